This is an optimization exercise on Yosys and OpenROAD, whose aim is a short achievable clock period and few clock cycles, not a production implementation.
Only simulation tests tie the RTL to the original design; equivalence was not proved.
Order is by start time. A run may have started before the one above it ended, and the first run may already hold edits.
Some runs may be left out. An edit can pass the tests and still lose a function that they never use.
Power figures rest on the tool's default switching activity, not on a simulated workload.

==> flow/design.v <==
package gpu_pkg;
  localparam int LANES = 4;
  localparam int WORD_W = 16;
  typedef logic [WORD_W-1:0] word_t;
  localparam int MEM_ROWS = 64;
  localparam int ROW_AW = $clog2(MEM_ROWS);
  typedef logic [ROW_AW-1:0] row_t;
  typedef logic [LANES*WORD_W-1:0] lane_row_t;
  localparam int NUM_REGS = 32;
  typedef logic [$clog2(NUM_REGS)-1:0] reg_idx_t;
  localparam int IMEM_DEPTH = 32;
  localparam int PC_W = $clog2(IMEM_DEPTH);
  typedef logic [PC_W-1:0] pc_t;
  typedef logic [31:0] instr_t;
  localparam int OPC_MSB = 31;
  localparam int OPC_LSB = 26;
  localparam int DST_MSB = 25;
  localparam int DST_LSB = 21;
  localparam int SRC0_MSB = 20;
  localparam int SRC0_LSB = 16;
  localparam int SRC1_MSB = 15;
  localparam int SRC1_LSB = 11;
  localparam int IMMD_MSB = 10;
  localparam int IMMD_LSB = 0;
  localparam int IMMD_W = IMMD_MSB - IMMD_LSB + 1;
  typedef enum logic [5:0] {
    OP_NOP    = 6'd0,
    OP_ADD    = 6'd1,
    OP_SUB    = 6'd2,
    OP_AND    = 6'd3,
    OP_XOR    = 6'd4,
    OP_ADDI   = 6'd5,
    OP_LOAD   = 6'd6,
    OP_STORE  = 6'd7,
    OP_MATADD = 6'd8
  } opcode_t;
endpackage
module lane_memory (
  input  logic                       clk,
  input  gpu_pkg::row_t              rd_addr_a,
  input  gpu_pkg::row_t              rd_addr_b,
  output gpu_pkg::lane_row_t         rd_data_a,
  output gpu_pkg::lane_row_t         rd_data_b,
  input  logic [gpu_pkg::LANES-1:0]  wr_en,
  input  gpu_pkg::row_t              wr_addr,
  input  gpu_pkg::lane_row_t         wr_data
);
  for (genvar l = 0; l < gpu_pkg::LANES; l++) begin : g_bank
    gpu_pkg::word_t bank [gpu_pkg::MEM_ROWS];
    always_ff @(posedge clk) begin
      if (wr_en[l]) begin
        bank[wr_addr] <= wr_data[l*gpu_pkg::WORD_W +: gpu_pkg::WORD_W];
      end
      rd_data_a[l*gpu_pkg::WORD_W +: gpu_pkg::WORD_W] <= bank[rd_addr_a];
      rd_data_b[l*gpu_pkg::WORD_W +: gpu_pkg::WORD_W] <= bank[rd_addr_b];
    end
  end
endmodule
module mem_arbiter (
  input  logic                       clk,
  input  logic                       rst_n,
  input  logic                       eng_req,
  input  gpu_pkg::row_t              eng_rd_addr_a,
  input  gpu_pkg::row_t              eng_rd_addr_b,
  input  logic [gpu_pkg::LANES-1:0]  eng_wr_en,
  input  gpu_pkg::row_t              eng_wr_addr,
  input  gpu_pkg::lane_row_t         eng_wr_data,
  input  logic                       lane_exec,
  input  gpu_pkg::row_t              lane_rd_addr,
  input  logic [gpu_pkg::LANES-1:0]  lane_wr_en,
  input  gpu_pkg::row_t              lane_wr_addr,
  input  gpu_pkg::lane_row_t         lane_wr_data,
  input  logic                       host_we,
  input  logic                       host_re,
  input  gpu_pkg::row_t              host_addr,
  input  gpu_pkg::lane_row_t         host_wdata,
  output logic                       host_ready,
  output gpu_pkg::lane_row_t         host_rdata,
  output logic                       host_rvalid,
  output gpu_pkg::row_t              mem_rd_addr_a,
  output gpu_pkg::row_t              mem_rd_addr_b,
  input  gpu_pkg::lane_row_t         mem_rd_data_a,
  output logic [gpu_pkg::LANES-1:0]  mem_wr_en,
  output gpu_pkg::row_t              mem_wr_addr,
  output gpu_pkg::lane_row_t         mem_wr_data
);
  logic lane_req;
  assign lane_req = lane_exec || (|lane_wr_en);
  assign host_ready = !eng_req && !lane_req;
  always_comb begin
    mem_rd_addr_a = host_addr;
    mem_rd_addr_b = '0;
    mem_wr_en = '0;
    mem_wr_addr = host_addr;
    mem_wr_data = host_wdata;
    if (eng_req) begin
      mem_rd_addr_a = eng_rd_addr_a;
      mem_rd_addr_b = eng_rd_addr_b;
      mem_wr_en = eng_wr_en;
      mem_wr_addr = eng_wr_addr;
      mem_wr_data = eng_wr_data;
    end else if (lane_req) begin
      mem_rd_addr_a = lane_rd_addr;
      mem_wr_en = lane_wr_en;
      mem_wr_addr = lane_wr_addr;
      mem_wr_data = lane_wr_data;
    end else if (host_we) begin
      mem_wr_en = {gpu_pkg::LANES{1'b1}};
    end
  end
  assign host_rdata = mem_rd_data_a;
  always_ff @(posedge clk or negedge rst_n) begin
    if (!rst_n) begin
      host_rvalid <= 1'b0;
    end else begin
      host_rvalid <= host_re && host_ready;
    end
  end
endmodule
module matadd_engine (
  input  logic                       clk,
  input  logic                       rst_n,
  input  logic                       start,
  input  gpu_pkg::row_t              base_a,
  input  gpu_pkg::row_t              base_b,
  input  gpu_pkg::row_t              base_c,
  input  logic [gpu_pkg::ROW_AW:0]   length,
  output logic                       done,
  output gpu_pkg::row_t              rd_addr_a,
  output gpu_pkg::row_t              rd_addr_b,
  input  gpu_pkg::lane_row_t         rd_data_a,
  input  gpu_pkg::lane_row_t         rd_data_b,
  output logic [gpu_pkg::LANES-1:0]  wr_en,
  output gpu_pkg::row_t              wr_addr,
  output gpu_pkg::lane_row_t         wr_data,
  output logic                       req
);
  gpu_pkg::row_t base_a_q;
  gpu_pkg::row_t base_b_q;
  gpu_pkg::row_t base_c_q;
  gpu_pkg::row_t wr_row;
  logic [gpu_pkg::ROW_AW:0] len_q;
  logic [gpu_pkg::ROW_AW:0] rd_idx;
  logic reading;
  logic rd_last;
  logic wr_pending;
  logic wr_last;
  assign rd_last = ((rd_idx + 1'b1) == len_q);
  assign rd_addr_a = base_a_q + rd_idx[gpu_pkg::ROW_AW-1:0];
  assign rd_addr_b = base_b_q + rd_idx[gpu_pkg::ROW_AW-1:0];
  assign wr_en = {gpu_pkg::LANES{wr_pending}};
  assign wr_addr = wr_row;
  always_comb begin
    for (int l = 0; l < gpu_pkg::LANES; l++) begin
      wr_data[l*gpu_pkg::WORD_W +: gpu_pkg::WORD_W] = rd_data_a[l*gpu_pkg::WORD_W +: gpu_pkg::WORD_W] + rd_data_b[l*gpu_pkg::WORD_W +: gpu_pkg::WORD_W];
    end
  end
  assign req = reading || wr_pending;
  always_ff @(posedge clk) begin
    if (start) begin
      base_a_q <= base_a;
      base_b_q <= base_b;
      base_c_q <= base_c;
    end
    wr_row <= base_c_q + rd_idx[gpu_pkg::ROW_AW-1:0];
  end
  always_ff @(posedge clk or negedge rst_n) begin
    if (!rst_n) begin
      len_q <= '0;
      rd_idx <= '0;
      reading <= 1'b0;
      wr_pending <= 1'b0;
      wr_last <= 1'b0;
      done <= 1'b0;
    end else begin
      done <= wr_pending && wr_last;
      wr_pending <= reading;
      wr_last <= reading && rd_last;
      if (start) begin
        len_q <= length;
        rd_idx <= '0;
        reading <= (length != '0);
        if (length == '0) begin
          done <= 1'b1;
        end
      end else if (reading) begin
        rd_idx <= rd_idx + 1'b1;
        if (rd_last) begin
          reading <= 1'b0;
        end
      end
    end
  end
endmodule
module lane_array (
  input  logic                          clk,
  input  logic                          rst_n,
  input  logic                          exec,
  input  logic                          commit,
  input  gpu_pkg::opcode_t              opcode,
  input  gpu_pkg::reg_idx_t             dst,
  input  gpu_pkg::reg_idx_t             src0,
  input  gpu_pkg::reg_idx_t             src1,
  input  logic [gpu_pkg::IMMD_W-1:0]    immd,
  output gpu_pkg::word_t                lane0_src0,
  output gpu_pkg::word_t                lane0_src1,
  output gpu_pkg::word_t                lane0_dst,
  output gpu_pkg::row_t                 rd_addr,
  input  gpu_pkg::lane_row_t            rd_data,
  output logic [gpu_pkg::LANES-1:0]     wr_en,
  output gpu_pkg::row_t                 wr_addr,
  output gpu_pkg::lane_row_t            wr_data
);
  gpu_pkg::lane_row_t src0_vals;
  gpu_pkg::lane_row_t src1_vals;
  gpu_pkg::lane_row_t dst_vals;
  gpu_pkg::word_t immd_ext;
  logic reg_we;
  assign immd_ext = {{(gpu_pkg::WORD_W - gpu_pkg::IMMD_W){1'b0}}, immd};
  always_comb begin
    case (opcode)
      gpu_pkg::OP_ADD, gpu_pkg::OP_SUB, gpu_pkg::OP_AND, gpu_pkg::OP_XOR, gpu_pkg::OP_ADDI, gpu_pkg::OP_LOAD: reg_we = commit;
      default: reg_we = 1'b0;
    endcase
  end
  assign rd_addr = immd[gpu_pkg::ROW_AW-1:0];
  assign wr_addr = immd[gpu_pkg::ROW_AW-1:0];
  assign wr_en = {gpu_pkg::LANES{exec && (opcode == gpu_pkg::OP_STORE)}};
  assign wr_data = src0_vals;
  assign lane0_src0 = src0_vals[gpu_pkg::WORD_W-1:0];
  assign lane0_src1 = src1_vals[gpu_pkg::WORD_W-1:0];
  assign lane0_dst = dst_vals[gpu_pkg::WORD_W-1:0];
  for (genvar l = 0; l < gpu_pkg::LANES; l++) begin : g_lane
    gpu_pkg::word_t rf [gpu_pkg::NUM_REGS];
    gpu_pkg::word_t op_a;
    gpu_pkg::word_t op_b;
    gpu_pkg::word_t result;
    assign op_a = rf[src0];
    assign op_b = rf[src1];
    assign src0_vals[l*gpu_pkg::WORD_W +: gpu_pkg::WORD_W] = op_a;
    assign src1_vals[l*gpu_pkg::WORD_W +: gpu_pkg::WORD_W] = op_b;
    assign dst_vals[l*gpu_pkg::WORD_W +: gpu_pkg::WORD_W] = rf[dst];
    always_comb begin
      case (opcode)
        gpu_pkg::OP_ADD: result = op_a + op_b;
        gpu_pkg::OP_SUB: result = op_a - op_b;
        gpu_pkg::OP_AND: result = op_a & op_b;
        gpu_pkg::OP_XOR: result = op_a ^ op_b;
        gpu_pkg::OP_ADDI: result = op_a + immd_ext;
        gpu_pkg::OP_LOAD: result = rd_data[l*gpu_pkg::WORD_W +: gpu_pkg::WORD_W];
        default: result = op_a;
      endcase
    end
    always_ff @(posedge clk or negedge rst_n) begin
      if (!rst_n) begin
        for (int r = 0; r < gpu_pkg::NUM_REGS; r++) begin
          rf[r] <= '0;
        end
      end else if (reg_we) begin
        rf[dst] <= result;
      end
    end
  end
endmodule
module gpu_sequencer (
  input  logic                       clk,
  input  logic                       rst_n,
  input  logic                       imem_we,
  input  gpu_pkg::pc_t               imem_addr,
  input  gpu_pkg::instr_t            imem_wdata,
  input  logic                       start,
  input  logic [gpu_pkg::PC_W:0]     instr_count,
  output logic                       busy,
  output logic                       done,
  output logic                       exec,
  output logic                       commit,
  output gpu_pkg::opcode_t           opcode,
  output gpu_pkg::reg_idx_t          dst,
  output gpu_pkg::reg_idx_t          src0,
  output gpu_pkg::reg_idx_t          src1,
  output logic [gpu_pkg::IMMD_W-1:0] immd,
  input  gpu_pkg::word_t             lane0_src0,
  input  gpu_pkg::word_t             lane0_src1,
  input  gpu_pkg::word_t             lane0_dst,
  output logic                       mat_start,
  output gpu_pkg::row_t              base_a,
  output gpu_pkg::row_t              base_b,
  output gpu_pkg::row_t              base_c,
  output logic [gpu_pkg::ROW_AW:0]   length,
  input  logic                       mat_done
);
  typedef enum logic [2:0] {S_IDLE, S_FETCH, S_EXEC, S_COMMIT, S_MAT_WAIT} state_t;
  gpu_pkg::instr_t imem [gpu_pkg::IMEM_DEPTH];
  state_t state;
  gpu_pkg::pc_t pc;
  gpu_pkg::instr_t instr_q;
  logic [gpu_pkg::PC_W:0] count_q;
  logic [gpu_pkg::PC_W:0] pc_next;
  logic last_instr;
  logic is_matadd;
  always_ff @(posedge clk) begin
    if (imem_we) begin
      imem[imem_addr] <= imem_wdata;
    end
    if (state == S_FETCH) begin
      instr_q <= imem[pc];
    end
  end
  assign opcode = gpu_pkg::opcode_t'(instr_q[gpu_pkg::OPC_MSB:gpu_pkg::OPC_LSB]);
  assign dst = instr_q[gpu_pkg::DST_MSB:gpu_pkg::DST_LSB];
  assign src0 = instr_q[gpu_pkg::SRC0_MSB:gpu_pkg::SRC0_LSB];
  assign src1 = instr_q[gpu_pkg::SRC1_MSB:gpu_pkg::SRC1_LSB];
  assign immd = instr_q[gpu_pkg::IMMD_MSB:gpu_pkg::IMMD_LSB];
  assign is_matadd = (opcode == gpu_pkg::OP_MATADD);
  assign pc_next = {1'b0, pc} + 1'b1;
  assign last_instr = (pc_next == count_q);
  assign exec = (state == S_EXEC) && !is_matadd;
  assign commit = (state == S_COMMIT);
  assign mat_start = (state == S_EXEC) && is_matadd;
  assign base_a = lane0_src0[gpu_pkg::ROW_AW-1:0];
  assign base_b = lane0_src1[gpu_pkg::ROW_AW-1:0];
  assign base_c = lane0_dst[gpu_pkg::ROW_AW-1:0];
  assign length = immd[gpu_pkg::ROW_AW:0];
  always_ff @(posedge clk or negedge rst_n) begin
    if (!rst_n) begin
      state <= S_IDLE;
      pc <= '0;
      count_q <= '0;
      busy <= 1'b0;
      done <= 1'b0;
    end else begin
      done <= 1'b0;
      case (state)
        S_IDLE: begin
          if (start) begin
            pc <= '0;
            count_q <= instr_count;
            if (instr_count == '0) begin
              done <= 1'b1;
            end else begin
              busy <= 1'b1;
              state <= S_FETCH;
            end
          end
        end
        S_FETCH: state <= S_EXEC;
        S_EXEC: state <= is_matadd ? S_MAT_WAIT : S_COMMIT;
        S_COMMIT, S_MAT_WAIT: begin
          if (state == S_COMMIT || mat_done) begin
            pc <= pc + 1'b1;
            if (last_instr) begin
              busy <= 1'b0;
              done <= 1'b1;
              state <= S_IDLE;
            end else begin
              state <= S_FETCH;
            end
          end
        end
        default: state <= S_IDLE;
      endcase
    end
  end
endmodule
module gpu_top (
  input  logic                      clk,
  input  logic                      rst_n,
  input  logic                      imem_we,
  input  gpu_pkg::pc_t              imem_addr,
  input  gpu_pkg::instr_t           imem_wdata,
  input  logic                      start,
  input  logic [gpu_pkg::PC_W:0]    instr_count,
  output logic                      busy,
  output logic                      done,
  input  logic                      host_we,
  input  logic                      host_re,
  input  gpu_pkg::row_t             host_addr,
  input  gpu_pkg::lane_row_t        host_wdata,
  output logic                      host_ready,
  output gpu_pkg::lane_row_t        host_rdata,
  output logic                      host_rvalid
);
  logic exec;
  logic commit;
  gpu_pkg::opcode_t opcode;
  gpu_pkg::reg_idx_t dst;
  gpu_pkg::reg_idx_t src0;
  gpu_pkg::reg_idx_t src1;
  logic [gpu_pkg::IMMD_W-1:0] immd;
  gpu_pkg::word_t lane0_src0;
  gpu_pkg::word_t lane0_src1;
  gpu_pkg::word_t lane0_dst;
  logic mat_start;
  logic mat_done;
  gpu_pkg::row_t base_a;
  gpu_pkg::row_t base_b;
  gpu_pkg::row_t base_c;
  logic [gpu_pkg::ROW_AW:0] length;
  gpu_pkg::row_t lane_rd_addr;
  logic [gpu_pkg::LANES-1:0] lane_wr_en;
  gpu_pkg::row_t lane_wr_addr;
  gpu_pkg::lane_row_t lane_wr_data;
  logic eng_req;
  gpu_pkg::row_t eng_rd_addr_a;
  gpu_pkg::row_t eng_rd_addr_b;
  logic [gpu_pkg::LANES-1:0] eng_wr_en;
  gpu_pkg::row_t eng_wr_addr;
  gpu_pkg::lane_row_t eng_wr_data;
  gpu_pkg::row_t mem_rd_addr_a;
  gpu_pkg::row_t mem_rd_addr_b;
  gpu_pkg::lane_row_t mem_rd_data_a;
  gpu_pkg::lane_row_t mem_rd_data_b;
  logic [gpu_pkg::LANES-1:0] mem_wr_en;
  gpu_pkg::row_t mem_wr_addr;
  gpu_pkg::lane_row_t mem_wr_data;
  gpu_sequencer i_sequencer (
    .clk(clk), .rst_n(rst_n), .imem_we(imem_we), .imem_addr(imem_addr),
    .imem_wdata(imem_wdata), .start(start), .instr_count(instr_count),
    .busy(busy), .done(done), .exec(exec), .commit(commit), .opcode(opcode),
    .dst(dst), .src0(src0), .src1(src1), .immd(immd),
    .lane0_src0(lane0_src0), .lane0_src1(lane0_src1), .lane0_dst(lane0_dst),
    .mat_start(mat_start), .base_a(base_a), .base_b(base_b), .base_c(base_c),
    .length(length), .mat_done(mat_done)
  );
  lane_array i_lanes (
    .clk(clk), .rst_n(rst_n), .exec(exec), .commit(commit), .opcode(opcode),
    .dst(dst), .src0(src0), .src1(src1), .immd(immd),
    .lane0_src0(lane0_src0), .lane0_src1(lane0_src1), .lane0_dst(lane0_dst),
    .rd_addr(lane_rd_addr), .rd_data(mem_rd_data_a), .wr_en(lane_wr_en),
    .wr_addr(lane_wr_addr), .wr_data(lane_wr_data)
  );
  matadd_engine i_matadd (
    .clk(clk), .rst_n(rst_n), .start(mat_start), .base_a(base_a), .base_b(base_b),
    .base_c(base_c), .length(length), .done(mat_done),
    .rd_addr_a(eng_rd_addr_a), .rd_addr_b(eng_rd_addr_b),
    .rd_data_a(mem_rd_data_a), .rd_data_b(mem_rd_data_b),
    .wr_en(eng_wr_en), .wr_addr(eng_wr_addr), .wr_data(eng_wr_data), .req(eng_req)
  );
  mem_arbiter i_arbiter (
    .clk(clk), .rst_n(rst_n),
    .eng_req(eng_req), .eng_rd_addr_a(eng_rd_addr_a), .eng_rd_addr_b(eng_rd_addr_b),
    .eng_wr_en(eng_wr_en), .eng_wr_addr(eng_wr_addr), .eng_wr_data(eng_wr_data),
    .lane_exec(exec), .lane_rd_addr(lane_rd_addr), .lane_wr_en(lane_wr_en),
    .lane_wr_addr(lane_wr_addr), .lane_wr_data(lane_wr_data),
    .host_we(host_we), .host_re(host_re), .host_addr(host_addr),
    .host_wdata(host_wdata), .host_ready(host_ready), .host_rdata(host_rdata),
    .host_rvalid(host_rvalid),
    .mem_rd_addr_a(mem_rd_addr_a), .mem_rd_addr_b(mem_rd_addr_b),
    .mem_rd_data_a(mem_rd_data_a), .mem_wr_en(mem_wr_en),
    .mem_wr_addr(mem_wr_addr), .mem_wr_data(mem_wr_data)
  );
  lane_memory i_memory (
    .clk(clk), .rd_addr_a(mem_rd_addr_a), .rd_addr_b(mem_rd_addr_b),
    .rd_data_a(mem_rd_data_a), .rd_data_b(mem_rd_data_b), .wr_en(mem_wr_en),
    .wr_addr(mem_wr_addr), .wr_data(mem_wr_data)
  );
endmodule
==> flow/run.sh <==
#!/bin/bash
# synth_recipe.tcl (not shown) runs the flow's synth.tcl, then flattens the netlist and writes it again
# the make line also repeats each setting of config.mk as NAME=value (left out here)
make -C /OpenROAD-flow-scripts/flow DESIGN_CONFIG=/design/flow/config.mk WORK_HOME=/design/flow/orfs CLKGATE_MAP_FILE= SYNTH_SCRIPT=/design/flow/synth_recipe.tcl finish
==> flow/config.mk <==
export PLATFORM = sky130hd
export DESIGN_NAME = gpu_top
export DESIGN_NICKNAME = gpu_top
export VERILOG_FILES = /design/flow/design.v
export SDC_FILE = /design/flow/constraint.sdc
export NUM_CORES = 8
export LEC_CHECK = 0
export CAP_MARGIN = 20
export CORE_MARGIN = 2
export CORE_UTILIZATION = 28
export SLEW_MARGIN = 20
==> flow/constraint.sdc <==
create_clock -name core_clock -period 10.0 [get_ports {clk}]
set_input_delay 2.0000 -clock core_clock [delete_from_list [all_inputs] [get_ports {clk}]]
set_output_delay 2.0000 -clock core_clock [all_outputs]
set_load 0.01 [all_outputs]
==> results.txt, run 1 <==
* ANT nets after route at 0
* #FFs+latches synth at 7387
* Vias in the first global route at around 260k
* # DRC at 0
* Global-route wire length before repair at roughly 2200000 um
* Ports at about 190
* CP max FO at 32
* YS warnings at 9
* Synth async-reset ratio at ~28%
* Num Clock Sinks at 7387
* Top_reg_cell synth: edfxtp_1
* Fraction of layout cells with a size suffix above 1 at 14.92%
* Num rows at 405
* Gp weighted congestion at a little over 1
* CP Capture Type: flip-flop
* Clock latency on the worst-skew pair at 1.22 ns
* Mapped cell area at approximately 340000 sq um
* Static Leak at around 130 nW
* Die ar. at ~1200000 sq um
* GR Overflow Total at 0
* Synth top area cells: edfxtp_1, dfrtp_1, mux4_2
* Final setup viols at 0
* Worst hold path startpoint: i_lanes.g_lane[0].rf[18][11]$_DFFE_PN0P_
* Layout Skew at approximately 0.26 ns
* Post-synth cell types at a little over 90
* Sequential share of the synthesized area at 61.45%
* Final Net Count at roughly 27000
* First-pass DRT Iterations at 13
* Via/cell ratio at 6.312
* Count leader, synth: edfxtp_1
* Reg2reg path depth at 25
* Fin. Hold Viols at 0
* Startpoint types: flip-flop
* Net Sw Frac at 40.36%
* Worst ir drop on vdd at roughly 330 uV
* Area of the multi-input gates at about 120000 sq um
* Pwr Density at 300.9 nW/um^2
* DR WL/cell at around 36 um
* Syn Area/Cell at roughly 13 sq um
* PortBufs at approximately 190
* Crit Path Category: reg -> reg
* Reg2Reg Launch Point: i_sequencer.instr_q[14]$_DFFE_PP_
* Detailed Route Iter0 Violations at between 40000 and 50000
* Slew HR at under 10%
* Setup repair bufs after CTS at 0
* Die Wd at 1109 um
* Hold depth at 2
* Post-layout minimum cycle time at just under 9 ns
* Crit. Startpoint: i_sequencer.instr_q[14]$_DFFE_PP_
* Core box area at approximately 1200000 sq um
* Comb pwr share at around two fifths
* Top-area cell type share of the netlist area at between 40 and 50%
* Reg area at 210100 sq um
* RSZ-0062 raised after global routing: false
* Psw at around 0.048 W
* Worst slew pin tran at ~1.3 ns
* Worst-path clk slew at 0.07 ns
* HPWL after DPL at 913800 um
* CP required at 10.90 ns
* Syn-to-layout area delta at 14.96%
* Reg power frac at 34.9%
* TNS Setup at 0 ns
* Largest net degree at the start of global routing at ~170
* Critical path arrival at between 9 and 10 ns
* Clk root buf: clkbuf_16
* Fin. max-slew vios at 0
* Post-CTS Hold Fix Bufs at 0
* Initial Util at 28.10%
* Chip height at approximately 1100 um
* CTS Buffer Depth at 5
* Final period utilization at 88.31%
* Htree depth at 6
* Run status: finished clean
* Overall routing resource usage at 24.74%
* Clock power share at between 20 and 30%
* CTS tree: built
* Initial antenna violation count at between 100 and 150
* Most frequent cells after synthesis: edfxtp_1, nand2_1, clkbuf_1
* Max cap viols at 0
* FMAX at about 0.11 GHz
* Internal Power at roughly 0.07 W
* Hold Crit Class: reg -> reg
* CTS Buf Count at about 760
* Post-synth top area cell: edfxtp_1
* Synthesized instance count at between 20000 and 30000
* FILL cells at 118900
* Final Util at about a third
* Post-CTS sizing at 0
* Final WL at about 1600000 um
* DR vias at approximately 280k
* EDFF count, synth at a little over 5000
==> metrics by stage <==
step	std cells	total power, W	hold WS [ns]	cell area (sq um)	setup WS, ns
after global routing	43670	0.1207	0.5246	392700	1.124
after floorplan	27250	0.06785	0.3645	341800	3.609
after detailed placement	42200	0.08717	0.4892	367100	1.720
after global placement	42190	0.08643	0.4768	366800	1.638
final	43770	0.1182	0.5024	393000	1.169
after CTS	43580	0.1164	0.5026	392400	1.697
==> critical path: stages (launching register included) <==
cell	delay (ns)
edfxtp_1	0.90
or3b_1	0.62
nor2_4	0.90
buf_4	0.57
a2111oi_0	0.18
and4_1	0.25
a21oi_1	0.86
buf_4	0.30
inv_1	0.06
ha_1	0.24
xor2_1	0.17
o21ai_0	0.20
ha_1	0.29
nor2b_1	0.14
o21ai_0	0.24
a21boi_0	0.14
o21ai_0	0.22
a21boi_0	0.22
o21ai_0	0.29
a21oi_1	0.19
or3_1	0.39
a31o_2	0.25
xor2_1	0.15
a21oi_2	0.32
buf_4	0.37
o21ai_0	0.14
==> power by group through the flow <==
stage / logic (W) / clock network, W / registers (W)
6_report: 0.0473 / 0.0297 / 0.0413
5_1_grt: 0.0485 / 0.0309 / 0.0414
4_1_cts: 0.0455 / 0.0297 / 0.0412
3_5_place_dp: 0.0454 / 0 / 0.0418
3_3_place_gp: 0.0447 / 0 / 0.0417
2_1_floorplan: 0.0268 / 0 / 0.0410
==> cells in the final DEF (no fill, tap or decap), drive strengths merged, types with 85 or more instances in the layout <==
cell type      count
xnor2             95
nor2             638
a22oi            806
a211oi           405
dfrtp           2083
clkbuf          1028
mux2i             85
a31oi            268
o21ai           1933
o32a              99
a311oi          1011
clkinv           235
a221oi           442
nand2           4675
mux4            1352
and2             275
buf             1011
nor3             578
clkdlybuf4s50    181
a22o             419
nand4            321
ha               205
o22ai           1024
nand3            454
diode            187
a2111oi          108
edfxtp          5170
inv              123
a21oi           1096
and3             343
dfxtp            134
==> layer usage <==
| metal | up-vias | share of wire [%] | GRT usage [%] | routed length [um] |
|---|---|---|---|---|
| met3 | 7160 | 15 | 9.043 | 232000 |
| met1 | 138000 | 34 | 29.69 | 539000 |
| met4 | 74 | 9.5 | 19.31 | 151100 |
| li1 | 105900 | - | - | - |
| met2 | 25100 | 42 | 35.95 | 669200 |
| met5 | - | 0.037 | 0.09260 | 591 |
==> sequential cells by signal, summed over array words and instances, names as in the netlist, 3 cells and up <==
register              cells
i_lanes.g_lane.rf      2048
i_matadd.base_a_q         6
i_memory.rd_data_a       64
i_memory.g_bank.bank   4096
i_memory.rd_data_b       64
i_sequencer.count_q       6
i_matadd.len_q            7
i_matadd.rd_idx           7
i_sequencer.state         3
i_sequencer.pc            5
i_matadd.base_b_q         6
i_sequencer.instr_q      32
i_matadd.wr_row           6
i_sequencer.imem       1024
i_matadd.base_c_q         6
==> area by class of cell <==
type / instances / share of cell area (%)
diodes: 187 / 0.1191
clock inverters: 360 / 1.030
inverters: 95 / 0.09074
clock buffers: 1027 / 5.403
repair buffers: 1193 / 2.910
flip-flops and latches: 7387 / 53.46
multi-input cells: 17240 / 31.80
well taps: 16280 / 5.184
==> final timing paths <==
path | slack [ns] | to
setup reg to reg | 1.17 | i_lanes.g_lane[2].rf[26][14]$_DFFE_PN0P_
hold reg to reg | 0.50 | i_lanes.g_lane[0].rf[18][11]$_DFFE_PN0P_
max in group asynchronous | 6.50 | i_sequencer.pc[3]$_DFFE_PN0P_
setup / recovery | 1.17 | i_lanes.g_lane[2].rf[26][14]$_DFFE_PN0P_
min in group asynchronous | 0.75 | i_lanes.g_lane[1].rf[8][4]$_DFFE_PN0P_
hold / removal | 0.50 | i_lanes.g_lane[0].rf[18][11]$_DFFE_PN0P_
==> kinds of logic (layout without fill, tap and decap cells) <==
family / Yosys count / count (layout) / synth area share [%]
compound gates: 7842 / 7842 / 15.46
xor+xnor: 144 / 144 / 0.3690
fa+ha+maj: 216 / 216 / 0.8148
buf+inv: 2615 / 2675 / 2.947
flops: 7387 / 7387 / 61.45
mux: 1490 / 1490 / 9.332
other cells: 0 / 187 / 0
simple gates: 7552 / 7552 / 9.627
Testbench counts, summed over its fixed seeds: cycles 38,718.
==> run 2, diff against run 1 <==
==> flow/design.v (replaced) <==
package gpu_pkg;
  localparam int LANES = 4;
  localparam int WORD_W = 16;
  localparam int MEM_ROWS = 64;
  localparam int NUM_REGS = 32;
  localparam int IMEM_DEPTH = 32;
  localparam int SLOTS = 4;
  localparam int NBANK = 8;
  localparam int LNBANK = 3;
endpackage
module gpu_top (
  input  logic        clk,
  input  logic        rst_n,
  input  logic        imem_we,
  input  logic [4:0]  imem_addr,
  input  logic [31:0] imem_wdata,
  input  logic        start,
  input  logic [5:0]  instr_count,
  output logic        busy,
  output logic        done,
  input  logic        host_we,
  input  logic        host_re,
  input  logic [5:0]  host_addr,
  input  logic [63:0] host_wdata,
  output logic        host_ready,
  output logic [63:0] host_rdata,
  output logic        host_rvalid
);
  localparam int W   = gpu_pkg::SLOTS;
  localparam int NB  = gpu_pkg::NBANK;
  localparam int LNB = gpu_pkg::LNBANK;
  localparam int RPB = 64 / NB;           
  localparam int NP  = 32 + W;            
  localparam int SIW = 34;                
  localparam int F_ADD = 0, F_SUB = 1, F_AND = 2, F_XOR = 3, F_ADDI = 4,
                 F_LD = 5, F_ST = 6, F_MAT = 7, F_D = 8, F_S0 = 13, F_S1 = 18,
                 F_IMM = 23;
  logic        running;       
  logic        wait1, wait2;  
  logic        eng_busy;      
  logic [5:0]  cnt_q;
  logic        hz1, hz1s, hz2;      
  logic [1023:0] imem_q;
  always_ff @(posedge clk) begin
    for (int p = 0; p < 32; p++) begin
      if (imem_we && imem_addr == p[4:0]) imem_q[p*32 +: 32] <= imem_wdata;
    end
  end
  logic [NP*SIW-1:0] sic;
  logic [NP-1:0] c_wr, c_rd0, c_rd1, c_zid, c_mat, c_ld, c_st, c_ex;
  always_comb begin
    sic = '0;
    c_wr = '0; c_rd0 = '0; c_rd1 = '0; c_zid = '0; c_mat = '0; c_ld = '0; c_st = '0; c_ex = '0;
    for (int p = 0; p < 32; p++) begin
      sic[p*SIW + F_ADD]  = imem_q[p*32+26 +: 6] == 6'd1;
      sic[p*SIW + F_SUB]  = imem_q[p*32+26 +: 6] == 6'd2;
      sic[p*SIW + F_AND]  = imem_q[p*32+26 +: 6] == 6'd3;
      sic[p*SIW + F_XOR]  = imem_q[p*32+26 +: 6] == 6'd4;
      sic[p*SIW + F_ADDI] = imem_q[p*32+26 +: 6] == 6'd5;
      sic[p*SIW + F_LD]   = imem_q[p*32+26 +: 6] == 6'd6;
      sic[p*SIW + F_ST]   = imem_q[p*32+26 +: 6] == 6'd7;
      sic[p*SIW + F_MAT]  = imem_q[p*32+26 +: 6] == 6'd8;
      sic[p*SIW + F_D  +: 5]  = imem_q[p*32+21 +: 5];
      sic[p*SIW + F_S0 +: 5]  = imem_q[p*32+16 +: 5];
      sic[p*SIW + F_S1 +: 5]  = imem_q[p*32+11 +: 5];
      sic[p*SIW + F_IMM +: 11] = imem_q[p*32 +: 11];
      c_ex[p]  = 1'b1;
      c_wr[p]  = |sic[p*SIW +: 6];
      c_rd0[p] = |sic[p*SIW +: 5] | sic[p*SIW + F_ST] | sic[p*SIW + F_MAT];
      c_rd1[p] = |sic[p*SIW +: 4] | sic[p*SIW + F_MAT];
      c_zid[p] = (sic[p*SIW + F_SUB] | sic[p*SIW + F_XOR]) &&
                 (imem_q[p*32+16 +: 5] == imem_q[p*32+11 +: 5]);
      c_mat[p] = sic[p*SIW + F_MAT];
      c_ld[p]  = sic[p*SIW + F_LD];
      c_st[p]  = sic[p*SIW + F_ST];
    end
  end
  logic [32*W-1:0] c_inb, c_z0, c_z1, c_ldf, c_lp;
  logic [32*3-1:0] c_len;
  logic b_ok, b_f0, b_q0, b_f1, b_q1, b_ldf;
  logic [2:0] b_nld, b_nst, b_len;
  always_comb begin
    c_inb = '0; c_z0 = '0; c_z1 = '0; c_ldf = '0; c_lp = '0; c_len = '0;
    b_ok = 1'b0; b_f0 = 1'b0; b_q0 = 1'b0; b_f1 = 1'b0; b_q1 = 1'b0; b_ldf = 1'b0;
    b_nld = '0; b_nst = '0; b_len = '0;
    for (int p = 0; p < 32; p++) begin
      b_ok = 1'b1; b_nld = '0; b_nst = '0; b_len = '0;
      for (int j = 0; j < W; j++) begin
        b_f0 = 1'b0; b_q0 = 1'b0; b_f1 = 1'b0; b_q1 = 1'b0; b_ldf = 1'b0;
        for (int i = 0; i < j; i++) begin
          if (c_wr[p+i] && sic[(p+i)*SIW + F_D +: 5] == sic[(p+j)*SIW + F_S0 +: 5]) begin
            b_f0 = 1'b1; b_q0 = c_zid[p+i];
          end
          if (c_wr[p+i] && sic[(p+i)*SIW + F_D +: 5] == sic[(p+j)*SIW + F_S1 +: 5]) begin
            b_f1 = 1'b1; b_q1 = c_zid[p+i];
          end
          if (c_st[p+i] && sic[(p+i)*SIW + F_IMM +: 6] == sic[(p+j)*SIW + F_IMM +: 6]) begin
            b_ldf = 1'b1;
          end
        end
        if (!c_ex[p+j]) b_ok = 1'b0;
        if (j > 0 && (c_mat[p] || c_mat[p+j])) b_ok = 1'b0;
        if (c_rd0[p+j] && b_f0 && !b_q0) b_ok = 1'b0;
        if (c_rd1[p+j] && b_f1 && !b_q1) b_ok = 1'b0;
        if (c_ld[p+j] && b_nld >= 3'd2) b_ok = 1'b0;
        if (c_st[p+j] && b_nst >= 3'd1) b_ok = 1'b0;
        c_inb[p*W+j] = b_ok;
        c_z0[p*W+j] = b_f0 & b_q0;
        c_z1[p*W+j] = b_f1 & b_q1;
        c_ldf[p*W+j] = b_ldf & c_ld[p+j];
        c_lp[p*W+j] = b_nld[0];
        if (b_ok) begin
          b_len = b_len + 3'd1;
          if (c_ld[p+j]) b_nld = b_nld + 3'd1;
          if (c_st[p+j]) b_nst = b_nst + 3'd1;
        end
      end
      c_len[p*3 +: 3] = b_len;
    end
  end
  logic [NP*SIW-1:0] si_q;
  logic [NP-1:0] s_wr, s_zid;
  logic [32*W-1:0] s_inb, s_z0, s_z1, s_ldf, s_lp;
  logic [32*3-1:0] s_len;
  always_ff @(posedge clk) begin
    si_q <= sic;
    s_wr <= c_wr;
    s_zid <= c_zid;
    s_inb <= c_inb; s_z0 <= c_z0; s_z1 <= c_z1; s_ldf <= c_ldf; s_lp <= c_lp;
    s_len <= c_len;
  end
  logic [5:0]        pcP_q;               
  logic [5:0]        r_pc;
  logic [2:0]        r_len;
  logic [W*SIW-1:0]  r_si;
  logic [W-1:0]      r_inb, r_z0, r_z1, r_ldf, r_lp, r_wr;
  logic [W*W-1:0]    r_fw0, r_fw1;        
  logic [W-1:0]      r_fwc;               
  logic [W*32-1:0]   r_s0oh, r_s1oh;
  logic [31:0]       pcoh;
  logic [W*SIW-1:0]  p_si;
  logic [W-1:0]      p_inb, p_z0, p_z1, p_ldf, p_lp, p_wr;
  logic [2:0]        p_len;
  logic [W*W-1:0]    p_fw0, p_fw1;
  logic [W-1:0]      p_fwc;
  logic [W*32-1:0]   p_s0oh, p_s1oh, q_s0oh, q_s1oh;
  logic [W-1:0]      h0, h1, hc;
  always_comb begin
    for (int p = 0; p < 32; p++) pcoh[p] = (pcP_q == p[5:0]);
    p_si = '0; p_inb = '0; p_z0 = '0; p_z1 = '0; p_ldf = '0; p_lp = '0; p_wr = '0; p_len = '0;
    for (int p = 0; p < 32; p++) begin
      for (int j = 0; j < W; j++) begin
        p_si[j*SIW +: SIW] = p_si[j*SIW +: SIW] | ({SIW{pcoh[p]}} & si_q[(p+j)*SIW +: SIW]);
        p_wr[j] = p_wr[j] | (pcoh[p] & s_wr[p+j]);
      end
      p_inb = p_inb | ({W{pcoh[p]}} & s_inb[p*W +: W]);
      p_z0 = p_z0 | ({W{pcoh[p]}} & s_z0[p*W +: W]);
      p_z1 = p_z1 | ({W{pcoh[p]}} & s_z1[p*W +: W]);
      p_ldf = p_ldf | ({W{pcoh[p]}} & s_ldf[p*W +: W]);
      p_lp = p_lp | ({W{pcoh[p]}} & s_lp[p*W +: W]);
      p_len = p_len | ({3{pcoh[p]}} & s_len[p*3 +: 3]);
    end
    p_fw0 = '0; p_fw1 = '0; p_fwc = '0;
    h0 = '0; h1 = '0; hc = '0;
    for (int j = 0; j < W; j++) begin
      for (int i = 0; i < W; i++) begin
        h0[i] = r_inb[i] & r_wr[i] & (r_si[i*SIW + F_D +: 5] == p_si[j*SIW + F_S0 +: 5]);
        h1[i] = r_inb[i] & r_wr[i] & (r_si[i*SIW + F_D +: 5] == p_si[j*SIW + F_S1 +: 5]);
        hc[i] = r_inb[i] & r_wr[i] & (r_si[i*SIW + F_D +: 5] == p_si[j*SIW + F_D +: 5]);
      end
      for (int i = 0; i < W; i++) begin
        p_fw0[j*W+i] = h0[i] & ~(|(h0 >> (i+1)));
        p_fw1[j*W+i] = h1[i] & ~(|(h1 >> (i+1)));
        if (j == 0) p_fwc[i] = hc[i] & ~(|(hc >> (i+1)));
      end
    end
    for (int j = 0; j < W; j++) begin
      for (int r = 0; r < 32; r++) begin
        p_s0oh[j*32+r] = (p_si[j*SIW + F_S0 +: 5] == r[4:0]);
        p_s1oh[j*32+r] = (p_si[j*SIW + F_S1 +: 5] == r[4:0]);
        q_s0oh[j*32+r] = (si_q[j*SIW + F_S0 +: 5] == r[4:0]);
        q_s1oh[j*32+r] = (si_q[j*SIW + F_S1 +: 5] == r[4:0]);
      end
    end
  end
  logic idle;
  logic go;        
  logic adv;       
  logic hold;      
  logic exec;
  assign idle = !busy;
  assign go = idle && start && (instr_count != 6'd0) && !hz1 && !hz2;
  assign hold = running && eng_busy;
  assign adv = go || wait2 || (running && !eng_busy);
  assign exec = running && !eng_busy;
  always_ff @(posedge clk) begin
    if (adv) begin
      pcP_q <= pcP_q + {3'd0, p_len};
      r_pc <= pcP_q;
      r_len <= p_len;
      r_si <= p_si;
      r_inb <= p_inb; r_z0 <= p_z0; r_z1 <= p_z1; r_ldf <= p_ldf; r_lp <= p_lp; r_wr <= p_wr;
      r_fw0 <= p_fw0; r_fw1 <= p_fw1; r_fwc <= p_fwc;
      r_s0oh <= p_s0oh; r_s1oh <= p_s1oh;
    end else if (!hold) begin
      pcP_q <= {3'd0, s_len[2:0]};
      r_pc <= 6'd0;
      r_len <= s_len[2:0];
      r_si <= si_q[W*SIW-1:0];
      r_inb <= s_inb[W-1:0]; r_z0 <= s_z0[W-1:0]; r_z1 <= s_z1[W-1:0];
      r_ldf <= s_ldf[W-1:0]; r_lp <= s_lp[W-1:0]; r_wr <= s_wr[W-1:0];
      r_fw0 <= '0; r_fw1 <= '0; r_fwc <= '0;
      r_s0oh <= q_s0oh; r_s1oh <= q_s1oh;
    end
  end
  logic [4*32*16-1:0] rf_q;
  logic [31:0] rf_v;            
  logic [W*64-1:0] e_res;
  logic [5:0] cnt_eff;
  assign cnt_eff = idle ? instr_count : cnt_q;
  logic [W*64-1:0] r_v0, r_v1, r_opa, r_opb;
  logic [5:0]      r_vc;
  logic [W-1:0]    r_vm;
  logic [W*32-1:0] r_doh;
  logic [127:0]    r_lrow;
  logic [63:0]     r_strow;
  logic [W-1:0]    r_stsl;
  logic [W*32-1:0] s0sel, s1sel;
  logic [W*64-1:0] r_ta, r_tb;
  always_comb begin
    for (int j = 0; j < W; j++) begin
      s0sel[j*32 +: 32] = r_s0oh[j*32 +: 32] & rf_v;
      s1sel[j*32 +: 32] = r_s1oh[j*32 +: 32] & rf_v;
    end
    r_v0 = '0; r_v1 = '0;
    for (int j = 0; j < W; j++) begin
      for (int l = 0; l < 4; l++) begin
        for (int r = 0; r < 32; r++) begin
          r_v0[j*64+l*16 +: 16] = r_v0[j*64+l*16 +: 16] | ({16{s0sel[j*32+r]}} & rf_q[(l*32+r)*16 +: 16]);
          r_v1[j*64+l*16 +: 16] = r_v1[j*64+l*16 +: 16] | ({16{s1sel[j*32+r]}} & rf_q[(l*32+r)*16 +: 16]);
        end
      end
    end
    r_opa = '0; r_opb = '0;
    for (int j = 0; j < W; j++) begin
      r_ta[j*64 +: 64] = (|r_fw0[j*W +: W]) ? 64'd0 : r_v0[j*64 +: 64];
      r_tb[j*64 +: 64] = (|r_fw1[j*W +: W]) ? 64'd0 : r_v1[j*64 +: 64];
      for (int i = 0; i < W; i++) begin
        r_ta[j*64 +: 64] = r_ta[j*64 +: 64] | ({64{r_fw0[j*W+i]}} & e_res[i*64 +: 64]);
        r_tb[j*64 +: 64] = r_tb[j*64 +: 64] | ({64{r_fw1[j*W+i]}} & e_res[i*64 +: 64]);
      end
      if (r_z0[j]) r_ta[j*64 +: 64] = 64'd0;
      if (r_z1[j]) r_tb[j*64 +: 64] = 64'd0;
      r_opa[j*64 +: 64] = r_ta[j*64 +: 64];
      for (int l = 0; l < 4; l++) begin
        if (r_si[j*SIW + F_ADDI])
          r_opb[j*64+l*16 +: 16] = {5'd0, r_si[j*SIW + F_IMM +: 11]};
        else if (r_si[j*SIW + F_SUB])
          r_opb[j*64+l*16 +: 16] = ~r_tb[j*64+l*16 +: 16];
        else
          r_opb[j*64+l*16 +: 16] = r_tb[j*64+l*16 +: 16];
      end
    end
    r_vc = '0;
    for (int r = 0; r < 32; r++)
      r_vc = r_vc | ({6{r_si[F_D +: 5] == r[4:0] && rf_v[r]}} & rf_q[r*16 +: 6]);
    if (|r_fwc) begin
      r_vc = '0;
      for (int i = 0; i < W; i++) r_vc = r_vc | ({6{r_fwc[i]}} & e_res[i*64 +: 6]);
    end
    for (int j = 0; j < W; j++)
      r_vm[j] = r_inb[j] && ({1'b0, r_pc} + j[6:0] < {1'b0, cnt_eff});
    for (int j = 0; j < W; j++)
      for (int r = 0; r < 32; r++)
        r_doh[j*32+r] = (r_si[j*SIW + F_D +: 5] == r[4:0]);
    r_lrow = '0; r_strow = '0; r_stsl = '0;
    for (int j = 0; j < W; j++) begin
      for (int x = 0; x < 64; x++) begin
        if (r_si[j*SIW + F_LD] && r_inb[j] && r_si[j*SIW + F_IMM +: 6] == x[5:0]) begin
          if (r_lp[j]) r_lrow[64+x] = 1'b1; else r_lrow[x] = 1'b1;
        end
        if (r_si[j*SIW + F_ST] && r_inb[j] && r_si[j*SIW + F_IMM +: 6] == x[5:0]) r_strow[x] = 1'b1;
      end
      r_stsl[j] = r_si[j*SIW + F_ST] & r_inb[j];
    end
  end
  logic [W*64-1:0] e_opa, e_opb;
  logic [5:0]      e_c;
  logic [W-1:0]    e_vm, e_cin, e_ldf, e_lp, e_st;
  logic [W-1:0]    e_add, e_and, e_xor, e_ld, e_wr;
  logic            e_mat;
  logic [6:0]      e_n;
  logic [W*32-1:0] e_doh;
  logic [127:0]    e_lrow;
  logic [63:0]     e_strow;
  logic            e_last;
  always_ff @(posedge clk) begin
    if (!hold) begin
      e_opa <= r_opa; e_opb <= r_opb; e_c <= r_vc;
      e_vm <= r_vm;
      e_ldf <= r_ldf; e_lp <= r_lp;
      e_st <= r_stsl & r_vm;
      for (int j = 0; j < W; j++) begin
        e_cin[j] <= r_si[j*SIW + F_SUB];
        e_add[j] <= r_si[j*SIW + F_ADD] | r_si[j*SIW + F_SUB] | r_si[j*SIW + F_ADDI];
        e_and[j] <= r_si[j*SIW + F_AND];
        e_xor[j] <= r_si[j*SIW + F_XOR];
        e_ld[j]  <= r_si[j*SIW + F_LD];
        e_wr[j]  <= r_wr[j] & r_vm[j];
      end
      e_mat <= r_si[F_MAT] & r_vm[0];
      e_n <= r_si[F_IMM +: 7];
      e_doh <= r_doh;
      e_lrow <= r_lrow; e_strow <= r_strow;
      e_last <= (pcP_q >= cnt_eff);
    end
  end
  logic [4095:0] mem_q;
  logic [63:0] e_std, e_lp0, e_lp1;
  logic [W*64-1:0] e_ldv, e_sum;
  always_comb begin
    e_std = '0;
    for (int j = 0; j < W; j++) e_std = e_std | ({64{e_st[j]}} & e_opa[j*64 +: 64]);
    e_lp0 = '0; e_lp1 = '0;
    for (int x = 0; x < 64; x++) begin
      e_lp0 = e_lp0 | ({64{e_lrow[x]}} & mem_q[x*64 +: 64]);
      e_lp1 = e_lp1 | ({64{e_lrow[64+x]}} & mem_q[x*64 +: 64]);
    end
    for (int j = 0; j < W; j++) begin
      e_ldv[j*64 +: 64] = e_ldf[j] ? e_std : (e_lp[j] ? e_lp1 : e_lp0);
      for (int l = 0; l < 4; l++) begin
        e_sum[j*64+l*16 +: 16] = e_opa[j*64+l*16 +: 16] + e_opb[j*64+l*16 +: 16] + {15'd0, e_cin[j]};
      end
      e_res[j*64 +: 64] = ({64{e_add[j]}} & e_sum[j*64 +: 64]) |
                          ({64{e_and[j]}} & (e_opa[j*64 +: 64] & e_opb[j*64 +: 64])) |
                          ({64{e_xor[j]}} & (e_opa[j*64 +: 64] ^ e_opb[j*64 +: 64])) |
                          ({64{e_ld[j]}} & e_ldv[j*64 +: 64]);
    end
  end
  logic [W*32-1:0] wsel;
  logic [31:0] wen;
  always_comb begin
    wen = '0;
    for (int r = 0; r < 32; r++) begin
      for (int j = W-1; j >= 0; j--) begin
        wsel[j*32+r] = exec && e_wr[j] && e_doh[j*32+r] && !wen[r];
        wen[r] = wen[r] | wsel[j*32+r];
      end
    end
  end
  logic [4*32*16-1:0] rf_d;
  always_comb begin
    rf_d = '0;
    for (int r = 0; r < 32; r++)
      for (int l = 0; l < 4; l++)
        for (int j = 0; j < W; j++)
          rf_d[(l*32+r)*16 +: 16] = rf_d[(l*32+r)*16 +: 16] | ({16{wsel[j*32+r]}} & e_res[j*64+l*16 +: 16]);
  end
  always_ff @(posedge clk) begin
    for (int r = 0; r < 32; r++)
      for (int l = 0; l < 4; l++)
        if (wen[r]) rf_q[(l*32+r)*16 +: 16] <= rf_d[(l*32+r)*16 +: 16];
  end
  always_ff @(posedge clk or negedge rst_n) begin
    if (!rst_n) rf_v <= '0;
    else rf_v <= rf_v | wen;
  end
  logic [5:0]       eg_a, eg_b, eg_c;
  logic [6:0]       eg_rem;
  logic [4:0]       eg_rb, eg_m;
  logic             eg_d1a, eg_d1b, eg_last;
  logic [LNB-1:0]   eg_ra, eg_rbk;                
  logic [NB-1:0]    eg_wact;
  logic [NB*RPB-1:0] eg_widx, eg_ria, eg_rib;
  logic [NB*NB-1:0] eg_rota, eg_rotb;             
  logic [NB-1:0]    eg_laa, eg_lab;
  logic [63:0]      eg_lasel, eg_la;
  logic             en_setup;
  logic [5:0]       n_a, n_b, n_c, n_dac, n_dbc;
  logic [6:0]       n_rem;
  logic [4:0]       n_rb, n_m, n_lima, n_limb;
  logic             n_d1a, n_d1b, n_first;
  logic [LNB-1:0]   n_ra, n_rbk;
  logic [NB-1:0]    n_wact, n_laa, n_lab;
  logic [NB*RPB-1:0] n_widx, n_ria, n_rib;
  logic [NB*NB-1:0] n_rota, n_rotb;
  logic [63:0]      n_lasel;
  logic [5:0]       n_lrow;
  logic [LNB-1:0]   n_off;
  logic [LNB:0]     n_bi;
  assign en_setup = exec && e_mat;
  always_comb begin
    if (en_setup) begin
      n_a = e_opa[5:0]; n_b = e_opb[5:0]; n_c = e_c;
      n_rem = e_n;
      n_dac = e_c - e_opa[5:0];
      n_dbc = e_c - e_opb[5:0];
      n_lima = (n_dac < 6'd2 || n_dac >= 6'(NB)) ? 5'(NB) : n_dac[4:0];
      n_limb = (n_dbc < 6'd2 || n_dbc >= 6'(NB)) ? 5'(NB) : n_dbc[4:0];
      n_rb = (n_lima < n_limb) ? n_lima : n_limb;
      n_d1a = (n_dac == 6'd1);
      n_d1b = (n_dbc == 6'd1);
      n_ra = e_opa[LNB-1:0] - e_c[LNB-1:0];
      n_rbk = e_opb[LNB-1:0] - e_c[LNB-1:0];
      n_first = 1'b1;
    end else begin
      n_a = eg_a + {1'b0, eg_m}; n_b = eg_b + {1'b0, eg_m}; n_c = eg_c + {1'b0, eg_m};
      n_rem = eg_rem - {2'd0, eg_m};
      n_dac = '0; n_dbc = '0; n_lima = '0; n_limb = '0;
      n_rb = eg_rb;
      n_d1a = eg_d1a; n_d1b = eg_d1b;
      n_ra = eg_ra; n_rbk = eg_rbk;
      n_first = 1'b0;
    end
    n_m = ({2'd0, n_rb} < n_rem) ? n_rb : n_rem[4:0];
    for (int b = 0; b < NB; b++) begin
      n_off = b[LNB-1:0] - n_c[LNB-1:0];
      n_wact[b] = ({2'd0, n_off} < n_m);
      n_laa[b] = !n_first && n_d1a && (n_c[LNB-1:0] == b[LNB-1:0]);
      n_lab[b] = !n_first && n_d1b && (n_c[LNB-1:0] == b[LNB-1:0]);
      for (int i = 0; i < RPB; i++) begin
        n_widx[b*RPB+i] = (n_c[5:LNB] + ((b[LNB-1:0] < n_c[LNB-1:0]) ? 1 : 0)) % RPB == i;
        n_ria[b*RPB+i]  = (n_a[5:LNB] + ((b[LNB-1:0] < n_a[LNB-1:0]) ? 1 : 0)) % RPB == i;
        n_rib[b*RPB+i]  = (n_b[5:LNB] + ((b[LNB-1:0] < n_b[LNB-1:0]) ? 1 : 0)) % RPB == i;
      end
      for (int s = 0; s < NB; s++) begin
        n_rota[b*NB+s] = !n_laa[b] && (s[LNB-1:0] == b[LNB-1:0] + n_ra);
        n_rotb[b*NB+s] = !n_lab[b] && (s[LNB-1:0] == b[LNB-1:0] + n_rbk);
      end
    end
    n_lrow = n_c + {1'b0, n_m} - 6'd1;
    for (int x = 0; x < 64; x++) n_lasel[x] = (n_lrow == x[5:0]);
  end
  logic eg_fin;    
  assign eg_fin = eng_busy && (n_rem == 7'd0);
  always_ff @(posedge clk) begin
    if (en_setup || eng_busy) begin
      eg_a <= n_a; eg_b <= n_b; eg_c <= n_c;
      eg_rem <= n_rem; eg_rb <= n_rb; eg_m <= n_m;
      eg_d1a <= n_d1a; eg_d1b <= n_d1b;
      eg_ra <= n_ra; eg_rbk <= n_rbk;
      eg_wact <= n_wact; eg_widx <= n_widx; eg_ria <= n_ria; eg_rib <= n_rib;
      eg_rota <= n_rota; eg_rotb <= n_rotb; eg_laa <= n_laa; eg_lab <= n_lab;
      eg_lasel <= n_lasel;
    end
    if (en_setup) eg_last <= e_last;
    if (eng_busy) eg_la <= eg_lad;
  end
  logic [NB*64-1:0] eg_rda, eg_rdb, eg_sum, eg_va, eg_vb;
  logic [63:0] eg_lad;
  always_comb begin
    eg_lad = '0;
    for (int x = 0; x < 64; x++) eg_lad = eg_lad | ({64{eg_lasel[x]}} & mem_q[x*64 +: 64]);
    eg_rda = '0; eg_rdb = '0;
    for (int s = 0; s < NB; s++) begin
      for (int i = 0; i < RPB; i++) begin
        eg_rda[s*64 +: 64] = eg_rda[s*64 +: 64] | ({64{eg_ria[s*RPB+i]}} & mem_q[(s+NB*i)*64 +: 64]);
        eg_rdb[s*64 +: 64] = eg_rdb[s*64 +: 64] | ({64{eg_rib[s*RPB+i]}} & mem_q[(s+NB*i)*64 +: 64]);
      end
    end
    for (int b = 0; b < NB; b++) begin
      eg_va[b*64 +: 64] = {64{eg_laa[b]}} & eg_la;
      eg_vb[b*64 +: 64] = {64{eg_lab[b]}} & eg_la;
      for (int s = 0; s < NB; s++) begin
        eg_va[b*64 +: 64] = eg_va[b*64 +: 64] | ({64{eg_rota[b*NB+s]}} & eg_rda[s*64 +: 64]);
        eg_vb[b*64 +: 64] = eg_vb[b*64 +: 64] | ({64{eg_rotb[b*NB+s]}} & eg_rdb[s*64 +: 64]);
      end
      for (int l = 0; l < 4; l++)
        eg_sum[b*64+l*16 +: 16] = eg_va[b*64+l*16 +: 16] + eg_vb[b*64+l*16 +: 16];
    end
  end
  logic        hw_q;
  logic [5:0]  hw_addr;
  logic [63:0] hw_data;
  always_ff @(posedge clk) begin
    hw_q <= host_we && idle;
    hw_addr <= host_addr;
    hw_data <= host_wdata;
  end
  always_ff @(posedge clk) begin
    for (int x = 0; x < 64; x++) begin
      if (exec && (|e_st) && e_strow[x])
        mem_q[x*64 +: 64] <= e_std;
      else if (eng_busy && eg_wact[x % NB] && eg_widx[(x % NB)*RPB + x / NB])
        mem_q[x*64 +: 64] <= eg_sum[(x % NB)*64 +: 64];
      else if (hw_q && hw_addr == x[5:0])
        mem_q[x*64 +: 64] <= hw_data;
    end
  end
  logic [511:0] hr_cand;
  logic [8:0]   hr_sel;
  logic [63:0]  hr_byp;
  logic         hr_hit;
  assign hr_hit = hw_q && (hw_addr == host_addr);
  logic [511:0] hr_cd;
  always_comb begin
    hr_cd = '0;
    for (int j = 0; j < 8; j++)
      for (int g = 0; g < 8; g++)
        hr_cd[j*64 +: 64] = hr_cd[j*64 +: 64] | ({64{host_addr[5:3] == g[2:0]}} & mem_q[(g*8+j)*64 +: 64]);
  end
  always_ff @(posedge clk) begin
    hr_cand <= hr_cd;
    for (int j = 0; j < 8; j++) begin
      hr_sel[j] <= (host_addr[2:0] == j[2:0]) && !hr_hit;
    end
    hr_sel[8] <= hr_hit;
    hr_byp <= hw_data;
  end
  always_comb begin
    host_rdata = {64{hr_sel[8]}} & hr_byp;
    for (int j = 0; j < 8; j++) host_rdata = host_rdata | ({64{hr_sel[j]}} & hr_cand[j*64 +: 64]);
  end
  logic ready_q;
  assign host_ready = ready_q;
  always_ff @(posedge clk or negedge rst_n) begin
    if (!rst_n) begin
      running <= 1'b0;
      wait1 <= 1'b0;
      wait2 <= 1'b0;
      eng_busy <= 1'b0;
      busy <= 1'b0;
      done <= 1'b0;
      ready_q <= 1'b1;
      host_rvalid <= 1'b0;
      hz1 <= 1'b1;
      hz1s <= 1'b1;
      hz2 <= 1'b1;
      cnt_q <= '0;
    end else begin
      done <= 1'b0;
      host_rvalid <= host_re && idle;
      hz1 <= imem_we && (imem_addr < 5'd8);
      hz1s <= imem_we && (imem_addr < 5'd4);
      hz2 <= hz1s;
      wait2 <= wait1;
      if (wait2) running <= 1'b1;
      wait1 <= 1'b0;
      if (idle && start) begin
        cnt_q <= instr_count;
        if (instr_count == 6'd0) begin
          done <= 1'b1;
        end else begin
          busy <= 1'b1;
          ready_q <= 1'b0;
          if (hz1 || hz2) wait1 <= 1'b1;
          else running <= 1'b1;
        end
      end
      if (exec) begin
        if (e_mat && e_n != 7'd0) begin
          eng_busy <= 1'b1;
        end else if (e_last) begin
          running <= 1'b0;
          busy <= 1'b0;
          ready_q <= 1'b1;
          done <= 1'b1;
        end
      end
      if (eng_busy && eg_fin) begin
        eng_busy <= 1'b0;
        if (eg_last) begin
          running <= 1'b0;
          busy <= 1'b0;
          ready_q <= 1'b1;
          done <= 1'b1;
        end
      end
    end
  end
endmodule
==> results.txt, run 2 <==
* Gp weighted congestion at 1.462 (+44%)
* Top-area cell type share of the netlist area at 32.20% (-13 points)
* YS warnings at 1 (-8)
* Post-synth cell types at 112 (+20%)
* Log Error: [ERROR GRT-0116] Global routing finished with congestion. Check the congestion regions in the DRC Viewer.
* Largest net degree at the start of global routing at between 150 and 200
* Cell Area, Placed at 952600 sq um (+160%)
* Sequential share of the synthesized area at 37.82% (-24 points)
* Mapped cell area at 837600 sq um (+150%)
* Clk root buf: clkbuf_16
* Placed Cells at 128900 (+210%)
* CTS Buffer Depth at 6 (+1)
* #FFs+latches synth at 11320 (+53%)
* Vias in the first global route at approximately 1500k
* GR Overflow Total at 195700
* PortBufs at 186 (unchanged)
* Count leader, synth: a22oi_1
* Synth async-reset ratio at 0.4329% (-28 points)
* EDFF count, synth at 8980 (+74%)
* Num Clock Sinks at 11320 (+53%)
* Run status: aborted with a tool error
* Chip height at 1734 um (+56%)
* Overall routing resource usage at 105.0%
* Post-synth top area cell: edfxtp_1
* Syn Area/Cell at 9.207 sq um (-27%)
* Synthesized instance count at 90970 (+230%)
* Global-route wire length before repair at approximately 21000000 um
* HPWL after DPL at 11240000 um (+1100%)
* Top_reg_cell synth: edfxtp_1
* Ports at 187 (unchanged)
* Initial Util at 28.04% (-0.050 points)
* Most frequent cells after synthesis: a22oi_1, clkbuf_1, edfxtp_1
* CTS Buf Count at 1484 (+95%)
* Pre-CTS WS at -1.192 ns (-2.913 ns)
* Num rows at 635 (+57%)
* Fail Step: global routing (5_1_grt)
* Synth top area cells: edfxtp_1, a22oi_1, a221oi_1
* Die Wd at 1734 um (+56%)
* Post-CTS Hold Fix Bufs at 0 (unchanged)
* Htree depth at 7 (+1)
run 2: power by group through the flow:
stage          sequential [W]  combinational (W)  clock, W
4_1_cts                 0.113              0.598    0.0579
3_5_place_dp            0.114              0.596         0
3_3_place_gp            0.116              0.604         0
2_1_floorplan          0.0873              0.186         0
run 2: worst min-delay path by stage:
| stage | from | end | slack [ns] |
|---|---|---|---|
| floorplan | imem_q[73]$_DFFE_PP_ | si_q[100]$_DFF_P_ | 0.32 |
| global placement | imem_q[678]$_DFFE_PP_ | si_q[743]$_DFF_P_ | 0.32 |
| detailed placement | imem_q[999]$_DFFE_PP_ | si_q[1084]$_DFF_P_ | 0.33 |
| CTS | rst_n | rf_v[23]$_DFF_PN0_ | 0.29 |
run 2: repair_timing:
| action | CTS |
|---|---|
| endpoints found under the setup margin | 66 |
| hold endpoints to repair | 0 |
| setup buffers | 4 |
| pin swaps | 8 |
| gates resized for setup | 57 |
run 2: cells by family after synthesis:
| family | count (synthesis) | share of synthesized area [%] |
|---|---|---|
| xor gates and xnor gates | 2559 | 2.676 |
| other | 2 | 0.0008966 |
| and+or+nand+nor | 19110 | 11.24 |
| adders and majority gates | 1219 | 1.888 |
| buffers and inverters | 14370 | 6.533 |
| muxes | 541 | 0.6616 |
| DFF | 11320 | 37.82 |
| AOI/OAI and AO/OA | 41850 | 39.18 |
run 2: per-layer routing:
| metal | GRT usage (%) | GRT overflow |
|---|---|---|
| met2 | 111.3 | 84230 |
| met1 | 102.5 | 42170 |
| met3 | 102.6 | 34930 |
| met4 | 103.8 | 30270 |
| met5 | 96.56 | 4057 |
run 2: through the flow:
stage,total power (W),utilization [%],TNS [ns]
floorplan,0.2738,-,0
global placement,0.7201,31.77,-182.31
detailed placement,0.7100,31.89,-68.83
CTS,0.7694,33.57,0
Testbench counts for the RTL of run 2, summed over its fixed seeds: cycles 6,192.
==> run 3, diff against run 2 <==
==> flow/design.v (replaced) <==
package gpu_pkg;
  localparam int LANES = 4;
  localparam int WORD_W = 16;
  localparam int MEM_ROWS = 64;
  localparam int NUM_REGS = 32;
  localparam int IMEM_DEPTH = 32;
  localparam int SLOTS = 4;
  localparam int NBANK = 8;
  localparam int LNBANK = 3;
endpackage
module pfx_add #(parameter int N = 16) (
  input  logic [N-1:0] a,
  input  logic [N-1:0] b,
  input  logic         cin,
  output logic [N-1:0] s,
  output logic         cout
);
  localparam int L = $clog2(N + 1);
  logic [(L+1)*(N+1)-1:0] g, p;
  assign g[N:0] = {a & b, cin};
  assign p[N:0] = {a ^ b, 1'b0};
  for (genvar k = 0; k < L; k++) begin : g_lv
    for (genvar i = 0; i <= N; i++) begin : g_bit
      if (((i >> k) & 1) == 1) begin : g_op
        assign g[(k+1)*(N+1)+i] = g[k*(N+1)+i] | (p[k*(N+1)+i] & g[k*(N+1)+((i>>k)<<k)-1]);
        assign p[(k+1)*(N+1)+i] = p[k*(N+1)+i] & p[k*(N+1)+((i>>k)<<k)-1];
      end else begin : g_pass
        assign g[(k+1)*(N+1)+i] = g[k*(N+1)+i];
        assign p[(k+1)*(N+1)+i] = p[k*(N+1)+i];
      end
    end
  end
  assign s = (a ^ b) ^ g[L*(N+1) +: N];
  assign cout = g[L*(N+1)+N];
endmodule
module gpu_top (
  input  logic        clk,
  input  logic        rst_n,
  input  logic        imem_we,
  input  logic [4:0]  imem_addr,
  input  logic [31:0] imem_wdata,
  input  logic        start,
  input  logic [5:0]  instr_count,
  output logic        busy,
  output logic        done,
  input  logic        host_we,
  input  logic        host_re,
  input  logic [5:0]  host_addr,
  input  logic [63:0] host_wdata,
  output logic        host_ready,
  output logic [63:0] host_rdata,
  output logic        host_rvalid
);
  localparam int W   = gpu_pkg::SLOTS;
  localparam int NB  = gpu_pkg::NBANK;
  localparam int LNB = gpu_pkg::LNBANK;
  localparam int RPB = 64 / NB;           
  localparam int NP  = 32 + W;            
  localparam int SIW = 34;                
  localparam int F_ADD = 0, F_SUB = 1, F_AND = 2, F_XOR = 3, F_ADDI = 4,
                 F_LD = 5, F_ST = 6, F_MAT = 7, F_D = 8, F_S0 = 13, F_S1 = 18,
                 F_IMM = 23;
  function automatic logic [SIW-1:0] dec(input logic [31:0] w);
    dec = '0;
    dec[F_ADD]  = w[31:26] == 6'd1;
    dec[F_SUB]  = w[31:26] == 6'd2;
    dec[F_AND]  = w[31:26] == 6'd3;
    dec[F_XOR]  = w[31:26] == 6'd4;
    dec[F_ADDI] = w[31:26] == 6'd5;
    dec[F_LD]   = w[31:26] == 6'd6;
    dec[F_ST]   = w[31:26] == 6'd7;
    dec[F_MAT]  = w[31:26] == 6'd8;
    dec[F_D +: 5]    = w[25:21];
    dec[F_S0 +: 5]   = w[20:16];
    dec[F_S1 +: 5]   = w[15:11];
    dec[F_IMM +: 11] = w[10:0];
  endfunction
  logic        running;       
  logic        eng_busy;      
  logic [5:0]  cnt_q;
  logic        primed;        
  logic        iw_q;          
  logic [4:0]  iw_addr;
  logic [1023:0] imem_q, imem_d;
  always_comb begin
    imem_d = imem_q;
    for (int p = 0; p < 32; p++)
      if (imem_we && imem_addr == p[4:0]) imem_d[p*32 +: 32] = imem_wdata;
  end
  always_ff @(posedge clk) imem_q <= imem_d;
  logic [NP*SIW-1:0] siq;
  always_comb begin
    siq = '0;
    for (int p = 0; p < 32; p++) siq[p*SIW +: SIW] = dec(imem_q[p*32 +: 32]);
  end
  logic [NP*SIW-1:0] sic;
  logic [NP-1:0] c_wr, c_rd0, c_rd1, c_zid, c_mat, c_ld, c_st, c_ex;
  always_comb begin
    sic = '0;
    c_wr = '0; c_rd0 = '0; c_rd1 = '0; c_zid = '0; c_mat = '0; c_ld = '0; c_st = '0; c_ex = '0;
    for (int p = 0; p < 32; p++) begin
      sic[p*SIW +: SIW] = dec(imem_d[p*32 +: 32]);
      c_ex[p]  = 1'b1;
      c_wr[p]  = |sic[p*SIW +: 6];
      c_rd0[p] = |sic[p*SIW +: 5] | sic[p*SIW + F_ST] | sic[p*SIW + F_MAT];
      c_rd1[p] = |sic[p*SIW +: 4] | sic[p*SIW + F_MAT];
      c_zid[p] = (sic[p*SIW + F_SUB] | sic[p*SIW + F_XOR]) &&
                 (sic[p*SIW + F_S0 +: 5] == sic[p*SIW + F_S1 +: 5]);
      c_mat[p] = sic[p*SIW + F_MAT];
      c_ld[p]  = sic[p*SIW + F_LD];
      c_st[p]  = sic[p*SIW + F_ST];
    end
  end
  logic [32*W-1:0] c_inb, c_z0, c_z1, c_ldf, c_lp, c_ok;
  logic [32*W*2-1:0] c_sp;
  logic [32*4-1:0] c_len;
  logic f_rn0, f_rz0, f_rn1, f_rz1, f_ldf, f_two, f_pok;
  logic [3:0] f_nld, f_nst, f_nsp;
  always_comb begin
    c_inb = '0; c_z0 = '0; c_z1 = '0; c_ldf = '0; c_lp = '0; c_len = '0; c_sp = '0; c_ok = '0;
    f_rn0 = 1'b0; f_rz0 = 1'b0; f_rn1 = 1'b0; f_rz1 = 1'b0; f_ldf = 1'b0; f_two = 1'b0; f_pok = 1'b0;
    f_nld = '0; f_nst = '0; f_nsp = '0;
    for (int p = 0; p < 32; p++) begin
      for (int j = 0; j < W; j++) begin
        f_rn0 = 1'b0; f_rz0 = 1'b0; f_rn1 = 1'b0; f_rz1 = 1'b0; f_ldf = 1'b0;
        f_nld = '0; f_nst = '0; f_nsp = '0;
        for (int i = 0; i < j; i++) begin
          if (c_wr[p+i] && sic[(p+i)*SIW + F_D +: 5] == sic[(p+j)*SIW + F_S0 +: 5]) begin
            if (c_zid[p+i]) f_rz0 = 1'b1; else f_rn0 = 1'b1;
          end
          if (c_wr[p+i] && sic[(p+i)*SIW + F_D +: 5] == sic[(p+j)*SIW + F_S1 +: 5]) begin
            if (c_zid[p+i]) f_rz1 = 1'b1; else f_rn1 = 1'b1;
          end
          if (c_st[p+i] && sic[(p+i)*SIW + F_IMM +: 6] == sic[(p+j)*SIW + F_IMM +: 6]) f_ldf = 1'b1;
          f_nld = f_nld + {3'd0, c_ld[p+i]};
          f_nst = f_nst + {3'd0, c_st[p+i]};
          f_nsp = f_nsp + {3'd0, c_rd1[p+i] && !c_zid[p+i] &&
                                 (sic[(p+i)*SIW + F_S0 +: 5] != sic[(p+i)*SIW + F_S1 +: 5])};
        end
        f_two = c_rd1[p+j] && !c_zid[p+j] && !f_rz1 &&
                (sic[(p+j)*SIW + F_S0 +: 5] != sic[(p+j)*SIW + F_S1 +: 5]);
        c_ok[p*W+j] = c_ex[p+j] && !(j > 0 && (c_mat[p] || c_mat[p+j])) &&
                      !(c_rd0[p+j] && f_rn0) && !(c_rd1[p+j] && f_rn1) &&
                      !(c_ld[p+j] && f_nld >= 4'd2) && !(c_st[p+j] && f_nst >= 4'd1) &&
                      !(f_two && f_nsp >= 4'd2);
        c_z0[p*W+j] = f_rz0;
        c_z1[p*W+j] = f_rz1;
        c_ldf[p*W+j] = f_ldf & c_ld[p+j];
        c_lp[p*W+j] = f_nld[0];
        c_sp[(p*W+j)*2 +: 2] = !f_two ? 2'b00 : (f_nsp == 4'd0) ? 2'b01 : 2'b10;
      end
      f_pok = 1'b1;
      for (int j = 0; j < W; j++) begin
        f_pok = f_pok & c_ok[p*W+j];
        c_inb[p*W+j] = f_pok;
        if (!c_inb[p*W+j]) c_sp[(p*W+j)*2 +: 2] = 2'b00;
        c_len[p*4 +: 4] = c_len[p*4 +: 4] + {3'd0, c_inb[p*W+j]};
      end
    end
  end
  logic [32*W-1:0] s_inb, s_z0, s_z1, s_ldf, s_lp;
  logic [32*W*2-1:0] s_sp;
  logic [32*4-1:0] s_len;
  always_ff @(posedge clk) begin
    s_inb <= c_inb; s_z0 <= c_z0; s_z1 <= c_z1; s_ldf <= c_ldf; s_lp <= c_lp; s_sp <= c_sp;
    s_len <= c_len;
  end
  logic go;        
  logic adv;       
  logic hold;      
  logic eg_fin;    
  logic e_ok;      
  logic [5:0] pcsel;
  assign go = !busy && start && (instr_count != 6'd0) && e_ok;
  assign adv = running || go;
  assign hold = eng_busy && !eg_fin;
  assign pcsel = adv ? pcP_q : {2'd0, s_len[3:0]};
  logic [31:0] pcP_oh, pcoh;
  always_comb
    for (int p = 0; p < 32; p++) pcoh[p] = adv ? pcP_oh[p] : (s_len[3:0] == p[3:0] && p <= W);
  logic [5:0]        pcP_q;               
  logic [5:0]        r_pc;
  logic [W*SIW-1:0]  r_si;
  logic [W-1:0]      r_inb, r_z0, r_z1, r_ldf, r_lp;
  logic [W*W-1:0]    r_fw0;               
  logic [W*2-1:0]    r_sp;                
  logic [9:0]        r_spr;               
  logic [2*W-1:0]    r_fws;               
  logic [W*32-1:0]   r_s0oh;              
  logic [2*32-1:0]   r_spoh;              
  logic [W-1:0]      r_fwc;               
  logic [5:0]        x_pc;
  logic [W*SIW-1:0]  x_si;
  logic [W-1:0]      x_inb, x_z0, x_z1, x_ldf, x_lp, x_wr;
  logic [W*W-1:0]    x_fw0;
  logic [W*2-1:0]    x_sp;
  logic [9:0]        x_spr;
  logic [2*W-1:0]    x_fws;
  logic [W*32-1:0]   x_s0oh;
  logic [2*32-1:0]   x_spoh;
  logic [W-1:0]      x_fwc;
  always_comb begin
    if (adv) begin
      x_pc = r_pc;
      x_si = r_si;
      x_inb = r_inb; x_z0 = r_z0; x_z1 = r_z1; x_ldf = r_ldf; x_lp = r_lp;
      x_fw0 = r_fw0; x_fwc = r_fwc;
      x_sp = r_sp; x_spr = r_spr; x_fws = r_fws;
      x_s0oh = r_s0oh; x_spoh = r_spoh;
    end else begin
      x_pc = 6'd0;
      x_si = siq[W*SIW-1:0];
      x_inb = s_inb[W-1:0]; x_z0 = s_z0[W-1:0]; x_z1 = s_z1[W-1:0];
      x_ldf = s_ldf[W-1:0]; x_lp = s_lp[W-1:0];
      x_fw0 = '0; x_fwc = '0;
      x_sp = s_sp[W*2-1:0]; x_fws = '0;
      x_spr = '0;
      for (int j = 0; j < W; j++) begin
        if (s_sp[j*2]) x_spr[4:0] = x_spr[4:0] | siq[j*SIW + F_S1 +: 5];
        if (s_sp[j*2+1]) x_spr[9:5] = x_spr[9:5] | siq[j*SIW + F_S1 +: 5];
      end
      for (int j = 0; j < W; j++)
        for (int r = 0; r < 32; r++) x_s0oh[j*32+r] = (siq[j*SIW + F_S0 +: 5] == r[4:0]);
      for (int k = 0; k < 2; k++)
        for (int r = 0; r < 32; r++) x_spoh[k*32+r] = (x_spr[k*5 +: 5] == r[4:0]);
    end
    for (int j = 0; j < W; j++) x_wr[j] = |x_si[j*SIW +: 6];
  end
  logic [W*SIW-1:0]  p_si;
  logic [W-1:0]      p_inb, p_z0, p_z1, p_ldf, p_lp;
  logic [3:0]        p_len;
  logic [W*W-1:0]    p_fw0;
  logic [W*2-1:0]    p_sp;
  logic [9:0]        p_spr;
  logic [2*W-1:0]    p_fws;
  logic [W-1:0]      hs0, hs1;
  logic [W-1:0]      p_fwc;
  logic [W-1:0]      h0, hc, x_ldm;
  logic              p_bub;
  always_comb for (int j = 0; j < W; j++) x_ldm[j] = x_si[j*SIW + F_LD];
  always_comb begin
    p_si = '0; p_inb = '0; p_z0 = '0; p_z1 = '0; p_ldf = '0; p_lp = '0; p_len = '0; p_sp = '0;
    for (int p = 0; p < 32; p++) begin
      for (int j = 0; j < W; j++)
        p_si[j*SIW +: SIW] = p_si[j*SIW +: SIW] | ({SIW{pcoh[p]}} & siq[(p+j)*SIW +: SIW]);
      p_inb = p_inb | ({W{pcoh[p]}} & s_inb[p*W +: W]);
      p_z0 = p_z0 | ({W{pcoh[p]}} & s_z0[p*W +: W]);
      p_z1 = p_z1 | ({W{pcoh[p]}} & s_z1[p*W +: W]);
      p_sp = p_sp | ({2*W{pcoh[p]}} & s_sp[p*W*2 +: 2*W]);
      p_ldf = p_ldf | ({W{pcoh[p]}} & s_ldf[p*W +: W]);
      p_lp = p_lp | ({W{pcoh[p]}} & s_lp[p*W +: W]);
      p_len = p_len | ({4{pcoh[p]}} & s_len[p*4 +: 4]);
    end
    p_fw0 = '0; p_fwc = '0;
    h0 = '0; hc = '0;
    p_spr = '0;
    for (int j = 0; j < W; j++) begin
      if (p_sp[j*2]) p_spr[4:0] = p_spr[4:0] | p_si[j*SIW + F_S1 +: 5];
      if (p_sp[j*2+1]) p_spr[9:5] = p_spr[9:5] | p_si[j*SIW + F_S1 +: 5];
    end
    for (int i = 0; i < W; i++) begin
      hs0[i] = x_inb[i] & x_wr[i] & (x_si[i*SIW + F_D +: 5] == p_spr[4:0]);
      hs1[i] = x_inb[i] & x_wr[i] & (x_si[i*SIW + F_D +: 5] == p_spr[9:5]);
    end
    for (int i = 0; i < W; i++) begin
      p_fws[i] = hs0[i] & ~(|(hs0 >> (i+1)));
      p_fws[W+i] = hs1[i] & ~(|(hs1 >> (i+1)));
    end
    for (int j = 0; j < W; j++) begin
      for (int i = 0; i < W; i++) begin
        h0[i] = x_inb[i] & x_wr[i] & (x_si[i*SIW + F_D +: 5] == p_si[j*SIW + F_S0 +: 5]);
        hc[i] = x_inb[i] & x_wr[i] & (x_si[i*SIW + F_D +: 5] == p_si[j*SIW + F_D +: 5]);
      end
      for (int i = 0; i < W; i++) begin
        p_fw0[j*W+i] = h0[i] & ~(|(h0 >> (i+1)));
        if (j == 0) p_fwc[i] = hc[i] & ~(|(hc >> (i+1)));
      end
    end
    p_bub = p_si[F_MAT] && (|((p_fw0[W-1:0] | p_fws[W-1:0] | p_fwc) & x_ldm));
  end
  always_ff @(posedge clk) begin
    if (!hold) begin
      pcP_q <= p_bub ? pcsel : p_pcn;
      pcP_oh <= p_bub ? pcoh : p_pcoh;
      r_pc <= pcsel;
      r_si <= p_si;
      r_inb <= p_bub ? '0 : p_inb;
      r_z0 <= p_z0; r_z1 <= p_z1; r_ldf <= p_ldf; r_lp <= p_lp;
      r_fw0 <= p_fw0; r_fwc <= p_fwc;
      r_sp <= p_sp; r_spr <= p_spr; r_fws <= p_fws;
      for (int j = 0; j < W; j++)
        for (int r = 0; r < 32; r++) r_s0oh[j*32+r] <= (p_si[j*SIW + F_S0 +: 5] == r[4:0]);
      for (int k = 0; k < 2; k++)
        for (int r = 0; r < 32; r++) r_spoh[k*32+r] <= (p_spr[k*5 +: 5] == r[4:0]);
    end
  end
  logic [5:0] p_pcn;
  pfx_add #(.N(6)) u_pcn (.a(pcsel), .b({2'd0, p_len}), .cin(1'b0), .s(p_pcn), .cout());
  logic [31:0] p_pcoh;
  always_comb begin
    p_pcoh = '0;
    for (int v = 1; v <= W; v++)
      if (p_len == 4'(v)) p_pcoh = pcoh << v;
  end
  logic [4*32*16-1:0] rf_q;
  logic [31:0] rf_v;            
  logic [W*64-1:0] e_res;
  logic [W*6-1:0]  e_res6;
  logic [5:0] cnt_eff;
  assign cnt_eff = busy ? cnt_q : instr_count;
  logic [W*64-1:0] r_v0, r_opa, r_opb;
  logic [5:0]      r_va, r_vb, r_vc;        
  logic [5:0]      r_fa, r_fb, r_fc;
  logic            r_vm0, r_pcge;
  pfx_add #(.N(6)) u_rpc (.a(x_pc), .b(~cnt_eff), .cin(1'b1), .s(), .cout(r_pcge));
  logic [2*RPB-1:0] r_lidx;                 
  logic [2*NB-1:0]  r_lbank;                
  logic [5:0]       r_strow;
  logic [W-1:0]    r_stsl;
  logic [W*32-1:0] s0sel;
  logic [2*32-1:0] spsel;
  logic [2*64-1:0] r_vs, r_fvs;
  logic [W*64-1:0] r_ta, r_tb;
  logic [W-1:0]    r_zid;
  always_comb begin
    for (int j = 0; j < W; j++) begin
      for (int r = 0; r < 32; r++) begin
        s0sel[j*32+r] = x_s0oh[j*32+r] && rf_v[r];
      end
    end
    for (int k = 0; k < 2; k++)
      for (int r = 0; r < 32; r++)
        spsel[k*32+r] = x_spoh[k*32+r] && rf_v[r];
    r_v0 = '0; r_vs = '0;
    for (int j = 0; j < W; j++) begin
      for (int l = 0; l < 4; l++) begin
        for (int r = 0; r < 32; r++) begin
          r_v0[j*64+l*16 +: 16] = r_v0[j*64+l*16 +: 16] | ({16{s0sel[j*32+r]}} & rf_q[(l*32+r)*16 +: 16]);
        end
      end
    end
    for (int k = 0; k < 2; k++)
      for (int l = 0; l < 4; l++)
        for (int r = 0; r < 32; r++)
          r_vs[k*64+l*16 +: 16] = r_vs[k*64+l*16 +: 16] | ({16{spsel[k*32+r]}} & rf_q[(l*32+r)*16 +: 16]);
    for (int k = 0; k < 2; k++) begin
      r_fvs[k*64 +: 64] = (|x_fws[k*W +: W]) ? 64'd0 : r_vs[k*64 +: 64];
      for (int i = 0; i < W; i++) r_fvs[k*64 +: 64] = r_fvs[k*64 +: 64] | ({64{x_fws[k*W+i]}} & e_res[i*64 +: 64]);
    end
    r_opa = '0; r_opb = '0;
    for (int j = 0; j < W; j++) begin
      r_ta[j*64 +: 64] = (|x_fw0[j*W +: W]) ? 64'd0 : r_v0[j*64 +: 64];
      for (int i = 0; i < W; i++)
        r_ta[j*64 +: 64] = r_ta[j*64 +: 64] | ({64{x_fw0[j*W+i]}} & e_res[i*64 +: 64]);
      r_tb[j*64 +: 64] = x_sp[j*2] ? r_fvs[63:0] : x_sp[j*2+1] ? r_fvs[127:64] : r_ta[j*64 +: 64];
      r_zid[j] = (x_si[j*SIW + F_SUB] | x_si[j*SIW + F_XOR]) && (x_si[j*SIW + F_S0 +: 5] == x_si[j*SIW + F_S1 +: 5]);
      if (x_z1[j] || r_zid[j]) r_tb[j*64 +: 64] = 64'd0;
      if (x_z0[j] || r_zid[j]) r_ta[j*64 +: 64] = 64'd0;
      r_opa[j*64 +: 64] = r_ta[j*64 +: 64];
      for (int l = 0; l < 4; l++) begin
        if (x_si[j*SIW + F_ADDI])
          r_opb[j*64+l*16 +: 16] = {5'd0, x_si[j*SIW + F_IMM +: 11]};
        else if (x_si[j*SIW + F_SUB])
          r_opb[j*64+l*16 +: 16] = ~r_tb[j*64+l*16 +: 16];
        else
          r_opb[j*64+l*16 +: 16] = r_tb[j*64+l*16 +: 16];
      end
    end
    r_fa = '0; r_fb = '0; r_fc = '0; r_vc = '0;
    for (int i = 0; i < W; i++) begin
      r_fa = r_fa | ({6{x_fw0[i]}} & e_res6[i*6 +: 6]);
      r_fb = r_fb | ({6{x_fws[i]}} & e_res6[i*6 +: 6]);
      r_fc = r_fc | ({6{x_fwc[i]}} & e_res6[i*6 +: 6]);
    end
    for (int r = 0; r < 32; r++)
      r_vc = r_vc | ({6{x_si[F_D +: 5] == r[4:0] && rf_v[r]}} & rf_q[r*16 +: 6]);
    r_va = (|x_fw0[W-1:0]) ? r_fa : r_v0[5:0];
    r_vb = !x_sp[0] ? r_va : (|x_fws[W-1:0]) ? r_fb : r_vs[5:0];
    if (|x_fwc) r_vc = r_fc;
    r_vm0 = x_inb[0] && !r_pcge;
    r_lidx = '0; r_lbank = '0; r_strow = '0; r_stsl = '0;
    for (int j = 0; j < W; j++) begin
      if (x_si[j*SIW + F_LD] && x_inb[j]) begin
        for (int i = 0; i < RPB; i++)
          if (x_si[j*SIW + F_IMM + LNB +: 6-LNB] == i[5-LNB:0]) r_lidx[(x_lp[j] ? RPB : 0) + i] = 1'b1;
        for (int t = 0; t < NB; t++)
          if (x_si[j*SIW + F_IMM +: LNB] == t[LNB-1:0]) r_lbank[(x_lp[j] ? NB : 0) + t] = 1'b1;
      end
      if (x_si[j*SIW + F_ST] && x_inb[j]) r_strow = r_strow | x_si[j*SIW + F_IMM +: 6];
      r_stsl[j] = x_si[j*SIW + F_ST] & x_inb[j];
    end
  end
  logic [W*64-1:0] e_opa, e_opb;
  logic [5:0]      e_pc, e_pcn;
  logic [W-1:0]    e_inb, e_cin, e_ldf, e_lp, e_stsl;
  logic [W-1:0]    e_add, e_and, e_xor, e_ld, e_wr;
  logic            e_mat;
  logic [W*5-1:0]  e_d;
  logic [2*NB-1:0]  e_lbank;
  logic [5:0]      e_strow;
  always_ff @(posedge clk) begin
    if (!hold) begin
      e_opa <= r_opa; e_opb <= r_opb;
      e_pc <= x_pc; e_pcn <= pcsel;
      e_inb <= x_inb;
      e_ldf <= x_ldf; e_lp <= x_lp;
      e_stsl <= r_stsl;
      for (int j = 0; j < W; j++) begin
        e_cin[j] <= x_si[j*SIW + F_SUB];
        e_add[j] <= x_si[j*SIW + F_ADD] | x_si[j*SIW + F_SUB] | x_si[j*SIW + F_ADDI];
        e_and[j] <= x_si[j*SIW + F_AND];
        e_xor[j] <= x_si[j*SIW + F_XOR];
        e_ld[j]  <= x_si[j*SIW + F_LD];
        e_wr[j]  <= x_wr[j];
      end
      e_mat <= x_si[F_MAT];
      for (int j = 0; j < W; j++) e_d[j*5 +: 5] <= x_si[j*SIW + F_D +: 5];
      e_lbank <= r_lbank; e_strow <= r_strow;
    end
  end
  logic [W-1:0] e_vm, e_st;
  logic         e_last, e_go;
  logic [5:0]   e_left;
  logic         e_nneg, e_pcnge;
  pfx_add #(.N(6)) u_eleft (.a(cnt_eff), .b(~e_pc), .cin(1'b1), .s(e_left), .cout(e_nneg));
  pfx_add #(.N(6)) u_elast (.a(e_pcn), .b(~cnt_eff), .cin(1'b1), .s(), .cout(e_pcnge));
  always_comb begin
    for (int j = 0; j < W; j++)
      e_vm[j] = e_inb[j] && e_nneg && (e_left > 6'(j));
    e_last = e_pcnge;
    e_go = running || go;
    e_st = e_stsl & e_vm;
  end
  logic [4095:0] mem_q;
  logic [63:0] e_std, e_lp0, e_lp1;
  logic [W*64-1:0] e_ldv, e_sum;
  logic [W*6-1:0]  e_sum6;
  for (genvar j = 0; j < W; j++) begin : g_alu
    for (genvar l = 0; l < 4; l++) begin : g_lane
      pfx_add #(.N(16)) u_add (.a(e_opa[j*64+l*16 +: 16]), .b(e_opb[j*64+l*16 +: 16]), .cin(e_cin[j]),
                               .s(e_sum[j*64+l*16 +: 16]), .cout());
    end
    pfx_add #(.N(6)) u_add6 (.a(e_opa[j*64 +: 6]), .b(e_opb[j*64 +: 6]), .cin(e_cin[j]),
                             .s(e_sum6[j*6 +: 6]), .cout());
  end
  always_comb begin
    e_std = '0;
    for (int j = 0; j < W; j++) e_std = e_std | ({64{e_stsl[j]}} & e_opa[j*64 +: 64]);
    e_lp0 = '0; e_lp1 = '0;
    for (int t = 0; t < NB; t++) begin
      e_lp0 = e_lp0 | ({64{host_re ? (host_addr[LNB-1:0] == t[LNB-1:0]) : e_lbank[t]}} & eg_rda[t*64 +: 64]);
      e_lp1 = e_lp1 | ({64{e_lbank[NB+t]}} & eg_rdb[t*64 +: 64]);
    end
    for (int j = 0; j < W; j++) begin
      e_ldv[j*64 +: 64] = e_ldf[j] ? e_std : (e_lp[j] ? e_lp1 : e_lp0);
      e_res[j*64 +: 64] = ({64{e_add[j]}} & e_sum[j*64 +: 64]) |
                          ({64{e_and[j]}} & (e_opa[j*64 +: 64] & e_opb[j*64 +: 64])) |
                          ({64{e_xor[j]}} & (e_opa[j*64 +: 64] ^ e_opb[j*64 +: 64])) |
                          ({64{e_ld[j]}} & e_ldv[j*64 +: 64]);
      e_res6[j*6 +: 6] = ({6{e_add[j]}} & e_sum6[j*6 +: 6]) |
                         ({6{e_and[j]}} & (e_opa[j*64 +: 6] & e_opb[j*64 +: 6])) |
                         ({6{e_xor[j]}} & (e_opa[j*64 +: 6] ^ e_opb[j*64 +: 6]));
    end
  end
  logic [W*32-1:0] wsel;
  logic [31:0] wen;
  always_comb begin
    wen = '0;
    for (int r = 0; r < 32; r++) begin
      for (int j = W-1; j >= 0; j--) begin
        wsel[j*32+r] = e_go && e_wr[j] && e_vm[j] && (e_d[j*5 +: 5] == r[4:0]) && !wen[r];
        wen[r] = wen[r] | wsel[j*32+r];
      end
    end
  end
  logic [4*32*16-1:0] rf_d;
  always_comb begin
    rf_d = '0;
    for (int r = 0; r < 32; r++)
      for (int l = 0; l < 4; l++)
        for (int j = 0; j < W; j++)
          rf_d[(l*32+r)*16 +: 16] = rf_d[(l*32+r)*16 +: 16] | ({16{wsel[j*32+r]}} & e_res[j*64+l*16 +: 16]);
  end
  always_ff @(posedge clk) begin
    for (int r = 0; r < 32; r++)
      for (int l = 0; l < 4; l++)
        if (wen[r]) rf_q[(l*32+r)*16 +: 16] <= rf_d[(l*32+r)*16 +: 16];
  end
  always_ff @(posedge clk or negedge rst_n) begin
    if (!rst_n) rf_v <= '0;
    else rf_v <= rf_v | wen;
  end
  logic [5:0]        eg_a, eg_b, eg_c;
  logic [6:0]        eg_rem;                       
  logic [NB-1:0]     eg_rbth;                      
  logic              eg_d1a, eg_d1b;               
  logic [NB-1:0]     eg_coh, eg_aoh, eg_boh;       
  logic [NB-1:0]     eg_wact, eg_wlast;
  logic [NB*RPB-1:0] eg_widx, eg_ria, eg_rib;
  logic [NB*NB-1:0]  eg_rotau, eg_rotbu;           
  logic [NB*NB-1:0]  eg_rota, eg_rotb;             
  logic [NB-1:0]     eg_laa, eg_lab;
  logic [63:0]       eg_la;
  logic [5:0]        su_dac, su_dbc;               
  logic [NB-1:0]     su_coh, su_aoh, su_boh, su_tha, su_thb, su_wact, su_wlast, su_cgt, su_agt, su_bgt;
  logic [NB*RPB-1:0] su_widx, su_ria, su_rib;
  logic [NB*NB-1:0]  su_rota, su_rotb;
  logic [6:0]        su_n;
  pfx_add #(.N(6)) u_dac (.a(r_vc), .b(~r_va), .cin(1'b1), .s(su_dac), .cout());
  pfx_add #(.N(6)) u_dbc (.a(r_vc), .b(~r_vb), .cin(1'b1), .s(su_dbc), .cout());
  always_comb begin
    su_n = x_si[F_IMM +: 7];
    for (int u = 0; u < NB; u++) begin
      su_coh[u] = (r_vc[LNB-1:0] == u[LNB-1:0]);
      su_aoh[u] = (r_va[LNB-1:0] == u[LNB-1:0]);
      su_boh[u] = (r_vb[LNB-1:0] == u[LNB-1:0]);
    end
    for (int k = 0; k < NB; k++) begin
      su_tha[k] = (su_dac == 6'd1) ? (k < NB-1) :
                  ((su_dac[5:LNB] != '0) || (su_dac[LNB-1:1] == '0) || (su_dac[LNB-1:0] > k[LNB-1:0]));
      su_thb[k] = (su_dbc == 6'd1) ? (k < NB-1) :
                  ((su_dbc[5:LNB] != '0) || (su_dbc[LNB-1:1] == '0) || (su_dbc[LNB-1:0] > k[LNB-1:0]));
    end
    for (int b = 0; b < NB; b++) begin
      su_cgt[b] = 1'b0; su_agt[b] = 1'b0; su_bgt[b] = 1'b0;
      for (int u = b + 1; u < NB; u++) begin
        su_cgt[b] = su_cgt[b] | su_coh[u];
        su_agt[b] = su_agt[b] | su_aoh[u];
        su_bgt[b] = su_bgt[b] | su_boh[u];
      end
    end
    for (int b = 0; b < NB; b++) begin
      su_wact[b] = 1'b0;
      for (int u = 0; u < NB; u++)
        su_wact[b] = su_wact[b] | (su_coh[u] && su_tha[(b - u + NB) % NB] && su_thb[(b - u + NB) % NB] &&
                                   ((su_n[6:LNB] != '0) || (su_n[LNB-1:0] > LNB'((b - u + NB) % NB))));
      for (int i = 0; i < RPB; i++) begin
        su_widx[b*RPB+i] = su_cgt[b] ? (r_vc[5:LNB] == (6-LNB)'((i + RPB - 1) % RPB)) : (r_vc[5:LNB] == (6-LNB)'(i));
        su_ria[b*RPB+i]  = su_agt[b] ? (r_va[5:LNB] == (6-LNB)'((i + RPB - 1) % RPB)) : (r_va[5:LNB] == (6-LNB)'(i));
        su_rib[b*RPB+i]  = su_bgt[b] ? (r_vb[5:LNB] == (6-LNB)'((i + RPB - 1) % RPB)) : (r_vb[5:LNB] == (6-LNB)'(i));
      end
      for (int t = 0; t < NB; t++) begin
        su_rota[b*NB+t] = 1'b0; su_rotb[b*NB+t] = 1'b0;
        for (int u = 0; u < NB; u++) begin
          su_rota[b*NB+t] = su_rota[b*NB+t] | (su_coh[u] & su_aoh[(u + t - b + NB) % NB]);
          su_rotb[b*NB+t] = su_rotb[b*NB+t] | (su_coh[u] & su_boh[(u + t - b + NB) % NB]);
        end
      end
    end
    for (int b = 0; b < NB; b++)
      su_wlast[b] = su_wact[b] && (!su_wact[(b+1) % NB] || su_coh[(b+1) % NB]);
  end
  logic [NB-1:0]     st_remth, st_mcth, st_coh, st_aoh, st_boh, st_nremth, st_wact, st_wlast, st_laa, st_lab;
  logic [NB-1:0]     st_cgt, st_agt, st_bgt;
  logic [NB:0]       st_mcoh;
  logic [4:0]        eg_mc;                        
  logic [5:0]        st_a, st_b, st_c;
  logic [6:0]        st_rem;
  logic [NB*RPB-1:0] st_widx, st_ria, st_rib;
  always_comb begin
    for (int k = 0; k < NB; k++) st_remth[k] = (eg_rem[6:LNB] != '0) || (eg_rem[LNB-1:0] > k[LNB-1:0]);
    st_mcth = st_remth & eg_rbth;
    st_mcoh[0] = 1'b0;
    for (int v = 1; v <= NB; v++) st_mcoh[v] = st_mcth[v-1] && (v == NB || !st_mcth[v % NB]);
    eg_mc = '0;
    for (int v = 1; v <= NB; v++) eg_mc = eg_mc | ({5{st_mcoh[v]}} & 5'(v));
  end
  logic eg_remle;    
  assign eg_remle = ((eg_rem[6:LNB] == '0) || (eg_rem == 7'(NB))) && !(|(st_remth & ~eg_rbth));
  assign eg_fin = eng_busy && eg_remle;
  pfx_add #(.N(6)) u_sta (.a(eg_a), .b({1'b0, eg_mc}), .cin(1'b0), .s(st_a), .cout());
  pfx_add #(.N(6)) u_stb (.a(eg_b), .b({1'b0, eg_mc}), .cin(1'b0), .s(st_b), .cout());
  pfx_add #(.N(6)) u_stc (.a(eg_c), .b({1'b0, eg_mc}), .cin(1'b0), .s(st_c), .cout());
  pfx_add #(.N(7)) u_str (.a(eg_rem), .b({2'b11, ~eg_mc}), .cin(1'b1), .s(st_rem), .cout());
  always_comb begin
    for (int u = 0; u < NB; u++) begin
      st_coh[u] = 1'b0; st_aoh[u] = 1'b0; st_boh[u] = 1'b0;
      for (int v = 1; v <= NB; v++) begin
        st_coh[u] = st_coh[u] | (st_mcoh[v] & eg_coh[(u - v + 2*NB) % NB]);
        st_aoh[u] = st_aoh[u] | (st_mcoh[v] & eg_aoh[(u - v + 2*NB) % NB]);
        st_boh[u] = st_boh[u] | (st_mcoh[v] & eg_boh[(u - v + 2*NB) % NB]);
      end
    end
    for (int k = 0; k < NB; k++) st_nremth[k] = (st_rem[6:LNB] != '0) || (st_rem[LNB-1:0] > k[LNB-1:0]);
    for (int b = 0; b < NB; b++) begin
      st_cgt[b] = 1'b0; st_agt[b] = 1'b0; st_bgt[b] = 1'b0;
      for (int u = b + 1; u < NB; u++) begin
        st_cgt[b] = st_cgt[b] | st_coh[u];
        st_agt[b] = st_agt[b] | st_aoh[u];
        st_bgt[b] = st_bgt[b] | st_boh[u];
      end
    end
    for (int b = 0; b < NB; b++) begin
      st_wact[b] = 1'b0;
      for (int u = 0; u < NB; u++)
        st_wact[b] = st_wact[b] | (st_coh[u] && eg_rbth[(b - u + NB) % NB] && st_nremth[(b - u + NB) % NB]);
      st_laa[b] = eg_d1a && st_coh[b];
      st_lab[b] = eg_d1b && st_coh[b];
      for (int i = 0; i < RPB; i++) begin
        st_widx[b*RPB+i] = st_cgt[b] ? (st_c[5:LNB] == (6-LNB)'((i + RPB - 1) % RPB)) : (st_c[5:LNB] == (6-LNB)'(i));
        st_ria[b*RPB+i]  = st_agt[b] ? (st_a[5:LNB] == (6-LNB)'((i + RPB - 1) % RPB)) : (st_a[5:LNB] == (6-LNB)'(i));
        st_rib[b*RPB+i]  = st_bgt[b] ? (st_b[5:LNB] == (6-LNB)'((i + RPB - 1) % RPB)) : (st_b[5:LNB] == (6-LNB)'(i));
      end
    end
    for (int b = 0; b < NB; b++)
      st_wlast[b] = st_wact[b] && (!st_wact[(b+1) % NB] || st_coh[(b+1) % NB]);
  end
  always_ff @(posedge clk) begin
    if (hold) begin
      eg_a <= st_a; eg_b <= st_b; eg_c <= st_c; eg_rem <= st_rem;
      eg_coh <= st_coh; eg_aoh <= st_aoh; eg_boh <= st_boh;
      eg_wact <= st_wact; eg_wlast <= st_wlast; eg_laa <= st_laa; eg_lab <= st_lab;
      eg_widx <= st_widx; eg_ria <= st_ria; eg_rib <= st_rib;
      for (int b = 0; b < NB; b++) begin
        eg_rota[b*NB +: NB] <= st_laa[b] ? '0 : eg_rotau[b*NB +: NB];
        eg_rotb[b*NB +: NB] <= st_lab[b] ? '0 : eg_rotbu[b*NB +: NB];
      end
    end else begin
      eg_a <= r_va; eg_b <= r_vb; eg_c <= r_vc; eg_rem <= su_n;
      eg_rbth <= su_tha & su_thb;
      eg_d1a <= (su_dac == 6'd1); eg_d1b <= (su_dbc == 6'd1);
      eg_coh <= su_coh; eg_aoh <= su_aoh; eg_boh <= su_boh;
      eg_wact <= su_wact; eg_wlast <= su_wlast; eg_laa <= '0; eg_lab <= '0;
      eg_widx <= su_widx;
      for (int t = 0; t < NB; t++) begin
        eg_ria[t*RPB +: RPB] <= x_si[F_MAT] ? su_ria[t*RPB +: RPB] : r_lidx[RPB-1:0];
        eg_rib[t*RPB +: RPB] <= x_si[F_MAT] ? su_rib[t*RPB +: RPB] : r_lidx[2*RPB-1:RPB];
      end
      eg_rotau <= su_rota; eg_rotbu <= su_rotb; eg_rota <= su_rota; eg_rotb <= su_rotb;
    end
    if (eng_busy) eg_la <= eg_lad;
  end
  logic [NB*64-1:0] eg_rda, eg_rdb, eg_sum, eg_va, eg_vb;
  logic [NB*RPB-1:0] pa_sel, pb_sel;
  logic [63:0]      eg_lad;
  always_comb begin
    eg_rda = '0; eg_rdb = '0;
    for (int s = 0; s < NB; s++) begin
      for (int i = 0; i < RPB; i++) begin
        pa_sel[s*RPB+i] = host_re ? (host_addr[5:LNB] == i[5-LNB:0]) : eg_ria[s*RPB+i];
        pb_sel[s*RPB+i] = eg_rib[s*RPB+i];
        eg_rda[s*64 +: 64] = eg_rda[s*64 +: 64] | ({64{pa_sel[s*RPB+i]}} & mem_q[(s+NB*i)*64 +: 64]);
        eg_rdb[s*64 +: 64] = eg_rdb[s*64 +: 64] | ({64{pb_sel[s*RPB+i]}} & mem_q[(s+NB*i)*64 +: 64]);
      end
    end
    eg_lad = '0;
    for (int s = 0; s < NB; s++)
      eg_lad = eg_lad | ({64{eg_wlast[s]}} & (eg_d1a ? eg_rda[s*64 +: 64] : eg_rdb[s*64 +: 64]));
    for (int b = 0; b < NB; b++) begin
      eg_va[b*64 +: 64] = {64{eg_laa[b]}} & eg_la;
      eg_vb[b*64 +: 64] = {64{eg_lab[b]}} & eg_la;
      for (int t = 0; t < NB; t++) begin
        eg_va[b*64 +: 64] = eg_va[b*64 +: 64] | ({64{eg_rota[b*NB+t]}} & eg_rda[t*64 +: 64]);
        eg_vb[b*64 +: 64] = eg_vb[b*64 +: 64] | ({64{eg_rotb[b*NB+t]}} & eg_rdb[t*64 +: 64]);
      end
    end
  end
  for (genvar b = 0; b < NB; b++) begin : g_eng
    for (genvar l = 0; l < 4; l++) begin : g_lane
      pfx_add #(.N(16)) u_add (.a(eg_va[b*64+l*16 +: 16]), .b(eg_vb[b*64+l*16 +: 16]), .cin(1'b0),
                               .s(eg_sum[b*64+l*16 +: 16]), .cout());
    end
  end
  logic        hw_q;
  logic [5:0]  hw_addr;
  logic [63:0] hw_data;
  always_ff @(posedge clk) begin
    hw_q <= host_we && !busy;
    hw_addr <= host_addr;
    hw_data <= host_wdata;
  end
  always_ff @(posedge clk) begin
    for (int x = 0; x < 64; x++) begin
      if (eng_busy && eg_wact[x % NB] && eg_widx[(x % NB)*RPB + x / NB])
        mem_q[x*64 +: 64] <= eg_sum[(x % NB)*64 +: 64];
      else if ((e_go && (|e_st) && e_strow == x[5:0]) || (hw_q && hw_addr == x[5:0]))
        mem_q[x*64 +: 64] <= hw_q ? hw_data : e_std;
    end
  end
  logic [63:0] hr_q, hr_d;
  logic        hr_hit;
  assign hr_hit = hw_q && (hw_addr == host_addr);
  always_comb begin
    hr_d = hr_hit ? hw_data : e_lp0;
  end
  always_ff @(posedge clk) hr_q <= hr_d;
  assign host_rdata = hr_q;
  assign e_ok = primed && !(iw_q && {1'b0, iw_addr} <= pcP_q) && !hw_q && !e_mat;
  logic ready_q;
  logic enter;       
  assign host_ready = ready_q;
  assign enter = (running && !hold) || (!busy && start && instr_count != 6'd0);
  always_ff @(posedge clk) begin
    iw_q <= imem_we;
    iw_addr <= imem_addr;
  end
  always_ff @(posedge clk or negedge rst_n) begin
    if (!rst_n) begin
      running <= 1'b0;
      eng_busy <= 1'b0;
      busy <= 1'b0;
      done <= 1'b0;
      ready_q <= 1'b1;
      host_rvalid <= 1'b0;
      primed <= 1'b0;
      cnt_q <= '0;
    end else begin
      done <= 1'b0;
      host_rvalid <= host_re && !busy;
      primed <= !adv && !busy;
      if (!busy && start) begin
        cnt_q <= instr_count;
        if (instr_count == 6'd0) begin
          done <= 1'b1;
        end else if (!go) begin
          busy <= 1'b1;
          ready_q <= 1'b0;
          running <= 1'b1;
        end else if (!e_last) begin
          busy <= 1'b1;
          ready_q <= 1'b0;
          running <= 1'b1;
        end else begin
          done <= 1'b1;
        end
      end
      if (hold) eng_busy <= 1'b1;
      else eng_busy <= enter && x_si[F_MAT] && r_vm0 && (x_si[F_IMM +: 7] != 7'd0);
      if (running && e_last && !hold) begin
        running <= 1'b0;
        busy <= 1'b0;
        ready_q <= 1'b1;
        done <= 1'b1;
        eng_busy <= 1'b0;
      end
    end
  end
endmodule
--- a/flow/config.mk
+++ b/flow/config.mk
@@ -8,4 +8,9 @@
 export CAP_MARGIN = 20
 export CORE_MARGIN = 2
-export CORE_UTILIZATION = 28
+export CORE_UTILIZATION = 32
+export PLACE_DENSITY = 0.45
+export SETUP_SLACK_MARGIN = 5
 export SLEW_MARGIN = 20
+export SYNTH_HIERARCHICAL = 1
+export SYNTH_MINIMUM_KEEP_SIZE = 0
+export TNS_END_PERCENT = 10
==> results.txt, run 3 <==
* Syn Area/Cell at 8.882 sq um (-3.5%)
* Vias in the first global route at between 900k and 1000k
* PortBufs at 186 (unchanged)
* Initial Util at 32.05% (+4.0 points)
* Mapped cell area at 707700 sq um (-16%)
* Chip height at 1491 um (-14%)
* CTS Buf Count at 1257 (-15%)
* Global-route wire length before repair at 11830000 um
* Htree depth at 7 (unchanged)
* Num rows at 546 (-14%)
* Num Clock Sinks at 9620 (-15%)
* Gp weighted congestion at 1.312 (-10%)
* HPWL after DPL at 6515000 um (-42%)
* Overall routing resource usage at between 80% and 90%
* Pre-CTS WS at -0.8002 ns (+0.3920 ns)
* GR Overflow Total at between 1000 and 1500
* Fail Step: global routing (5_1_grt)
* Die Wd at 1491 um (-14%)
* YS warnings at 7 (+6)
* Largest net degree at the start of global routing at 153
* CTS Buffer Depth at 6 (unchanged)
* Log Error: [ERROR GRT-0116] Global routing finished with congestion. Check the congestion regions in the DRC Viewer.
* Ports at 187 (unchanged)
* Clk root buf: clkbuf_16
* Run status: aborted with a tool error
* Synthesized instance count at 79670 (-12%)
run 3: metal layers:
metal	track usage, %	GRT overflow
met1	83.20	21
met2	90.14	567
met3	72.17	42
met4	76.03	425
met5	54.04	7
run 3: power by group through the flow:
stage,sequential (W),combinational (W),clock (W)
after detailed placement,0.0724,0.355,0
after global placement,0.0724,0.356,0
after floorplan,0.0620,0.135,0
after CTS,0.0717,0.375,0.0483
run 3: timing repair:
| item | CTS |
|---|---|
| endpoints found under the setup margin | 14470 |
| pin swaps | 1236 |
| hold buffers | 0 |
| cloned | 161 |
| setup buffers | 1976 |
| gates resized for setup | 4653 |
run 3: stage by stage:
stage               instance area [sq um]  setup TNS [ns]  util, %   cells  hold WS, ns
detailed placement                 824700          -22.20    37.35  110300       0.4558
CTS                                910600               0    41.24  114700       0.2098
global placement                   823700          -79.04    37.31  110200       0.4571
floorplan                          708400               0        -   79720       0.4351
run 3: how the worst min path moves through the flow:
stage	start	endpoint	slack, ns	depth (start not counted)
after floorplan	imem_q[223]$_DFF_P_	imem_q[223]$_DFF_P_	0.44	2
after global placement	imem_q[990]$_DFF_P_	imem_q[990]$_DFF_P_	0.46	1
after detailed placement	imem_q[222]$_DFF_P_	imem_q[222]$_DFF_P_	0.46	2
after CTS	rst_n	eng_busy$_DFF_PN0_	0.21	1
Testbench counts for the RTL of run 3, summed over its fixed seeds: cycles 5,057.
==> run 4, diff against run 3 <==
--- a/flow/design.v
+++ b/flow/design.v
@@ -79,7 +79,4 @@
   logic        eng_busy;      
   logic [5:0]  cnt_q;
-  logic        primed;        
-  logic        iw_q;          
-  logic [4:0]  iw_addr;
   logic [1023:0] imem_q, imem_d;
   always_comb begin
@@ -100,5 +97,5 @@
     c_wr = '0; c_rd0 = '0; c_rd1 = '0; c_zid = '0; c_mat = '0; c_ld = '0; c_st = '0; c_ex = '0;
     for (int p = 0; p < 32; p++) begin
-      sic[p*SIW +: SIW] = dec(imem_d[p*32 +: 32]);
+      sic[p*SIW +: SIW] = dec(imem_q[p*32 +: 32]);
       c_ex[p]  = 1'b1;
       c_wr[p]  = |sic[p*SIW +: 6];
@@ -170,13 +167,16 @@
   logic hold;      
   logic eg_fin;    
-  logic e_ok;      
+  logic wait_q;    
+  logic wait_b;    
+  logic prm_q;     
+  logic hz, hz2;   
+  logic hz1s;
   logic [5:0] pcsel;
-  assign go = !busy && start && (instr_count != 6'd0) && e_ok;
+  assign go = (!busy && start && (instr_count != 6'd0) && !hz && !hz2 && prm_q) || wait_b;
   assign adv = running || go;
   assign hold = eng_busy && !eg_fin;
-  assign pcsel = adv ? pcP_q : {2'd0, s_len[3:0]};
+  assign pcsel = adv ? pcP_q : 6'd0;
   logic [31:0] pcP_oh, pcoh;
-  always_comb
-    for (int p = 0; p < 32; p++) pcoh[p] = adv ? pcP_oh[p] : (s_len[3:0] == p[3:0] && p <= W);
+  assign pcoh = adv ? pcP_oh : 32'd1;
   logic [5:0]        pcP_q;               
   logic [5:0]        r_pc;
@@ -190,4 +190,8 @@
   logic [2*32-1:0]   r_spoh;              
   logic [W-1:0]      r_fwc;               
+  localparam int AS = W + 1;              
+  localparam int BS = W + 4;              
+  logic [W*AS-1:0]   r_asel, p_asel, s_asel;
+  logic [W*BS-1:0]   r_bsel, p_bsel, s_bsel;
   logic [5:0]        x_pc;
   logic [W*SIW-1:0]  x_si;
@@ -201,28 +205,10 @@
   logic [W-1:0]      x_fwc;
   always_comb begin
-    if (adv) begin
-      x_pc = r_pc;
-      x_si = r_si;
-      x_inb = r_inb; x_z0 = r_z0; x_z1 = r_z1; x_ldf = r_ldf; x_lp = r_lp;
-      x_fw0 = r_fw0; x_fwc = r_fwc;
-      x_sp = r_sp; x_spr = r_spr; x_fws = r_fws;
-      x_s0oh = r_s0oh; x_spoh = r_spoh;
-    end else begin
-      x_pc = 6'd0;
-      x_si = siq[W*SIW-1:0];
-      x_inb = s_inb[W-1:0]; x_z0 = s_z0[W-1:0]; x_z1 = s_z1[W-1:0];
-      x_ldf = s_ldf[W-1:0]; x_lp = s_lp[W-1:0];
-      x_fw0 = '0; x_fwc = '0;
-      x_sp = s_sp[W*2-1:0]; x_fws = '0;
-      x_spr = '0;
-      for (int j = 0; j < W; j++) begin
-        if (s_sp[j*2]) x_spr[4:0] = x_spr[4:0] | siq[j*SIW + F_S1 +: 5];
-        if (s_sp[j*2+1]) x_spr[9:5] = x_spr[9:5] | siq[j*SIW + F_S1 +: 5];
-      end
-      for (int j = 0; j < W; j++)
-        for (int r = 0; r < 32; r++) x_s0oh[j*32+r] = (siq[j*SIW + F_S0 +: 5] == r[4:0]);
-      for (int k = 0; k < 2; k++)
-        for (int r = 0; r < 32; r++) x_spoh[k*32+r] = (x_spr[k*5 +: 5] == r[4:0]);
-    end
+    x_pc = r_pc;
+    x_si = r_si;
+    x_inb = r_inb; x_z0 = r_z0; x_z1 = r_z1; x_ldf = r_ldf; x_lp = r_lp;
+    x_fw0 = r_fw0; x_fwc = r_fwc;
+    x_sp = r_sp; x_spr = r_spr; x_fws = r_fws;
+    x_s0oh = r_s0oh; x_spoh = r_spoh;
     for (int j = 0; j < W; j++) x_wr[j] = |x_si[j*SIW +: 6];
   end
@@ -236,6 +222,5 @@
   logic [W-1:0]      hs0, hs1;
   logic [W-1:0]      p_fwc;
-  logic [W-1:0]      h0, hc, x_ldm;
-  logic              p_bub;
+  logic [W-1:0]      h0, hc, x_ldm, p_zid, x_zid;
   always_comb for (int j = 0; j < W; j++) x_ldm[j] = x_si[j*SIW + F_LD];
   always_comb begin
@@ -277,16 +262,23 @@
       end
     end
-    p_bub = p_si[F_MAT] && (|((p_fw0[W-1:0] | p_fws[W-1:0] | p_fwc) & x_ldm));
   end
+  logic r_stall;
+  logic [W-1:0] e_ldin;
+  assign r_stall = adv && x_si[F_MAT] && x_inb[0] && (|((x_fw0[W-1:0] | x_fws[W-1:0] | x_fwc) & e_ldin));
   always_ff @(posedge clk) begin
-    if (!hold) begin
-      pcP_q <= p_bub ? pcsel : p_pcn;
-      pcP_oh <= p_bub ? pcoh : p_pcoh;
+    if (!hold && r_stall) begin
+      r_fw0 <= '0; r_fwc <= '0; r_fws <= '0;
+      r_asel <= s_asel; r_bsel <= s_bsel;
+    end
+    if (!hold && !r_stall) begin
+      pcP_q <= p_pcn;
+      pcP_oh <= p_pcoh;
       r_pc <= pcsel;
       r_si <= p_si;
-      r_inb <= p_bub ? '0 : p_inb;
+      r_inb <= p_inb;
       r_z0 <= p_z0; r_z1 <= p_z1; r_ldf <= p_ldf; r_lp <= p_lp;
-      r_fw0 <= p_fw0; r_fwc <= p_fwc;
-      r_sp <= p_sp; r_spr <= p_spr; r_fws <= p_fws;
+      r_fw0 <= adv ? p_fw0 : '0; r_fwc <= adv ? p_fwc : '0;
+      r_sp <= p_sp; r_spr <= p_spr; r_fws <= adv ? p_fws : '0;
+      r_asel <= p_asel; r_bsel <= p_bsel;
       for (int j = 0; j < W; j++)
         for (int r = 0; r < 32; r++) r_s0oh[j*32+r] <= (p_si[j*SIW + F_S0 +: 5] == r[4:0]);
@@ -295,4 +287,29 @@
     end
   end
+  always_comb begin
+    for (int j = 0; j < W; j++) begin
+      p_zid[j] = (p_si[j*SIW + F_SUB] | p_si[j*SIW + F_XOR]) && (p_si[j*SIW + F_S0 +: 5] == p_si[j*SIW + F_S1 +: 5]);
+      x_zid[j] = (x_si[j*SIW + F_SUB] | x_si[j*SIW + F_XOR]) && (x_si[j*SIW + F_S0 +: 5] == x_si[j*SIW + F_S1 +: 5]);
+    end
+    for (int j = 0; j < W; j++) begin
+      p_asel[j*AS] = !(p_z0[j] || p_zid[j]) && !(adv && |p_fw0[j*W +: W]);
+      for (int i = 0; i < W; i++) p_asel[j*AS+1+i] = !(p_z0[j] || p_zid[j]) && adv && p_fw0[j*W+i];
+      p_bsel[j*BS+3] = p_si[j*SIW + F_ADDI];
+      p_bsel[j*BS+0] = !p_si[j*SIW + F_ADDI] && !(p_z1[j] || p_zid[j]) && !p_sp[j*2] && !p_sp[j*2+1] &&
+                       !(adv && |p_fw0[j*W +: W]);
+      p_bsel[j*BS+1] = !p_si[j*SIW + F_ADDI] && !(p_z1[j] || p_zid[j]) && p_sp[j*2] && !(adv && |p_fws[W-1:0]);
+      p_bsel[j*BS+2] = !p_si[j*SIW + F_ADDI] && !(p_z1[j] || p_zid[j]) && p_sp[j*2+1] && !(adv && |p_fws[2*W-1:W]);
+      for (int i = 0; i < W; i++)
+        p_bsel[j*BS+4+i] = !p_si[j*SIW + F_ADDI] && !(p_z1[j] || p_zid[j]) && adv &&
+                           ((!p_sp[j*2] && !p_sp[j*2+1] && p_fw0[j*W+i]) || (p_sp[j*2] && p_fws[i]) || (p_sp[j*2+1] && p_fws[W+i]));
+      s_asel[j*AS] = !(x_z0[j] || x_zid[j]);
+      for (int i = 0; i < W; i++) s_asel[j*AS+1+i] = 1'b0;
+      s_bsel[j*BS+3] = x_si[j*SIW + F_ADDI];
+      s_bsel[j*BS+0] = !x_si[j*SIW + F_ADDI] && !(x_z1[j] || x_zid[j]) && !x_sp[j*2] && !x_sp[j*2+1];
+      s_bsel[j*BS+1] = !x_si[j*SIW + F_ADDI] && !(x_z1[j] || x_zid[j]) && x_sp[j*2];
+      s_bsel[j*BS+2] = !x_si[j*SIW + F_ADDI] && !(x_z1[j] || x_zid[j]) && x_sp[j*2+1];
+      for (int i = 0; i < W; i++) s_bsel[j*BS+4+i] = 1'b0;
+    end
+  end
   logic [5:0] p_pcn;
   pfx_add #(.N(6)) u_pcn (.a(pcsel), .b({2'd0, p_len}), .cin(1'b0), .s(p_pcn), .cout());
@@ -320,6 +337,6 @@
   logic [W*32-1:0] s0sel;
   logic [2*32-1:0] spsel;
-  logic [2*64-1:0] r_vs, r_fvs;
-  logic [W*64-1:0] r_ta, r_tb;
+  logic [2*64-1:0] r_vs;
+  logic [W*64-1:0] r_tb;
   logic [W-1:0]    r_zid;
   always_comb begin
@@ -344,26 +361,16 @@
         for (int r = 0; r < 32; r++)
           r_vs[k*64+l*16 +: 16] = r_vs[k*64+l*16 +: 16] | ({16{spsel[k*32+r]}} & rf_q[(l*32+r)*16 +: 16]);
-    for (int k = 0; k < 2; k++) begin
-      r_fvs[k*64 +: 64] = (|x_fws[k*W +: W]) ? 64'd0 : r_vs[k*64 +: 64];
-      for (int i = 0; i < W; i++) r_fvs[k*64 +: 64] = r_fvs[k*64 +: 64] | ({64{x_fws[k*W+i]}} & e_res[i*64 +: 64]);
-    end
     r_opa = '0; r_opb = '0;
     for (int j = 0; j < W; j++) begin
-      r_ta[j*64 +: 64] = (|x_fw0[j*W +: W]) ? 64'd0 : r_v0[j*64 +: 64];
-      for (int i = 0; i < W; i++)
-        r_ta[j*64 +: 64] = r_ta[j*64 +: 64] | ({64{x_fw0[j*W+i]}} & e_res[i*64 +: 64]);
-      r_tb[j*64 +: 64] = x_sp[j*2] ? r_fvs[63:0] : x_sp[j*2+1] ? r_fvs[127:64] : r_ta[j*64 +: 64];
-      r_zid[j] = (x_si[j*SIW + F_SUB] | x_si[j*SIW + F_XOR]) && (x_si[j*SIW + F_S0 +: 5] == x_si[j*SIW + F_S1 +: 5]);
-      if (x_z1[j] || r_zid[j]) r_tb[j*64 +: 64] = 64'd0;
-      if (x_z0[j] || r_zid[j]) r_ta[j*64 +: 64] = 64'd0;
-      r_opa[j*64 +: 64] = r_ta[j*64 +: 64];
-      for (int l = 0; l < 4; l++) begin
-        if (x_si[j*SIW + F_ADDI])
-          r_opb[j*64+l*16 +: 16] = {5'd0, x_si[j*SIW + F_IMM +: 11]};
-        else if (x_si[j*SIW + F_SUB])
-          r_opb[j*64+l*16 +: 16] = ~r_tb[j*64+l*16 +: 16];
-        else
-          r_opb[j*64+l*16 +: 16] = r_tb[j*64+l*16 +: 16];
+      r_opa[j*64 +: 64] = {64{r_asel[j*AS]}} & r_v0[j*64 +: 64];
+      r_tb[j*64 +: 64] = ({64{r_bsel[j*BS]}} & r_v0[j*64 +: 64]) |
+                         ({64{r_bsel[j*BS+1]}} & r_vs[63:0]) |
+                         ({64{r_bsel[j*BS+2]}} & r_vs[127:64]) |
+                         ({64{r_bsel[j*BS+3]}} & {4{5'd0, x_si[j*SIW + F_IMM +: 11]}});
+      for (int i = 0; i < W; i++) begin
+        r_opa[j*64 +: 64] = r_opa[j*64 +: 64] | ({64{r_asel[j*AS+1+i]}} & e_res[i*64 +: 64]);
+        r_tb[j*64 +: 64] = r_tb[j*64 +: 64] | ({64{r_bsel[j*BS+4+i]}} & e_res[i*64 +: 64]);
       end
+      r_opb[j*64 +: 64] = r_tb[j*64 +: 64] ^ {64{x_si[j*SIW + F_SUB]}};
     end
     r_fa = '0; r_fb = '0; r_fc = '0; r_vc = '0;
@@ -402,6 +409,6 @@
     if (!hold) begin
       e_opa <= r_opa; e_opb <= r_opb;
-      e_pc <= x_pc; e_pcn <= pcsel;
-      e_inb <= x_inb;
+      e_pc <= x_pc; e_pcn <= r_stall ? x_pc : pcsel;
+      e_inb <= r_stall ? '0 : x_inb;
       e_ldf <= x_ldf; e_lp <= x_lp;
       e_stsl <= r_stsl;
@@ -419,16 +426,23 @@
     end
   end
-  logic [W-1:0] e_vm, e_st;
-  logic         e_last, e_go;
-  logic [5:0]   e_left;
-  logic         e_nneg, e_pcnge;
-  pfx_add #(.N(6)) u_eleft (.a(cnt_eff), .b(~e_pc), .cin(1'b1), .s(e_left), .cout(e_nneg));
-  pfx_add #(.N(6)) u_elast (.a(e_pcn), .b(~cnt_eff), .cin(1'b1), .s(), .cout(e_pcnge));
+  assign e_ldin = e_ld & e_inb;
+  logic [W-1:0] e_vm, e_st, r_vm;
+  logic         e_last, e_go, r_last;
+  logic [5:0]   r_left;
+  logic         r_nneg, r_pcnge;
+  pfx_add #(.N(6)) u_rleft (.a(cnt_eff), .b(~x_pc), .cin(1'b1), .s(r_left), .cout(r_nneg));
+  pfx_add #(.N(6)) u_rlast (.a(pcsel), .b(~cnt_eff), .cin(1'b1), .s(), .cout(r_pcnge));
   always_comb begin
     for (int j = 0; j < W; j++)
-      e_vm[j] = e_inb[j] && e_nneg && (e_left > 6'(j));
-    e_last = e_pcnge;
-    e_go = running || go;
-    e_st = e_stsl & e_vm;
+      r_vm[j] = x_inb[j] && r_nneg && (r_left > 6'(j));
+    r_last = r_pcnge;
+    e_go = running;
+  end
+  always_ff @(posedge clk) begin
+    if (!hold) begin
+      e_vm <= r_stall ? '0 : r_vm;
+      e_st <= r_stall ? '0 : (r_stsl & r_vm);
+      e_last <= r_last && !r_stall;
+    end
   end
   logic [4095:0] mem_q;
@@ -449,5 +463,5 @@
     e_lp0 = '0; e_lp1 = '0;
     for (int t = 0; t < NB; t++) begin
-      e_lp0 = e_lp0 | ({64{host_re ? (host_addr[LNB-1:0] == t[LNB-1:0]) : e_lbank[t]}} & eg_rda[t*64 +: 64]);
+      e_lp0 = e_lp0 | ({64{e_lbank[t]}} & eg_rda[t*64 +: 64]);
       e_lp1 = e_lp1 | ({64{e_lbank[NB+t]}} & eg_rdb[t*64 +: 64]);
     end
@@ -496,5 +510,5 @@
   logic              eg_d1a, eg_d1b;               
   logic [NB-1:0]     eg_coh, eg_aoh, eg_boh;       
-  logic [NB-1:0]     eg_wact, eg_wlast;
+  logic [NB-1:0]     eg_wact, eg_wlast;          
   logic [NB*RPB-1:0] eg_widx, eg_ria, eg_rib;
   logic [NB*NB-1:0]  eg_rotau, eg_rotbu;           
@@ -502,6 +516,15 @@
   logic [NB-1:0]     eg_laa, eg_lab;
   logic [63:0]       eg_la;
+  always_comb begin
+    for (int b = 0; b < NB; b++) begin
+      eg_wact[b] = 1'b0;
+      for (int u = 0; u < NB; u++)
+        eg_wact[b] = eg_wact[b] | (eg_coh[u] && eg_rbth[(b - u + NB) % NB] && st_remth[(b - u + NB) % NB]);
+    end
+    for (int b = 0; b < NB; b++)
+      eg_wlast[b] = eg_wact[b] && (!eg_wact[(b+1) % NB] || eg_coh[(b+1) % NB]);
+  end
   logic [5:0]        su_dac, su_dbc;               
-  logic [NB-1:0]     su_coh, su_aoh, su_boh, su_tha, su_thb, su_wact, su_wlast, su_cgt, su_agt, su_bgt;
+  logic [NB-1:0]     su_coh, su_aoh, su_boh, su_tha, su_thb, su_cgt, su_agt, su_bgt;
   logic [NB*RPB-1:0] su_widx, su_ria, su_rib;
   logic [NB*NB-1:0]  su_rota, su_rotb;
@@ -531,8 +554,4 @@
     end
     for (int b = 0; b < NB; b++) begin
-      su_wact[b] = 1'b0;
-      for (int u = 0; u < NB; u++)
-        su_wact[b] = su_wact[b] | (su_coh[u] && su_tha[(b - u + NB) % NB] && su_thb[(b - u + NB) % NB] &&
-                                   ((su_n[6:LNB] != '0) || (su_n[LNB-1:0] > LNB'((b - u + NB) % NB))));
       for (int i = 0; i < RPB; i++) begin
         su_widx[b*RPB+i] = su_cgt[b] ? (r_vc[5:LNB] == (6-LNB)'((i + RPB - 1) % RPB)) : (r_vc[5:LNB] == (6-LNB)'(i));
@@ -548,8 +567,6 @@
       end
     end
-    for (int b = 0; b < NB; b++)
-      su_wlast[b] = su_wact[b] && (!su_wact[(b+1) % NB] || su_coh[(b+1) % NB]);
   end
-  logic [NB-1:0]     st_remth, st_mcth, st_coh, st_aoh, st_boh, st_nremth, st_wact, st_wlast, st_laa, st_lab;
+  logic [NB-1:0]     st_remth, st_mcth, st_coh, st_aoh, st_boh, st_laa, st_lab;
   logic [NB-1:0]     st_cgt, st_agt, st_bgt;
   logic [NB:0]       st_mcoh;
@@ -582,5 +599,4 @@
       end
     end
-    for (int k = 0; k < NB; k++) st_nremth[k] = (st_rem[6:LNB] != '0) || (st_rem[LNB-1:0] > k[LNB-1:0]);
     for (int b = 0; b < NB; b++) begin
       st_cgt[b] = 1'b0; st_agt[b] = 1'b0; st_bgt[b] = 1'b0;
@@ -592,7 +608,4 @@
     end
     for (int b = 0; b < NB; b++) begin
-      st_wact[b] = 1'b0;
-      for (int u = 0; u < NB; u++)
-        st_wact[b] = st_wact[b] | (st_coh[u] && eg_rbth[(b - u + NB) % NB] && st_nremth[(b - u + NB) % NB]);
       st_laa[b] = eg_d1a && st_coh[b];
       st_lab[b] = eg_d1b && st_coh[b];
@@ -603,6 +616,4 @@
       end
     end
-    for (int b = 0; b < NB; b++)
-      st_wlast[b] = st_wact[b] && (!st_wact[(b+1) % NB] || st_coh[(b+1) % NB]);
   end
   always_ff @(posedge clk) begin
@@ -610,5 +621,5 @@
       eg_a <= st_a; eg_b <= st_b; eg_c <= st_c; eg_rem <= st_rem;
       eg_coh <= st_coh; eg_aoh <= st_aoh; eg_boh <= st_boh;
-      eg_wact <= st_wact; eg_wlast <= st_wlast; eg_laa <= st_laa; eg_lab <= st_lab;
+      eg_laa <= st_laa; eg_lab <= st_lab;
       eg_widx <= st_widx; eg_ria <= st_ria; eg_rib <= st_rib;
       for (int b = 0; b < NB; b++) begin
@@ -621,5 +632,5 @@
       eg_d1a <= (su_dac == 6'd1); eg_d1b <= (su_dbc == 6'd1);
       eg_coh <= su_coh; eg_aoh <= su_aoh; eg_boh <= su_boh;
-      eg_wact <= su_wact; eg_wlast <= su_wlast; eg_laa <= '0; eg_lab <= '0;
+      eg_laa <= '0; eg_lab <= '0;
       eg_widx <= su_widx;
       for (int t = 0; t < NB; t++) begin
@@ -638,5 +649,5 @@
     for (int s = 0; s < NB; s++) begin
       for (int i = 0; i < RPB; i++) begin
-        pa_sel[s*RPB+i] = host_re ? (host_addr[5:LNB] == i[5-LNB:0]) : eg_ria[s*RPB+i];
+        pa_sel[s*RPB+i] = eg_ria[s*RPB+i];
         pb_sel[s*RPB+i] = eg_rib[s*RPB+i];
         eg_rda[s*64 +: 64] = eg_rda[s*64 +: 64] | ({64{pa_sel[s*RPB+i]}} & mem_q[(s+NB*i)*64 +: 64]);
@@ -679,23 +690,31 @@
   end
   logic [63:0] hr_q, hr_d;
+  logic        hr_sthit;
+  assign hr_sthit = running && (|e_st) && (e_strow == host_addr);
   logic        hr_hit;
   assign hr_hit = hw_q && (hw_addr == host_addr);
   always_comb begin
-    hr_d = hr_hit ? hw_data : e_lp0;
+    hr_d = '0;
+    for (int x = 0; x < 64; x++) hr_d = hr_d | ({64{host_addr == x[5:0]}} & mem_q[x*64 +: 64]);
+    if (hr_sthit) hr_d = e_std;
+    if (hr_hit) hr_d = hw_data;
   end
   always_ff @(posedge clk) hr_q <= hr_d;
   assign host_rdata = hr_q;
-  assign e_ok = primed && !(iw_q && {1'b0, iw_addr} <= pcP_q) && !hw_q && !e_mat;
   logic ready_q;
   logic enter;       
+  logic last_e;      
+  logic early;       
   assign host_ready = ready_q;
-  assign enter = (running && !hold) || (!busy && start && instr_count != 6'd0);
-  always_ff @(posedge clk) begin
-    iw_q <= imem_we;
-    iw_addr <= imem_addr;
-  end
+  assign enter = (running && !hold && !last_e) || go;
+  assign early = enter && !r_stall && r_vm0 && r_last &&
+                 !(x_si[F_MAT] && (x_si[F_IMM +: 7] != 7'd0));
   always_ff @(posedge clk or negedge rst_n) begin
     if (!rst_n) begin
       running <= 1'b0;
+      wait_q <= 1'b0;
+      wait_b <= 1'b0;
+      prm_q <= 1'b0;
+      last_e <= 1'b0;
       eng_busy <= 1'b0;
       busy <= 1'b0;
@@ -703,29 +722,43 @@
       ready_q <= 1'b1;
       host_rvalid <= 1'b0;
-      primed <= 1'b0;
+      hz <= 1'b1;
+      hz1s <= 1'b1;
+      hz2 <= 1'b1;
       cnt_q <= '0;
     end else begin
       done <= 1'b0;
       host_rvalid <= host_re && !busy;
-      primed <= !adv && !busy;
+      hz <= imem_we && ({1'b0, imem_addr} < 6'(2*W));
+      hz1s <= imem_we && ({1'b0, imem_addr} < 6'(W));
+      hz2 <= hz1s;
+      wait_q <= 1'b0;
+      wait_b <= wait_q;
+      prm_q <= !adv;
+      if (last_e) begin
+        running <= 1'b0;
+        last_e <= 1'b0;
+      end
       if (!busy && start) begin
         cnt_q <= instr_count;
         if (instr_count == 6'd0) begin
           done <= 1'b1;
-        end else if (!go) begin
-          busy <= 1'b1;
-          ready_q <= 1'b0;
-          running <= 1'b1;
-        end else if (!e_last) begin
+        end else begin
           busy <= 1'b1;
           ready_q <= 1'b0;
-          running <= 1'b1;
-        end else begin
-          done <= 1'b1;
+          if (go) running <= 1'b1;
+          else wait_q <= 1'b1;
         end
       end
+      if (wait_b) running <= 1'b1;
       if (hold) eng_busy <= 1'b1;
-      else eng_busy <= enter && x_si[F_MAT] && r_vm0 && (x_si[F_IMM +: 7] != 7'd0);
-      if (running && e_last && !hold) begin
+      else eng_busy <= enter && !r_stall && x_si[F_MAT] && r_vm0 && (x_si[F_IMM +: 7] != 7'd0);
+      if (early) begin
+        running <= 1'b1;
+        last_e <= 1'b1;
+        busy <= 1'b0;
+        ready_q <= 1'b1;
+        done <= 1'b1;
+      end
+      if (running && !last_e && e_last && !hold) begin
         running <= 1'b0;
         busy <= 1'b0;
--- a/flow/config.mk
+++ b/flow/config.mk
@@ -8,9 +8,9 @@
 export CAP_MARGIN = 20
 export CORE_MARGIN = 2
-export CORE_UTILIZATION = 32
-export PLACE_DENSITY = 0.45
+export CORE_UTILIZATION = 27
+export PLACE_DENSITY = 0.38
 export SETUP_SLACK_MARGIN = 5
 export SLEW_MARGIN = 20
 export SYNTH_HIERARCHICAL = 1
 export SYNTH_MINIMUM_KEEP_SIZE = 0
-export TNS_END_PERCENT = 10
+export TNS_END_PERCENT = 30
==> results.txt, run 4 <==
* Overall routing resource usage at between 70% and 80%
* Largest net degree at the start of global routing at between 150 and 200
* Num rows at 594 (+8.8%)
* Initial Util at 27.07% (-5.0 points)
* CTS Buf Count at 1301 (+3.5%)
* Global-route wire length before repair at 12550000 um
* HPWL after DPL at 7037000 um (+8.0%)
* Synthesized instance count at 75940 (-4.7%)
* Htree depth at 7 (unchanged)
* Clk root buf: clkbuf_16
* YS warnings at 7 (unchanged)
* Log Error: [ERROR GRT-0116] Global routing finished with congestion. Check the congestion regions in the DRC Viewer.
* GR Overflow Total at 1
* Mapped cell area at 707700 sq um (about the same)
* Vias in the first global route at 897200
* Syn Area/Cell at 9.320 sq um (+4.9%)
* Ports at 187 (unchanged)
* Run status: aborted with a tool error
* Fail Step: global routing (5_1_grt)
* Pre-CTS WS at 0.7374 ns (+1.538 ns)
* Post-CTS Hold Fix Bufs at 0 (unchanged)
* Num Clock Sinks at 9641 (+0.22%)
* Die Wd at 1623 um (+8.8%)
* PortBufs at 186 (unchanged)
* Gp weighted congestion at 1.180 (-10%)
* Chip height at 1623 um (+8.8%)
* CTS Buffer Depth at 6 (unchanged)
run 4: stage by stage:
| step | utilization (%) | hold slack [ns] | instance area [sq um] | total power, W | std cells |
|---|---|---|---|---|---|
| 2_1_floorplan | - | 0.3312 | 708200 | 0.1856 | 75990 |
| 3_3_place_gp | 30.15 | 0.3353 | 788300 | 0.3855 | 108200 |
| 3_5_place_dp | 30.20 | 0.3372 | 789700 | 0.3837 | 108300 |
| 4_1_cts | 33.77 | 0.3452 | 882900 | 0.4771 | 113600 |
run 4: metal layers:
layer	GRT usage [%]	GRT overflow
met5	47.62	0
met4	70.13	1
met3	69.69	0
met2	82.78	0
met1	76.62	0
run 4: how the worst max path moves through the flow:
stage                       start  depth (start not counted)               endpoint
4_1_cts        eg_ria[42]$_DFF_P_                         21  mem_q[1071]$_DFFE_PP_
3_5_place_dp       instr_count[3]                         17   r_bsel[10]$_DFFE_PP_
2_1_floorplan   running$_DFF_PN0_                          6     rf_v[28]$_DFF_PN0_
3_3_place_gp       instr_count[4]                         17   r_bsel[10]$_DFFE_PP_
run 4: timing repair:
| item | 4_1_cts |
|---|---|
| setup buffers | 2926 |
| resized for setup | 4894 |
| pin swaps | 1467 |
| hold endpoints to repair | 0 |
| gates cloned | 70 |
| endpoints found under the setup margin | 10230 |
run 4: power by group through the flow:
stage / clock (W) / combinational, W / sequential, W
after global placement: 0 / 0.308 / 0.0778
after CTS: 0.0497 / 0.353 / 0.0748
after floorplan: 0 / 0.123 / 0.0629
after detailed placement: 0 / 0.306 / 0.0773
Testbench counts for the RTL of run 4, summed over its fixed seeds: cycles 5,137.
==> run 5, diff against run 4 <==
==> flow/design.v: back to that of run 1 <==
--- a/flow/config.mk
+++ b/flow/config.mk
@@ -8,9 +8,6 @@
 export CAP_MARGIN = 20
 export CORE_MARGIN = 2
-export CORE_UTILIZATION = 27
-export PLACE_DENSITY = 0.38
+export CORE_UTILIZATION = 35
 export SETUP_SLACK_MARGIN = 5
 export SLEW_MARGIN = 20
-export SYNTH_HIERARCHICAL = 1
-export SYNTH_MINIMUM_KEEP_SIZE = 0
-export TNS_END_PERCENT = 30
+export TNS_END_PERCENT = 20
==> results.txt, run 5 <==
* CTS tree: built
* Max reg flops at about 4000
* FMAX at 0.1572 GHz
* Final setup viols at 0
* Mapped cell area at 341800 sq um (-52%)
* Reg2reg path depth at 24
* CP max FO at 8
* Layout Skew at approximately 0.15 ns
* Post-synth top area cell: edfxtp_1
* ANT nets after route at 1
* CTS Buffer Depth at 5 (-1)
* Post-synth cell types at 93
* Global-route wire length before repair at roughly 2300000 um
* Critical path arrival at 7.33 ns
* Worst-path clk slew at about 0.070 ns
* Highest Signal Layer: met5
* Fin. max-slew vios at 0
* CP required at 10.97 ns
* SO Faults: antenna violations
* Post-layout minimum cycle time at ~6.4 ns
* CP Capture Type: flip-flop
* Biggest regs: i_memory.g_bank.bank: 4096 flops, i_lanes.g_lane.rf: 2048 flops, i_sequencer.imem: 1024 flops
* Synth async-reset ratio at 28.20%
* Initial antenna violation count at 170
* Top-area cell type share of the netlist area at between 40% and 50%
* Die ar. at approximately 980000 sq um
* Hold depth at 2
* Die Wd at 992.3 um (-39%)
* Ports at 187 (unchanged)
* First-pass DRT Iterations at 22
* Initial Util at 35.05% (+8.0 points)
* Crit Path Category: reg -> reg
* Run status: finished with violations
* Max cap viols at 0
* Detailed Route Iter0 Violations at 53570
* Hold Crit Class: reg -> reg
* Chip height at 992.3 um (-39%)
* Core box area at approximately 1000000 sq um
* Detail Route met2 WL at 665900 um
* Num Clock Sinks at 7387 (-23%)
* Metal3 WL at between 200000 and 300000 um
* #FFs+latches synth at about 7400
* Worst slew pin tran at roughly 1.4 ns
* Fin. Hold Viols at 0
* Worst ir drop on vdd at around 440 uV
* Final period utilization at 63.63%
* EDFF count, synth at around 5200
* Startpoint types: flip-flop
* Static Leak at 143.8 nW
* Most frequent cells in the layout: edfxtp_1, nand2_1, dfrtp_1
* Largest net degree at the start of global routing at 161
* M1 wire length at between 500000 and 600000 um
* Syn Area/Cell at 12.55 sq um (+35%)
* Gp weighted congestion at 1.006 (-15%)
* Synthesized instance count at 27250 (-64%)
* Clk root buf: clkbuf_16
* Num rows at 363 (-39%)
* Post-CTS Hold Fix Bufs at 0 (unchanged)
* Final Util at 42.12%
* Clock latency on the worst-skew pair at 1.20 ns
* PortBufs at 186 (unchanged)
* Synth top area cells: edfxtp_1, dfrtp_1, mux4_2
* Vias in the first global route at ~270k
* Via/cell ratio at about 7.0
* Pwr Density at roughly 300 nW/um^2
* YS warnings at 9 (+2)
* Top reg by flops: i_memory.g_bank.bank
* Most common cell after layout, fill and taps aside: edfxtp_1
* Slew HR at 5.795%
* Final WL at about 1700000 um
* Most frequent cells after synthesis: edfxtp_1, nand2_1, clkbuf_1
* RSZ-0062 raised after global routing: true
* GR Overflow Total at 0
* Htree depth at 6 (-1)
* DR WL/cell at approximately 40 um
* # DRC at 0
* Final Net Count at ~28000
* Fraction of layout cells with a size suffix above 1 at 21.93%
* DR vias at 291600
* CTS Buf Count at 799 (-39%)
* HPWL after DPL at 887100 um (-87%)
* Sequential share of the synthesized area at 61.45%
* TNS Setup at 0 ns
* Count leader, synth: edfxtp_1
* Top_reg_cell synth: edfxtp_1
* Overall routing resource usage at 32.83%
* Syn-to-layout area delta at 20.14%
run 5: cell families after synthesis:
logic type               share of synthesized area (%)
flip-flops                                       61.45
multiplexers                                     9.332
buffers and inverters                            2.947
AND/OR/NAND/NOR                                  9.627
adder cells (fa/ha/maj)                         0.8148
AO/OA/AOI/OAI                                    15.46
XOR/XNOR                                        0.3690
run 5: path summary, 6_finish.rpt:
kind | slack, ns | from | to
max | 3.64 | i_sequencer.instr_q[15]$_DFFE_PP_ | i_lanes.g_lane[2].rf[19][13]$_DFFE_PN0P_
max reg2reg | 3.64 | i_sequencer.instr_q[15]$_DFFE_PP_ | i_lanes.g_lane[2].rf[19][13]$_DFFE_PN0P_
max in group asynchronous | 6.96 | rst_n | i_lanes.g_lane[2].rf[25][12]$_DFFE_PN0P_
min reg2reg | 0.50 | i_lanes.g_lane[2].rf[9][11]$_DFFE_PN0P_ | i_lanes.g_lane[2].rf[9][11]$_DFFE_PN0P_
min in group asynchronous | 0.87 | rst_n | i_lanes.g_lane[1].rf[16][12]$_DFFE_PN0P_
min | 0.50 | i_lanes.g_lane[2].rf[9][11]$_DFFE_PN0P_ | i_lanes.g_lane[2].rf[9][11]$_DFFE_PN0P_
run 5: report_power, final:
group | switching (W) | leakage [nW] | internal, W
logic | 0.0357 | 53.9 | 0.0179
registers | 0.00210 | 76.9 | 0.0392
clock network | 0.0129 | 12.9 | 0.0176
run 5: metal layers:
layer | vias up | global-route usage, %
li1 | 108300 | -
met1 | 145400 | 40.79
met2 | 29320 | 43.83
met3 | 8592 | 16.07
met4 | 88 | 23.72
met5 | - | 1.939
run 5: through the flow:
| step | instances | instance area (sq um) | power (W) | setup slack (ns) | hold WS, ns |
|---|---|---|---|---|---|
| CTS | 40990 | 405500 | 0.1214 | 3.926 | 0.5003 |
| global route | 41240 | 410200 | 0.1273 | 3.660 | 0.5286 |
| global placement | 38790 | 362500 | 0.08641 | 1.629 | 0.4823 |
| detailed placement | 38800 | 362800 | 0.08704 | 1.703 | 0.4869 |
| finish | 41440 | 410700 | 0.1254 | 3.637 | 0.5041 |
| floorplan | 27250 | 342000 | 0.06783 | 3.983 | 0.3645 |
run 5: what timing repair did:
action / CTS / global route
cloned: 150 / 36
setup endpoints to repair: 7299 / 7443
hold endpoints to repair: 0 / 0
setup buffers: 610 / 141
pin swaps: 557 / 280
gates resized for setup: 2132 / 688
run 5: critical path, stage by stage (launching register included):
cell and delay (ns):
edfxtp_1 0.46, buf_6 0.18, buf_12 0.11, buf_4 0.11, buf_12 0.11, buf_4 0.23, nor3_2 0.19, o21ai_1 0.36
nand4_1 0.33, or4_1 0.61, o32a_2 0.54, or4b_4 0.54, xor2_1 0.16, a221o_1 0.39, ha_4 0.34, a21oi_4 0.07
a31oi_4 0.20, a31oi_4 0.14, buf_6 0.14, buf_6 0.11, xnor2_4 0.12, a221oi_4 0.26, buf_6 0.23, buf_12 0.18
o21ai_2 0.06
run 5: area by class of cell:
cell class	count	area, sq um
fillers	88080	564400
flip-flops and latches	7387	210100
multi-input cells	17280	131600
repair buffers	2030	25370
clock buffers	1066	22250
well taps	12960	16210
clock inverters	357	4085
diodes	275	688.2
inverters	95	372.9
Testbench counts for the RTL of run 5, summed over its fixed seeds: cycles 38,718.
==> run 6, diff against run 5 <==
--- a/flow/config.mk
+++ b/flow/config.mk
@@ -8,6 +8,6 @@
 export CAP_MARGIN = 20
 export CORE_MARGIN = 2
-export CORE_UTILIZATION = 35
-export SETUP_SLACK_MARGIN = 5
+export CORE_UTILIZATION = 28
+export SETUP_SLACK_MARGIN = 4
 export SLEW_MARGIN = 20
 export TNS_END_PERCENT = 20
==> results.txt, run 6 <==
* Post-CTS Hold Fix Bufs at 0 (unchanged)
* Biggest regs: i_memory.g_bank.bank: 4096 flops, i_lanes.g_lane.rf: 2048 flops, i_sequencer.imem: 1024 flops
* Top_reg_cell synth: edfxtp_1
* Static Leak at 137.9 nW (-4.1%)
* First-pass DRT Iterations at 13 (-41%)
* Gp weighted congestion at 0.9963 (-0.91%)
* Crit Path Category: reg -> reg
* Core box area at 1217000 sq um (+25%)
* Most common cell after layout, fill and taps aside: edfxtp_1
* Ports at 187 (unchanged)
* Overall routing resource usage at 25.54% (-7.3 points)
* Vias in the first global route at 263600 (-1.7%)
* Syn-to-layout area delta at 17.19%
* CP peak stage delay at 0.87 ns (+0.26 ns)
* Max reg flops at 4096 (unchanged)
* Pwr Density at 301.0 nW/um^2 (-1.4%)
* Die ar. at 1230000 sq um (+25%)
* Synth top area cells: edfxtp_1, dfrtp_1, mux4_2
* Slew HR at 8.234% (+2.4 points)
* Fin. Hold Viols at 0 (unchanged)
* DR WL/cell at 37.22 um (-8.8%)
* Layout Skew at 0.2298 ns (+0.08345 ns)
* Htree depth at 6 (unchanged)
* Met3 Track Usage GR at 10.02% (-6.1 points)
* Met1 GRT Util at 30.43% (-10 points)
* Worst ir drop on vdd at 384.3 uV (-13%)
* Most frequent cells after synthesis: edfxtp_1, nand2_1, clkbuf_1
* Detailed Route Iter0 Violations at 49090 (-8.4%)
* Hold Crit Class: reg -> reg
* Fraction of layout cells with a size suffix above 1 at 16.99% (-4.9 points)
* Post-synth top area cell: edfxtp_1
* Initial antenna violation count at 184 (+8.2%)
* Post-layout minimum cycle time at 6.468 ns (+0.1048 ns)
* Worst slew pin tran at 1.338 ns (-0.07152 ns)
* Met2 Use GR at 36.37% (-7.5 points)
* Final Net Count at 27400 (-1.9%)
* Die Wd at 1109 um (+12%)
* Final period utilization at 64.68% (+1.0 points)
* CP delay by family, top: simple AND/OR/NAND/NOR gates
* Via/cell ratio at 6.371 (-9.5%)
* Gr busiest metal: met2
* DR vias at 282000 (-3.3%)
* PortBufs at 186 (unchanged)
* Num rows at 405 (+12%)
* Final setup viols at 0 (unchanged)
* Max cap viols at 0 (unchanged)
* Worst-path clk slew at 0.07 ns (about the same)
* CTS Buf Count at 771 (-3.5%)
* TNS Setup at 0 ns (unchanged)
* Top-area cell type share of the netlist area at 45.42% (unchanged)
* FILL cells at 118600 (+35%)
* GR Overflow Total at 0 (unchanged)
* Startpoint types: flip-flop
* Largest net degree at the start of global routing at 160 (-0.62%)
* #FFs+latches synth at 7387 (unchanged)
* Synth async-reset ratio at 28.20% (unchanged)
* Buf/Inv on CP at 6 (-3)
* CTS tree: built
* Critical path arrival at 7.41 ns (+0.08 ns)
* RSZ-0062 raised after global routing: true
* Sequential share of the synthesized area at 61.45% (unchanged)
* Synthesized instance count at 27250 (unchanged)
* CP max FO at 16 (+8)
* EDFF count, synth at 5170 (unchanged)
* Clock latency on the worst-skew pair at 1.22 ns (+0.02 ns)
* HPWL after DPL at 914300 um (+3.1%)
* Fin. max-slew vios at 0 (unchanged)
* Area of the multi-input gates at 126900 sq um (-3.6%)
* Reg area at 210100 sq um (about the same)
* Chip height at 1109 um (+12%)
* Run status: finished clean
* YS warnings at 9 (unchanged)
* CP required at 10.95 ns (-0.02 ns)
* Clk root buf: clkbuf_16
* Syn Area/Cell at 12.55 sq um (unchanged)
* Hold slack at 0.5002 ns (-0.003918 ns)
* Top reg by flops: i_memory.g_bank.bank
* CTS Buffer Depth at 5 (unchanged)
* CP Capture Type: flip-flop
* FMAX at 0.1546 GHz (-1.6%)
* Most frequent cells in the layout: edfxtp_1, nand2_1, dfrtp_1
* Cell Chain, Critical Path: buf_12, buf_6, or3b_4, nor2_4, buf_4, bufbuf_16, a22oi_1, nand4_1, o32a_1, nor2_1, a21oi_1, mux2i_1, ha_1, or3_1, or3_1, a31o_2, xor2_2, a21oi_4, buf_12, buf_8, o21ai_0
* Final WL at 1648000 um (-2.6%)
* ANT nets after route at 0 (-1)
* Post-synth cell types at 93 (unchanged)
* Initial Util at 28.10% (-7.0 points)
* Final cell count without fillers at 44270 (+6.8%)
* Crit-path slowest cell: o32a_1
* # DRC at 0 (unchanged)
* Global-route wire length before repair at 2215000 um (-1.7%)
* Num Clock Sinks at 7387 (unchanged)
* Placed Cells at 42150 (+8.6%)
* Count leader, synth: edfxtp_1
* Mapped cell area at 341800 sq um (unchanged)
run 6: cell count changes in the layout (fill, tap and decap cells not counted), sizes merged, moves of 4 or more:
| cell | previous run | this run |
|---|---|---|
| inv | 110 | 129 |
| bufinv | 80 | 85 |
| bufbuf | 30 | 16 |
| a21oi | 1103 | 1099 |
| clkdlybuf4s50 | 175 | 180 |
| clkinv | 226 | 248 |
| o211a | 12 | 6 |
| clkinvlp | 36 | 32 |
| diode | 275 | 307 |
| buf | 1790 | 1336 |
| and2 | 280 | 276 |
| clkbuf | 1100 | 1012 |
run 6: final timing paths:
kind	from	to	slack (ns)	cells past startpoint
worst max-delay path	i_sequencer.instr_q[14]$_DFFE_PP_	i_lanes.g_lane[3].rf[27][14]$_DFFE_PN0P_	3.53	21
max in group asynchronous	rst_n	i_lanes.g_lane[0].rf[31][8]$_DFFE_PN0P_	6.92	3
worst min register to register	i_lanes.g_lane[0].rf[1][10]$_DFFE_PN0P_	i_lanes.g_lane[0].rf[1][10]$_DFFE_PN0P_	0.50	2
worst min-delay path	i_lanes.g_lane[0].rf[1][10]$_DFFE_PN0P_	i_lanes.g_lane[0].rf[1][10]$_DFFE_PN0P_	0.50	2
min in group asynchronous	rst_n	i_lanes.g_lane[1].rf[31][15]$_DFFE_PN0P_	0.75	1
worst max register to register	i_sequencer.instr_q[14]$_DFFE_PP_	i_lanes.g_lane[3].rf[27][14]$_DFFE_PN0P_	3.53	21
run 6: worst register-to-register path: cells and delay by family, from the launching register on:
family	cells	cell delay (ns)
AO/OA/AOI/OAI	6	1.89
XOR/XNOR	1	0.16
adder cells (fa/ha/maj)	1	0.27
buffers and inverters	6	1.31
flip-flops	1	0.48
multiplexers	1	0.13
AND/OR/NAND/NOR	6	1.98
run 6: kinds of logic (layout without fill, tap and decap cells):
| logic type | count (synthesis) | count (layout) | share of synthesized area [%] |
|---|---|---|---|
| AOI/OAI and AO/OA | 7842 | 7845 | 15.46 |
| and+or+nand+nor | 7552 | 7563 | 9.627 |
| DFF | 7387 | 7387 | 61.45 |
| buffers and inverters | 2615 | 3038 | 2.947 |
| muxes | 1490 | 1490 | 9.332 |
| adders and majority gates | 216 | 216 | 0.8148 |
| xor gates and xnor gates | 144 | 144 | 0.3690 |
| other | 0 | 307 | 0 |
run 6: routing by layer:
layer  routed length, um  up-vias
li1                    -   106900
met1              555300   140800
met2              683700    26390
met3              243500     7914
met4              164100       78
met5                 971        -
run 6: per-stage QoR:
stage	instance area [sq um]	setup WS [ns]	power (W)	util, %
2_1_floorplan	341800	3.635	0.06783	-
3_3_place_gp	366400	1.433	0.08659	30.12
3_5_place_dp	366900	1.539	0.08733	30.16
4_1_cts	397300	3.813	0.1180	32.66
5_1_grt	400000	3.522	0.1230	32.88
6_report	400600	3.532	0.1206	32.93
run 6: what timing repair did:
action	4_1_cts	5_1_grt
resized for setup	422	262
pin swaps	112	34
endpoints found under the setup margin	1808	1012
cloned	38	17
setup buffers	244	115
endpoints found under the hold margin	0	0
run 6: cell type report:
class	count	share of cell area (%)
multi-input combinational	17260	31.67
inverter	95	0.08901
clock buffer	997	5.266
timing repair buffer	1547	4.148
clock inverter	399	1.110
sequential	7387	52.44
tap	16280	5.085
antenna	307	0.1918
run 6: where the power goes:
part	total [W]	internal [W]	switching (W)
combinational	0.0495	0.0156	0.0339
clock	0.0299	0.0171	0.0128
sequential	0.0412	0.0392	0.00200
==> run 7, diff against run 6 <==
--- a/flow/config.mk
+++ b/flow/config.mk
@@ -8,6 +8,6 @@
 export CAP_MARGIN = 20
 export CORE_MARGIN = 2
-export CORE_UTILIZATION = 28
-export SETUP_SLACK_MARGIN = 4
+export CORE_UTILIZATION = 30
+export SETUP_SLACK_MARGIN = 5
 export SLEW_MARGIN = 20
-export TNS_END_PERCENT = 20
+export TNS_END_PERCENT = 10
==> results.txt, run 7 <==
* TNS Setup at 0 ns (unchanged)
* Static Leak at 140.8 nW (+2.1%)
* Clk root buf: clkbuf_16
* Clock latency on the worst-skew pair at 1.17 ns (-0.05 ns)
* Global-route wire length before repair at 2224000 um (+0.40%)
* Reg power frac at 33.9% (-0.2 points)
* Reg area at 210100 sq um (about the same)
* Worst slew pin tran at 1.697 ns (+0.3587 ns)
* Core box area at 1137000 sq um (-6.5%)
* Startpoint types: flip-flop
* Sequential share of the synthesized area at 61.45% (unchanged)
* CP delay by family, top: compound AO/OA/AOI/OAI gates
* Crit Path Category: reg -> reg
* Cell Chain, Critical Path: nand3b_1, nor2_4, buf_4, buf_4, buf_4, a22o_1, a221oi_1, nand4_1, o32a_1, ha_2, or3_4, a211oi_2, nor3_2, a31oi_2, o21ai_4, or2_4, mux2i_4, o32ai_4, buf_6, clkbuf_16, o21ai_1
* Max reg flops at 4096 (unchanged)
* EDFF count, synth at 5170 (unchanged)
* Chip height at 1071 um (-3.4%)
* CTS Buf Count at 763 (-1.0%)
* Reg2Reg Capture Point: i_lanes.g_lane[3].rf[4][15]$_DFFE_PN0P_
* Comb pwr share at 42.2% (+1.1 points)
* First-pass DRT Iterations at 17 (+4)
* Mapped cell area at 341800 sq um (unchanged)
* R2R Setup Slk at 3.68 ns (+0.15 ns)
* Synthesized instance count at 27250 (unchanged)
* Worst ir drop on vdd at 362.1 uV (-5.8%)
* Clock power share at 23.9% (-0.9 points)
* CP max FO at 15 (-1)
* Post-synth top area cell: edfxtp_1
* Count leader, synth: edfxtp_1
* #FFs+latches synth at 7387 (unchanged)
* Detailed Route Iter0 Violations at 51380 (+4.7%)
* Pwr Density at 299.5 nW/um^2 (-0.52%)
* Final period utilization at 63.19% (-1.5 points)
* FMAX at 0.1582 GHz (+2.3%)
* Most frequent cells in the layout: edfxtp_1, nand2_1, dfrtp_1
* Top-area cell type share of the netlist area at 45.42% (unchanged)
* Run status: finished with violations
* CTS Buffer Depth at 5 (unchanged)
* Synth top area cells: edfxtp_1, dfrtp_1, mux4_2
* Hold Crit Class: reg -> reg
* Gp weighted congestion at 1.021 (+2.5%)
* Fin. Hold Viols at 0 (unchanged)
* Largest net degree at the start of global routing at 166 (+3.8%)
* Fraction of layout cells with a size suffix above 1 at 19.51% (+2.5 points)
* Final Net Count at 27690 (+1.1%)
* CP Capture Type: flip-flop
* Top_reg_cell synth: edfxtp_1
* FILL cells at 108300 (-8.6%)
* Initial Util at 30.05% (+2.0 points)
* Biggest regs: i_memory.g_bank.bank: 4096 flops, i_lanes.g_lane.rf: 2048 flops, i_sequencer.imem: 1024 flops
* Post-route cell area at 406500 sq um (+1.5%)
* Slew HR at -13.13% (-21 points)
* PnR Total Power at 0.1217 W (+0.94%)
* # DRC at 0 (unchanged)
* Top reg by flops: i_memory.g_bank.bank
* Max cap viols at 1 (+1)
* Final worst slack at 3.681 ns (+0.1484 ns)
* Syn Area/Cell at 12.55 sq um (unchanged)
* Worst hold path startpoint: i_lanes.g_lane[2].rf[20][5]$_DFFE_PN0P_
* Final Util at 35.74% (+2.8 points)
* Synth async-reset ratio at 28.20% (unchanged)
* Initial antenna violation count at 192 (+4.3%)
* Overall routing resource usage at 27.51% (+2.0 points)
* Psw at 0.04932 W (+1.2%)
* Ports at 187 (unchanged)
* WHS Endpoint: i_lanes.g_lane[2].rf[20][5]$_DFFE_PN0P_
* Die ar. at 1148000 sq um (-6.6%)
* ANT nets after route at 0 (unchanged)
* DR WL/cell at 38.52 um (+3.5%)
* Worst-path clk slew at 0.06 ns (about the same)
* Htree depth at 6 (unchanged)
* CP required at 10.97 ns (+0.02 ns)
* Die Wd at 1071 um (-3.4%)
* Final WL at 1672000 um (+1.5%)
* Via/cell ratio at 6.590 (+3.4%)
* Pre-CTS WS at 1.635 ns (+0.09651 ns)
* Final setup viols at 0 (unchanged)
* CP peak stage delay at 1.01 ns (+0.14 ns)
* Reg2reg path depth at 21 (unchanged)
* Vias in the first global route at 264400 (+0.30%)
* PortBufs at 186 (unchanged)
* Fin. max-slew vios at 5 (+5)
* Post-layout minimum cycle time at 6.319 ns (-0.1484 ns)
* CTS tree: built
* Most common cell after layout, fill and taps aside: edfxtp_1
* Cell Area, Placed at 365400 sq um (-0.41%)
* Post-synth cell types at 93 (unchanged)
* Buf/Inv on CP at 5 (-1)
* DR vias at 286000 (+1.4%)
* Area of the multi-input gates at 129600 sq um (+2.1%)
* YS warnings at 9 (unchanged)
* Internal Power at 0.07241 W (+0.77%)
* Net Sw Frac at 40.51% (+0.097 points)
* Num Clock Sinks at 7387 (unchanged)
* RSZ-0062 raised after global routing: true
* Crit-path slowest cell: o32a_1
* Hold depth at 2 (unchanged)
* Worst path most repeated cell: buf_4
* SO Faults: max-capacitance violations, max-slew violations
* Num rows at 392 (-3.2%)
* Layout Skew at 0.1702 ns (-0.05967 ns)
* Reg2Reg Launch Point: i_sequencer.instr_q[19]$_DFFE_PP_
* Syn-to-layout area delta at 18.91%
* HPWL after DPL at 899200 um (-1.6%)
* Most frequent cells after synthesis: edfxtp_1, nand2_1, clkbuf_1
* Critical path arrival at 7.29 ns (-0.12 ns)
* GR Overflow Total at 0 (unchanged)
## run 7: cell counts after synthesis
Identical to the previous run, type by type.
## run 7: power by group through the flow
stage | Combinational [W] | Clock, W | Sequential (W)
after global placement | 0.0444 | 0 | 0.0417
after floorplan | 0.0269 | 0 | 0.0410
after detailed placement | 0.0451 | 0 | 0.0417
final | 0.0513 | 0.0291 | 0.0413
after global routing | 0.0522 | 0.0303 | 0.0413
after CTS | 0.0476 | 0.0292 | 0.0411
## run 7: repair_timing
action,4_1_cts,5_1_grt
setup buffers,436,185
setup endpoints to repair,8187,6993
pin swaps,242,333
resized for setup,873,991
cloned,74,50
hold buffers,0,0
## run 7: final cells by class
class / instances / area share, %
sequential: 7387 / 51.69
multi-input combinational: 17260 / 31.88
timing repair buffer: 1841 / 5.424
clock buffer: 1017 / 5.164
tap: 15170 / 4.669
clock inverter: 373 / 0.9318
antenna: 251 / 0.1545
inverter: 95 / 0.08927
## run 7: metrics by stage
step           std cells  hold slack (ns)
5_1_grt            43240           0.5208
3_3_place_gp       40990           0.4806
6_report           43400           0.5044
4_1_cts            42900           0.4982
3_5_place_dp       41000           0.4890
2_1_floorplan      27250           0.3645
## run 7: how the worst max path moves through the flow
stage | from | endpoint | slack, ns | cells past startpoint
2_1_floorplan | host_addr[4] | i_memory.g_bank[0].bank[40][0]$_DFFE_PP_ | 3.98 | 6
3_3_place_gp | i_sequencer.instr_q[15]$_DFFE_PP_ | i_lanes.g_lane[2].rf[30][14]$_DFFE_PN0P_ | 1.43 | 22
3_5_place_dp | i_sequencer.instr_q[15]$_DFFE_PP_ | i_lanes.g_lane[1].rf[18][14]$_DFFE_PN0P_ | 1.64 | 23
4_1_cts | i_sequencer.instr_q[13]$_DFFE_PP_ | i_lanes.g_lane[1].rf[31][15]$_DFFE_PN0P_ | 4.05 | 27
5_1_grt | i_sequencer.instr_q[13]$_DFFE_PP_ | i_lanes.g_lane[0].rf[18][14]$_DFFE_PN0P_ | 3.72 | 30
6_report | i_sequencer.instr_q[19]$_DFFE_PP_ | i_lanes.g_lane[3].rf[4][15]$_DFFE_PN0P_ | 3.68 | 21
## run 7: worst register-to-register path: stages (launching register included)
cell	delay, ns
edfxtp_1	0.49
nand3b_1	0.45
nor2_4	0.26
buf_4	0.23
buf_4	0.39
buf_4	0.52
a22o_1	0.28
a221oi_1	0.05
nand4_1	0.14
o32a_1	1.01
ha_2	0.44
or3_4	0.14
a211oi_2	0.04
nor3_2	0.33
a31oi_2	0.20
o21ai_4	0.30
or2_4	0.21
mux2i_4	0.08
o32ai_4	0.29
buf_6	0.20
clkbuf_16	0.18
o21ai_1	0.06
## run 7: cell families (layout without fill, tap and decap cells)
group           count (synthesis)  count (layout)  share of synthesized area (%)
compound gates               7842            7849                          15.46
fa+ha+maj                     216             216                         0.8148
flops                        7387            7387                          61.45
simple gates                 7552            7565                          9.627
buf+inv                      2615            3326                          2.947
mux                          1490            1490                          9.332
other cells                     0             251                              0
xor+xnor                      144             144                         0.3690
## run 7: layer usage
metal  GRT usage (%)  wire [um]  part of all wire (%)  vias up
met4           22.55     171700                    10      108
met1           32.75     558500                    33   141800
li1                -          -                     -   107600
met2           38.67     680300                    41    27720
met5          0.8631       2847                  0.17        -
met3           11.48     258300                    15     8776

## port drivers added, routing unchanged
How much do the figures lean on ideal ports? The routed layouts below were timed once more, with nothing changed but the port constraints. Step 1 assumes that a clkbuf_16 drives the clock port and a buf_2 every other input. Step 2 moves the port delays by t, midway between the first and last clock arrival at a register: inputs arrive t later, outputs are due t later. That takes back most of the time a late clock gives input paths. a / b / c = ideal ports / drivers / drivers and shift; a / b = the first two.
run | t (ns) | setup WS [ns] | worst setup path after step 2 | worst register clock-pin slew, ns | worst data-port slew with drivers (ns)
run 1 | 1.224 | 1.169 / 1.169 / 1.169 | register to register | 0.07 / 0.07 | 0.25
run 5 | 1.306 | 3.637 / 3.637 / 3.637 | register to register | 0.08 / 0.08 | 0.17
run 6 | 1.290 | 3.532 / 3.532 / 2.747 | input to register | 0.08 / 0.08 | 0.28
run 7 | 1.231 | 3.681 / 3.681 / 2.955 | input to register | 0.07 / 0.07 | 0.28
The setup slack of run 6, which loses most, moves by 0.000 ns with the drivers and by -0.785 ns with both steps.
